Context: an optimization exercise on an open-source flow, tuned for small area. The choices shown serve that exercise and are no tape-out recipe. At most, simulation tests tie the RTL to the original design; equivalence was not proved. The runs stand in the order in which they began. Some may have run side by side, so a run need not build on the results above it, and the first need not be the original design. The series may have gaps, and a smaller design here may also do less where the tests do not look. No functional check of the RTL was part of runs 5, 8, 9 and 16. Power and IR drop assume default switching activity.

[run.sh]
#!/bin/bash
# synth_recipe.tcl (not shown) runs the flow's synth.tcl, then flattens the netlist and writes it again
# the make line also repeats each setting of config.mk as NAME=value (left out here)
make -C /OpenROAD-flow-scripts/flow DESIGN_CONFIG=/design/flow/config.mk WORK_HOME=/design/flow/orfs CLKGATE_MAP_FILE= SYNTH_SCRIPT=/design/flow/synth_recipe.tcl finish
[config.mk]
export PLATFORM = sky130hd
export DESIGN_NAME = chrom_fitness_evaluator
export DESIGN_NICKNAME = chrom_fitness_evaluator
export VERILOG_FILES = /design/flow/design.v
export SDC_FILE = /design/flow/constraint.sdc
export NUM_CORES = 4
export LEC_CHECK = 0
export CAP_MARGIN = 20
export CORE_MARGIN = 2
export CORE_UTILIZATION = 65
export SLEW_MARGIN = 20
[constraint.sdc]
create_clock -name core_clock -period 5.0 [get_ports {iClock}]
set_input_delay 1.0000 -clock core_clock [delete_from_list [all_inputs] [get_ports {iClock}]]
set_output_delay 1.0000 -clock core_clock [all_outputs]
set_load 0.01 [all_outputs]
[design.v]
module chrom_fitness_evaluator #(
  parameter int NUM_VECTORS  = 16,
  parameter int IN_WIDTH     = 8,
  parameter int OUT_WIDTH    = 8,
  parameter int SUM_WIDTH    = 32,
  parameter int SETTLE_WIDTH = 16,
  parameter int REPEAT_WIDTH = 8
) (
  input  logic                             iClock,
  input  logic                             iReset_n,
  input  logic [NUM_VECTORS*IN_WIDTH-1:0]  iInputSequence,
  input  logic [NUM_VECTORS*OUT_WIDTH-1:0] iExpectedOutput,
  input  logic [NUM_VECTORS*OUT_WIDTH-1:0] iValidOutput,
  input  logic [SETTLE_WIDTH-1:0]          iSettleCycles,
  input  logic [REPEAT_WIDTH-1:0]          iRepeatCount,
  input  logic                             iStartProcessing,
  input  logic                             iDoneProcessingFeedback,
  input  logic                             iStall,
  input  logic [OUT_WIDTH-1:0]             iCircuitOutput,
  output logic [IN_WIDTH-1:0]              oCircuitInput,
  output logic                             oReadyToProcess,
  output logic                             oDoneProcessing,
  output logic [OUT_WIDTH*SUM_WIDTH-1:0]   oErrorSums,
  output logic [2:0]                       oState
);
  localparam int IDX_W = (NUM_VECTORS > 1) ? $clog2(NUM_VECTORS) : 1;
  localparam int MAX_SAMPLES = ((1 << REPEAT_WIDTH) - 1) * NUM_VECTORS;
  localparam int CNT_W_RAW   = $clog2(MAX_SAMPLES + 1);
  localparam int CNT_W       = (CNT_W_RAW < SUM_WIDTH) ? CNT_W_RAW : SUM_WIDTH;
  localparam logic [2:0] ST_IDLE    = 3'd0;
  localparam logic [2:0] ST_APPLY   = 3'd1;
  localparam logic [2:0] ST_SETTLE  = 3'd2;
  localparam logic [2:0] ST_SAMPLE  = 3'd3;
  localparam logic [2:0] ST_DONE    = 3'd4;
  localparam logic [2:0] ST_RELEASE = 3'd5;
  logic [2:0]              state_r;
  logic [2:0]              state_s;
  logic [IN_WIDTH-1:0]     vec_r [NUM_VECTORS];
  logic [OUT_WIDTH-1:0]    exp_r [NUM_VECTORS];
  logic [OUT_WIDTH-1:0]    val_r [NUM_VECTORS];
  logic [SETTLE_WIDTH-1:0] settle_cfg_r;
  logic [SETTLE_WIDTH-1:0] settle_cnt_r;
  logic [REPEAT_WIDTH-1:0] pass_left_r;
  logic [IDX_W-1:0]        index_r;
  logic [IN_WIDTH-1:0]     cin_r;
  logic [CNT_W-1:0]        sum_r [OUT_WIDTH];
  logic                    go_s;
  logic                    capture_s;
  logic                    apply_s;
  logic                    settle_s;
  logic                    sample_s;
  logic                    settle_end_s;
  logic                    last_vec_s;
  logic                    more_pass_s;
  logic [OUT_WIDTH-1:0]    err_s;
  always_comb begin
    go_s         = !iStall;
    capture_s    = go_s && (state_r == ST_IDLE) && iStartProcessing;
    apply_s      = go_s && (state_r == ST_APPLY);
    settle_s     = go_s && (state_r == ST_SETTLE);
    sample_s     = go_s && (state_r == ST_SAMPLE);
    settle_end_s = (settle_cnt_r[SETTLE_WIDTH-1:1] == '0);
    last_vec_s   = (index_r == IDX_W'(NUM_VECTORS - 1));
    more_pass_s  = (pass_left_r[REPEAT_WIDTH-1:1] != '0);
    err_s        = (iCircuitOutput ^ exp_r[index_r]) & val_r[index_r];
  end
  always_comb begin
    state_s = state_r;
    if (go_s) begin
      case (state_r)
        ST_IDLE:    if (iStartProcessing) state_s = ST_APPLY;
        ST_APPLY:   state_s = ST_SETTLE;
        ST_SETTLE:  if (settle_end_s) state_s = ST_SAMPLE;
        ST_SAMPLE:  state_s = (!last_vec_s || more_pass_s) ? ST_APPLY : ST_DONE;
        ST_DONE:    if (iDoneProcessingFeedback) state_s = ST_RELEASE;
        ST_RELEASE: if (!iStartProcessing && !iDoneProcessingFeedback) state_s = ST_IDLE;
        default:    state_s = ST_IDLE;
      endcase
    end
  end
  always_ff @(posedge iClock or negedge iReset_n) begin
    if (!iReset_n) state_r <= ST_IDLE;
    else           state_r <= state_s;
  end
  always_ff @(posedge iClock) begin
    if (capture_s) begin
      for (int k = 0; k < NUM_VECTORS; k++) begin
        vec_r[k] <= iInputSequence[k*IN_WIDTH +: IN_WIDTH];
        exp_r[k] <= iExpectedOutput[k*OUT_WIDTH +: OUT_WIDTH];
        val_r[k] <= iValidOutput[k*OUT_WIDTH +: OUT_WIDTH];
      end
      settle_cfg_r <= iSettleCycles;
    end
  end
  always_ff @(posedge iClock) begin
    if (capture_s)
      pass_left_r <= iRepeatCount;
    else if (sample_s && last_vec_s)
      pass_left_r <= pass_left_r - 1'b1;
  end
  always_ff @(posedge iClock) begin
    if (apply_s)       settle_cnt_r <= settle_cfg_r;
    else if (settle_s) settle_cnt_r <= settle_cnt_r - 1'b1;
  end
  always_ff @(posedge iClock or negedge iReset_n) begin
    if (!iReset_n)     index_r <= '0;
    else if (sample_s) index_r <= index_r + 1'b1;
  end
  always_ff @(posedge iClock or negedge iReset_n) begin
    if (!iReset_n)    cin_r <= '0;
    else if (apply_s) cin_r <= vec_r[index_r];
  end
  for (genvar gb = 0; gb < OUT_WIDTH; gb++) begin : g_sums
    always_ff @(posedge iClock or negedge iReset_n) begin
      if (!iReset_n)                 sum_r[gb] <= '0;
      else if (capture_s)            sum_r[gb] <= '0;
      else if (sample_s && err_s[gb]) sum_r[gb] <= sum_r[gb] + 1'b1;
    end
    assign oErrorSums[gb*SUM_WIDTH +: SUM_WIDTH] = SUM_WIDTH'(sum_r[gb]);
  end
  assign oCircuitInput   = cin_r;
  assign oReadyToProcess = (state_r == ST_IDLE);
  assign oDoneProcessing = (state_r == ST_DONE);
  assign oState          = state_r;
endmodule
==> out/summary.md, run 1 <==
The remaining number of nets flagged by the antenna check after routing was 0. The maximum clock path buffer count is 3, and the width of the die is 195 µm. Measured along the y axis, the die boundary spans 195 µm.

The leakage power came out at 0.0110 µW. The initial standard-cell utilization of the core was 0.662. The share of flip-flops with an asynchronous set or reset was 0.207. The number of max-cap violations is 0. After synthesis, the most frequently instantiated cells are edfxtp_1, buf_4, dfrtp_1, nand2_1, o21ai_0.

The number of antenna violations at the first check in global routing was 29; the number of enable-type register cells in the synthesized netlist was 424. By area the synthesized netlist is led by edfxtp_1, dfrtp_1, buf_4. Setup repair after global routing left no endpoint under its margin. After detailed routing, the average wire length per cell comes to 27.9 µm. The post-cts repair resize count was 0. The flow ran to the end and the layout has no timing, DRC or antenna violations. The worst setup path is captured at a register.

Data on the critical path is required at its endpoint by 5510 ps. The layout cell share with drive strength beyond 1 was 0.0698; the clock tree skew after final layout was 27.4 ps. The post-detailed-placement half-perimeter wirelength is 54.1 mm.

The tools report the worst setup path startpoint as index_r[0]$_DFFE_PN0P_. In this run the register-to-register setup slack is 810 ps. For this run the aggregate overflow at the end of global routing stands at 0. 690 I/O pins were placed. The clock-pin slew on the worst setup and hold paths was 60 ps; the mean instance size in the synthesized netlist was 13.2 µm². The highest net fanout along the worst path was 33. For the via total after detailed routing, the log shows 18300. The endpoint identified for the worst register-to-register timing path is sum_r[0][6]$_DFFE_PN0P_. The class of the most critical setup path was reg2reg. The logs give 0.389 for the all-layer global routing usage and 0 for the count of final setup violators. Derived from the worst setup path, the maximum achievable clock frequency is 239 MHz. The number of remaining DRC errors was 0; the number of buffers inserted by port buffering was 529. The later pin in the worst-skew pair is clocked with a latency of 590 ps. The logs give 69 for the standard-cell row count and 0 for the number of hold-slack violations in the final timing report. The path class of the tightest hold or removal check is in2async.

The run gives 109 mm as the global-route wire length before repair. The tree built by TritonCTS fans out to 535 sinks. The tools report the share of the core filled with cells as 0.855. In this run the power density over the cells is 465 nW/µm². After synthesis the netlist holds a flip-flop and latch count of 535. Data on the critical path arrives at its endpoint at 4700 ps.

In this run, CTS created clock tree buffers numbering 52. For the headroom to the max-slew limit, the log shows 0.291. For the pin with the worst max-slew slack, the measured transition is 1060 ps. The synthesized netlist contains 76 unique library cells. The number of setup buffers added after CTS is 0. The largest total area in the synthesized netlist belongs to edfxtp_1.

For this block, the initial DRC count from the detailed router was 2782. The number of pins with negative max-slew slack in the final report is 0, and the detail-routed via count per cell is 6.44. The tools report the total core area as 35700 µm². edfxtp_1 is the most common cell in the netlist.

The fraction of post-synthesis cell area in the top cell type by area came out at 0.538. The post-synthesis cell count came out at 1788. The die area was 37900 µm²; the count of synthesis-stage warnings from yosys was 5.

The synthesis-to-finish area growth came out at 29.2%. TritonCTS built the clock tree. Summed over all failing endpoints, the final setup total negative slack is 0 ps.

The tightest hold path in the finished design has a slack of 489 ps. The pre-antenna-repair detailed-routing pass consisted of 9 iterations. Counting cells, the worst reg-to-reg path comes to 11. The layout has 1706 filler cells. Timing analysis after detailed placement gives a worst setup slack of 1070 ps. The master cell of the clock root buffer is clkbuf_16. The final period utilization came out at 0.837. Among all flip-flop cells after synthesis, the most frequent one is edfxtp_1. Across the VDD grid, the largest voltage drop is 438 µV. At the end of the flow, the number of nets in the layout was 2745.

The H-tree was split into 2 levels. The tools report the startpoint type of the worst setup path as a register. The global placer's final weighted congestion is 0.930, and the time the worst path needs with I/O delays and setup is 4190 ps.

In this run the critical register-to-register path is launched from index_r[0]$_DFFE_PN0P_. The synthesized netlist occupies a cell area of 23700 µm². The sequential element share of the synthesized area is 0.655.

The number of hold buffers added after CTS was 0. Summed over all layers, the routed wires come to 79.2 mm. The logs give 813 ps for the least setup slack across all paths after layout and 123 for the pin count of the biggest net entering global routing. The run gives 17400 as the via count of the first global-routing pass.
## how the worst max path moves through the flow
| stage | end | slack, ps | cells after the start |
|---|---|---|---|
| global route | sum_r[1][11]$_DFFE_PN0P_ | 670 | 10 |
| finish | sum_r[0][6]$_DFFE_PN0P_ | 810 | 11 |
| detailed placement | sum_r[0][6]$_DFFE_PN0P_ | 1070 | 11 |
| global placement | sum_r[0][11]$_DFFE_PN0P_ | 1230 | 11 |
| CTS | sum_r[0][6]$_DFFE_PN0P_ | 970 | 11 |
| floorplan | exp_r[0][0]$_DFFE_PP_ | 1210 | 4 |
## flip-flops by register name (all words and copies together), names as in the netlist
signal / flops
exp_r: 128
val_r: 128
vec_r: 128
sum_r: 96
settle_cfg_r: 16
settle_cnt_r: 16
cin_r: 8
pass_left_r: 8
index_r: 4
state_r: 3
## power breakdown
part | leakage, µW | switching (µW) | internal (µW)
Combinational | 0.00485 | 2790 | 1620
Clock | 0.000833 | 1710 | 2280
Sequential | 0.00535 | 443 | 5390
## per-stage QoR
stage	cell area, µm²	total power (µW)	cells
after detailed placement	28800	9980	2717
after floorplan	24300	8390	1947
after global placement	28800	9850	2717
after global routing	30600	14600	2842
final	30600	14200	2843
after CTS	30500	13900	2812
## layer usage
metal	wire length (µm)	track usage
met5	25	0
met2	38800	0.647
met3	9040	0.0885
met1	25500	0.468
met4	5900	0.231
## critical path, cell delays in order, from the launching register on
cell,delay (ps)
dfrtp_1,440
inv_1,150
ha_2,790
buf_4,410
a22oi_1,140
o21ai_0,170
o21ai_0,200
a41oi_2,340
mux2i_2,780
buf_4,270
and2_1,250
a21o_1,170
## layout by cell type (no fill, tap or decap), types with 32 or more instances in the layout
cell type	count
buf_4	32
inv_1	40
nand2_1	102
mux2i_1	32
a21oi_1	61
nor2_1	62
nor3_1	33
and3_1	34
nand3_1	70
conb_1	160
a22oi_1	40
clkdlybuf4s50_1	528
clkbuf_16	53
edfxtp_1	424
dfrtp_1	109
o21ai_0	94
## layout make-up
cell class | instances | area (µm²) | share of cell area
flip-flops and latches | 535 | 15500 | 0.508
multi-input cells | 1114 | 6920 | 0.227
repair buffers | 565 | 5620 | 0.184
clock buffers | 65 | 1390 | 0.0455
well taps | 461 | 577 | 0.0189
clock inverters | 30 | 299 | 0.00978
inverters | 42 | 165 | 0.00540
diodes | 31 | 77.6 | 0.00254
## kinds of logic after synthesis
| logic type | count (synthesis) | synth area share |
|---|---|---|
| DFF | 535 | 0.655 |
| AOI/OAI and AO/OA | 440 | 0.131 |
| and+or+nand+nor | 421 | 0.0913 |
| buffers and inverters | 298 | 0.0798 |
| muxes | 57 | 0.0266 |
| xor gates and xnor gates | 22 | 0.00814 |
| adders and majority gates | 14 | 0.00740 |
| other | 1 | 0.000158 |
==> inputs of run 2 (changes only) <==
==> flow/run.sh (new file) <==
#!/bin/bash
set -euo pipefail
bash standard.sh \
  "BUFFER_PORTS_ARGS=-buffer_cell sky130_fd_sc_hd__buf_1" \
  "CTS_ARGS=-sink_clustering_enable -repair_clock_nets -buf_list sky130_fd_sc_hd__clkbuf_4 -dont_use_dummy_load" \
  finish > standard.log 2>&1
==> standard.sh (new file) <==
#!/bin/bash
# synth_recipe.tcl (not shown) runs the flow's synth.tcl, then flattens the netlist and writes it again
# the make line also repeats each setting of config.mk as NAME=value (left out here)
make -C /OpenROAD-flow-scripts/flow DESIGN_CONFIG=/design/flow/config.mk WORK_HOME=/design/flow/orfs CLKGATE_MAP_FILE= SYNTH_SCRIPT=/design/flow/synth_recipe.tcl "${@:-finish}"
--- a/config.mk
+++ b/config.mk
@@ -8,4 +8,4 @@
 export CAP_MARGIN = 20
 export CORE_MARGIN = 2
-export CORE_UTILIZATION = 65
+export CORE_UTILIZATION = 70
 export SLEW_MARGIN = 20
removed: run.sh
==> run 2 against run 1 <==
Against the previous run:
- the run now fails in I/O pin placement (3_2_place_iop)
- synthesized cell count unchanged
- area after synthesis is the same
==> out/summary.md, run 2 <==
The first error in the log reads "[ERROR PPL-0024] Number of IO pins (690) exceeds maximum number of available positions (672). Increase the die perimeter from 751.44um to 938.40um". Counting distinct cell types in the post-synthesis netlist gives 76. The width of the die is 188 µm.

Counting flops with a built-in enable in the synthesized netlist gives 424. After floorplanning, the core was divided into 67 placement rows. The run ended at I/O pin placement (3_2_place_iop).

The sequential element share of the synthesized area came out at 0.655. The run stopped with a tool error. The fraction of post-synthesis cell area in the top cell type by area is 0.538, and the post-synth design cell area is 23700 µm². The Yosys step of the flow raised 5 warnings. Most repeated cell in the gate-level netlist after synthesis: edfxtp_1. The library cell with the largest summed area after synthesis is edfxtp_1. From bottom edge to top edge, the die measures 188 µm.

The logs give 0.707 for the initial standard-cell utilization of the core and 1788 for the post-synthesis cell count. After synthesis, the cell types taking the most area are edfxtp_1, dfrtp_1, buf_4. Among all flip-flop cells after synthesis, the most frequent one is edfxtp_1. Dividing the synthesized area by the synthesized cell count gives 13.2 µm². Synthesis inferred 535 register bits. Ranked by instance count, the synthesized netlist is headed by edfxtp_1, buf_4, dfrtp_1, nand2_1, o21ai_0. Share of flip-flops with an asynchronous set or reset: 0.207.
run 2: cell counts after synthesis:
No cell type changed its count.
run 2: cells by family after synthesis:
kind of cell / share of synthesized area
other: 0.000158
buffers and inverters: 0.0798
AOI/OAI and AO/OA: 0.131
adders and majority gates: 0.00740
and+or+nand+nor: 0.0913
xor gates and xnor gates: 0.00814
DFF: 0.655
muxes: 0.0266
==> inputs of run 3 (changes only) <==
--- a/config.mk
+++ b/config.mk
@@ -7,5 +7,5 @@
 export LEC_CHECK = 0
 export CAP_MARGIN = 20
-export CORE_MARGIN = 2
-export CORE_UTILIZATION = 70
+export CORE_AREA = 8 8 192 192
+export DIE_AREA = 0 0 200 200
 export SLEW_MARGIN = 20
==> run 3 against run 2 <==
Against the previous run:
- the run now finishes clean
- area after synthesis is the same
- synthesized cell count unchanged
==> out/summary.md, run 3 <==
The worst setup path is launched from a register. Timing analysis after detailed placement gives a worst setup slack of 1000 ps. Number of hold-slack violations in the final timing report: 0.

In the synthesized netlist, the cells that appear most often are edfxtp_1, buf_4, dfrtp_1, nand2_1, o21ai_0. The largest registers in the layout are exp_r x128, val_r x128, vec_r x128. During I/O placement, the number of pins put on the boundary was 690.

Library cell with the largest summed area after synthesis: edfxtp_1. The tools report the aggregate negative setup slack as 0 ps. The time the worst path needs with I/O delays and setup came out at 4220 ps.

IR analysis of the VDD net gives a maximum drop of 367 µV. The logs give 3 for the maximum clock path buffer count and 0 for the post-cts repair resize count. The critical path's slowest cell is mux2i_2.

Setup repair after global routing left no endpoint under its margin. After detailed routing, the number of remaining DRC violations is 0. Among all cell types in the netlist, the one instantiated most often is edfxtp_1.

Counting the buffers created by CTS gives 135. TritonCTS built the clock tree. Fraction of post-synthesis cell area in the top cell type by area: 0.538. For the headroom to the max-slew limit, the log shows 0.347. Counting stages on the worst path, the most repeated cell is buf_4.

The tools report the least setup slack across all paths after layout as 781 ps. The simple-gate portion of the synthesized area was 0.0913; the buffer count from post-CTS setup fixing was 0. For this design the static power due to leakage is 0.00942 µW. The clock-pin slew on the worst setup and hold paths is 60 ps. The library cell used most frequently in the layout, excluding fill and tap cells, is buf_1. The count of synthesis-stage warnings from yosys was 5; the sequential element share of the synthesized area was 0.655. The share of the core filled with cells was 0.793.

The global routing usage on met1 was 0.426; the layout cell share with drive strength beyond 1 was 0.0917. In the post-synthesis netlist, the biggest area contributors are edfxtp_1, dfrtp_1, buf_4. Number of pins with negative max-slew slack in the final report: 0.

The floorplan step set the die width to 200 µm. The run gives 2701 as the number of placed instances with taps included. The count of final setup violators is 0.

For the met3 track utilization from global routing, the log shows 0.0853. The finished layout holds 2854 standard cells, fillers aside. The count of cell types in the netlist is 76, and the initial standard-cell utilization of the core is 0.707. In this run the worst path has a maximum fanout of 27. Total overflow reported by the global router: 0. The run gives 33400 µm² as the total core area. The tools report the clock network latency to the later pin of the worst-skew pair as 790 ps. By area, the combinational part of the netlist is dominated by compound AO/OA/AOI/OAI gates.

The floorplan step defined a die boundary enclosing 40000 µm². The floorplan has 67 rows. The post-cts hold buffer count is 0, and the highest clock rate is 237 MHz. In this run the remaining antenna-violating nets after routing total 0. Area fraction in compound gates after synthesis: 0.131. Measured along the y axis, the die boundary spans 200 µm.

The all-layer global routing usage was 0.345. The clock arrives with 66.7 ps of skew. The HPWL after detailed placement is 54.0 mm.

The run finished with no timing, DRC or antenna violations. Leaving out fill and tap cells, the most frequent cells in the layout are buf_1, edfxtp_1, conb_1, clkbuf_4, dfrtp_1. The pre-antenna-repair detailed-routing pass consisted of 7 iterations.

The tools report the global-route wire length before repair as 102 mm. For the number of antenna violations at the first check in global routing, the log shows 16. The signal on the critical path passes through inv_1 -> ha_2 -> buf_4 -> buf_4 -> nand2b_1 -> o22ai_1 -> nor4_1 -> a211oi_1 -> mux2i_2 -> nor3b_1 -> a211o_1. The master cell of the clock root buffer was clkbuf_4. After detailed routing, the average wire length per cell comes to 25.3 µm. Entering global routing, the biggest net connects 104 pins. In this run the power density over the cells is 466 nW/µm². STA classifies the critical path endpoint as a register. The synthesis-to-finish area growth works out to 12.1%.

The run gives 5640 ps as the worst path required time. The via total after detailed routing was 17800. The synthesized design contains 424 enable-type register cells.

The synthesized design contains 535 register bits. Data arrives at the worst endpoint at 4860 ps. The family of cells with the greatest summed delay on the critical path is simple AND/OR/NAND/NOR gates.

After detailed routing, the number of vias per cell comes to 6.24. For the pin with the worst max-slew slack, the measured transition is 960 ps. The maximum cell stage delay along the critical path was 730 ps.

The tree built by TritonCTS fans out to 535 sinks. The run gives 17400 as the via count of the first global-routing pass. The cell count after synthesis came out at 1788. Summing every instance area after synthesis gives 23700 µm². The multiplexer share of the synthesized area is 0.0266.

The area share of fa/ha/maj cells after synthesis was 0.00740. After layout, the design draws a total of 12400 µW. The routing layer with the top usage in global route is met2. At the end of routability-driven placement, the weighted congestion stood at 0.921.

Share of flip-flops with an asynchronous set or reset: 0.207. Input and output buffers added on the ports amount to 529. The class of the tightest hold or removal check is in2reg. The mean instance size in the synthesized netlist was 13.2 µm².

The detailed router finished its first iteration with 2070 violations. The worst setup path is of the reg2reg kind. At the end of the flow, the number of nets in the layout was 2825. The run gives 0.556 as the met2 demand-to-capacity share in global routing.

The xor and xnor fraction of the mapped netlist area is 0.00814. For the number of H-tree levels, the log shows 4. Across the run, the number of max-cap violations was 0.

The final wirelength is 72.1 mm, and the number of buffer and inverter instances along the worst setup path is 3. The final period utilization came out at 0.844. The dominant register cell in the synthesized netlist was edfxtp_1.
run 3: routing by layer:
layer  vias to the layer above  part of all wire
met3                       201              0.12
met2                      1331              0.49
met1                      8488              0.34
li1                       7785                 -
met5                         -           0.00015
met4                         2             0.050
run 3: final timing paths:
kind | slack [ps] | start | endpoint | depth (start not counted)
max in group asynchronous | 3790 | iReset_n | index_r[3]$_DFFE_PN0P_ | 2
min reg2reg | 530 | settle_cfg_r[12]$_DFFE_PP_ | settle_cnt_r[12]$_DFFE_PP_ | 2
max | 780 | index_r[0]$_DFFE_PN0P_ | sum_r[6][2]$_DFFE_PN0P_ | 11
min | 370 | iInputSequence[45] | vec_r[5][5]$_DFFE_PP_ | 1
max reg2reg | 780 | index_r[0]$_DFFE_PN0P_ | sum_r[6][2]$_DFFE_PN0P_ | 11
min in group asynchronous | 380 | iReset_n | sum_r[0][9]$_DFFE_PN0P_ | 1
run 3: final cells by class:
cell class              count  area (µm²)
repair buffers            562        2310
fillers                  2110        6920
clock buffers             135        1010
inverters                  42         165
flip-flops and latches    535       15500
well taps                 448         561
diodes                     18        45.0
multi-input cells        1114        6920
run 3: cells by family (layout without fill, tap and decap cells):
kind of cell | Yosys count | in the layout
buffers and inverters | 298 | 739
DFF | 535 | 535
other | 1 | 178
xor gates and xnor gates | 22 | 22
AOI/OAI and AO/OA | 440 | 440
adders and majority gates | 14 | 14
and+or+nand+nor | 421 | 421
muxes | 57 | 57
run 3: power by group:
group	leakage (µW)	internal, µW	switching (µW)
registers	0.00535	5390	371
logic	0.00345	1260	2630
clock network	0.000621	1230	1490
total	0.00942	7880	4490
run 3: stage by stage:
| stage | hold slack (ps) | instance area [µm²] |
|---|---|---|
| floorplan | 495 | 24300 |
| global placement | 501 | 25500 |
| detailed placement | 516 | 25500 |
| CTS | 307 | 26500 |
| global route | 319 | 26500 |
| finish | 369 | 26500 |
==> inputs of run 4 (changes only) <==
--- a/design.v
+++ b/design.v
@@ -54,4 +54,7 @@
   logic                    more_pass_s;
   logic [OUT_WIDTH-1:0]    err_s;
+  logic [NUM_VECTORS-1:0]  idx_oh_s;
+  logic [OUT_WIDTH-1:0]    exp_sel_s, val_sel_s;
+  logic [IN_WIDTH-1:0]     vec_sel_s;
   always_comb begin
     go_s         = !iStall;
@@ -63,5 +66,22 @@
     last_vec_s   = (index_r == IDX_W'(NUM_VECTORS - 1));
     more_pass_s  = (pass_left_r[REPEAT_WIDTH-1:1] != '0);
-    err_s        = (iCircuitOutput ^ exp_r[index_r]) & val_r[index_r];
+    for (int k = 0; k < NUM_VECTORS; k++) idx_oh_s[k] = (index_r == IDX_W'(k));
+    err_s        = (iCircuitOutput ^ exp_sel_s) & val_sel_s;
+  end
+  for (genvar gb = 0; gb < OUT_WIDTH; gb++) begin : g_rd_out
+    logic [NUM_VECTORS-1:0] exp_col, val_col;
+    for (genvar k = 0; k < NUM_VECTORS; k++) begin : g_col
+      assign exp_col[k] = exp_r[k][gb];
+      assign val_col[k] = val_r[k][gb];
+    end
+    chrom_fitness_evaluator_sel16 u_exp (.d(exp_col), .s(idx_oh_s), .y(exp_sel_s[gb]));
+    chrom_fitness_evaluator_sel16 u_val (.d(val_col), .s(idx_oh_s), .y(val_sel_s[gb]));
+  end
+  for (genvar gb = 0; gb < IN_WIDTH; gb++) begin : g_rd_in
+    logic [NUM_VECTORS-1:0] vec_col;
+    for (genvar k = 0; k < NUM_VECTORS; k++) begin : g_col
+      assign vec_col[k] = vec_r[k][gb];
+    end
+    chrom_fitness_evaluator_sel16 u_vec (.d(vec_col), .s(idx_oh_s), .y(vec_sel_s[gb]));
   end
   always_comb begin
@@ -109,5 +129,5 @@
   always_ff @(posedge iClock or negedge iReset_n) begin
     if (!iReset_n)    cin_r <= '0;
-    else if (apply_s) cin_r <= vec_r[index_r];
+    else if (apply_s) cin_r <= vec_sel_s;
   end
   for (genvar gb = 0; gb < OUT_WIDTH; gb++) begin : g_sums
@@ -124,2 +144,25 @@
   assign oState          = state_r;
 endmodule
+module chrom_fitness_evaluator_sel16 (
+  input  logic [15:0] d,
+  input  logic [15:0] s,
+  output logic        y
+);
+  logic [5:0] t;
+  logic [1:0] u;
+  chrom_fitness_evaluator_aoi222 g0 (.a1(d[0]),  .a2(s[0]),  .b1(d[1]),  .b2(s[1]),  .c1(d[2]),  .c2(s[2]),  .y(t[0]));
+  chrom_fitness_evaluator_aoi222 g1 (.a1(d[3]),  .a2(s[3]),  .b1(d[4]),  .b2(s[4]),  .c1(d[5]),  .c2(s[5]),  .y(t[1]));
+  chrom_fitness_evaluator_aoi222 g2 (.a1(d[6]),  .a2(s[6]),  .b1(d[7]),  .b2(s[7]),  .c1(d[8]),  .c2(s[8]),  .y(t[2]));
+  chrom_fitness_evaluator_aoi222 g3 (.a1(d[9]),  .a2(s[9]),  .b1(d[10]), .b2(s[10]), .c1(d[11]), .c2(s[11]), .y(t[3]));
+  chrom_fitness_evaluator_aoi222 g4 (.a1(d[12]), .a2(s[12]), .b1(d[13]), .b2(s[13]), .c1(d[14]), .c2(s[14]), .y(t[4]));
+  assign t[5] = ~(d[15] & s[15]);
+  assign u[0] = ~(t[0] & t[1] & t[2]);
+  assign u[1] = ~(t[3] & t[4] & t[5]);
+  assign y    = u[0] | u[1];
+endmodule
+module chrom_fitness_evaluator_aoi222 (
+  input  logic a1, a2, b1, b2, c1, c2,
+  output logic y
+);
+  assign y = ~((a1 & a2) | (b1 & b2) | (c1 & c2));
+endmodule
--- a/config.mk
+++ b/config.mk
@@ -10,2 +10,3 @@
 export DIE_AREA = 0 0 200 200
 export SLEW_MARGIN = 20
+export SYNTH_HIERARCHICAL = 1
==> run 4 against run 3 <==
Against the previous run:
- cell count fell by 8.5%
- power fell by 12%
- via count is 14% lower
- first-iteration DRC count shrank 15%
- largest cell class unchanged
- highest routed layer unchanged
==> out/summary.md, run 4 <==
The tools report the final wirelength as 65.8 mm. The tightest min-delay check is of the in2async type. The clock network latency to the later pin of the worst-skew pair came out at 830 ps.

Measured along the x axis, the die boundary spans 200 µm. The simple-gate portion of the synthesized area came out at 0.101. After synthesis, the netlist uses 46 different library cells.

The area fraction in compound gates after synthesis was 0.0776; the mean instance size in the synthesized netlist was 14.6 µm². The library cells used most frequently in the layout, excluding fill and tap cells, are buf_1, edfxtp_1, conb_1, clkbuf_4, nand2_1. The pin slew with the least headroom to its limit was 1190 ps. The tools report the worst path required time as 5620 ps. TritonCTS built the clock tree.

The final period utilization is 0.783, and the final cell count without fillers is 2612. Class of the most critical setup path: reg2reg. The maximum cell stage delay along the critical path works out to 910 ps.

The minimum setup slack after placement is 1170 ps. Setup repair after global routing left no endpoint under its margin. The time the worst path needs with I/O delays and setup came out at 3920 ps.

The multiplexer share of the synthesized area is 0.000458, and the total overflow reported by the global router is 0. The largest registers in the layout are exp_r x128, val_r x128, vec_r x128. The all-layer global routing usage is 0.318, and the xor and xnor fraction of the mapped netlist area is 0.0401.

The via count of the first global-routing pass was 15400; the leakage power was 0.00884 µW. Share of flip-flops with an asynchronous set or reset: 0.207. Area of the multi-input gates: 5570 µm². The die area was 40000 µm². Overall power consumption after layout is estimated at 10900 µW. Clock tree synthesis found a total of 535 sinks. Once layout is done, the placed cells without fillers occupy 24900 µm².

Number of pins with negative max-slew slack in the final report: 0. The headroom to the max-slew limit was 0.206; the layout cell share with drive strength beyond 1 was 0.0808. Synthesis produced 1499 cells. The data arrival time at the worst-slack endpoint was 4540 ps. The area share of fa/ha/maj cells after synthesis is 0.00802, and the highest net fanout along the worst path is 24. The most repeated cell in the gate-level netlist after synthesis was edfxtp_1. The placed cell area was 23900 µm².

The largest total area in the synthesized netlist belongs to edfxtp_1. The number of setup buffers added after CTS is 0. The commonest cells after synthesis are edfxtp_1, buf_4, nand2_1, a222oi_1, dfrtp_1.

Once the clock tree was built, the resizer swapped 0 gates to a different size. After clock tree synthesis, the flow added hold-fix buffers numbering 0. The synthesized design contains 424 enable-type register cells. The via total after detailed routing was 15400. The leading cell type in the layout, fill and taps excluded is buf_1. The highest clock rate was 255 MHz.

Walking the worst path, the cells encountered are inv_1 -> ha_1 -> and3_1 -> a222oi_1 -> and3_1 -> nand4_1 -> xor2_1 -> nand3_1 -> a2111oi_2 -> xnor2_1 -> nor2_1. After legalization and detailed placement, the total HPWL measured 49.9 mm. The logs give 0 for the number of max-cap violations and 135 for the number of buffers created by CTS. The logs give 11 for the count of synthesis-stage warnings from yosys and 296 µV for the peak supply drop.

The logs give 0 ps for the aggregate negative setup slack and 690 for the boundary pin count. The number of search-and-repair iterations in the first detailed-routing pass is 10, and the number of remaining DRC errors is 0. The synthesis-to-finish area growth was 14.2%; the clock-pin slew on the worst setup and hold paths was 60 ps. After filler insertion, the fill cell instance count of the layout stands at 2296. For the final database, setup skew stands at 99.5 ps. The largest individual stage delay along the critical path comes from the cell and3_1. The maximum clock path buffer count was 3.

The capturing element type of the critical path is a register. By area the synthesized netlist is led by edfxtp_1, dfrtp_1, buf_4. Dividing the detail-routed wire length by the instance count gives 25.2 µm.

The sequential cells in the finished layout cover a total of 15500 µm². The number of buffers inserted by port buffering is 529. Entering global routing, the biggest net connects 136 pins. STA classifies the critical path startpoint as a register.

The tools report the sequential element share of the synthesized area as 0.710. The dominant register cell in the synthesized netlist was edfxtp_1. The power per cell area was 438 nW/µm². After floorplanning, the core was sized to cover 33400 µm². The remaining number of nets flagged by the antenna check after routing is 0. The cell sitting at the root of the clock tree is a clkbuf_4.

The detail-routed via count per cell works out to 5.89. By area, the combinational part of the netlist is dominated by simple AND/OR/NAND/NOR gates. Number of flip-flops and latches in the synthesized netlist: 535. The net count of the finished layout is 2591. Number of DRC violations after detailed-routing iteration 0: 1766.

The most common cell type on the critical path was and3_1. The fraction of post-synthesis cell area in the top cell type by area works out to 0.583. Number of hold-slack violations in the final timing report: 0. Number of antenna violations at the first check in global routing: 12.

Once routing completed, OpenROAD measured the worst setup slack at 1080 ps. Row generation in the floorplan step produced 67 rows. The initial standard-cell utilization of the core came out at 0.653.

The clock tree synthesis step divided the H-tree into 4 levels. The flow ran to the end and the layout has no timing, DRC or antenna violations. Global placer's final weighted congestion: 0.902. Summing every instance area after synthesis gives 21900 µm².

The die is 200 µm tall. Setup violations remaining at the end of the flow were counted as 0. The first global-routing pass estimated 92.7 mm of wire. The number of placed instances with taps included came out at 2467.
-- run 4: cells by family (layout without fill, tap and decap cells) --
kind of cell             count (synthesis)  after routing
AO/OA/AOI/OAI                          200            200
XOR/XNOR                               100            100
adder cells (fa/ha/maj)                 14             14
buffers and inverters                  203            699
flip-flops                             535            535
multiplexers                             1              1
other                                    1            170
AND/OR/NAND/NOR                        445            445
-- run 4: layout make-up --
class,count,area share
antenna,10,0.00100
clock buffer,135,0.0406
inverter,13,0.00226
multi-input combinational,920,0.223
sequential,535,0.622
tap,448,0.0225
timing repair buffer,551,0.0884
-- run 4: layer usage --
layer / part of all wire / vias up / track usage
li1: - / 6846 / -
met5: 0.00017 / - / 0
met2: 0.51 / 954 / 0.535
met1: 0.35 / 7462 / 0.388
met3: 0.10 / 127 / 0.0791
met4: 0.038 / 2 / 0.144
-- run 4: final timing paths --
path / from / endpoint / slack [ps] / depth (start not counted)
setup / recovery: index_r[0]$_DFFE_PN0P_ / sum_r[5][10]$_DFFE_PN0P_ / 1080 / 11
hold / removal: iReset_n / sum_r[4][1]$_DFFE_PN0P_ / 320 / 1
setup reg to reg: index_r[0]$_DFFE_PN0P_ / sum_r[5][10]$_DFFE_PN0P_ / 1080 / 11
hold reg to reg: cin_r[0]$_DFFE_PN0P_ / cin_r[0]$_DFFE_PN0P_ / 470 / 2
max in group asynchronous: iReset_n / sum_r[2][9]$_DFFE_PN0P_ / 3750 / 2
min in group core_clock: iInputSequence[84] / vec_r[10][4]$_DFFE_PN_ / 340 / 1
-- run 4: through the flow --
step                      hold slack (ps)  utilization
final                                 320        0.746
after global routing                  257        0.746
after CTS                             257        0.745
after detailed placement              461        0.715
after global placement                461        0.715
after floorplan                       496            -
-- run 4: critical path, delay by kind of cell, from the launching register on --
family                     cells  cell delay [ps]
xor gates and xnor gates       2              420
DFF                            1              420
AOI/OAI and AO/OA              2              760
adders and majority gates      1              220
buffers and inverters          1              150
and+or+nand+nor                5             1790
-- run 4: Yosys stat by module, one instance, submodules excluded --
module	area [µm²]	cells inside	flops+latches
chrom_fitness_evaluator_aoi222	10.0	1	0
chrom_fitness_evaluator_sel16	16.3	3	0
chrom_fitness_evaluator	20300	1307	535
-- run 4: where the power goes --
part           internal [µW]  leakage (µW)  switching, µW  total (µW)
clock network           1230      0.000621           1460        2690
logic                    805       0.00281           1690        2500
registers               5450       0.00540            274        5730
total                   7490       0.00884           3430       10900
==> inputs of run 5 (changes only) <==
--- a/design.v
+++ b/design.v
@@ -46,4 +46,5 @@
   logic [CNT_W-1:0]        sum_r [OUT_WIDTH];
   logic                    go_s;
+  logic                    idle_s;
   logic                    capture_s;
   logic                    apply_s;
@@ -59,5 +60,6 @@
   always_comb begin
     go_s         = !iStall;
-    capture_s    = go_s && (state_r == ST_IDLE) && iStartProcessing;
+    idle_s       = (state_r == ST_IDLE);
+    capture_s    = go_s && idle_s && iStartProcessing;
     apply_s      = go_s && (state_r == ST_APPLY);
     settle_s     = go_s && (state_r == ST_SETTLE);
@@ -104,5 +106,5 @@
   end
   always_ff @(posedge iClock) begin
-    if (capture_s) begin
+    if (idle_s) begin
       for (int k = 0; k < NUM_VECTORS; k++) begin
         vec_r[k] <= iInputSequence[k*IN_WIDTH +: IN_WIDTH];
@@ -114,12 +116,10 @@
   end
   always_ff @(posedge iClock) begin
-    if (capture_s)
-      pass_left_r <= iRepeatCount;
-    else if (sample_s && last_vec_s)
-      pass_left_r <= pass_left_r - 1'b1;
+    if (idle_s) pass_left_r <= iRepeatCount;
+    else        pass_left_r <= pass_left_r - REPEAT_WIDTH'(sample_s && last_vec_s);
   end
   always_ff @(posedge iClock) begin
-    if (apply_s)       settle_cnt_r <= settle_cfg_r;
-    else if (settle_s) settle_cnt_r <= settle_cnt_r - 1'b1;
+    if (state_r == ST_APPLY) settle_cnt_r <= settle_cfg_r;
+    else                     settle_cnt_r <= settle_cnt_r - SETTLE_WIDTH'(go_s);
   end
   always_ff @(posedge iClock or negedge iReset_n) begin
==> flow/run.sh (replaced) <==
#!/bin/bash
set -euo pipefail
bash standard.sh \
  "BUFFER_PORTS_ARGS=-buffer_cell sky130_fd_sc_hd__buf_1" \
  "CTS_ARGS=-sink_clustering_enable -repair_clock_nets -buf_list sky130_fd_sc_hd__clkbuf_8 -sink_clustering_size 16 -sink_clustering_max_diameter 60 -dont_use_dummy_load" \
  finish > standard.log 2>&1
==> run 5 against run 4 <==
Against the previous run:
- critical path depth fell by 1
- clock power fell by 25%
- synthesized cell count rose by 0.67%
- non-clock buffer count fell by 4
- first-iteration DRC count rose by 4.4%
- largest cell class unchanged
==> out/summary.md, run 5 <==
The overall power came out at 12500 µW. Dividing the detail-routed wire length by the instance count gives 25.7 µm. The number of DRC violations after detailed-routing iteration 0 is 1843.

The min-delay analysis places its worst path in the category reg2reg. The post-cts hold buffer count came out at 0. In this run the vertical extent of the chip is 200 µm. For this block, wires on met1 add up to 22.7 mm. The fraction of post-synthesis cell area in the top cell type by area is 0.551, and the simple-gate portion of the synthesized area is 0.101.

Summing every instance area after synthesis gives 21800 µm². During I/O placement, the number of pins put on the boundary was 690. The cell count after synthesis came out at 1509. Clock tree synthesis selected as its root buffer the cell clkbuf_8. The mean instance size in the synthesized netlist was 14.4 µm². CTS saw 535 sinks.

The number of enable-type register cells in the synthesized netlist came out at 400. The floorplan step defined a die boundary enclosing 40000 µm². The highest clock rate is 244 MHz, and the number of buffers created by CTS is 41. Walking the worst path, the cells encountered are inv_1 -> ha_1 -> and2_1 -> a222oi_1 -> and3_1 -> nand4_1 -> xor2_1 -> nand4_1 -> or4_1 -> a21oi_1. The synthesized design spends more area on one cell type than any other, namely edfxtp_1.

The run finished with no timing, DRC or antenna violations. The number of gates resized after CTS was 0. By area the synthesized netlist is led by edfxtp_1, dfrtp_1, a222oi_1.

The total length of routed met2 wires was 32.8 mm; the peak supply drop was 563 µV. Setup violations remaining at the end of the flow were counted as 0. Number of antenna violations at the first check in global routing: 18.

The H-tree was split into 2 levels. After global routing the overflow that remains totals 0. The analysis attributes to cell leakage a power of 0.00854 µW.

In the routed layout, each cell is associated on average with a via count of 6.06. Once detail routing completed, the nets flagged for antenna violations numbered 0. In this run the deepest clock path goes through 3 buffers. The core region is 33400 µm². The run gives 15300 as the via total after detailed routing. Data arrival time at the worst-slack endpoint: 4550 ps. The logs give 2506 for the count of nets after finishing and 5450 ps for the worst path required time.

The logs give 0.652 for the initial standard-cell utilization of the core and 0.701 for the sequential element share of the synthesized area. For the via count of the first global-routing pass, the log shows 15000. Entering global routing, the biggest net connects 152 pins. The synthesis-to-finish area growth was 11.9%. Setup slack on the critical path of the routed design comes to 905 ps. The most numerous cell type found on the critical path is nand4_1.

Number of hold-slack violations in the final timing report: 0. On the critical path, the stage with the largest delay is an instance of and2_1. The largest registers in the layout are exp_r x128, val_r x128, vec_r x128.

The run gives 6.80 mm as the wire length on met3. The number of setup buffers added after CTS is 0. For the final wirelength, the log shows 64.9 mm. Hold timing on the final database bottoms out at a slack of 457 ps. The number of max-cap violations was 0; the minimum setup slack after placement was 1020 ps.

Clock-pin slew was measured on the worst setup and hold paths at 110 ps. Leading cell type in the layout, fill and taps excluded: buf_1. The number of buffers inserted by port buffering came out at 529. The synthesized design contains 535 register bits.

The global placer's final weighted congestion was 0.894; the pin slew with the least headroom to its limit was 1170 ps. The die is 200 µm wide. The number of search-and-repair iterations in the first detailed-routing pass is 13. The multiplexer share of the synthesized area was 0.00643; the final period utilization was 0.819. By area, the combinational part of the netlist is dominated by simple AND/OR/NAND/NOR gates. In this design, the stage delay of the slowest critical-path cell is 910 ps.

The first global-routing pass estimated 91.7 mm of wire. For this run, design rule violations remaining after detail routing come to 0. For the number of pins with negative max-slew slack in the final report, the log shows 0. The dominant register cell in the synthesized netlist is edfxtp_1.

The count of cell types in the netlist was 46; the layout cell share with drive strength beyond 1 was 0.0373. The logs give 11 for the count of synthesis-stage warnings from yosys and 58.7 ps for the clock tree skew after final layout. Clock network latency to the later pin of the worst-skew pair: 590 ps. The placed instances occupy a cell area of 23800 µm². Along the worst path, the maximum fanout reaches 24.

Area share of fa/ha/maj cells after synthesis: 0.00918. Class of the most critical setup path: reg2reg. The top cell types in the final layout, fill and taps aside, are buf_1, edfxtp_1, conb_1, a222oi_1, dfrtp_1. In this run the top signal layer used is met5. The standard-cell row count was 67.

TritonCTS built the clock tree. The number of buffer and inverter instances along the worst setup path was 1; the headroom to the max-slew limit was 0.222. STA classifies the critical path endpoint as a register. Setup repair after global routing left no endpoint under its margin.

Family of cells with the greatest summed delay on the critical path: simple AND/OR/NAND/NOR gates. The xor and xnor fraction of the mapped netlist area came out at 0.0233. The area fraction in compound gates after synthesis was 0.0926; the all-layer global routing usage was 0.308. The share of flip-flops with an asynchronous set or reset was 0.207.

The area of all placed cells without fillers is 24400 µm². The most repeated cell in the gate-level netlist after synthesis is edfxtp_1. The time the worst path needs with I/O delays and setup is 4100 ps, and the post-detailed-placement half-perimeter wirelength is 49.6 mm. Ranked by instance count, the synthesized netlist is headed by edfxtp_1, buf_4, a222oi_1, dfrtp_1, nand2_1.

The worst setup path is launched from a register. The power per cell area works out to 513 nW/µm². Adding up every negative setup slack in the final design gives 0 ps.
==> run 5: cell count changes in the layout (fill, tap and decap cells not counted), sizes merged, moves of 17 or more <==
cell	previous run	this run
a21oi	20	53
clkbuf	136	42
dfxtp	0	24
edfxtp	424	400
inv	13	34
nand2	127	80
nor2	92	47
nor3	29	8
o21ai	43	62
o31ai	1	18
or3	14	34
or4	2	23
xnor2	55	33
xor2	45	25
==> run 5: per-module statistics from Yosys (local to each module, per instance) <==
module,copies in the design,cells
chrom_fitness_evaluator,1,1317
chrom_fitness_evaluator_aoi222,120,1
chrom_fitness_evaluator_sel16,24,3
==> run 5: layout make-up <==
| cell class | instances | area (µm²) |
|---|---|---|
| antenna | 13 | 32.5 |
| clock buffer | 41 | 564 |
| fill | 2352 | 9060 |
| inverter | 35 | 135 |
| multi-input combinational | 909 | 5680 |
| sequential | 535 | 15300 |
| tap | 448 | 561 |
| timing repair buffer | 547 | 2140 |
==> run 5: cells by family after synthesis <==
family	Yosys count
buffers and inverters	224
DFF	535
muxes	13
adders and majority gates	16
AOI/OAI and AO/OA	267
xor gates and xnor gates	58
and+or+nand+nor	395
other	1
==> run 5: report_power, final <==
part	internal, µW	switching (µW)	total (µW)
combinational	936	2380	3310
sequential	6600	572	7170
clock	738	1280	2020
==> run 5: metal layers <==
metal	up-vias	track usage
li1	6767	-
met1	7473	0.389
met2	928	0.521
met3	139	0.0666
met4	10	0.118
met5	-	0
==> run 5: worst register-to-register path, delay by kind of cell, from the launching register on <==
family                   cells  cell delay, ps
XOR/XNOR                     1             310
flip-flops                   1             430
AO/OA/AOI/OAI                2             500
adder cells (fa/ha/maj)      1             200
AND/OR/NAND/NOR              5            2390
buffers and inverters        1             130
==> run 5: stage by stage <==
step                utilization  std cells
finish                    0.729       2528
global route              0.729       2527
CTS                       0.728       2514
detailed placement        0.711       2473
global placement          0.711       2473
floorplan                     -       1668
==> run 5: path summary, 6_finish.rpt <==
kind | from | to | slack, ps | cells after the start
setup / recovery | index_r[0]$_DFFE_PN0P_ | sum_r[5][7]$_DFFE_PN0P_ | 900 | 10
min in group asynchronous | iReset_n | sum_r[1][7]$_DFFE_PN0P_ | 530 | 1
hold / removal | settle_cfg_r[12]$_DFFE_PP_ | settle_cnt_r[12]$_DFF_P_ | 460 | 2
setup reg to reg | index_r[0]$_DFFE_PN0P_ | sum_r[5][7]$_DFFE_PN0P_ | 900 | 10
max in group asynchronous | iReset_n | sum_r[1][10]$_DFFE_PN0P_ | 3540 | 2
hold reg to reg | settle_cfg_r[12]$_DFFE_PP_ | settle_cnt_r[12]$_DFF_P_ | 460 | 2
==> inputs of run 6 (changes only) <==
--- a/design.v
+++ b/design.v
@@ -132,8 +132,11 @@
   end
   for (genvar gb = 0; gb < OUT_WIDTH; gb++) begin : g_sums
+    logic [CNT_W-1:0] sum_d;
+    chrom_fitness_evaluator_cnt #(.W(CNT_W)) u_cnt (
+      .q(sum_r[gb]), .inc(sample_s && err_s[gb]), .clr(capture_s), .d(sum_d)
+    );
     always_ff @(posedge iClock or negedge iReset_n) begin
-      if (!iReset_n)                 sum_r[gb] <= '0;
-      else if (capture_s)            sum_r[gb] <= '0;
-      else if (sample_s && err_s[gb]) sum_r[gb] <= sum_r[gb] + 1'b1;
+      if (!iReset_n) sum_r[gb] <= '0;
+      else           sum_r[gb] <= sum_d;
     end
     assign oErrorSums[gb*SUM_WIDTH +: SUM_WIDTH] = SUM_WIDTH'(sum_r[gb]);
@@ -167,2 +170,32 @@
   assign y = ~((a1 & a2) | (b1 & b2) | (c1 & c2));
 endmodule
+module chrom_fitness_evaluator_cnt #(
+  parameter int W = 12
+) (
+  input  logic [W-1:0] q,
+  input  logic         inc,
+  input  logic         clr,
+  output logic [W-1:0] d
+);
+  logic [W:0] t;
+  assign t[0] = inc;
+  for (genvar i = 0; i < W; i++) begin : g_bit
+    chrom_fitness_evaluator_and2  u_t (.a(t[i]), .b(q[i]), .y(t[i+1]));
+    chrom_fitness_evaluator_tgclr u_d (.q(q[i]), .t(t[i]), .clr(clr), .d(d[i]));
+  end
+endmodule
+module chrom_fitness_evaluator_tgclr (
+  input  logic q,
+  input  logic t,
+  input  logic clr,
+  output logic d
+);
+  assign d = ~clr & (q ^ t);
+endmodule
+module chrom_fitness_evaluator_and2 (
+  input  logic a,
+  input  logic b,
+  output logic y
+);
+  assign y = a & b;
+endmodule
==> run 6 against run 5 <==
Against the previous run:
- still clean
- worst hold slack got worse by 2.6 ps
- die area unchanged
- combinational power decreased by 11%
- global-route usage decreased by 1.7 points
- setup slack got worse by 590 ps
==> out/summary.md, run 6 <==
The logs give 22.8 mm for the met1 routed wirelength after detailed routing and 9 for the number of search-and-repair iterations in the first detailed-routing pass. The library cell with the largest summed area after synthesis was edfxtp_1. In this run the horizontal extent of the chip is 200 µm. The count of final setup violators is 0. In this run, synthesis produced a sequential element count of 535. The total overflow left after global routing is 0.

A synthesized cell averages 15.4 µm². Area share of fa/ha/maj cells after synthesis: 0.00474. After the first detailed-routing iteration, the DRC count stood at 1782. The run finished with no timing, DRC or antenna violations. The storage element area was 15300 µm²; the clock-pin slew on the worst setup and hold paths was 90 ps. Count of nets after finishing: 2382. The tools report the clock network latency to the later pin of the worst-skew pair as 570 ps.

The dominant register cell in the synthesized netlist was edfxtp_1. The count of cell types in the netlist was 44. In the routed layout, each cell is associated on average with a via count of 5.66. The largest registers in the layout are exp_r x128, val_r x128, vec_r x128. In this run the worst hold path is classified as reg2reg.

The class of the most critical setup path was reg2reg. After floorplanning, the core was divided into 67 placement rows. Static timing analysis puts the maximum clock frequency at 213 MHz. The layout cell share with drive strength beyond 1 is 0.0431, and the leakage power is 0.00871 µW. After technology mapping, the gate count stands at 1368. Switching fraction of total power: 0.319.

The share of total power in combinational logic is 0.243. The placed cell area is 23200 µm², and the xor and xnor fraction of the mapped netlist area is 0.0519. The peak supply drop is 529 µV. The number of buffers created by CTS was 40; the headroom to the max-slew limit was 0.302.

The commonest cells after synthesis are edfxtp_1, buf_4, a222oi_1, dfrtp_1, nor2_1. The die is 200 µm tall. By area, the combinational part of the netlist is dominated by simple AND/OR/NAND/NOR gates. The multiplexer share of the synthesized area is 0.00427. STA classifies the critical path startpoint as a register. The logs give 0 for the number of hold-slack violations in the final timing report and 3860 µW for the net switching power of the design. The tools report the total length of routed met2 wires as 30.8 mm. The cell sitting at the root of the clock tree is a clkbuf_8. The area fraction in compound gates after synthesis was 0.0663; the clock sink count was 535.

In the final timing run, aggregate negative setup slack is 0 ps. Of all nets on the critical path, the largest fanout is 14. The number of enable-type register cells in the synthesized netlist works out to 400. The via total after detailed routing is 13600, and the maximum clock path buffer count is 3. For the proportion of power drawn by the clock network, the log shows 0.163. The worst hold path begins at settle_cfg_r[10]$_DFFE_PP_. The share of flip-flops with an asynchronous set or reset is 0.207, and the remaining number of nets flagged by the antenna check after routing is 0.

Leaving out fill and tap cells, the most frequent cells in the layout are buf_1, edfxtp_1, conb_1, a222oi_1, dfrtp_1. The time the worst path needs with I/O delays and setup was 4690 ps. The final period utilization came out at 0.938.

For the clock tree skew after final layout, the log shows 38.2 ps. The sequential element share of the synthesized area was 0.723; the least setup slack across all paths after layout was 310 ps. Fraction of post-synthesis cell area in the top cell type by area: 0.569. The final cell count without fillers is 2411. The initial standard-cell utilization of the core was 0.631.

The highest layer touched by signal routing is met5. The post-synth design cell area is 21100 µm², and the number of placed instances with taps included is 2359. Leaving out fill and tap cells, the most frequent cell in the layout is buf_1.

Most repeated cell in the gate-level netlist after synthesis: edfxtp_1. TritonCTS built the clock tree. In the final layout, the multi-input gates occupy 5180 µm². The die area was 40000 µm²; the share of the core filled with cells was 0.712. The via count of the first global-routing pass is 13300. During placement, the flow inserted port buffers numbering 529. The global-route wire length before repair is 85.2 mm. The final wirelength is 61.5 mm, and the data arrival time at the worst-slack endpoint is 5090 ps. Relative to the synthesized area, the layout overhead comes to 12.8%. The simple-gate portion of the synthesized area was 0.0891; the count of synthesis-stage warnings from yosys was 15.

The tools report the sequential power share as 0.593. Dividing the detail-routed wire length by the instance count gives 25.5 µm. The pin slew with the least headroom to its limit was 1050 ps. The worst setup path is captured at a register. At the end of routability-driven placement, the weighted congestion stood at 0.908. Detailed placement ended at an HPWL of 47.9 mm. Number of max-cap violations: 0. The launch point of the worst reg-to-reg path is index_r[0]$_DFFE_PN0P_. Tracing the worst setup path back leads to its startpoint at index_r[0]$_DFFE_PN0P_.

Before CTS, the worst setup slack after placement is 269 ps. The total core area was 33400 µm²; the number of antenna violations at the first check in global routing was 14. In the routed design, unresolved DRC markers number 0.

The all-layer global routing usage came out at 0.292. Setup repair after global routing left no endpoint under its margin. The wire length on met3 came out at 6.26 mm. Entering global routing, the biggest net connects 190 pins. The internal portion of the total power is 8230 µW. The H-tree was split into 2 levels. 690 I/O pins were placed. Sorting the synthesized cells by area gives the leading types as edfxtp_1, dfrtp_1, a222oi_1. For the worst setup path, the data required time is 5400 ps.

Number of pins with negative max-slew slack in the final report: 0. The finished cells cover 23800 µm². Fill cells in the final layout number 2399. Power spread over the standard cell area amounts to 508 nW/µm².
-- run 6: cell types whose count changed in the layout (fill, tap and decap cells not counted), moves of 41 or more --
| cell | change |
|---|---|
| o21ai_0 | -41 |
| and2_1 | +82 |
| xnor2_1 | +75 |
| nand3_1 | -44 |
| nor2_1 | +64 |
| a21oi_1 | -47 |
-- run 6: routing by layer --
layer	global-route usage	up-vias
met1	0.386	6699
met4	0.0905	6
li1	-	6042
met3	0.0619	91
met2	0.483	799
met5	0	-
-- run 6: metrics by stage --
stage / total power (µW) / hold slack, ps
floorplan: 9070 / 418
global placement: 10100 / 425
detailed placement: 10200 / 441
CTS: 12100 / 459
global route: 12600 / 478
finish: 12100 / 454
-- run 6: modules after synthesis (local to each module, per instance), excerpt --
module,copies in the design,cells inside,area [µm²]
chrom_fitness_evaluator_tgclr,96,2,12.5
chrom_fitness_evaluator_and2,88,1,6.26
chrom_fitness_evaluator,1,896,17800
chrom_fitness_evaluator_aoi222,120,1,10.0
chrom_fitness_evaluator_sel16,24,3,16.3
-- run 6: timing repair --
| action | in CTS | in global routing |
|---|---|---|
| hold buffers | 0 | 0 |
| setup buffers | 0 | 0 |
| endpoints found under the setup margin | 0 | 4 |
| resized for setup | 0 | 5 |
-- run 6: power groups by stage --
stage / Sequential [µW] / Combinational (µW) / Clock, µW
floorplan: 7140 / 1930 / 0
global placement: 7230 / 2850 / 0
finish: 7180 / 2940 / 1970
CTS: 7170 / 2920 / 2020
detailed placement: 7260 / 2920 / 0
global route: 7290 / 3180 / 2160
-- run 6: worst paths after layout --
check,endpoint,slack [ps],cells past startpoint
max,sum_r[5][11]$_DFF_PN0_,310,21
min,settle_cnt_r[10]$_DFF_P_,450,2
max reg2reg,sum_r[5][11]$_DFF_PN0_,310,21
min reg2reg,settle_cnt_r[10]$_DFF_P_,450,2
max in group asynchronous,sum_r[7][6]$_DFF_PN0_,3500,2
min in group asynchronous,cin_r[7]$_DFFE_PN0P_,540,1
-- run 6: critical path, stage by stage (launching register included) --
cell      delay (ps)
dfrtp_1          410
inv_1            100
ha_1             230
and3_1           380
a222oi_1         460
and3_1           270
nand4_1          130
xor2_1           190
and3_1           220
and2_1           190
and2_1           170
and2_1           180
and2_1           170
and2_1           170
and2_1           170
and2_1           170
and2_1           170
and2_1           170
and2_1           180
and2_1           160
xnor2_1          160
nor2_1            50
-- run 6: logic make-up after synthesis --
group,count (synthesis)
adders and majority gates,8
other,1
AOI/OAI and AO/OA,155
muxes,8
and+or+nand+nor,357
buffers and inverters,179
DFF,535
xor gates and xnor gates,125
-- run 6: layout make-up --
cell class                      count  area share
Inverter                           11     0.00242
Antenna cell                       12     0.00126
Tap cell                          448      0.0235
Timing Repair Buffer              552      0.0913
Multi-Input combinational cell    813       0.217
Sequential cell                   535       0.641
Clock buffer                       40      0.0231
==> inputs of run 7 (changes only) <==
==> flow/run.sh (replaced) <==
#!/bin/bash
set -euo pipefail
bash standard.sh \
  "BUFFER_PORTS_ARGS=-buffer_cell sky130_fd_sc_hd__buf_1" \
  "CTS_ARGS=-sink_clustering_enable -repair_clock_nets -buf_list sky130_fd_sc_hd__clkbuf_8 -sink_clustering_size 16 -sink_clustering_max_diameter 60 -dont_use_dummy_load" \
  "SKIP_REPAIR_TIE_FANOUT=1" \
  finish > standard.log 2>&1
==> run 7 against run 6 <==
Against the previous run:
- still clean on timing, DRC and antenna
- first-iteration DRC count increased by 18%
- fmax decreased by 0.19%
- cell area decreased by 2.1%
- largest cell class unchanged
- largest power group unchanged
==> out/summary.md, run 7 <==
The worst register-to-register path has a depth of 22. The synthesis-to-finish area growth was 10.4%; the count of nets after finishing was 2231. The master cell of the clock root buffer was clkbuf_8.

The first detailed-routing pass took 10 iterations. The synthesized netlist occupies a cell area of 21100 µm². For the pin count of the biggest net entering global routing, the log shows 161. During placement, the flow inserted port buffers numbering 529. The worst hold path cell count came out at 2.

Headroom to the max-slew limit: 0.327. The library cell with the largest summed area after synthesis is edfxtp_1. The number of H-tree levels is 2, and the fraction of post-synthesis cell area in the top cell type by area is 0.569. In this run, post-CTS hold repair placed 0 buffers.

The final period utilization was 0.940. For the finished layout, the period the worst path requires is 4700 ps. The run finished with no timing, DRC or antenna violations.

STA puts the critical path data required time at 5460 ps. In this run the deepest clock path goes through 3 buffers. The worst-case IR drop observed on VDD is 390 µV. The first global-routing pass estimated 87.2 mm of wire. For the count of final setup violators, the log shows 0.

The run gives 0 ps as the aggregate negative setup slack. At the end of routability-driven placement, the weighted congestion stood at 0.922. After synthesis, the most frequently instantiated cells are edfxtp_1, buf_4, a222oi_1, dfrtp_1, nor2_1.

The largest registers in the layout are exp_r x128, val_r x128, vec_r x128. The share of the core filled with cells is 0.697. TritonCTS built the clock tree. The via count of the first global-routing pass was 13500; the final routed wire length divided by cell count was 27.5 µm. The standard-cell row count was 67.

The number of pins with negative max-slew slack in the final report was 0. The routed layout has 13500 vias. On the critical path, the stage with the largest delay is an instance of dfrtp_1.

In this run the remaining antenna-violating nets after routing total 0. The number of max-cap violations came out at 0. After synthesis, the cell types taking the most area are edfxtp_1, dfrtp_1, a222oi_1.

Setup repair after global routing left no endpoint under its margin. From bottom edge to top edge, the die measures 200 µm. The logs give 0.631 for the initial standard-cell utilization of the core and 2100 for the number of DRC violations after detailed-routing iteration 0. The analysis attributes to cell leakage a power of 0.00824 µW.

The tools report the count of cell types in the netlist as 44. Walking the worst path, the cells encountered are inv_1 -> ha_1 -> and3_4 -> buf_4 -> a222oi_1 -> and3_1 -> nand4_1 -> xor2_1 -> and3_1 -> and2_1 -> and2_1 -> and2_1 -> and2_1 -> and2_1 -> and2_1 -> and2_1 -> and2_1 -> and2_1 -> and2_1 -> and2_1 -> xnor2_1 -> nor2_1. In the layout the commonest cells are buf_1, edfxtp_1, a222oi_1, dfrtp_1, nor2_1. Yosys mapped a number of flops with a built-in enable equal to 400.

Clock-pin slew was measured on the worst setup and hold paths at 100 ps. In this run the worst path has a maximum fanout of 9. Data arrives at the worst endpoint at 5160 ps. The total core area was 33400 µm².

In this run the mean area of a mapped cell was 15.4 µm². The class of the tightest hold or removal check was reg2reg. Pin placement for this block handled 690 I/O pins.

The die area was 40000 µm²; the clock network latency to the later pin of the worst-skew pair was 590 ps. The layout cell share with drive strength beyond 1 works out to 0.0517. The largest single stage delay on the critical path is 410 ps. The setup path with the least slack is of type reg2reg.

For this block, the routed nets add up to 62.6 mm of wire. Startpoint type of the worst setup path: a register. The power per cell area works out to 524 nW/µm². TritonCTS created 41 clock buffers.

The share of flip-flops with an asynchronous set or reset is 0.207, and the post-detailed-placement half-perimeter wirelength is 48.5 mm. The dominant register cell in the synthesized netlist was edfxtp_1. The logs give 15 for the count of synthesis-stage warnings from yosys and 30 for the number of antenna violations at the first check in global routing. After global routing the overflow that remains totals 0.

Capturing element type of the critical path: a register. By instance count, the cell type seen most on the critical path is and2_1. The tools report the sequential element share of the synthesized area as 0.723. The width of the die is 200 µm, and the all-layer global routing usage is 0.303.

In the synthesized netlist, the number of instances is 1368. For this run, design rule violations remaining after detail routing come to 0. The synthesized design contains 535 register bits. Pin slew with the least headroom to its limit: 1010 ps.

Leading cell type in the layout, fill and taps excluded: buf_1. The clock sink count came out at 535. Most repeated cell in the gate-level netlist after synthesis: edfxtp_1.

The logs give 57.6 ps for the clock tree skew after final layout and 0 for the number of hold-slack violations in the final timing report. Static timing analysis puts the maximum clock frequency at 213 MHz. The detail-routed via count per cell was 5.93.
==> run 7: worst paths after layout <==
kind                       slack, ps                      end                       from
setup / recovery                 300   sum_r[5][11]$_DFF_PN0_     index_r[0]$_DFFE_PN0P_
max in group asynchronous       3470   state_r[1]$_DFFE_PN0P_                   iReset_n
hold reg to reg                  450  settle_cnt_r[7]$_DFF_P_  settle_cfg_r[7]$_DFFE_PP_
setup reg to reg                 300   sum_r[5][11]$_DFF_PN0_     index_r[0]$_DFFE_PN0P_
min in group asynchronous        550    sum_r[2][9]$_DFF_PN0_                   iReset_n
hold / removal                   450  settle_cnt_r[7]$_DFF_P_  settle_cfg_r[7]$_DFFE_PP_
==> run 7: timing repair <==
item,CTS,global route
resized for setup,0,6
setup endpoints to repair,0,4
setup buffers,0,0
==> run 7: report_power, final <==
part | internal [µW] | switching [µW] | total [µW]
Sequential | 6620 | 557 | 7170
Clock | 738 | 1270 | 2010
Combinational | 909 | 2130 | 3030
==> run 7: area by class of cell <==
type	instances	area, µm²
Timing Repair Buffer	559	2210
Inverter	11	57.6
Sequential cell	535	15300
Clock buffer	41	564
Fill cell	2393	10100
Tap cell	448	561
Antenna cell	24	60.1
Multi-Input combinational cell	654	4590
==> run 7: per-stage QoR <==
step,total power (µW),hold slack (ps),setup WS (ps),std cells,cell area [µm²]
final,12200,453,302,2272,23300
after global routing,12800,479,65.5,2270,23300
after CTS,12200,451,199,2248,23200
after detailed placement,10200,429,224,2207,22700
after global placement,10100,427,384,2207,22700
after floorplan,9070,418,601,1368,21100
==> run 7: critical path: cells and delay by family, from the launching register on <==
kind	cells	cell delay, ps
AND/OR/NAND/NOR	16	2870
flip-flops	1	410
AO/OA/AOI/OAI	1	410
XOR/XNOR	2	360
buffers and inverters	2	290
adder cells (fa/ha/maj)	1	240
==> run 7: metal layers <==
layer | GRT usage | up-vias | wire (µm)
li1 | - | 5916 | -
met1 | 0.391 | 6595 | 23400
met2 | 0.475 | 821 | 29900
met3 | 0.0976 | 121 | 7340
met4 | 0.120 | 16 | 1850
met5 | 0 | - | 103
==> run 7: per-module statistics from Yosys (local to each module, per instance), excerpt <==
module	cells inside	times used
chrom_fitness_evaluator	896	1
chrom_fitness_evaluator_aoi222	1	120
chrom_fitness_evaluator_sel16	3	24
chrom_fitness_evaluator_and2	1	88
chrom_fitness_evaluator_tgclr	2	96
==> run 7: cells by family (layout without fill, tap and decap cells) <==
| kind of cell | after synthesis | in the layout | share of synthesized area |
|---|---|---|---|
| xor gates and xnor gates | 125 | 125 | 0.0519 |
| DFF | 535 | 535 | 0.723 |
| adders and majority gates | 8 | 8 | 0.00474 |
| buffers and inverters | 179 | 611 | 0.0603 |
| other | 1 | 25 | 0.000178 |
| muxes | 8 | 8 | 0.00427 |
| AOI/OAI and AO/OA | 155 | 155 | 0.0663 |
| and+or+nand+nor | 357 | 357 | 0.0891 |
==> inputs of run 8 (changes only) <==
--- a/design.v
+++ b/design.v
@@ -182,5 +182,5 @@
   for (genvar i = 0; i < W; i++) begin : g_bit
     chrom_fitness_evaluator_and2  u_t (.a(t[i]), .b(q[i]), .y(t[i+1]));
-    chrom_fitness_evaluator_tgclr u_d (.q(q[i]), .t(t[i]), .clr(clr), .d(d[i]));
+    chrom_fitness_evaluator_tgclr u_d (.q(q[i]), .t(t[i]), .tn(t[i+1]), .clr(clr), .d(d[i]));
   end
 endmodule
@@ -188,8 +188,19 @@
   input  logic q,
   input  logic t,
+  input  logic tn,
   input  logic clr,
   output logic d
 );
-  assign d = ~clr & (q ^ t);
+  logic y;
+  chrom_fitness_evaluator_oa21bi u_y (.a1(q), .a2(t), .b_n(tn), .y(y));
+  assign d = ~(clr | y);
+endmodule
+module chrom_fitness_evaluator_oa21bi (
+  input  logic a1,
+  input  logic a2,
+  input  logic b_n,
+  output logic y
+);
+  assign y = ~((a1 | a2) & ~b_n);
 endmodule
 module chrom_fitness_evaluator_and2 (
--- a/config.mk
+++ b/config.mk
@@ -6,7 +6,7 @@
 export NUM_CORES = 4
 export LEC_CHECK = 0
-export CAP_MARGIN = 20
+export CAP_MARGIN = 5
 export CORE_AREA = 8 8 192 192
 export DIE_AREA = 0 0 200 200
-export SLEW_MARGIN = 20
+export SLEW_MARGIN = 5
 export SYNTH_HIERARCHICAL = 1
==> run 8 against run 7 <==
Against the previous run:
- still clean on timing, DRC and antenna
- synthesized cell count is 0.58% higher
- critical path depth rose by 1
- register-to-register slack worse by 60 ps
- sequential share of layout area decreased by 0.34 points
- clock power about the same
- largest cell class unchanged
- highest routed layer unchanged
==> out/summary.md, run 8 <==
The run gives 13900 as the via count of the first global-routing pass. The headroom to the max-slew limit came out at 0.192. Global routing finished with a remaining overflow of 0. The tools report the number of remaining DRC errors as 0.

Max-cap violations in this run came to 0. For the number of H-tree levels, the log shows 2. Ranked by total cell area, the synthesized netlist is headed by edfxtp_1, dfrtp_1, a222oi_1. The placed instances occupy a cell area of 22700 µm². For the worst setup path, the data arrival time is 5260 ps. In this run the worst setup path begins at index_r[0]$_DFFE_PN0P_. The first TritonRoute pass finished after 9 iterations. The kind of cell with the highest combined delay along the critical path is simple AND/OR/NAND/NOR gates. The wire-length estimate of the detail-placed layout is 51.6 mm. The root buffer cell chosen for the clock tree is clkbuf_8. In this run the critical register-to-register path is captured at sum_r[7][11]$_DFF_PN0_. The global-route wire length before repair is 92.0 mm. Among the stages of the critical path, the cell type that occurs most often is and2_1.

For the remaining number of nets flagged by the antenna check after routing, the log shows 0. The least setup slack across all paths after layout is 237 ps. Dividing the detail-routed wire length by the instance count gives 29.2 µm. The number of antenna violations at the first check in global routing is 21. The region available for standard cell placement spans 33400 µm².

Dividing the detail-routed via count by the number of cells gives 6.08. The time the worst path needs with I/O delays and setup was 4760 ps; the via total after detailed routing was 14000. The worst register-to-register path has a depth of 23. TritonCTS created 41 clock buffers. For the die area, the log shows 40000 µm².

The layout cell share with drive strength beyond 1 was 0.0658. The final wirelength is 67.0 mm. The power per cell area was 524 nW/µm². The endpoint of the most critical setup path was sum_r[7][11]$_DFF_PN0_. The most repeated cell in the gate-level netlist after synthesis was edfxtp_1. Traced cell by cell, the critical path runs through inv_2 -> ha_2 -> and2_4 -> buf_4 -> a222oi_1 -> buf_4 -> nand4_1 -> xor2_2 -> and3_1 -> and2_1 -> and2_1 -> and2_1 -> and2_1 -> and2_1 -> and2_1 -> and2_1 -> and2_1 -> and2_1 -> and2_1 -> and2_1 -> and2_1 -> o21bai_1 -> nor2_1. The sequential element share of the synthesized area is 0.726, and the post-cts hold buffer count is 0. The library cell with the largest summed area after synthesis was edfxtp_1.

In this run the count of I/O pins placed on the die edge is 690. The critical path runs through a total of 23 cells. The worst-case IR drop observed on VDD is 699 µV. The number of buffer and inverter instances along the worst setup path came out at 3. The all-layer global routing usage is 0.322. The aggregate negative setup slack was 0 ps; the final period utilization was 0.953. The width of the die was 200 µm; the maximum cell stage delay along the critical path was 440 ps. The number of enable-type register cells in the synthesized netlist works out to 400. STA classifies the critical path endpoint as a register. The tools report the number of pins with negative max-slew slack in the final report as 0. The share of the core filled with cells came out at 0.701.

Leakage power: 0.00826 µW. Share of flip-flops with an asynchronous set or reset: 0.207. TritonCTS built the clock tree. Class of the most critical setup path: reg2reg.

The launch point of the worst reg-to-reg path is index_r[0]$_DFFE_PN0P_. In this run the worst hold path is classified as in2async. The worst register-to-register path has a setup slack of 240 ps. On the final layout, the worst hold slack is 434 ps.

In this run, the number of DRC markers left after iteration 0 of detailed routing was 1843. The synthesis-to-finish area growth was 11.4%; the highest clock rate was 210 MHz. The count of buffers added on input and output ports is 529. The floorplan has 67 rows. The congestion estimate from routability-driven global placement came to 0.925. Between clock sinks in the finished design, the worst skew comes to 65.0 ps. The flow ran to the end and the layout has no timing, DRC or antenna violations. The most used flip-flop cell after synthesis is edfxtp_1.

The die is 200 µm tall. After filler insertion, the fill cell instance count of the layout stands at 2373. Leaving out fill and tap cells, the most frequent cells in the layout are buf_1, edfxtp_1, a222oi_1, dfrtp_1, nor2_1.

For this run, the number of Yosys warnings is 15. The startpoint type of the worst setup path was a register. Setup violations remaining at the end of the flow were counted as 0.

The clock passes through at most 3 buffers. The tree built by TritonCTS fans out to 535 sinks. The pin slew with the least headroom to its limit is 1210 ps, and the pin count of the biggest net entering global routing is 206.

The number of flip-flops and latches in the synthesized netlist works out to 535. The highest net fanout along the worst path came out at 4. The tools report the initial standard-cell utilization of the core as 0.629. The fraction of post-synthesis cell area in the top cell type by area works out to 0.571. The synthesized netlist occupies a cell area of 21000 µm². Count of nets after finishing: 2255.

The clock network latency to the later pin of the worst-skew pair is 610 ps. For the number of hold-slack violations in the final timing report, the log shows 0. For this design, the slowest cell found on the critical path is a222oi_1. The post-synthesis cell count was 1376.

Sorting the synthesized cells by how often they occur yields edfxtp_1, buf_4, a222oi_1, and2_1, dfrtp_1. Setup repair after global routing left no endpoint under its margin. At the worst endpoint, the required time is 5490 ps.

The library cell used most frequently in the layout, excluding fill and tap cells, is buf_1. The area of all placed cells without fillers is 23400 µm², and the count of cell types in the netlist is 45. The largest registers in the layout are exp_r x128, val_r x128, vec_r x128. Clock-pin slew on the worst setup and hold paths: 100 ps.

Each instance of the synthesized netlist takes up on average 15.3 µm². Timing analysis after detailed placement gives a worst setup slack of 91.7 ps.
-- run 8: cells by family (layout without fill, tap and decap cells) --
kind of cell | after synthesis | in the layout | share of synthesized area
DFF | 535 | 535 | 0.726
and+or+nand+nor | 365 | 365 | 0.0918
AOI/OAI and AO/OA | 251 | 251 | 0.101
buffers and inverters | 179 | 627 | 0.0605
xor gates and xnor gates | 29 | 29 | 0.0121
adders and majority gates | 8 | 8 | 0.00476
muxes | 8 | 8 | 0.00428
other | 1 | 26 | 0.000178
-- run 8: worst min path at each step --
stage | start | endpoint | slack (ps)
after global placement | settle_cfg_r[9]$_DFFE_PP_ | settle_cnt_r[9]$_DFF_P_ | 440
after floorplan | settle_cfg_r[0]$_DFFE_PP_ | settle_cnt_r[0]$_DFF_P_ | 420
after global routing | iReset_n | sum_r[2][11]$_DFF_PN0_ | 460
after detailed placement | settle_cfg_r[5]$_DFFE_PP_ | settle_cnt_r[5]$_DFF_P_ | 440
final | iReset_n | sum_r[2][11]$_DFF_PN0_ | 430
after CTS | iReset_n | sum_r[2][11]$_DFF_PN0_ | 420
-- run 8: stage by stage --
stage / power, µW / std cells
after floorplan: 9070 / 1376
after global placement: 10200 / 2225
after detailed placement: 10200 / 2225
after CTS: 12200 / 2266
after global routing: 12800 / 2288
final: 12300 / 2297
-- run 8: area by class of cell --
class	count	area, µm²	area share
sequential	535	15300	0.652
multi-input combinational	662	4550	0.194
timing repair buffer	575	2370	0.101
clock buffer	41	564	0.0241
tap	448	561	0.0239
antenna	25	62.6	0.00267
inverter	11	57.6	0.00246
-- run 8: per-module statistics from Yosys (local to each module, per instance), excerpt --
module,copies in the design,area (µm²)
chrom_fitness_evaluator_aoi222,120,10.0
chrom_fitness_evaluator_oa21bi,96,7.51
chrom_fitness_evaluator,1,17800
chrom_fitness_evaluator_tgclr,96,3.75
chrom_fitness_evaluator_sel16,24,16.3
chrom_fitness_evaluator_and2,96,6.26
-- run 8: timing repair --
action                                  in CTS  in global routing
setup buffers                                0                  6
pin swaps                                    0                  6
gates resized for setup                      1                 27
endpoints found under the setup margin       1                 13
-- run 8: power by group --
| part | leakage (µW) | switching [µW] | total, µW | internal, µW |
|---|---|---|---|---|
| sequential | 0.00560 | 527 | 7150 | 6620 |
| clock | 0.000295 | 1280 | 2020 | 738 |
| combinational | 0.00237 | 2130 | 3100 | 973 |
| total | 0.00826 | 3940 | 12300 | 8340 |
-- run 8: metal layers --
layer	routed length, µm	GRT usage	up-vias
met4	2650	0.151	8
met1	24000	0.406	6900
li1	-	-	6071
met5	55	0	-
met2	33000	0.527	842
met3	7320	0.0778	134
==> inputs of run 9 (changes only) <==
--- a/config.mk
+++ b/config.mk
@@ -6,7 +6,7 @@
 export NUM_CORES = 4
 export LEC_CHECK = 0
-export CAP_MARGIN = 5
+export CAP_MARGIN = 20
 export CORE_AREA = 8 8 192 192
 export DIE_AREA = 0 0 200 200
-export SLEW_MARGIN = 5
+export SLEW_MARGIN = 20
 export SYNTH_HIERARCHICAL = 1
==> run 9 against run 8 <==
Against the previous run:
- sequential power about the same
- clock skew unchanged
- critical path type unchanged
- via count did not move
- area after synthesis unchanged
- clock power hardly changed
- largest cell class unchanged
- non-clock buffer count did not move
- utilization did not move
- highest routed layer unchanged
- still clean on timing, DRC and antenna
==> out/summary.md, run 9 <==
Setup repair after global routing left no endpoint under its margin. The fraction of post-synthesis cell area in the top cell type by area was 0.571. Summed over all layers, the global routing overflow is 0. Buffers placed on the I/O ports in this run total 529. The library cell used most frequently in the layout, excluding fill and tap cells, is buf_1. The worst setup path is of the reg2reg kind. Each instance of the synthesized netlist takes up on average 15.3 µm². The startpoint type of the worst setup path was a register. The final period utilization is 0.953. In the routed layout, each cell is associated on average with a via count of 6.08. IR analysis of the VDD net gives a maximum drop of 699 µV.

The largest registers in the layout are exp_r x128, val_r x128, vec_r x128. The startpoint identified for the worst register-to-register timing path is index_r[0]$_DFFE_PN0P_. The least setup slack across all paths after layout came out at 237 ps. Setup total negative slack on the finished layout was measured at 0 ps.

The Yosys step of the flow raised 15 warnings. For this block, the via count after detailed routing is 14000. The total core area came out at 33400 µm². The clock sink count came out at 535. Setup violations remaining at the end of the flow were counted as 0. Counting tap cells, the placed design contains a total of 2225 instances.

The global routing usage on met1 is 0.406. The run gives 0 as the number of pins with negative max-slew slack in the final report. Clock tree synthesis selected as its root buffer the cell clkbuf_8. By instance count, the leading cell after synthesis is edfxtp_1. The remaining number of nets flagged by the antenna check after routing is 0, and the via count of the first global-routing pass is 13900.

The standard-cell row count was 67. Between clock sinks in the finished design, the worst skew comes to 65.0 ps. Dividing the detail-routed wire length by the instance count gives 29.2 µm. The logs give 0 for the number of hold-slack violations in the final timing report and 21000 µm² for the post-synth design cell area. The number of antenna violations at the first check in global routing is 21, and the number of H-tree levels is 2. The later pin in the worst-skew pair is clocked with a latency of 610 ps. The tools report the post-cts hold buffer count as 0.

The tools report the initial standard-cell utilization of the core as 0.629. The met2 demand-to-capacity share in global routing is 0.527, and the highest net fanout along the worst path is 4. For the worst flop-to-flop path, the logic depth is 23.

The leakage power was 0.00826 µW. 690 I/O pins were placed. In this run, the number of DRC markers left after iteration 0 of detailed routing was 1843. The logs give 210 MHz for the highest clock rate and 206 for the pin count of the biggest net entering global routing. After synthesis, the cell types taking the most area are edfxtp_1, dfrtp_1, a222oi_1.

The logs give 0.0778 for the met3 track utilization from global routing and 0.192 for the headroom to the max-slew limit. The time the worst path needs with I/O delays and setup was 4760 ps. At the worst endpoint, the required time is 5490 ps.

In this run the horizontal extent of the chip is 200 µm. The run finished with no timing, DRC or antenna violations. For this run, design rule violations remaining after detail routing come to 0.

The library cells used most frequently in the layout, excluding fill and tap cells, are buf_1, edfxtp_1, a222oi_1, dfrtp_1, nor2_1. The die is 200 µm tall. The tools report the global-route wire length before repair as 92.0 mm.

For this design the ratio of total power to cell area is 524 nW/µm². Library cell with the largest summed area after synthesis: edfxtp_1. Counting the buffers created by CTS gives 41. The routing layer with the top usage in global route is met2. Share of flip-flops with an asynchronous set or reset: 0.207.

Synthesis instantiated 45 different standard cells from the library. In this run the register-to-register setup slack is 240 ps. The number of max-cap violations is 0.

The sequential element share of the synthesized area was 0.726; the pin slew with the least headroom to its limit was 1210 ps. Prior to clock tree synthesis, the placed netlist has a worst setup slack of 91.7 ps. Counting instances in the post-synthesis netlist gives the leading cell types as edfxtp_1, buf_4, a222oi_1, and2_1, dfrtp_1. The post-synthesis cell count was 1376.

The floorplan step defined a die boundary enclosing 40000 µm². The all-layer global routing usage is 0.322, and the number of flip-flops and latches in the synthesized netlist is 535. The most used flip-flop cell after synthesis is edfxtp_1. After legalization and detailed placement, the total HPWL measured 51.6 mm. The logs give 5260 ps for the data arrival time at the worst-slack endpoint and 2297 for the final cell count without fillers.

The clock passes through at most 3 buffers. The first detailed-routing pass ran for 9 iterations. For the final wirelength, the log shows 67.0 mm. TritonCTS built the clock tree. Yosys mapped a number of flops with a built-in enable equal to 400. Routability-driven placement finished with a final weighted congestion of 0.925. The endpoint of the most critical register-to-register path was sum_r[7][11]$_DFF_PN0_.

The area growth from synthesis to layout is 11.4%. The tightest min-delay check is of the in2async type. The layout cell share with drive strength beyond 1 works out to 0.0658. Clock-pin slew on the worst setup and hold paths: 100 ps.

The net count of the finished layout is 2255. The worst setup path is captured at a register.
==> run 9: cell counts after synthesis <==
No cell type changed its count.
==> run 9: final cells by class <==
class	count	area, µm²
Sequential cell	535	15300
Fill cell	2373	10000
Multi-Input combinational cell	662	4550
Timing Repair Buffer	575	2370
Clock buffer	41	564
Tap cell	448	561
Antenna cell	25	62.6
Inverter	11	57.6
==> run 9: stage by stage <==
step	util	power [µW]	cell area, µm²	hold WS (ps)
6_report	0.701	12300	23400	434
5_1_grt	0.700	12800	23400	457
4_1_cts	0.696	12200	23300	417
3_5_place_dp	0.679	10200	22700	437
3_3_place_gp	0.679	10200	22700	437
2_1_floorplan	-	9070	21100	418
==> run 9: where the power goes <==
group / internal [µW] / switching, µW
Clock: 738 / 1280
Combinational: 973 / 2130
Sequential: 6620 / 527
==> run 9: worst max-delay path, stage by stage (launching register included) <==
cell and delay [ps]:
dfrtp_1 420, inv_2 80, ha_2 210, and2_4 170, buf_4 150, a222oi_1 440
buf_4 200, nand4_1 130, xor2_2 240, and3_1 230, and2_1 190, and2_1 180
and2_1 180, and2_1 180, and2_1 180, and2_1 180, and2_1 180, and2_1 180
and2_1 180, and2_1 170, and2_1 180, and2_1 150, o21bai_1 150, nor2_1 100
==> run 9: logic make-up after synthesis <==
group	count (synthesis)	share of synthesized area
AO/OA/AOI/OAI	251	0.101
buffers and inverters	179	0.0605
flip-flops	535	0.726
AND/OR/NAND/NOR	365	0.0918
other	1	0.000178
XOR/XNOR	29	0.0121
multiplexers	8	0.00428
adder cells (fa/ha/maj)	8	0.00476
==> run 9: worst max path at each step <==
stage	from	endpoint	slack [ps]	depth (start not counted)
global placement	index_r[0]$_DFFE_PN0P_	sum_r[6][11]$_DFF_PN0_	160	22
detailed placement	index_r[0]$_DFFE_PN0P_	sum_r[6][11]$_DFF_PN0_	90	22
floorplan	state_r[2]$_DFFE_PN0P_	sum_r[0][0]$_DFF_PN0_	640	6
finish	index_r[0]$_DFFE_PN0P_	sum_r[7][11]$_DFF_PN0_	240	23
global route	index_r[2]$_DFFE_PN0P_	sum_r[0][11]$_DFF_PN0_	7	22
CTS	index_r[0]$_DFFE_PN0P_	sum_r[6][11]$_DFF_PN0_	50	22
==> run 9: what timing repair did <==
item                       in CTS  in global routing
setup endpoints to repair       1                 13
pin swaps                       0                  6
setup buffers                   0                  6
gates resized for setup         1                 27
==> run 9: routing by layer <==
metal | vias up | wire length (µm)
li1 | 6071 | -
met1 | 6900 | 24000
met2 | 842 | 33000
met3 | 134 | 7320
met4 | 8 | 2650
met5 | - | 55
==> run 9: modules after synthesis, one instance, submodules excluded, excerpt <==
module                          area [µm²]  times used
chrom_fitness_evaluator_and2          6.26          96
chrom_fitness_evaluator              17800           1
chrom_fitness_evaluator_aoi222        10.0         120
chrom_fitness_evaluator_tgclr         3.75          96
chrom_fitness_evaluator_oa21bi        7.51          96
chrom_fitness_evaluator_sel16         16.3          24
==> inputs of run 10 (changes only) <==
--- a/design.v
+++ b/design.v
@@ -182,5 +182,5 @@
   for (genvar i = 0; i < W; i++) begin : g_bit
     chrom_fitness_evaluator_and2  u_t (.a(t[i]), .b(q[i]), .y(t[i+1]));
-    chrom_fitness_evaluator_tgclr u_d (.q(q[i]), .t(t[i]), .tn(t[i+1]), .clr(clr), .d(d[i]));
+    chrom_fitness_evaluator_tgclr u_d (.q(q[i]), .t(t[i]), .clr(clr), .d(d[i]));
   end
 endmodule
@@ -188,19 +188,8 @@
   input  logic q,
   input  logic t,
-  input  logic tn,
   input  logic clr,
   output logic d
 );
-  logic y;
-  chrom_fitness_evaluator_oa21bi u_y (.a1(q), .a2(t), .b_n(tn), .y(y));
-  assign d = ~(clr | y);
-endmodule
-module chrom_fitness_evaluator_oa21bi (
-  input  logic a1,
-  input  logic a2,
-  input  logic b_n,
-  output logic y
-);
-  assign y = ~((a1 | a2) & ~b_n);
+  assign d = ~clr & (q ^ t);
 endmodule
 module chrom_fitness_evaluator_and2 (
==> flow/run.sh (replaced) <==
#!/bin/bash
set -euo pipefail
bash standard.sh \
  "BUFFER_PORTS_ARGS=-buffer_cell sky130_fd_sc_hd__buf_1" \
  "CTS_ARGS=-sink_clustering_enable -repair_clock_nets -buf_list sky130_fd_sc_hd__clkbuf_16 -sink_clustering_size 28 -sink_clustering_max_diameter 80 -dont_use_dummy_load" \
  "SKIP_REPAIR_TIE_FANOUT=1" \
  finish > standard.log 2>&1
==> run 10 against run 9 <==
Against the previous run:
- still clean on timing, DRC and antenna
- critical path depth down 1
- clock-buffer cell count is 16 lower
- cell area fell by 0.24%
- global-route usage decreased by 2.2 points
- register-to-register slack is essentially flat
- highest routed layer unchanged
==> out/summary.md, run 10 <==
The buffer count from post-CTS setup fixing came out at 0. Share of flip-flops with an asynchronous set or reset: 0.207. Number of buffers created by CTS: 25. The critical path is of the reg2reg type. Synthesis instantiated 44 different standard cells from the library. The largest registers in the layout are exp_r x128, val_r x128, vec_r x128.

The worst path needs 4750 ps of the cycle, external delays included. The congestion estimate from routability-driven global placement came to 0.922. The signal on the critical path passes through inv_1 -> ha_1 -> and3_4 -> buf_4 -> a222oi_1 -> and3_1 -> nand4_1 -> xor2_1 -> and3_1 -> and2_1 -> and2_1 -> and2_1 -> and2_1 -> and2_1 -> and2_1 -> and2_1 -> and2_1 -> and2_1 -> and2_1 -> and2_1 -> xnor2_1 -> nor2_1. Global routing finished with a remaining overflow of 0. The tools report the headroom to the max-slew limit as 0.327. Class of the tightest hold or removal check: reg2reg. The pin slew with the least headroom to its limit was 1010 ps; the power per cell area was 528 nW/µm². Yosys mapped a number of flops with a built-in enable equal to 400. The detail route stage leaves a number of antenna-violating nets equal to 0.

The count of buffers added on input and output ports is 529. The run gives 1368 as the post-synthesis cell count. After detailed routing, the average wire length per cell comes to 27.6 µm.

The tools report the share of total power in combinational logic as 0.245. The run gives 2371 as the number of inserted filler cells in the final layout. The critical path's slowest cell was dfrtp_1.

By instance count, the cell type seen most on the critical path is and2_1. The logs give 1 for the number of H-tree levels and 5420 ps for the worst path required time. During I/O placement, the number of pins put on the boundary was 690. After synthesis the cells add up to 21100 µm². Number of remaining DRC errors: 0.

The synthesized design contains 535 register bits. The area growth from synthesis to layout is 10.7%. The sequential power share was 0.580; the final wirelength was 62.3 mm. The leading cell type in the layout, fill and taps excluded was buf_1.

The die height was 200 µm. By count the netlist is led by edfxtp_1, buf_4, a222oi_1, dfrtp_1, nor2_1. Layout cell share with drive strength beyond 1: 0.0426. The routing layer with the top usage in global route is met2. Summing internal, switching and leakage power gives 12400 µW. TritonCTS built the clock tree. The standard-cell row count is 67, and the internal power is 8410 µW. A synthesized cell averages 15.4 µm². Setup total negative slack on the finished layout was measured at 0 ps. The logs give 250 ps for the internal reg-to-reg setup slack and 0 for the number of hold-slack violations in the final timing report.

Proportion of power drawn by the clock network: 0.175. On the final layout, the worst clock skew is 59.8 ps. STA classifies the critical path startpoint as a register.

Summing all flip-flop and latch instances after layout gives 15300 µm². Static timing analysis puts the maximum clock frequency at 210 MHz. The first detailed-routing pass took 8 iterations. CTS saw 535 sinks. The global-route wire length before repair came out at 86.7 mm.

The pin count of the biggest net entering global routing is 161, and the clock network latency to the later pin of the worst-skew pair is 580 ps. The tools report the met3 track utilization from global routing as 0.0887. The run finished with no timing, DRC or antenna violations. The most common cell in the synthesized netlist is edfxtp_1. The run gives 0.469 as the met2 demand-to-capacity share in global routing. For the all-layer global routing usage, the log shows 0.300. Detailed routing inserted a total of 13300 vias. The number of DRC violations after detailed-routing iteration 0 came out at 1878. The number of pins with negative max-slew slack in the final report is 0, and the worst reg-to-reg path cell count is 22.

The number of hold buffers added after CTS was 0. The maximum clock path buffer count came out at 3. During synthesis, Yosys emitted a total of 15 warnings.

edfxtp_1 takes more of the synthesized area than any other cell. The worst setup path is captured at a register. For this design the total switching power over the nets is 3940 µW. In this run the worst path has a maximum fanout of 9. The floorplan step defined a core boundary enclosing 33400 µm². Among all flip-flop cells after synthesis, the most frequent one is edfxtp_1. The switching fraction of total power was 0.319. CTS placed an instance of clkbuf_16 at the clock tree root. The global routing usage on met1 is 0.393. The width of the die was 200 µm; the peak supply drop was 524 µV.

The number of antenna violations at the first check in global routing was 32. In the layout the commonest cells are buf_1, edfxtp_1, a222oi_1, dfrtp_1, nor2_1. The die area was 40000 µm²; the number of max-cap violations was 0. The via count of the first global-routing pass is 13300.

Setup repair after global routing left no endpoint under its margin. The largest single stage delay on the critical path is 410 ps. Setup violations remaining at the end of the flow were counted as 0.

STA puts the critical path data arrival time at 5180 ps. Ranked by total cell area, the synthesized netlist is headed by edfxtp_1, dfrtp_1, a222oi_1. Final cell count without fillers: 2259. Detail-routed via count per cell: 5.89. The count of nets after finishing is 2215. The initial standard-cell utilization of the core is 0.631, and the final period utilization is 0.951. Detailed placement ended at an HPWL of 48.5 mm. After clock tree synthesis, the clock-pin slew on the worst setup and hold paths is 100 ps.

The area of the multi-input gates is 4580 µm², and the leakage power is 0.00825 µW. The run gives 0 as the post-cts repair resize count. The tools report the sequential element share of the synthesized area as 0.723.

Counting instances, the worst hold path has a depth of 2. Fraction of post-synthesis cell area in the top cell type by area: 0.569. The number of placed instances, taps included, is 2207.
-- run 10: cell types whose count changed after synthesis --
| cell | previous run | this run |
|---|---|---|
| and2_1 | 111 | 103 |
| o21bai_1 | 96 | 0 |
| xnor2_1 | 12 | 108 |
-- run 10: worst paths after layout --
path                                       startpoint                       end
min reg2reg                settle_cfg_r[11]$_DFFE_PP_  settle_cnt_r[11]$_DFF_P_
max                            index_r[0]$_DFFE_PN0P_    sum_r[5][11]$_DFF_PN0_
max reg2reg                    index_r[0]$_DFFE_PN0P_    sum_r[5][11]$_DFF_PN0_
min                        settle_cfg_r[11]$_DFFE_PP_  settle_cnt_r[11]$_DFF_P_
max in group asynchronous                    iReset_n    sum_r[0][11]$_DFF_PN0_
min in group asynchronous                    iReset_n     sum_r[4][5]$_DFF_PN0_
-- run 10: kinds of logic (layout without fill, tap and decap cells) --
group | Yosys count | after routing | share of synthesized area
adders and majority gates | 8 | 8 | 0.00474
AOI/OAI and AO/OA | 155 | 155 | 0.0663
xor gates and xnor gates | 125 | 125 | 0.0519
DFF | 535 | 535 | 0.723
buffers and inverters | 179 | 595 | 0.0603
muxes | 8 | 8 | 0.00427
and+or+nand+nor | 357 | 357 | 0.0891
other | 1 | 28 | 0.000178
-- run 10: power groups by stage --
| stage | registers, µW | clock network (µW) | logic (µW) |
|---|---|---|---|
| floorplan | 7140 | 0 | 1930 |
| global placement | 7230 | 0 | 2910 |
| detailed placement | 7250 | 0 | 2990 |
| CTS | 7150 | 2180 | 3000 |
| global route | 7280 | 2330 | 3270 |
| finish | 7170 | 2160 | 3030 |
-- run 10: per-layer routing --
metal / wire, µm / share of wire / up-vias
met5: 97 / 0.0016 / -
met4: 1810 / 0.029 / 14
met3: 7130 / 0.11 / 98
met2: 29900 / 0.48 / 784
met1: 23400 / 0.38 / 6527
li1: - / - / 5883
-- run 10: metrics by stage --
| step | cell area [µm²] | hold slack (ps) | util | setup WS [ps] |
|---|---|---|---|---|
| after floorplan | 21100 | 418 | - | 601 |
| final | 23400 | 458 | 0.699 | 245 |
| after global placement | 22700 | 427 | 0.678 | 384 |
| after CTS | 23300 | 454 | 0.697 | 155 |
| after global routing | 23400 | 479 | 0.699 | 18.5 |
| after detailed placement | 22700 | 429 | 0.678 | 224 |
-- run 10: modules after synthesis, one instance, submodules excluded, a selection --
| module | cell area (µm²) | cells inside | flip-flops and latches |
|---|---|---|---|
| chrom_fitness_evaluator | 17800 | 896 | 535 |
| chrom_fitness_evaluator_sel16 | 16.3 | 3 | 0 |
| chrom_fitness_evaluator_and2 | 6.26 | 1 | 0 |
| chrom_fitness_evaluator_aoi222 | 10.0 | 1 | 0 |
| chrom_fitness_evaluator_tgclr | 12.5 | 2 | 0 |
-- run 10: area by class of cell --
| class | instances | area share |
|---|---|---|
| diodes | 27 | 0.00289 |
| clock buffers | 25 | 0.0268 |
| inverters | 11 | 0.00246 |
| multi-input cells | 654 | 0.196 |
| flip-flops and latches | 535 | 0.653 |
| well taps | 448 | 0.0240 |
| repair buffers | 559 | 0.0947 |
-- run 10: worst max-delay path, delay by kind of cell (launching register included) --
family | cells | cell delay, ps
buf+inv | 2 | 300
flops | 1 | 410
xor+xnor | 2 | 360
compound gates | 1 | 410
fa+ha+maj | 1 | 250
simple gates | 16 | 2900
==> inputs of run 11 (changes only) <==
==> flow/run.sh (replaced) <==
#!/bin/bash
set -euo pipefail
bash standard.sh \
  "BUFFER_PORTS_ARGS=-buffer_cell sky130_fd_sc_hd__buf_1" \
  "CTS_ARGS=-sink_clustering_enable -repair_clock_nets -buf_list sky130_fd_sc_hd__clkbuf_8 -sink_clustering_size 24 -sink_clustering_max_diameter 45 -dont_use_dummy_load" \
  "SKIP_REPAIR_TIE_FANOUT=1" \
  finish > standard.log 2>&1
==> run 11 against run 10 <==
Against the previous run:
- critical path depth unchanged
- largest cell class unchanged
- still clean
- cell count up 0.49%
- area after synthesis unchanged
- first-iteration DRC count rose by 17%
==> out/summary.md, run 11 <==
The clock sink count is 535. For the all-layer global routing usage, the log shows 0.304. Critical path's slowest cell: a222oi_1. The run finished with no timing, DRC or antenna violations.

On the final layout, the worst hold slack is 453 ps. The net count of the finished layout is 2237. The tools report the number of antenna violations at the first check in global routing as 20. Across the run, the number of max-cap violations was 0.

In this run the remaining antenna-violating nets after routing total 0. The largest registers in the layout are exp_r x128, val_r x128, vec_r x128. The logs give 5460 ps for the worst path required time and 4580 µm² for the area of the multi-input gates. Summed over all instances, the cell type with the most area after synthesis is edfxtp_1.

The time the worst path needs with I/O delays and setup came out at 4830 ps. In the layout the commonest cells are buf_1, edfxtp_1, a222oi_1, dfrtp_1, nor2_1. STA classifies the critical path endpoint as a register.

The core region is 33400 µm². The overall power came out at 12300 µW. The pin slew with the least headroom to its limit works out to 1010 ps. Using the TritonRoute via totals, the vias-per-cell ratio works out to 5.94. The run gives 87.7 mm as the global-route wire length before repair.

Area of all placed cells without fillers: 23400 µm². For this block, the initial DRC count from the detailed router was 2199. Clock-pin slew on the worst setup and hold paths: 80 ps.

The power per cell area was 528 nW/µm². The via total after detailed routing is 13500. Sorting the synthesized cells by area gives the leading types as edfxtp_1, dfrtp_1, a222oi_1. The fraction of post-synthesis cell area in the top cell type by area is 0.569, and the peak supply drop is 519 µV. The tools report the placed cell area as 22700 µm². The final routed wire length divided by cell count was 27.5 µm.

After synthesis the cells add up to 21100 µm². Fill cells in the final layout number 2391. The highest net fanout along the worst path is 9. The layout cell share with drive strength beyond 1 was 0.0548.

Counting flops and latches in the post-synthesis netlist gives 535. The final period utilization came out at 0.967. Least setup slack across all paths after layout: 166 ps. The boundary pin count came out at 690. The number of buffer and inverter instances along the worst setup path is 2, and the mean instance size in the synthesized netlist is 15.4 µm². The post-detailed-placement half-perimeter wirelength was 48.5 mm; the number of pins with negative max-slew slack in the final report was 0. The logs give 5290 ps for the data arrival time at the worst-slack endpoint and 0 for the number of remaining DRC errors. For this block, the routed nets add up to 62.5 mm of wire.

In this run, CTS created clock tree buffers numbering 47. Clock tree skew after final layout: 60.4 ps. For this run, the number of Yosys warnings is 15. Startpoint type of the worst setup path: a register.

The first TritonRoute pass finished after 12 iterations. The cell sitting at the root of the clock tree is a clkbuf_8. The post-synthesis cell count came out at 1368.

TritonCTS built the clock tree. Entering global routing, the biggest net connects 161 pins. The number of hold-slack violations in the final timing report came out at 0.

The logs give 15300 µm² for the storage element area and 44 for the count of cell types in the netlist. The logs give 67 for the standard-cell row count and 620 ps for the clock network latency to the later pin of the worst-skew pair. The H-tree was split into 2 levels.

On the worst path, the slowest cell contributes a delay of 410 ps. In this run the tool buffered the top-level ports with 529 buffer cells. By instance count, the leading cell after synthesis is edfxtp_1.

The tools report the via count of the first global-routing pass as 13400. The family of cells with the greatest summed delay on the critical path is simple AND/OR/NAND/NOR gates. For the headroom to the max-slew limit, the log shows 0.326. Most common cell type on the critical path: and2_1.

The count of final setup violators is 0, and the buffer count from post-CTS setup fixing is 0. Routability-driven placement finished with a final weighted congestion of 0.922. The class of the most critical setup path was reg2reg.

After global routing the overflow that remains totals 0. Prior to clock tree synthesis, the placed netlist has a worst setup slack of 224 ps. The share of flip-flops with an asynchronous set or reset was 0.207; the post-cts hold buffer count was 0. Summed over all cells, the static leakage comes to 0.00828 µW. Leaving out fill and tap cells, the most frequent cell in the layout is buf_1.

Setup repair after global routing could not meet its margin everywhere. The tools report the maximum clock path buffer count as 3. The min-delay analysis places its worst path in the category reg2reg. The commonest cells after synthesis are edfxtp_1, buf_4, a222oi_1, dfrtp_1, nor2_1.

Derived from the worst setup path, the maximum achievable clock frequency is 207 MHz. Measured along the x axis, the die boundary spans 200 µm. The die is 200 µm tall.

The dominant register cell in the synthesized netlist is edfxtp_1. Traced cell by cell, the critical path runs through inv_1 -> ha_1 -> and3_2 -> buf_4 -> a222oi_1 -> and3_1 -> nand4_1 -> xor2_1 -> and3_1 -> and2_1 -> and2_1 -> and2_1 -> and2_1 -> and2_1 -> and2_1 -> and2_1 -> and2_1 -> and2_1 -> and2_1 -> and2_1 -> xnor2_1 -> nor2_1. From synthesis to final layout, the design area changed by 10.7%. For the initial standard-cell utilization of the core, the log shows 0.631. The floorplan step defined a die boundary enclosing 40000 µm².

The synthesized design contains 400 enable-type register cells. The tools report the sequential element share of the synthesized area as 0.723. The finished layout holds 2270 standard cells, fillers aside. The number of placed instances with taps included is 2207.
run 11: changes by cell type in the layout (fill, tap and decap cells not counted), sizes merged:
cell / previous run / this run
clkbuf: 26 / 48
diode: 27 / 16
run 11: tightest hold or removal path, delay by kind of cell (launching register included):
kind,cells,cell delay (ps)
DFF,1,320
and+or+nand+nor,1,60
AOI/OAI and AO/OA,1,40
run 11: per-stage QoR:
step,TNS [ps],util
5_1_grt,-38.6,0.699
3_5_place_dp,0,0.678
6_report,0,0.699
3_3_place_gp,0,0.678
4_1_cts,0,0.697
2_1_floorplan,0,-
run 11: cell families after synthesis:
| family | synth area share |
|---|---|
| buffers and inverters | 0.0603 |
| xor gates and xnor gates | 0.0519 |
| and+or+nand+nor | 0.0891 |
| DFF | 0.723 |
| AOI/OAI and AO/OA | 0.0663 |
| other | 0.000178 |
| adders and majority gates | 0.00474 |
| muxes | 0.00427 |
run 11: cell type report:
cell class              instances  share of cell area
diodes                         16             0.00171
clock buffers                  47              0.0277
inverters                      11             0.00246
multi-input cells             654               0.196
flip-flops and latches        535               0.653
well taps                     448              0.0240
repair buffers                559              0.0948
run 11: final timing paths:
| kind | from | endpoint | slack, ps | cells past startpoint |
|---|---|---|---|---|
| setup / recovery | index_r[0]$_DFFE_PN0P_ | sum_r[5][11]$_DFF_PN0_ | 170 | 22 |
| hold / removal | settle_cfg_r[7]$_DFFE_PP_ | settle_cnt_r[7]$_DFF_P_ | 450 | 2 |
| setup reg to reg | index_r[0]$_DFFE_PN0P_ | sum_r[5][11]$_DFF_PN0_ | 170 | 22 |
| hold reg to reg | settle_cfg_r[7]$_DFFE_PP_ | settle_cnt_r[7]$_DFF_P_ | 450 | 2 |
| max in group asynchronous | iReset_n | sum_r[0][10]$_DFF_PN0_ | 3470 | 2 |
| min in group asynchronous | iReset_n | sum_r[1][3]$_DFF_PN0_ | 530 | 1 |
run 11: repair_timing:
action / CTS / global route
endpoints found under the setup margin: 0 / 4
gates resized for setup: 0 / 5
endpoints found under the hold margin: 0 / 0
run 11: power breakdown:
group          switching, µW  internal, µW  total [µW]
clock network           1310           840        2150
registers                554          6620        7170
logic                   2120           908        3030
total                   3980          8370       12300
run 11: per-module statistics from Yosys, one instance, submodules excluded, excerpt:
module                          cell area [µm²]  cells inside  flip-flops and latches
chrom_fitness_evaluator                   17800           896                     535
chrom_fitness_evaluator_tgclr              12.5             2                       0
chrom_fitness_evaluator_and2               6.26             1                       0
chrom_fitness_evaluator_sel16              16.3             3                       0
chrom_fitness_evaluator_aoi222             10.0             1                       0
run 11: routing by layer:
| metal | part of all wire | GRT usage |
|---|---|---|
| met2 | 0.48 | 0.488 |
| met3 | 0.12 | 0.0895 |
| met5 | 0.0018 | 0 |
| met4 | 0.025 | 0.0978 |
| met1 | 0.37 | 0.397 |
==> inputs of run 12 (changes only) <==
==> flow/run.sh (replaced) <==
#!/bin/bash
set -euo pipefail
bash standard.sh \
  "BUFFER_PORTS_ARGS=-buffer_cell sky130_fd_sc_hd__buf_1" \
  "CTS_ARGS=-sink_clustering_enable -repair_clock_nets -buf_list sky130_fd_sc_hd__clkbuf_8 -sink_clustering_size 20 -sink_clustering_max_diameter 50 -dont_use_dummy_load" \
  "SKIP_REPAIR_TIE_FANOUT=1" \
  finish > standard.log 2>&1
==> run 12 against run 11 <==
Against the previous run:
- clock power decreased by 5%
- critical path depth stayed put
- wire length down 0.25%
- utilization shrank 0.18 points
- combinational power is essentially flat
- sequential cell count stayed put
- first-iteration DRC count fell by 5.8%
- critical endpoint unchanged
- largest power group unchanged
==> out/summary.md, run 12 <==
The fraction of post-synthesis cell area in the top cell type by area is 0.569. The run gives 0.323 as the headroom to the max-slew limit. The pin slew with the least headroom to its limit works out to 1020 ps. TritonCTS built the clock tree. The library cell with the largest summed area after synthesis was edfxtp_1. The number of hold-slack violations in the final timing report came out at 0.

Across all layers, the routed design uses 13500 vias. In the routed design, unresolved DRC markers number 0. In the synthesized netlist, the number of instances is 1368.

Counting every sink on the clock net gives 535. Clock tree skew after final layout: 52.6 ps. The leading cell type in the layout, fill and taps excluded is buf_1. The buffer count from post-CTS setup fixing is 0.

The share of flip-flops with an asynchronous set or reset works out to 0.207. The tools report the all-layer global routing usage as 0.302. The tools report the capturing element type of the critical path as a register. The class of the most critical setup path was reg2reg. The core region is 33400 µm². Setup total negative slack on the finished layout was measured at 0 ps.

The tool flagged a number of max-cap violations equal to 0. Number of buffers inserted by port buffering: 529. The run gives 2 as the number of H-tree levels. Routability-driven placement finished with a final weighted congestion of 0.922. The final cell count without fillers is 2265. VDD sags by at most 568 µV.

The maximum clock path buffer count was 3; the final routed wire length divided by cell count was 27.5 µm. In this run the mean area of a mapped cell was 15.4 µm². The number of search-and-repair iterations in the first detailed-routing pass is 10. The logs give 2207 for the number of placed instances with taps included and 0 for the count of final setup violators.

The first global-routing pass estimated 87.3 mm of wire. The logs give 0.631 for the initial standard-cell utilization of the core and 21100 µm² for the post-synth design cell area. The worst reg-to-reg path cell count was 22; the total overflow reported by the global router was 0. Worst path required time: 5430 ps. The largest registers in the layout are exp_r x128, val_r x128, vec_r x128. The run gives 22 as the number of antenna violations at the first check in global routing.

By area the synthesized netlist is led by edfxtp_1, dfrtp_1, a222oi_1. The final period utilization was 0.940. Clock latency on the worst-skew pair, taken at its later pin, is 590 ps. Final wirelength: 62.3 mm.

The boundary pin count is 690, and the layout cell share with drive strength beyond 1 is 0.0522. Subtracting the final worst setup slack from the clock period gives 4700 ps. The sequential element share of the synthesized area was 0.723; the via count of the first global-routing pass was 13400. In the routed layout, each cell is associated on average with a via count of 5.96. The count of nets after finishing was 2233. Number of enable-type register cells in the synthesized netlist: 400.

From left edge to right edge, the die measures 200 µm. The number of buffers created by CTS was 43; the post-detailed-placement half-perimeter wirelength was 48.5 mm. Master cell of the clock root buffer: clkbuf_8.

The leakage power came out at 0.00825 µW. For the die area, the log shows 40000 µm². The overall power was 12200 µW. Setup repair after global routing left no endpoint under its margin. The class of the tightest hold or removal check was reg2reg. The worst hold path cell count came out at 2. The synthesis-to-finish area growth is 10.4%. The count of synthesis-stage warnings from yosys came out at 15. By count the netlist is led by edfxtp_1, buf_4, a222oi_1, dfrtp_1, nor2_1.

Derived from the worst setup path, the maximum achievable clock frequency is 213 MHz. After floorplanning, the core was divided into 67 placement rows. The worst setup path is launched from a register.

For the count of cell types in the netlist, the log shows 44. The flow ran to the end and the layout has no timing, DRC or antenna violations. After filler insertion, the fill cell instance count of the layout stands at 2372. Highest net fanout along the worst path: 9. The power per cell area is 525 nW/µm². Number of flip-flops and latches in the synthesized netlist: 535.

Data arrives at the worst endpoint at 5130 ps. In the post-synthesis netlist, the cell with the most instances is edfxtp_1. In this run, the number of DRC markers left after iteration 0 of detailed routing was 2072.

The clock-pin slew on the worst setup and hold paths is 70 ps, and the remaining number of nets flagged by the antenna check after routing is 0. Entering global routing, the biggest net connects 161 pins. In the synthesized netlist the dominant register cell turns out to be edfxtp_1. The number of pins with negative max-slew slack in the final report is 0, and the die height is 200 µm. The library cells used most frequently in the layout, excluding fill and tap cells, are buf_1, edfxtp_1, a222oi_1, dfrtp_1, nor2_1.
run 12: cell counts after synthesis:
Identical to the previous run, type by type.
run 12: Yosys stat by module, one instance, submodules excluded, excerpt:
module                          cells  cell area [µm²]
chrom_fitness_evaluator           896            17800
chrom_fitness_evaluator_sel16       3             16.3
chrom_fitness_evaluator_tgclr       2             12.5
chrom_fitness_evaluator_aoi222      1             10.0
chrom_fitness_evaluator_and2        1             6.26
run 12: cells by family (layout without fill, tap and decap cells):
logic type / Yosys count / in the layout / share of synthesized area
flops: 535 / 535 / 0.723
simple gates: 357 / 357 / 0.0891
buf+inv: 179 / 613 / 0.0603
compound gates: 155 / 155 / 0.0663
xor+xnor: 125 / 125 / 0.0519
fa+ha+maj: 8 / 8 / 0.00474
mux: 8 / 8 / 0.00427
other cells: 1 / 16 / 0.000178
run 12: area by class of cell:
cell class	instances	area [µm²]	area share
inverter	11	57.6	0.00247
sequential	535	15300	0.655
tap	448	561	0.0240
timing repair buffer	559	2210	0.0950
antenna	15	37.5	0.00161
multi-input combinational	654	4580	0.196
clock buffer	43	592	0.0254
run 12: worst paths after layout:
kind	start	to	slack (ps)
hold reg to reg	settle_cfg_r[7]$_DFFE_PP_	settle_cnt_r[7]$_DFF_P_	450
hold / removal	settle_cfg_r[7]$_DFFE_PP_	settle_cnt_r[7]$_DFF_P_	450
setup / recovery	index_r[0]$_DFFE_PN0P_	sum_r[5][11]$_DFF_PN0_	300
max in group asynchronous	iReset_n	state_r[0]$_DFFE_PN0P_	3460
min in group asynchronous	iReset_n	sum_r[2][11]$_DFF_PN0_	560
setup reg to reg	index_r[0]$_DFFE_PN0P_	sum_r[5][11]$_DFF_PN0_	300
run 12: where the power goes:
| group | internal (µW) | switching, µW |
|---|---|---|
| clock | 772 | 1270 |
| combinational | 902 | 2120 |
| sequential | 6620 | 553 |
run 12: routing by layer:
metal | track usage | vias to the layer above | share of wire
met2 | 0.485 | 850 | 0.48
li1 | - | 5901 | -
met1 | 0.391 | 6613 | 0.37
met4 | 0.0970 | 16 | 0.026
met5 | 0 | - | 0.0018
met3 | 0.0947 | 111 | 0.12
run 12: worst max-delay path, stage by stage, from the launching register on:
cell and delay [ps]:
dfrtp_1 400, inv_1 100, ha_1 250, and3_4 250
buf_4 190, a222oi_1 400, and3_1 270, nand4_1 120
xor2_1 180, and3_1 240, and2_1 190, and2_1 170
and2_1 170, and2_1 180, and2_1 190, and2_1 180
and2_1 180, and2_1 180, and2_1 170, and2_1 180
and2_1 160, xnor2_1 170, nor2_1 50
run 12: through the flow:
stage	util	instance area (µm²)	setup slack, ps	hold WS [ps]
detailed placement	0.678	22700	224	429
CTS	0.696	23300	179	456
floorplan	-	21100	601	418
global route	0.697	23300	53.7	486
finish	0.697	23300	301	451
global placement	0.678	22700	384	427
run 12: what timing repair did:
| action | CTS | global route |
|---|---|---|
| resized for setup | 0 | 5 |
| hold buffers | 0 | 0 |
| endpoints found under the setup margin | 0 | 4 |
==> inputs of run 13 (changes only) <==
==> flow/run.sh (replaced) <==
#!/bin/bash
set -euo pipefail
bash standard.sh \
  "BUFFER_PORTS_ARGS=-buffer_cell sky130_fd_sc_hd__buf_1" \
  "CTS_ARGS=-sink_clustering_enable -repair_clock_nets -buf_list sky130_fd_sc_hd__clkbuf_8 -sink_clustering_size 16 -sink_clustering_max_diameter 60 -dont_use_dummy_load" \
  "SKIP_REPAIR_TIE_FANOUT=1" \
  finish > standard.log 2>&1
--- a/config.mk
+++ b/config.mk
@@ -9,4 +9,5 @@
 export CORE_AREA = 8 8 192 192
 export DIE_AREA = 0 0 200 200
+export PLACE_DENSITY = 0.9
 export SLEW_MARGIN = 20
 export SYNTH_HIERARCHICAL = 1
==> run 13 against run 12 <==
Against the previous run:
- still clean on timing, DRC and antenna
- clock power about the same
- fmax is 1.8% lower
- clock-buffer cell count shrank 1
- cell count barely moved
- critical endpoint is now sum_r[6][11]$_DFF_PN0_
- highest routed layer unchanged
==> out/summary.md, run 13 <==
The first routing iteration left 2053 violations. TritonCTS built the clock tree. The layout cell share with drive strength beyond 1 works out to 0.0555. Counting flops and latches in the post-synthesis netlist gives 535. Sorting the synthesized cells by how often they occur yields edfxtp_1, buf_4, a222oi_1, dfrtp_1, nor2_1.

Setup repair after global routing left no endpoint under its margin. After synthesis, the netlist uses 44 different library cells. The master cell of the clock root buffer is clkbuf_8. The standard-cell row count came out at 67. The post-synth design cell area was 21100 µm². The global placer's final weighted congestion came out at 0.922. The number of search-and-repair iterations in the first detailed-routing pass was 13; the worst path required time was 5420 ps. The count of nets after finishing was 2234. For this run, design rule violations remaining after detail routing come to 0. The share of the core filled with cells was 0.698. Timing would allow up to 209 MHz. The final routed wire length divided by cell count works out to 27.9 µm. After technology mapping, the gate count stands at 1368.

The run gives 3 as the maximum clock path buffer count. Among all flip-flop cells after synthesis, the most frequent one is edfxtp_1. In this run the static leakage power is 0.00826 µW. The die is 200 µm tall. The number of pins with negative max-slew slack in the final report is 0, and the pin slew with the least headroom to its limit is 1080 ps. The run gives 2209 as the number of placed instances with taps included. STA classifies the critical path endpoint as a register. In the detailed route, the total length drawn on met2 is 31.0 mm. The floorplan step defined a core boundary enclosing 33400 µm². The clock network latency to the later pin of the worst-skew pair was 590 ps; the number of H-tree levels was 2. The final period utilization is 0.957, and the boundary pin count is 690. Summed over all nets, the half-perimeter wirelength after detailed placement is 46.9 mm.

Class of the tightest hold or removal check: reg2reg. The run finished with no timing, DRC or antenna violations. After detailed routing, the total wire length is 63.3 mm.

For the all-layer global routing usage, the log shows 0.303. Yosys attributes the largest share of cell area to edfxtp_1, dfrtp_1, a222oi_1. The number of buffers inserted by port buffering was 529; the die area was 40000 µm². The first global-routing pass estimated 88.6 mm of wire.

After clock tree synthesis, the repair step resized 0 gates. During synthesis, Yosys emitted a total of 15 warnings. For the clock sink count, the log shows 535.

Summed over all failing endpoints, the final setup total negative slack is 0 ps. The run gives 23300 µm² as the area of all placed cells without fillers. The number of hold-slack violations in the final timing report was 0.

The largest total area in the synthesized netlist belongs to edfxtp_1. The share of flip-flops with an asynchronous set or reset is 0.207, and the data arrival time at the worst-slack endpoint is 5210 ps. For the number of buffers created by CTS, the log shows 42. The largest registers in the layout are exp_r x128, val_r x128, vec_r x128. Summed over all nets, wire length on met3 after detailed routing comes to 8.12 mm. Dividing the detail-routed via count by the number of cells gives 6.19. The tools report the number of max-cap violations as 0. The run gives 0 as the count of final setup violators. The mean instance size in the synthesized netlist is 15.4 µm². The most repeated cell in the gate-level netlist after synthesis was edfxtp_1. Class of the most critical setup path: reg2reg. The peak supply drop came out at 758 µV.

The via count of the first global-routing pass is 14400. The startpoint type of the worst setup path was a register. The total overflow reported by the global router is 0, and the time the worst path needs with I/O delays and setup is 4780 ps.

The fraction of post-synthesis cell area in the top cell type by area is 0.569, and the initial standard-cell utilization of the core is 0.631. Signal routing reaches up to met5. Sequential element share of the synthesized area: 0.723. The number of antenna violations at the first check in global routing was 20; the via total after detailed routing was 14000. The headroom to the max-slew limit came out at 0.281. The synthesis-to-finish area growth was 10.5%; the number of inserted filler cells in the final layout was 2119. The synthesized design contains 400 enable-type register cells.

After the flow finishes, the layout carries non-filler instances totaling 2267. The library cell used most frequently in the layout, excluding fill and tap cells, is buf_1. For the post-cts hold buffer count, the log shows 0. In this run the power density over the cells is 529 nW/µm². Clock-pin slew was measured on the worst setup and hold paths at 100 ps.

The detail route stage leaves a number of antenna-violating nets equal to 0. Entering global routing, the biggest net connects 193 pins. The buffer count from post-CTS setup fixing was 0. Across the routed clock network, the largest skew measured is 98.5 ps. In this run the worst path has a maximum fanout of 19.

The top cell types in the final layout, fill and taps aside, are buf_1, edfxtp_1, a222oi_1, dfrtp_1, nor2_1. From left edge to right edge, the die measures 200 µm. The placed instances occupy a cell area of 22700 µm². The run gives 19.2 mm as the met1 routed wirelength after detailed routing.
[run 13: cell counts after synthesis]
Identical to the previous run, type by type.
[run 13: per-layer routing]
metal | up-vias | global-route usage
met1 | 6634 | 0.336
li1 | 5915 | -
met3 | 276 | 0.0877
met2 | 1204 | 0.506
met5 | - | 0
met4 | 10 | 0.203
[run 13: report_power, final]
part	switching, µW	leakage (µW)	internal [µW]	total (µW)
Clock	1280	0.000302	754	2030
Sequential	613	0.00560	6630	7240
Combinational	2150	0.00236	923	3070
Total	4040	0.00826	8300	12300
[run 13: logic make-up (layout without fill, tap and decap cells)]
kind of cell,Yosys count,after routing,synth area share
xor+xnor,125,125,0.0519
other cells,1,17,0.000178
compound gates,155,155,0.0663
fa+ha+maj,8,8,0.00474
buf+inv,179,614,0.0603
mux,8,8,0.00427
simple gates,357,357,0.0891
flops,535,535,0.723
[run 13: worst max-delay path, stage by stage (launching register included)]
cell and delay, ps:
dfrtp_1 420, inv_1 100, ha_1 220, and2_2 380
a222oi_1 410, and3_1 260, nand4_1 190, xor2_1 220
and3_1 230, and2_1 190, and2_1 170, and2_1 180
and2_1 180, and2_1 170, and2_1 170, and2_1 170
and2_1 170, and2_1 170, and2_1 180, and2_1 180
xnor2_1 180, nor2_1 50
[run 13: path summary, 6_finish.rpt]
check / depth (start not counted) / start / to / slack (ps)
min reg2reg: 2 / settle_cfg_r[9]$_DFFE_PP_ / settle_cnt_r[9]$_DFF_P_ / 460
min in group asynchronous: 1 / iReset_n / cin_r[3]$_DFFE_PN0P_ / 510
max in group asynchronous: 2 / iReset_n / sum_r[4][0]$_DFF_PN0_ / 3470
min: 2 / settle_cfg_r[9]$_DFFE_PP_ / settle_cnt_r[9]$_DFF_P_ / 460
max reg2reg: 21 / index_r[1]$_DFFE_PN0P_ / sum_r[6][11]$_DFF_PN0_ / 220
max: 21 / index_r[1]$_DFFE_PN0P_ / sum_r[6][11]$_DFF_PN0_ / 220
[run 13: cell type report]
type	count	area, µm²	area share
Sequential cell	535	15300	0.654
Antenna cell	16	40.0	0.00172
Clock buffer	42	578	0.0248
Timing Repair Buffer	561	2250	0.0962
Inverter	11	57.6	0.00247
Tap cell	448	561	0.0240
Multi-Input combinational cell	654	4590	0.197
[run 13: stage by stage]
| step | worst slack, ps | total power, µW | hold WS, ps |
|---|---|---|---|
| 3_3_place_gp | 295 | 10000 | 433 |
| 4_1_cts | 2.48 | 12300 | 453 |
| 2_1_floorplan | 601 | 9070 | 418 |
| 3_5_place_dp | 66.4 | 10300 | 432 |
| 6_report | 216 | 12300 | 457 |
| 5_1_grt | 24.2 | 12800 | 472 |
[run 13: Yosys stat by module, one instance, submodules excluded, a selection]
module / cell area, µm² / copies in the design / cells / flip-flops and latches
chrom_fitness_evaluator: 17800 / 1 / 896 / 535
chrom_fitness_evaluator_and2: 6.26 / 88 / 1 / 0
chrom_fitness_evaluator_aoi222: 10.0 / 120 / 1 / 0
chrom_fitness_evaluator_sel16: 16.3 / 24 / 3 / 0
chrom_fitness_evaluator_tgclr: 12.5 / 96 / 2 / 0
==> inputs of run 14 (changes only) <==
--- a/config.mk
+++ b/config.mk
@@ -9,5 +9,5 @@
 export CORE_AREA = 8 8 192 192
 export DIE_AREA = 0 0 200 200
-export PLACE_DENSITY = 0.9
+export GPL_TIMING_DRIVEN = 0
 export SLEW_MARGIN = 20
 export SYNTH_HIERARCHICAL = 1
==> run 14 against run 13 <==
Against the previous run:
- sequential power fell by 2%
- sequential share of layout area fell by 3.0 points
- area after synthesis did not move
- critical path depth did not move
- power fell by 0.87%
- synthesized cell count did not move
- sequential cell count did not move
- die area did not move
- clock-buffer cell count fell by 3
- worst hold slack got worse by 22 ps
- critical path type unchanged
- critical endpoint is now sum_r[2][11]$_DFF_PN0_
==> out/summary.md, run 14 <==
The run finished with no timing, DRC or antenna violations. The Yosys step of the flow raised 15 warnings. For the pin with the worst max-slew slack, the measured transition is 1230 ps.

The first global-routing pass estimated 87.6 mm of wire. Number of hold-slack violations in the final timing report: 0. Total overflow reported by the global router: 0. For the internal power, the log shows 8320 µW. The logs give 49.3 ps for the clock tree skew after final layout and 535 for the clock sink count. Setup violations remaining at the end of the flow were counted as 0. Hold repair after CTS inserted 0 buffers.

The logs give 3 for the maximum clock path buffer count and 0 for the number of remaining DRC errors. The final period utilization was 0.941. The setup path with the least slack is of type reg2reg. The tools report the sequential element share of the synthesized area as 0.723.

Across the VDD grid, the largest voltage drop is 649 µV. Sorting the synthesized cells by how often they occur yields edfxtp_1, buf_4, a222oi_1, dfrtp_1, nor2_1. The highest clock rate is 213 MHz. The tools report the number of H-tree levels as 2. The dominant register cell in the synthesized netlist was edfxtp_1. TritonCTS built the clock tree. The clock-pin slew on the worst setup and hold paths was 100 ps; the number of enable-type register cells in the synthesized netlist was 400. The die is 200 µm wide. The count of nets after finishing is 2373, and the worst path required time is 5420 ps.

The run gives 0 ps as the aggregate negative setup slack. Summed over all instances, the cell type with the most area after synthesis is edfxtp_1. The mean instance size in the synthesized netlist came out at 15.4 µm². Capturing element type of the critical path: a register.

The routed layout has 13800 vias. The first routing iteration left 1716 violations. The most repeated cell in the gate-level netlist after synthesis was edfxtp_1. The post-detailed-placement half-perimeter wirelength was 48.1 mm; the final routed wire length divided by cell count was 26.4 µm. Setup repair after global routing left no endpoint under its margin. The number of search-and-repair iterations in the first detailed-routing pass is 10, and the highest net fanout along the worst path is 24. The least setup slack across all paths after layout came out at 296 ps. The worst setup path is launched from a register. For the total core area, the log shows 33400 µm². The number of placed instances with taps included is 2351.

The tools report the final wirelength as 63.6 mm. The count of buffers added on input and output ports is 529. The remaining number of nets flagged by the antenna check after routing is 0.

The root buffer cell chosen for the clock tree is clkbuf_8. Synthesis produced 1368 cells. By area the synthesized netlist is led by edfxtp_1, dfrtp_1, a222oi_1.

After detailed routing, the number of vias per cell comes to 5.75. Entering global routing, the biggest net connects 225 pins. For the number of max-cap violations, the log shows 0.

The leading cell type in the layout, fill and taps excluded was buf_1. The share of flip-flops with an asynchronous set or reset works out to 0.207. Clock tree synthesis inserted a total of 39 buffers. At the later pin of the worst-skew pair, clock insertion delay measures 580 ps. Counting stages on the worst path, the most repeated cell is and2_1. The floorplan has 67 rows. The fraction of post-synthesis cell area in the top cell type by area works out to 0.569. The number of antenna violations at the first check in global routing came out at 22. In this run the count of I/O pins placed on the die edge is 690. The die height is 200 µm, and the sequential power share is 0.583. After synthesis, the netlist uses 44 different library cells. The floorplan step defined a die boundary enclosing 40000 µm².

From synthesis to final layout, the design area changed by 15.8%. The leakage power is 0.00903 µW. The top cell types in the final layout, fill and taps aside, are buf_1, edfxtp_1, buf_4, a222oi_1, dfrtp_1.

The routed design could run at a clock period as short as 4700 ps. The number of inserted filler cells in the final layout is 2285. Counting flops and latches in the post-synthesis netlist gives 535. The post-synth design cell area was 21100 µm²; the global placer's final weighted congestion was 0.897. The headroom to the max-slew limit was 0.179. The all-layer global routing usage came out at 0.301.

The final cell count without fillers came out at 2405. The share of total power in combinational logic is 0.256. The signal on the critical path passes through inv_1 -> ha_1 -> and3_2 -> a222oi_1 -> and3_1 -> nand4_1 -> xor2_1 -> and3_1 -> and2_1 -> and2_1 -> and2_1 -> and2_1 -> and2_1 -> and2_1 -> and2_1 -> and2_1 -> and2_1 -> and2_1 -> and2_1 -> xnor2_1 -> nor2_1.

Hold is met by 435 ps. The critical path's slowest cell is and3_2. The largest registers in the layout are exp_r x128, val_r x128, vec_r x128. The number of pins with negative max-slew slack in the final report was 0. The via count of the first global-routing pass was 13500.

The maximum cell stage delay along the critical path was 460 ps. The proportion of power drawn by the clock network is 0.161, and the layout cell share with drive strength beyond 1 is 0.123. The switching fraction of total power works out to 0.320. The net switching power of the design is 3920 µW.

Power spread over the standard cell area amounts to 500 nW/µm². The run gives 0.631 as the initial standard-cell utilization of the core. Class of the tightest hold or removal check: reg2reg. At the worst endpoint, the arrival time is 5130 ps.

Before CTS, the worst setup slack after placement is 201 ps.
==> run 14: cell counts after synthesis <==
Identical to the previous run, type by type.
==> run 14: logic make-up after synthesis <==
family	Yosys count	synth area share
and+or+nand+nor	357	0.0891
other	1	0.000178
AOI/OAI and AO/OA	155	0.0663
adders and majority gates	8	0.00474
buffers and inverters	179	0.0603
DFF	535	0.723
muxes	8	0.00427
xor gates and xnor gates	125	0.0519
==> run 14: power groups by stage <==
stage	clock network (µW)	logic [µW]	registers (µW)
floorplan	0	1930	7140
global placement	0	2930	7220
detailed placement	0	3090	7200
CTS	2000	3100	7100
global route	2140	3380	7240
finish	1970	3130	7130
==> run 14: final timing paths <==
kind | cells past startpoint | slack (ps) | to | from
worst min register to register | 2 | 440 | settle_cnt_r[7]$_DFF_P_ | settle_cfg_r[7]$_DFFE_PP_
worst max-delay path | 21 | 300 | sum_r[2][11]$_DFF_PN0_ | index_r[1]$_DFFE_PN0P_
min in group asynchronous | 1 | 500 | sum_r[2][8]$_DFF_PN0_ | iReset_n
max in group asynchronous | 3 | 3650 | sum_r[3][2]$_DFF_PN0_ | iReset_n
worst min-delay path | 2 | 440 | settle_cnt_r[7]$_DFF_P_ | settle_cfg_r[7]$_DFFE_PP_
worst max register to register | 21 | 300 | sum_r[2][11]$_DFF_PN0_ | index_r[1]$_DFFE_PN0P_
==> run 14: final cells by class <==
type	instances	area, µm²	share of cell area
diodes	15	37.5	0.00153
plain buffers	167	1230	0.0502
clock buffers	39	537	0.0220
inverters	11	67.6	0.00276
multi-input cells	654	4610	0.188
flip-flops and latches	535	15300	0.624
well taps	448	561	0.0229
repair buffers	536	2140	0.0877
==> run 14: modules after synthesis, one instance, submodules excluded, a selection <==
module / flops+latches / copies in the design / area, µm² / cells
chrom_fitness_evaluator_tgclr: 0 / 96 / 12.5 / 2
chrom_fitness_evaluator_sel16: 0 / 24 / 16.3 / 3
chrom_fitness_evaluator_aoi222: 0 / 120 / 10.0 / 1
chrom_fitness_evaluator: 535 / 1 / 17800 / 896
chrom_fitness_evaluator_and2: 0 / 88 / 6.26 / 1
==> run 14: repair_timing <==
action                     in CTS  in global routing
setup buffers                   0                  0
gates resized for setup         0                  7
setup endpoints to repair       0                  7
==> run 14: stage by stage <==
step                cell area, µm²  utilization  total power [µW]
floorplan                    21100            -              9070
global placement             23700        0.708             10100
detailed placement           23900        0.713             10300
CTS                          24400        0.729             12200
global route                 24400        0.731             12800
finish                       24500        0.731             12200
==> run 14: routing by layer <==
metal  vias to the layer above  GRT usage  wire (µm)
met4                        22     0.0804       1530
met3                       125     0.0920       7300
met1                      6652      0.372      22700
li1                       6187          -          -
met2                       832      0.511      31900
met5                         -          0        149
==> run 14: critical path, delay by kind of cell (launching register included) <==
family	cells	cell delay, ps
adder cells (fa/ha/maj)	1	240
AND/OR/NAND/NOR	16	3190
flip-flops	1	420
buffers and inverters	1	90
AO/OA/AOI/OAI	1	300
XOR/XNOR	2	340
==> inputs of run 15 (changes only) <==
--- a/design.v
+++ b/design.v
@@ -178,9 +178,16 @@
   output logic [W-1:0] d
 );
+  localparam int H = W / 2;
   logic [W:0] t;
+  logic       p_lo;
   assign t[0] = inc;
+  assign p_lo = &q[H-1:0];
   for (genvar i = 0; i < W; i++) begin : g_bit
-    chrom_fitness_evaluator_and2  u_t (.a(t[i]), .b(q[i]), .y(t[i+1]));
-    chrom_fitness_evaluator_tgclr u_d (.q(q[i]), .t(t[i]), .clr(clr), .d(d[i]));
+    if (i == H - 1) begin : g_la
+      chrom_fitness_evaluator_and2 u_t (.a(inc), .b(p_lo), .y(t[i+1]));
+    end else begin : g_rp
+      chrom_fitness_evaluator_and2 u_t (.a(t[i]), .b(q[i]), .y(t[i+1]));
+    end
+    chrom_fitness_evaluator_tgclr u_d (.q(q[i]), .t(t[i]), .tn(t[i+1]), .clr(clr), .d(d[i]));
   end
 endmodule
@@ -188,8 +195,19 @@
   input  logic q,
   input  logic t,
+  input  logic tn,
   input  logic clr,
   output logic d
 );
-  assign d = ~clr & (q ^ t);
+  logic y;
+  chrom_fitness_evaluator_oa21bi u_y (.a1(q), .a2(t), .b_n(tn), .y(y));
+  assign d = ~(clr | y);
+endmodule
+module chrom_fitness_evaluator_oa21bi (
+  input  logic a1,
+  input  logic a2,
+  input  logic b_n,
+  output logic y
+);
+  assign y = ~((a1 | a2) & ~b_n);
 endmodule
 module chrom_fitness_evaluator_and2 (
--- a/config.mk
+++ b/config.mk
@@ -9,5 +9,4 @@
 export CORE_AREA = 8 8 192 192
 export DIE_AREA = 0 0 200 200
-export GPL_TIMING_DRIVEN = 0
 export SLEW_MARGIN = 20
 export SYNTH_HIERARCHICAL = 1
==> run 15 against run 14 <==
Against the previous run:
- area after synthesis up 0.19%
- fmax up 8.3%
- global-route usage is 1.2 points higher
- via count rose by 0.97%
- cell area fell by 5.1%
- sequential power barely moved
- still clean on timing, DRC and antenna
- largest power group unchanged
- critical path type unchanged
==> out/summary.md, run 15 <==
IR analysis of the VDD net gives a maximum drop of 605 µV. The critical path goes through inv_1 -> ha_1 -> and3_1 -> a222oi_1 -> and3_1 -> nand4_1 -> xor2_1 -> and3_1 -> and2_1 -> and2_1 -> and2_1 -> and2_1 -> and2_1 -> and2_1 -> and2_1 -> o21bai_1 -> nor2_1. The area fraction in compound gates after synthesis was 0.100; the mean instance size in the synthesized netlist was 15.1 µm². The largest registers in the layout are exp_r x128, val_r x128, vec_r x128. Post-detailed-placement half-perimeter wirelength: 49.7 mm. Port buffering added 529 buffers.

For the highest clock rate, the log shows 230 MHz. The count of synthesis-stage warnings from yosys was 15; the die height was 200 µm. In the post-synthesis netlist, the cell with the most instances is edfxtp_1. Registers take 15300 µm². At the pin with the least slew margin, the transition time is 1180 ps.

Standard-cell row count: 67. By count the netlist is led by edfxtp_1, buf_4, a222oi_1, nor2_1. The clock net in this run drives a total of 535 sinks. Entering global routing, the biggest net connects 201 pins. The minimum setup slack after placement came out at 792 ps. In this run the static leakage power is 0.00809 µW. The setup path with the least slack is of type reg2reg.

TritonCTS built the clock tree. The synthesized netlist occupies a cell area of 21200 µm². The multiplexer share of the synthesized area is 0.00426, and the data arrival time at the worst-slack endpoint is 4760 ps. The layout has 2391 filler cells. The simple-gate portion of the synthesized area is 0.0965, and the post-synthesis cell count is 1400. The logs give 1900 for the number of DRC violations after detailed-routing iteration 0 and 0.0649 for the met3 track utilization from global routing.

The final layout contains routed wiring with a total length of 64.7 mm. The tightest hold path in the finished design has a slack of 407 ps. Startpoint type of the worst setup path: a register.

The width of the die works out to 200 µm. The logs give 0 for the post-cts hold buffer count and 0.898 for the global placer's final weighted congestion. The run finished with no timing, DRC or antenna violations. Capturing element type of the critical path: a register. The clock reaches the later pin of the worst-skew pair after 600 ps.

The synthesis-to-finish area growth is 9.72%, and the time the worst path needs with I/O delays and setup is 4340 ps. The most common cell type on the critical path was and2_1. The count of cell types in the netlist was 45; the number of enable-type register cells in the synthesized netlist was 400.

The first global-routing pass estimated 90.2 mm of wire. Area of the multi-input gates: 4620 µm². The family of cells with the greatest summed delay on the critical path was simple AND/OR/NAND/NOR gates. Gates resized during post-CTS repair numbered 0. Once detail routing completed, the nets flagged for antenna violations numbered 0.

The area share of fa/ha/maj cells after synthesis was 0.00473. The number of pins with negative max-slew slack in the final report was 0. For the final routed database, the setup TNS stands at 0 ps.

The first TritonRoute pass finished after 10 iterations. The tools report the worst path required time as 5410 ps. The tools report the all-layer global routing usage as 0.313. Ranked by total cell area, the synthesized netlist is headed by edfxtp_1, dfrtp_1, a222oi_1. The die covers 40000 µm². The fraction of post-synthesis cell area in the top cell type by area works out to 0.568. Among all flip-flop cells after synthesis, the most frequent one is edfxtp_1. The class of the tightest hold or removal check was in2async. Setup repair after global routing left no endpoint under its margin. The layout cell share with drive strength beyond 1 was 0.0429.

The via count of the first global-routing pass was 13900; the count of nets after finishing was 2250. The xor and xnor fraction of the mapped netlist area was 0.0120. The sequential element share of the synthesized area was 0.722.

The number of flip-flops and latches in the synthesized netlist is 535. The final period utilization works out to 0.869. Leading cell type in the layout, fill and taps excluded: buf_1.

Summed over all layers, the global routing overflow is 0. In the layout the commonest cells are buf_1, edfxtp_1, a222oi_1, nor2_1, dfrtp_1. On the final layout, the worst clock skew is 48.1 ps.

The power per cell area works out to 525 nW/µm². The run gives 2 as the number of H-tree levels. The detail-routed via count per cell was 6.12.

The run gives 3 as the maximum clock path buffer count. Setup violations remaining at the end of the flow were counted as 0. The buffer count from post-CTS setup fixing is 0. 690 I/O pins were placed. The met2 demand-to-capacity share in global routing was 0.510; the maximum cell stage delay along the critical path was 970 ps. The least setup slack across all paths after layout came out at 656 ps. The number of remaining DRC errors was 0; the initial standard-cell utilization of the core was 0.632.

The run gives 0 as the number of hold-slack violations in the final timing report. The final routed wire length divided by cell count was 28.4 µm. After clock tree synthesis, the clock-pin slew on the worst setup and hold paths is 100 ps.

edfxtp_1 takes more of the synthesized area than any other cell. The number of buffer and inverter instances along the worst setup path works out to 1. After detailed placement, the design holds a cell count of 2227.

Counting the buffers created by CTS gives 40. The global routing usage on met1 was 0.425; the highest net fanout along the worst path was 24. The share of flip-flops with an asynchronous set or reset works out to 0.207. The total core area came out at 33400 µm². The layer flagged by global routing as most heavily used is met2. After synthesis, the largest family of logic cells by area is compound AO/OA/AOI/OAI gates. Via total after detailed routing: 14000. The final cell count without fillers is 2280. The tools report the master cell of the clock root buffer as clkbuf_8. The logs give 0 for the number of max-cap violations and 13 for the number of antenna violations at the first check in global routing. The tools report the headroom to the max-slew limit as 0.211.

The critical path's slowest cell is and3_1.
-- run 15: worst paths after layout --
check	from	slack (ps)	endpoint	cells past startpoint
worst min register to register	settle_cfg_r[7]$_DFFE_PP_	440	settle_cnt_r[7]$_DFF_P_	2
max in group asynchronous	iReset_n	3490	sum_r[6][10]$_DFF_PN0_	2
min in group core_clock	settle_cfg_r[7]$_DFFE_PP_	440	settle_cnt_r[7]$_DFF_P_	2
worst min-delay path	iReset_n	410	index_r[0]$_DFFE_PN0P_	1
worst max register to register	index_r[0]$_DFFE_PN0P_	660	sum_r[7][11]$_DFF_PN0_	17
worst max-delay path	index_r[0]$_DFFE_PN0P_	660	sum_r[7][11]$_DFF_PN0_	17
-- run 15: cell families after synthesis --
kind of cell | after synthesis
other | 1
multiplexers | 8
flip-flops | 535
adder cells (fa/ha/maj) | 8
buffers and inverters | 179
AO/OA/AOI/OAI | 251
AND/OR/NAND/NOR | 389
XOR/XNOR | 29
-- run 15: modules after synthesis, one instance, submodules excluded, excerpt --
| module | flip-flops and latches | cells | area [µm²] |
|---|---|---|---|
| chrom_fitness_evaluator_oa21bi | 0 | 1 | 7.51 |
| chrom_fitness_evaluator_tgclr | 0 | 1 | 3.75 |
| chrom_fitness_evaluator_sel16 | 0 | 3 | 16.3 |
| chrom_fitness_evaluator_aoi222 | 0 | 1 | 10.0 |
| chrom_fitness_evaluator | 535 | 896 | 17800 |
| chrom_fitness_evaluator_and2 | 0 | 1 | 6.26 |
-- run 15: per-stage QoR --
| stage | utilization | cell area, µm² | total power [µW] |
|---|---|---|---|
| floorplan | - | 21200 | 9070 |
| global placement | 0.676 | 22600 | 10100 |
| detailed placement | 0.676 | 22600 | 10200 |
| CTS | 0.693 | 23200 | 12200 |
| global route | 0.694 | 23200 | 12700 |
| finish | 0.694 | 23200 | 12200 |
-- run 15: power breakdown --
part | switching (µW) | leakage [µW] | total [µW] | internal, µW
logic | 2150 | 0.00221 | 3020 | 868
registers | 542 | 0.00560 | 7160 | 6620
clock network | 1290 | 0.000288 | 2010 | 721
total | 3980 | 0.00809 | 12200 | 8210
-- run 15: per-layer routing --
metal / vias up / part of all wire
li1: 6089 / -
met1: 6894 / 0.38
met4: 6 / 0.026
met3: 103 / 0.10
met2: 860 / 0.49
met5: - / 0.00071
-- run 15: area by class of cell --
| cell class | instances | area share |
|---|---|---|
| Tap cell | 448 | 0.0241 |
| Antenna cell | 13 | 0.00140 |
| Inverter | 11 | 0.00248 |
| Multi-Input combinational cell | 686 | 0.199 |
| Timing Repair Buffer | 547 | 0.0915 |
| Sequential cell | 535 | 0.658 |
| Clock buffer | 40 | 0.0237 |
-- run 15: worst reg2reg max path: stages, from the launching register on --
cell and delay, ps:
dfrtp_1 430, inv_1 130, ha_1 220, and3_1 970
a222oi_1 260, and3_1 300, nand4_1 120, xor2_1 170
and3_1 230, and2_1 180, and2_1 160, and2_1 170
and2_1 160, and2_1 170, and2_1 180, and2_1 140
o21bai_1 110, nor2_1 60
==> inputs of run 16 (changes only) <==
--- a/design.v
+++ b/design.v
@@ -119,8 +119,9 @@
     else        pass_left_r <= pass_left_r - REPEAT_WIDTH'(sample_s && last_vec_s);
   end
-  always_ff @(posedge iClock) begin
-    if (state_r == ST_APPLY) settle_cnt_r <= settle_cfg_r;
-    else                     settle_cnt_r <= settle_cnt_r - SETTLE_WIDTH'(go_s);
-  end
+  logic [SETTLE_WIDTH-1:0] settle_cnt_d;
+  chrom_fitness_evaluator_dcnt #(.W(SETTLE_WIDTH)) u_settle (
+    .q(settle_cnt_r), .dec(go_s), .ld(state_r == ST_APPLY), .c(settle_cfg_r), .d(settle_cnt_d)
+  );
+  always_ff @(posedge iClock) settle_cnt_r <= settle_cnt_d;
   always_ff @(posedge iClock or negedge iReset_n) begin
     if (!iReset_n)     index_r <= '0;
@@ -218,2 +219,34 @@
   assign y = a & b;
 endmodule
+module chrom_fitness_evaluator_dcnt #(
+  parameter int W = 16
+) (
+  input  logic [W-1:0] q,
+  input  logic         dec,
+  input  logic         ld,
+  input  logic [W-1:0] c,
+  output logic [W-1:0] d
+);
+  logic [W:0] nb;
+  assign nb[0] = ~dec;
+  for (genvar i = 0; i < W; i++) begin : g_bit
+    chrom_fitness_evaluator_or2 u_b (.a(nb[i]), .b(q[i]), .y(nb[i+1]));
+    chrom_fitness_evaluator_ldx u_d (.q(q[i]), .nt(nb[i]), .ld(ld), .c(c[i]), .d(d[i]));
+  end
+endmodule
+module chrom_fitness_evaluator_or2 (
+  input  logic a,
+  input  logic b,
+  output logic y
+);
+  assign y = a | b;
+endmodule
+module chrom_fitness_evaluator_ldx (
+  input  logic q,
+  input  logic nt,
+  input  logic ld,
+  input  logic c,
+  output logic d
+);
+  assign d = ld ? c : ~(q ^ nt);
+endmodule
==> run 16 against run 15 <==
Against the previous run:
- still clean
- clock power about the same
- register-to-register slack got worse by 60 ps
- fmax decreased by 2.0%
- non-clock buffer count increased by 17
- first-iteration DRC count decreased by 3.8%
- critical endpoint is now settle_cnt_r[15]$_DFF_P_
==> out/summary.md, run 16 <==
The run finished with no timing, DRC or antenna violations. The final period utilization is 0.887, and the total core area is 33400 µm². Number of hold-slack violations in the final timing report: 0. The pin count of the biggest net entering global routing was 181; the number of buffers inserted by port buffering was 529.

The tools report the standard-cell row count as 67. TritonCTS built the clock tree. The number of remaining DRC errors came out at 0.

After clock tree synthesis, the clock-pin slew on the worst setup and hold paths is 100 ps. For the post-cts repair resize count, the log shows 0. The layout cell share with drive strength beyond 1 came out at 0.0501.

The slowest stage of the critical path is the or2_1 cell. Adding up every negative setup slack in the final design gives 0 ps. Family of cells with the greatest summed delay on the critical path: simple AND/OR/NAND/NOR gates. The width of the die is 200 µm. The data arrival time at the worst-slack endpoint is 4920 ps. Counting the buffers created by CTS gives 41.

A synthesized cell averages 15.1 µm². The master cell of the clock root buffer was clkbuf_8. The library cell with the largest summed area after synthesis is edfxtp_1. The logs give 0 for the number of max-cap violations and 600 ps for the clock network latency to the later pin of the worst-skew pair. The post-detailed-placement half-perimeter wirelength came out at 49.6 mm. The most repeated cell in the gate-level netlist after synthesis was edfxtp_1.

The share of flip-flops with an asynchronous set or reset came out at 0.207. In the final layout, the registers with the most flip-flops are exp_r x128, val_r x128, vec_r x128. Post-synth design cell area: 21100 µm².

Final cell count without fillers: 2307. Buffers inserted to repair hold after CTS numbered 0. The clock arrives with 56.5 ps of skew. The logs give 0.00807 µW for the leakage power and 89.7 mm for the global-route wire length before repair. Startpoint type of the worst setup path: a primary input.

Yosys mapped the design onto 37 distinct sky130hd cell types. The number of antenna violations at the first check in global routing was 26. The highest net fanout along the worst path is 2, and the headroom to the max-slew limit is 0.279. The via count of the first global-routing pass is 13900, and the pin slew with the least headroom to its limit is 1080 ps. The path class of the tightest hold or removal check is in2async. The highest clock rate was 226 MHz; the count of nets after finishing was 2264.

The number of H-tree levels is 2, and the synthesis-to-finish area growth is 10.6%. Class of the most critical setup path: in2reg. The smallest clock period supported by the final layout is computed as 4430 ps. The most used flip-flop cell after synthesis is edfxtp_1. The run gives 0.631 as the initial standard-cell utilization of the core. The logs give 0 for the number of pins with negative max-slew slack in the final report and 535 for the clock sink count.

The number of search-and-repair iterations in the first detailed-routing pass was 9. For this run, the number of Yosys warnings is 15. The post-synthesis cell count is 1395, and the detail-routed via count per cell is 6.02. Sorting the synthesized cells by area gives the leading types as edfxtp_1, dfrtp_1, buf_4.

Setup repair after global routing left no endpoint under its margin. Die height: 200 µm. Measured in cells, the most critical reg-to-reg path has a length of 18.

The leading cell type in the layout, fill and taps excluded is buf_1. Setup violations remaining at the end of the flow were counted as 0. For this run, the slowest stage of the critical path takes 240 ps.

Walking the worst path, the cells encountered are buf_1 -> inv_1 -> inv_1 -> or2_1 -> or2_1 -> or2_1 -> or2_1 -> or2_1 -> or2_1 -> or2_1 -> or2_1 -> or2_1 -> or2_1 -> or2_1 -> or2_1 -> or2_1 -> or2_1 -> or2_1 -> xor2_1 -> o21ai_1. The critical path contains buffers and inverters numbering 3 combined. The most numerous cell type found on the critical path is or2_1.

For the remaining number of nets flagged by the antenna check after routing, the log shows 0. After detailed routing, the total wire length is 64.4 mm. Including well taps, the total number of placed cells is 2242. For the peak supply drop, the log shows 496 µV. The library cells used most frequently in the layout, excluding fill and tap cells, are buf_1, edfxtp_1, a222oi_1, nor2_1, dfrtp_1. In this run, the number of DRC markers left after iteration 0 of detailed routing was 1828.

The tools report the boundary pin count as 690. The instance count on the critical path is 20. Global routing finished with a remaining overflow of 0. The fraction of post-synthesis cell area in the top cell type by area was 0.569.

Routability-driven placement finished with a final weighted congestion of 0.905. The number of flip-flops and latches in the synthesized netlist was 535; the sequential element share of the synthesized area was 0.723. After synthesis, the most frequently instantiated cells are edfxtp_1, buf_4, a222oi_1, nor2_1, dfrtp_1. Post-CTS timing repair inserted 0 buffers for setup.

The via total after detailed routing came out at 13900. Die area: 40000 µm². The synthesized design contains 400 enable-type register cells. The run gives 3 as the maximum clock path buffer count. The power per cell area was 515 nW/µm²; the final routed wire length divided by cell count was 27.9 µm.

The worst path required time came out at 5490 ps. The tools report the capturing element type of the critical path as a register. The all-layer global routing usage came out at 0.312.
==> run 16: cell count changes after synthesis, moves of 4 or more <==
| cell | previous run | this run |
|---|---|---|
| clkbuf_1 | 7 | 0 |
| nor3b_1 | 5 | 1 |
| o21ai_0 | 21 | 7 |
| o21ai_1 | 0 | 16 |
| or2_1 | 0 | 17 |
| xnor2_1 | 12 | 6 |
| xor2_1 | 17 | 26 |
==> run 16: final cells by class <==
type,count,area [µm²]
inverters,8,46.3
flip-flops and latches,535,15300
clock buffers,41,564
well taps,448,561
multi-input cells,687,4590
repair buffers,564,2260
fillers,2400,10100
diodes,24,60.1
==> run 16: through the flow <==
stage          hold WS [ps]  area, µm²  setup WS (ps)   util  total power, µW
4_1_cts                 360      23300            623  0.697            12000
3_3_place_gp            435      22700           61.0  0.680             9940
5_1_grt                 405      23300            304  0.698            12500
3_5_place_dp            437      22700           7.13  0.680            10100
2_1_floorplan           424      21100            155      -             8810
6_report                386      23400            566  0.698            12000
==> run 16: Yosys stat by module (local to each module, per instance), a selection <==
module / cells inside / area, µm² / flops+latches
chrom_fitness_evaluator_aoi222: 1 / 10.0 / 0
chrom_fitness_evaluator_sel16: 3 / 16.3 / 0
chrom_fitness_evaluator_or2: 1 / 6.26 / 0
chrom_fitness_evaluator_ldx: 3 / 17.5 / 0
chrom_fitness_evaluator: 827 / 17400 / 535
chrom_fitness_evaluator_and2: 1 / 6.26 / 0
chrom_fitness_evaluator_tgclr: 1 / 3.75 / 0
chrom_fitness_evaluator_oa21bi: 1 / 7.51 / 0
==> run 16: logic make-up after synthesis <==
logic type	count (synthesis)	synth area share
XOR/XNOR	32	0.0133
adder cells (fa/ha/maj)	6	0.00355
AO/OA/AOI/OAI	250	0.100
flip-flops	535	0.723
AND/OR/NAND/NOR	390	0.0955
other	1	0.000178
buffers and inverters	173	0.0599
multiplexers	8	0.00427
==> run 16: worst reg2reg max path, stage by stage, from the launching register on <==
cell and delay, ps:
dfrtp_1 440, inv_1 110, ha_1 250, and3_1 480
buf_4 320, a222oi_1 310, and3_1 350, nand4_1 140
xor2_1 180, and3_1 210, and2_1 180, and2_1 180
and2_1 180, and2_1 180, and2_1 190, and2_1 180
and2_1 150, o21bai_1 150, nor2_1 100
==> run 16: where the power goes <==
group / total (µW) / leakage, µW / switching, µW / internal (µW)
Sequential: 6950 / 0.00549 / 521 / 6430
Clock: 2030 / 0.000295 / 1290 / 738
Combinational: 3060 / 0.00228 / 2140 / 915
Total: 12000 / 0.00807 / 3950 / 8080
==> run 16: worst paths after layout <==
kind                                           start                       end  slack [ps]
setup / recovery                              iStall  settle_cnt_r[15]$_DFF_P_         570
hold / removal                              iReset_n     sum_r[4][4]$_DFF_PN0_         390
setup reg to reg              index_r[0]$_DFFE_PN0P_    sum_r[6][11]$_DFF_PN0_         600
hold reg to reg            settle_cfg_r[1]$_DFFE_PP_   settle_cnt_r[1]$_DFF_P_         460
max in group asynchronous                   iReset_n     sum_r[6][8]$_DFF_PN0_        3560
min in group core_clock    settle_cfg_r[1]$_DFFE_PP_   settle_cnt_r[1]$_DFF_P_         460
==> run 16: routing by layer <==
metal,routed length (µm),GRT usage,up-vias
met2,31200,0.491,823
met4,2020,0.137,4
li1,-,-,6122
met3,6780,0.0929,106
met1,24300,0.401,6835
met5,20,0.0197,-
==> inputs of run 17 (changes only) <==
--- a/design.v
+++ b/design.v
@@ -119,9 +119,8 @@
     else        pass_left_r <= pass_left_r - REPEAT_WIDTH'(sample_s && last_vec_s);
   end
-  logic [SETTLE_WIDTH-1:0] settle_cnt_d;
-  chrom_fitness_evaluator_dcnt #(.W(SETTLE_WIDTH)) u_settle (
-    .q(settle_cnt_r), .dec(go_s), .ld(state_r == ST_APPLY), .c(settle_cfg_r), .d(settle_cnt_d)
-  );
-  always_ff @(posedge iClock) settle_cnt_r <= settle_cnt_d;
+  always_ff @(posedge iClock) begin
+    if (state_r == ST_APPLY) settle_cnt_r <= settle_cfg_r;
+    else                     settle_cnt_r <= settle_cnt_r - SETTLE_WIDTH'(go_s);
+  end
   always_ff @(posedge iClock or negedge iReset_n) begin
     if (!iReset_n)     index_r <= '0;
@@ -219,34 +218,2 @@
   assign y = a & b;
 endmodule
-module chrom_fitness_evaluator_dcnt #(
-  parameter int W = 16
-) (
-  input  logic [W-1:0] q,
-  input  logic         dec,
-  input  logic         ld,
-  input  logic [W-1:0] c,
-  output logic [W-1:0] d
-);
-  logic [W:0] nb;
-  assign nb[0] = ~dec;
-  for (genvar i = 0; i < W; i++) begin : g_bit
-    chrom_fitness_evaluator_or2 u_b (.a(nb[i]), .b(q[i]), .y(nb[i+1]));
-    chrom_fitness_evaluator_ldx u_d (.q(q[i]), .nt(nb[i]), .ld(ld), .c(c[i]), .d(d[i]));
-  end
-endmodule
-module chrom_fitness_evaluator_or2 (
-  input  logic a,
-  input  logic b,
-  output logic y
-);
-  assign y = a | b;
-endmodule
-module chrom_fitness_evaluator_ldx (
-  input  logic q,
-  input  logic nt,
-  input  logic ld,
-  input  logic c,
-  output logic d
-);
-  assign d = ld ? c : ~(q ^ nt);
-endmodule
--- a/flow/run.sh
+++ b/flow/run.sh
@@ -5,3 +5,4 @@
   "CTS_ARGS=-sink_clustering_enable -repair_clock_nets -buf_list sky130_fd_sc_hd__clkbuf_8 -sink_clustering_size 16 -sink_clustering_max_diameter 60 -dont_use_dummy_load" \
   "SKIP_REPAIR_TIE_FANOUT=1" \
+  "REMOVE_ABC_BUFFERS=1" \
   finish > standard.log 2>&1
==> run 17 against run 16 <==
Against the previous run:
- setup slack better by 130 ps
- worst hold slack better by 64 ps
- critical endpoint is now sum_r[6][11]$_DFF_PN0_
- largest cell class unchanged
- still clean on timing, DRC and antenna
- area after synthesis up 0.15%
- cell area down 0.49%
- via count down 0.45%
- critical path depth down 3
- sequential cell count unchanged
==> out/summary.md, run 17 <==
The time the worst path needs with I/O delays and setup is 4310 ps. Most repeated cell in the gate-level netlist after synthesis: edfxtp_1. The worst setup path is launched from a register. After the flow finishes, the layout carries non-filler instances totaling 2287.

The final wirelength is 62.8 mm, and the worst hold slack is 449 ps. For the leakage power, the log shows 0.00809 µW. The worst hold path belongs to the class in2async. The detail route stage leaves a number of antenna-violating nets equal to 0. For this run, the top clock speed supported by timing is 232 MHz. The H-tree was split into 2 levels. The share of flip-flops with an asynchronous set or reset was 0.207; the mean instance size in the synthesized netlist was 15.1 µm². The sequential element share of the synthesized area is 0.722. The number of placed instances with taps included was 2223; the number of hold-slack violations in the final timing report was 0. Yosys mapped a number of flops with a built-in enable equal to 400. At the pin with the least slew margin, the transition time is 1150 ps.

Data on the critical path arrives at its endpoint at 4800 ps. The final period utilization came out at 0.861. The library cell used most frequently in the layout, excluding fill and tap cells, is buf_1.

The worst path meets setup with 693 ps of slack. The overall power came out at 12100 µW. The master cell of the clock root buffer is clkbuf_8.

From synthesis to final layout, the design area changed by 9.89%. Layout cell share with drive strength beyond 1: 0.0413. The run finished with no timing, DRC or antenna violations. The tools report the peak supply drop as 537 µV. After clock tree synthesis, the clock-pin slew on the worst setup and hold paths is 100 ps.

The all-layer global routing usage was 0.303. The largest total area in the synthesized netlist belongs to edfxtp_1. Clock network latency to the later pin of the worst-skew pair: 590 ps. After detailed routing, the number of vias per cell comes to 6.05. The via count of the first global-routing pass is 13600, and the standard-cell row count is 67. The number of gates resized after CTS was 0. The count of final setup violators is 0. The number of pins with negative max-slew slack in the final report was 0. The synthesized netlist occupies a cell area of 21200 µm². The share of the core filled with cells was 0.695. The first global-routing pass estimated 87.2 mm of wire. Setup repair after global routing left no endpoint under its margin.

The pin count of the biggest net entering global routing was 170. The largest registers in the layout are exp_r x128, val_r x128, vec_r x128. Before CTS, the worst setup slack after placement is 810 ps. The routed layout has 13800 vias.

The die area was 40000 µm²; the post-synthesis cell count was 1400. The die height is 200 µm, and the number of remaining DRC errors is 0. For the post-detailed-placement half-perimeter wirelength, the log shows 47.9 mm. The top cell types in the final layout, fill and taps aside, are buf_1, edfxtp_1, a222oi_1, nor2_1, dfrtp_1.

The clock passes through at most 3 buffers. The run gives 0.236 as the headroom to the max-slew limit. TritonCTS created 40 clock buffers. The run gives 1771 as the number of DRC violations after detailed-routing iteration 0. Hold repair after CTS inserted 0 buffers.

The number of antenna violations at the first check in global routing was 25; the global placer's final weighted congestion was 0.883. Yosys attributes the largest share of cell area to edfxtp_1, dfrtp_1, a222oi_1. Input and output buffers added on the ports amount to 529. The tools report the capturing element type of the critical path as a register. The clock arrives with 35.3 ps of skew. Max-cap violations in this run came to 0. The clock sink count came out at 535. The most used flip-flop cell after synthesis is edfxtp_1.

The run gives 33400 µm² as the total core area. The initial standard-cell utilization of the core was 0.632; the width of the die was 200 µm. The run gives 15 as the count of synthesis-stage warnings from yosys. TritonCTS built the clock tree. Power spread over the standard cell area amounts to 521 nW/µm². The number of search-and-repair iterations in the first detailed-routing pass came out at 10. The setup path with the least slack is of type reg2reg. The count of nets after finishing is 2247, and the number of flip-flops and latches in the synthesized netlist is 535. 690 I/O pins were placed. For the worst setup path, the data required time is 5490 ps. The number of setup buffers added after CTS is 0. Dividing the detail-routed wire length by the instance count gives 27.4 µm. In the synthesized netlist, the cells that appear most often are edfxtp_1, buf_4, a222oi_1, nor2_1. For this run the aggregate overflow at the end of global routing stands at 0. The fraction of post-synthesis cell area in the top cell type by area works out to 0.568. Counting distinct cell types in the post-synthesis netlist gives 45.

Highest net fanout along the worst path: 24.
-- run 17: cell count changes after synthesis, moves of 4 or more --
cell	before	now
o21ai_1	16	0
xor2_1	26	17
nor3b_1	1	5
or2_1	17	0
xnor2_1	6	12
o21ai_0	7	21
clkbuf_1	0	7
-- run 17: metrics by stage --
stage          cell area [µm²]  TNS [ps]
2_1_floorplan            19900  -3346730
3_3_place_gp             22600         0
3_5_place_dp             22600         0
4_1_cts                  23200         0
5_1_grt                  23200         0
6_report                 23200         0
-- run 17: critical path, stage by stage, from the launching register on --
cell and delay [ps]:
dfrtp_1 430, inv_1 140, ha_1 240, and3_1 930
a222oi_1 240, and3_1 260, nand4_1 140, xor2_1 90
and3_1 220, and2_1 190, and2_1 180, and2_1 180
and2_1 190, and2_1 190, and2_1 190, and2_1 160
o21bai_1 150, nor2_1 100
-- run 17: power breakdown --
| part | internal [µW] | switching [µW] | total [µW] |
|---|---|---|---|
| logic | 886 | 2100 | 2990 |
| clock network | 722 | 1270 | 1990 |
| registers | 6610 | 536 | 7150 |
| total | 8220 | 3900 | 12100 |
-- run 17: modules after synthesis, one instance, submodules excluded, a selection --
| module | copies in the design | cells inside |
|---|---|---|
| chrom_fitness_evaluator | 1 | 896 |
| chrom_fitness_evaluator_and2 | 96 | 1 |
| chrom_fitness_evaluator_aoi222 | 120 | 1 |
| chrom_fitness_evaluator_oa21bi | 96 | 1 |
| chrom_fitness_evaluator_sel16 | 24 | 3 |
| chrom_fitness_evaluator_tgclr | 96 | 1 |
-- run 17: area by class of cell --
class,count,area (µm²)
inverter,11,48.8
antenna,23,57.6
multi-input combinational,686,4620
sequential,535,15300
clock buffer,40,551
timing repair buffer,544,2140
tap,448,561
fill,2447,10200
-- run 17: layer usage --
| metal | routed length [µm] | part of all wire | GRT usage | up-vias |
|---|---|---|---|---|
| met4 | 2080 | 0.033 | 0.107 | 8 |
| met3 | 6610 | 0.11 | 0.0666 | 109 |
| li1 | - | - | - | 6107 |
| met5 | 52 | 0.00083 | 0 | - |
| met2 | 30200 | 0.48 | 0.490 | 801 |
| met1 | 23800 | 0.38 | 0.405 | 6802 |
-- run 17: cells by family (layout without fill, tap and decap cells) --
logic type      after synthesis  after routing  share of synthesized area
other cells                   1             24                   0.000177
flops                       535            535                      0.722
xor+xnor                     29             29                     0.0120
simple gates                389            389                     0.0965
buf+inv                     179            595                     0.0602
mux                           8              8                    0.00426
compound gates              251            251                      0.100
fa+ha+maj                     8              8                    0.00473
-- run 17: final timing paths --
check | startpoint | to | slack (ps) | cells after the start
max | index_r[0]$_DFFE_PN0P_ | sum_r[6][11]$_DFF_PN0_ | 690 | 17
min | iReset_n | sum_r[6][10]$_DFF_PN0_ | 450 | 1
max reg2reg | index_r[0]$_DFFE_PN0P_ | sum_r[6][11]$_DFF_PN0_ | 690 | 17
min reg2reg | settle_cfg_r[13]$_DFFE_PP_ | settle_cnt_r[13]$_DFF_P_ | 450 | 2
max in group asynchronous | iReset_n | sum_r[7][1]$_DFF_PN0_ | 3550 | 2
min in group core_clock | settle_cfg_r[13]$_DFFE_PP_ | settle_cnt_r[13]$_DFF_P_ | 450 | 2
==> inputs of run 18 (changes only) <==
--- a/config.mk
+++ b/config.mk
@@ -9,4 +9,5 @@
 export CORE_AREA = 8 8 192 192
 export DIE_AREA = 0 0 200 200
+export GPL_TIMING_DRIVEN = 0
 export SLEW_MARGIN = 20
 export SYNTH_HIERARCHICAL = 1
==> run 18 against run 17 <==
Against the previous run:
- wire length decreased by 1.6%
- sequential share of layout area decreased by 0.35 points
- sequential cell count unchanged
- critical endpoint is now sum_r[1][11]$_DFF_PN0_
- register-to-register slack gained 60 ps
- clock power hardly changed
- fmax increased by 1.4%
- largest cell class unchanged
- cell count down 0.48%
==> out/summary.md, run 18 <==
The flow ran to the end and the layout has no timing, DRC or antenna violations. Number of inserted filler cells in the final layout: 2383. Clock tree synthesis inserted a total of 41 buffers.

By count the netlist is led by edfxtp_1, buf_4, a222oi_1, nor2_1. Synthesis produced a netlist whose cell count is 1400. Clock latency on the worst-skew pair, taken at its later pin, is 570 ps. The tools report the boundary pin count as 690. The total overflow reported by the global router was 0. Class of the tightest hold or removal check: in2async. For the worst setup path, the data required time is 5470 ps.

The run gives 0 as the number of max-cap violations. The largest registers in the layout are exp_r x128, val_r x128, vec_r x128. The all-layer global routing usage was 0.298; the number of enable-type register cells in the synthesized netlist was 400.

TritonCTS built the clock tree. The class of the most critical setup path was reg2reg. Sequential element share of the synthesized area: 0.722.

Registers take 15300 µm². At the end of routability-driven placement, the weighted congestion stood at 0.880. Startpoint type of the worst setup path: a register. The post-detailed-placement half-perimeter wirelength came out at 46.3 mm.

The number of placed instances with taps included came out at 2219. After floorplanning, the core was divided into 67 placement rows. After detailed routing, the number of remaining DRC violations is 0.

The tools report the capturing element type of the critical path as a register. The number of flip-flops and latches in the synthesized netlist is 535. The dominant register cell in the synthesized netlist was edfxtp_1.

The final wirelength came out at 61.8 mm. The highest layer touched by signal routing is met5. In this run the register-to-register setup slack is 750 ps. Between clock sinks in the finished design, the worst skew comes to 51.2 ps. The fraction of post-synthesis cell area in the top cell type by area works out to 0.568. Measured along the x axis, the die boundary spans 200 µm. The run gives 0.632 as the initial standard-cell utilization of the core. The run gives 0 as the number of pins with negative max-slew slack in the final report. The count of synthesis-stage warnings from yosys came out at 15.

Wire segments on met2 add up to 29.6 mm in the final route. Setup repair after global routing left no endpoint under its margin. The peak supply drop was 361 µV; the total core area was 33400 µm². The final period utilization is 0.850, and the highest clock rate is 235 MHz. Launch point of the worst reg-to-reg path: index_r[0]$_DFFE_PN0P_. Setup violations remaining at the end of the flow were counted as 0. At the worst endpoint, the arrival time is 4720 ps. The tools report the endpoint of the most critical register-to-register path as sum_r[1][11]$_DFF_PN0_. For the number of hold-slack violations in the final timing report, the log shows 0. In the post-synthesis netlist, the biggest area contributors are edfxtp_1, dfrtp_1, a222oi_1.

The analysis attributes to cell leakage a power of 0.00813 µW. Clock sink count: 535. The tools report the post-cts hold buffer count as 0. The routed layout has 13700 vias. The first global-routing pass estimated 86.5 mm of wire.

The top cell types in the final layout, fill and taps aside, are buf_1, edfxtp_1, a222oi_1, nor2_1, dfrtp_1. The remaining number of nets flagged by the antenna check after routing was 0; the maximum clock path buffer count was 3. The clock-pin slew on the worst setup and hold paths is 100 ps, and the synthesis-to-finish area growth is 10.5%. Dividing the detail-routed via count by the number of cells gives 6.03. In this run the cell area of the synthesized design comes to 21200 µm². Library cell with the largest summed area after synthesis: edfxtp_1. The number of buffers inserted by port buffering is 529, and the worst reg-to-reg path cell count is 17.

In this run the power density over the cells is 526 nW/µm². By instance count, the leading cell after synthesis is edfxtp_1. In this run, distinct cell masters in the synthesized netlist total 45. For the finished layout, the period the worst path requires is 4250 ps.

The die area was 40000 µm². In the final layout, the multi-input gates occupy 4640 µm². The pin slew with the least headroom to its limit is 758 ps. The post-cts repair resize count is 0, and the number of antenna violations at the first check in global routing is 21.

The mean instance size in the synthesized netlist was 15.1 µm². For this block, wires on met1 add up to 23.5 mm. The die height came out at 200 µm. The leading cell type in the layout, fill and taps excluded is buf_1.

For this run, the number of standard cells in the final layout without fillers is 2276. The final routed wire length divided by cell count came out at 27.1 µm. The number of DRC violations after detailed-routing iteration 0 came out at 1811. After clock tree synthesis, the setup repair step added 0 buffers. For the via count of the first global-routing pass, the log shows 13500. The first detailed-routing pass ran for 9 iterations. Layout cell share with drive strength beyond 1: 0.0463. The headroom to the max-slew limit is 0.495.

For the pin count of the biggest net entering global routing, the log shows 161. The final layout contains 2244 nets. The share of flip-flops with an asynchronous set or reset was 0.207; the overall power was 12300 µW. The master cell of the clock root buffer is clkbuf_8.

The number of H-tree levels was 2; the wire length on met3 was 6.67 mm. The highest net fanout along the worst path was 24.
run 18: cell count changes in the layout (fill, tap and decap cells not counted), sizes merged:
cell	change
diode	-8
inv	-1
buf	-3
clkinv	+1
run 18: how the worst max path moves through the flow:
stage	from	to	slack, ps	depth (start not counted)
5_1_grt	index_r[0]$_DFFE_PN0P_	sum_r[1][11]$_DFF_PN0_	550	17
3_5_place_dp	index_r[0]$_DFFE_PN0P_	sum_r[1][11]$_DFF_PN0_	850	17
4_1_cts	index_r[0]$_DFFE_PN0P_	sum_r[1][11]$_DFF_PN0_	790	17
6_report	index_r[0]$_DFFE_PN0P_	sum_r[1][11]$_DFF_PN0_	750	17
2_1_floorplan	state_r[2]$_DFFE_PN0P_	sum_r[0][0]$_DFF_PN0_	-7610	4
3_3_place_gp	state_r[1]$_DFFE_PN0P_	sum_r[1][5]$_DFF_PN0_	-11770	4
run 18: modules after synthesis, one instance, submodules excluded, a selection:
module | times used | area [µm²]
chrom_fitness_evaluator | 1 | 17800
chrom_fitness_evaluator_oa21bi | 96 | 7.51
chrom_fitness_evaluator_and2 | 96 | 6.26
chrom_fitness_evaluator_sel16 | 24 | 16.3
chrom_fitness_evaluator_aoi222 | 120 | 10.0
chrom_fitness_evaluator_tgclr | 96 | 3.75
run 18: worst max-delay path, stage by stage (launching register included):
cell and delay [ps]:
dfrtp_1 420, inv_1 100, ha_1 260, and3_2 470, a222oi_1 410, and3_1 390
nand4_1 170, xor2_1 190, and3_1 210, and2_1 190, and2_1 180, and2_1 180
and2_1 180, and2_1 190, and2_1 190, and2_1 150, o21bai_1 140, nor2_1 100
run 18: where the power goes:
group          internal (µW)  leakage [µW]  switching (µW)
clock                    738      0.000295            1270
sequential              6590       0.00560             514
combinational            981       0.00223            2210
total                   8300       0.00813            3990
run 18: area by class of cell:
type | instances | area share
clock buffers | 41 | 0.0241
diodes | 15 | 0.00161
flip-flops and latches | 535 | 0.653
multi-input cells | 686 | 0.199
repair buffers | 540 | 0.0963
inverters | 11 | 0.00198
well taps | 448 | 0.0240
run 18: per-stage QoR:
step	setup TNS (ps)	util	setup slack [ps]	hold WS, ps	area (µm²)
floorplan	-3346730	-	-7610	418	19900
global placement	-5418190	0.672	-11770	426	22500
detailed placement	0	0.680	850	432	22700
CTS	0	0.697	792	424	23300
global route	0	0.698	553	474	23400
finish	0	0.699	752	443	23400
run 18: cells by family after synthesis:
kind of cell               count (synthesis)  synth area share
DFF                                      535             0.722
buffers and inverters                    179            0.0602
other                                      1          0.000177
and+or+nand+nor                          389            0.0965
xor gates and xnor gates                  29            0.0120
muxes                                      8           0.00426
AOI/OAI and AO/OA                        251             0.100
adders and majority gates                  8           0.00473
run 18: per-layer routing:
| metal | global-route usage | vias to the layer above |
|---|---|---|
| met3 | 0.0872 | 114 |
| li1 | - | 6090 |
| met4 | 0.0826 | 18 |
| met1 | 0.387 | 6764 |
| met2 | 0.487 | 732 |
| met5 | 0 | - |

-- what the ideal ports hide --
Ports are ideal in the flow. The routed layouts listed here were re-timed in OpenROAD.
Step 1 assumes that a clkbuf_16 drives the clock port and a buf_2 every other input.
Step 2 times the ports against the registers' clock, not the clock port: input delays grow and output delays shrink by t, the midpoint of the rising clock arrivals with the driver on.
Slacks: no drivers / after step 1 / after step 2; pairs: no drivers / after step 1.
run	t, ns	slack for setup (ns)	worst hold slack (ns)	worst slew at a driven data input, ns	cell pins on the clock port's net
run 1	0.629	0.813 / 0.813 / 0.813	0.489 / 0.476 / 0.530	0.14	1
run 3	0.816	0.781 / 0.781 / 0.781	0.369 / 0.345 / 0.529	0.16	1
run 4	0.827	1.083 / 1.083 / 1.083	0.320 / 0.303 / 0.474	0.16	1
run 5	0.615	0.905 / 0.905 / 0.905	0.457 / 0.457 / 0.457	0.14	1
run 6	0.600	0.310 / 0.310 / 0.310	0.454 / 0.454 / 0.454	0.12	1
run 7	0.615	0.302 / 0.302 / 0.302	0.453 / 0.453 / 0.453	0.15	1
run 8	0.631	0.237 / 0.237 / 0.219	0.434 / 0.409 / 0.457	0.16	1
run 9	0.631	0.237 / 0.237 / 0.219	0.434 / 0.409 / 0.457	0.16	1
run 10	0.607	0.245 / 0.245 / 0.245	0.458 / 0.458 / 0.458	0.16	1
run 11	0.643	0.166 / 0.166 / 0.166	0.453 / 0.453 / 0.453	0.16	1
run 12	0.613	0.301 / 0.301 / 0.301	0.451 / 0.451 / 0.451	0.16	1
run 13	0.581	0.216 / 0.216 / 0.216	0.457 / 0.457 / 0.457	0.13	1
run 14	0.599	0.296 / 0.296 / 0.250	0.435 / 0.435 / 0.435	0.16	1
run 15	0.623	0.656 / 0.656 / 0.656	0.407 / 0.390 / 0.445	0.16	1
run 16	0.617	0.566 / 0.584 / -0.032	0.386 / 0.364 / 0.459	0.19	1
run 17	0.617	0.693 / 0.693 / 0.693	0.449 / 0.431 / 0.454	0.12	1
run 18	0.597	0.752 / 0.752 / 0.752	0.443 / 0.421 / 0.455	0.18	1
With both steps, setup timing fails in run 16, where it was met with ideal ports. For run 16, which loses most, drivers alone change the setup slack by +0.018 ns; drivers and shift together by -0.598 ns.
